What follows belongs to an exercise in optimizing a design on an open flow for small area and a short achievable clock period; a production flow would make more cautious choices. In this exercise RTL edits were held to simulation tests only and were not proved equivalent to the original. Order is by start time. A run may have started before the one above it ended, and the first run may already hold edits. Not every run is shown, and edits may drop behaviour that the tests do not exercise.

==> flow/design.v <==
module md_sched #(
    parameter int unsigned MULT_CYCLES = 5,
    parameter int unsigned DIV_CYCLES  = 10
) (
    input  logic        clk,
    input  logic        reset_n,
    input  logic [2:0]  e_op,
    input  logic [31:0] e_rs,
    input  logic [31:0] e_rt,
    input  logic        e_kill,
    input  logic        d_is_md,
    output logic [31:0] hi,
    output logic [31:0] lo,
    output logic        busy,
    output logic        md_stall
);
    typedef enum logic [2:0] {
        OP_NONE  = 3'd0,
        OP_MULT  = 3'd1,
        OP_MULTU = 3'd2,
        OP_DIV   = 3'd3,
        OP_DIVU  = 3'd4,
        OP_MTHI  = 3'd5,
        OP_MTLO  = 3'd6,
        OP_RSVD  = 3'd7
    } md_op_e;
    typedef enum logic {
        IDLE,
        BUSY
    } state_e;
    state_e      state;
    logic [3:0]  count;
    logic [63:0] pending;
    logic        pend_wr;
    logic [31:0] hi_q;
    logic [31:0] lo_q;
    logic        busy_q;
    md_op_e      eff_op;
    logic        issue_md;
    logic        is_mult;
    logic        signed_div;
    logic        div_zero;
    logic [63:0] ext_rs;
    logic [63:0] ext_rt;
    logic [63:0] product;
    logic [31:0] rs_mag;
    logic [31:0] rt_mag;
    logic [31:0] q_mag;
    logic [31:0] r_mag;
    logic [31:0] quot;
    logic [31:0] rem;
    logic [63:0] md_result;
    always_comb begin
        eff_op   = e_kill ? OP_NONE : md_op_e'(e_op);
        issue_md = (eff_op == OP_MULT) || (eff_op == OP_MULTU) ||
                   (eff_op == OP_DIV) || (eff_op == OP_DIVU);
        is_mult  = (eff_op == OP_MULT) || (eff_op == OP_MULTU);
    end
    always_comb begin
        signed_div = (eff_op == OP_DIV);
        div_zero   = (e_rt == '0);
        if (eff_op == OP_MULT) begin
            ext_rs = {{32{e_rs[31]}}, e_rs};
            ext_rt = {{32{e_rt[31]}}, e_rt};
        end else begin
            ext_rs = {32'd0, e_rs};
            ext_rt = {32'd0, e_rt};
        end
        product = ext_rs * ext_rt;
        rs_mag = (signed_div && e_rs[31]) ? (32'd0 - e_rs) : e_rs;
        rt_mag = (signed_div && e_rt[31]) ? (32'd0 - e_rt) : e_rt;
        if (div_zero) begin
            q_mag = '0;
            r_mag = '0;
        end else begin
            q_mag = rs_mag / rt_mag;
            r_mag = rs_mag % rt_mag;
        end
        quot = (signed_div && (e_rs[31] ^ e_rt[31])) ? (32'd0 - q_mag) : q_mag;
        rem  = (signed_div && e_rs[31]) ? (32'd0 - r_mag) : r_mag;
        md_result = is_mult ? product : {rem, quot};
    end
    always_ff @(posedge clk or negedge reset_n) begin
        if (!reset_n) begin
            state   <= IDLE;
            count   <= '0;
            pending <= '0;
            pend_wr <= 1'b0;
            hi_q    <= '0;
            lo_q    <= '0;
            busy_q  <= 1'b0;
        end else begin
            case (state)
                IDLE: begin
                    if (issue_md) begin
                        pending <= md_result;
                        pend_wr <= is_mult || !div_zero;
                        count   <= is_mult ? 4'(MULT_CYCLES) : 4'(DIV_CYCLES);
                        busy_q  <= 1'b1;
                        state   <= BUSY;
                    end else if (eff_op == OP_MTHI) begin
                        hi_q <= e_rs;
                    end else if (eff_op == OP_MTLO) begin
                        lo_q <= e_rs;
                    end
                end
                BUSY: begin
                    count <= count - 4'd1;
                    if (count <= 4'd1) begin
                        if (pend_wr) begin
                            {hi_q, lo_q} <= pending;
                        end
                        busy_q <= 1'b0;
                        state  <= IDLE;
                    end
                end
            endcase
        end
    end
    assign hi       = hi_q;
    assign lo       = lo_q;
    assign busy     = busy_q;
    assign md_stall = d_is_md && (busy_q || issue_md);
endmodule
==> flow/run.sh <==
#!/bin/bash
# synth_recipe.tcl (not shown) runs the flow's synth.tcl, then flattens the netlist and writes it again
# the make line also repeats each setting of config.mk as NAME=value (left out here)
make -C /OpenROAD-flow-scripts/flow DESIGN_CONFIG=/design/flow/config.mk WORK_HOME=/design/flow/orfs CLKGATE_MAP_FILE= SYNTH_SCRIPT=/design/flow/synth_recipe.tcl finish
==> flow/config.mk <==
export PLATFORM = sky130hd
export DESIGN_NAME = md_sched
export DESIGN_NICKNAME = md_sched
export VERILOG_FILES = /design/flow/design.v
export SDC_FILE = /design/flow/constraint.sdc
export NUM_CORES = 4
export LEC_CHECK = 0
export CAP_MARGIN = 20
export CORE_MARGIN = 2
export CORE_UTILIZATION = 40
export SLEW_MARGIN = 20
==> flow/constraint.sdc <==
create_clock -name core_clock -period 100.0 [get_ports {clk}]
set_input_delay 20.0000 -clock core_clock [delete_from_list [all_inputs] [get_ports {clk}]]
set_output_delay 20.0000 -clock core_clock [all_outputs]
set_load 0.01 [all_outputs]
==> summary.md, run 1 <==
| Metric | Value |
|---|---|
| Status | `finished clean` |
| Minimum clock period | `97,570 ps` |
| Crit end category | `flip-flop` |
| Number of flops mapped to enable cells by yosys | `0` |
| CTS buffer count | `17` |
| Fin. Hold Viols | `0` |
| Critical path's top delay family | `compound AO/OA/AOI/OAI gates` |
| Most used routing layer | `met2` |
| FMAX | `0.01025 GHz` |
| Die Width | `475.8 µm` |
| Worst-path clk slew | `70 ps` |
| Routability Congestion | `1.112` |
| Min-Delay Startpoint | `lo_q[21]` |
| Hold EP | `lo_q[21]` |
| Max FO, Critical Path | `27` |
| Clock Skews | `19.58 ps` |
| Syn Nets | `13,500` |
| Worst Reg2Reg Path Length in Cells | `4` |
| Max-slew violation count | `0` |
| Die Height | `475.8 µm` |
| Compound-Gate Fraction of Synth Area | `0.1744` |
| DP HPWL | `382,900 µm` |
| Grt total ovfl | `0` |
| DIE AREA | `226,400 µm²` |
| Row cnt | `173` |
| Reg2reg setup slack | `97,020 ps` |
| Fin cells | `15,130` |
| CTS tree | `done` |
| Synth top area share | `0.3242` |
| Average cell area after synthesis | `7.980 µm²` |
| Slowest cell on crit path | `nor4b_2` |
| Hold Path Class | `reg -> reg` |
| CP peak stage delay | `790 ps` |
| Reg-to-Reg Start | `state` |
| Xor/xnor share of the synthesized area | `0.05597` |
| Root Buffer Master | `clkbuf_16` |
| Nets | `14,460` |
| Vias in the first global route | `93,420` |
| Drt wl/cell | `31.21 µm` |
| Routed vias/inst | `6.092` |
| Syn Std Cell Area | `89,040 µm²` |
| Asr flop ratio synth | `1.000` |
| Setup ws final | `2428 ps` |
| Register area share after synthesis | `0.03794` |
| Number of synthesized register bits | `135` |
| Cells after synthesis | `11,160` |
| Hold path depth | `2` |
| Synth top area cells | `fa_1, ha_1, inv_1` |
| Max-cap violation count | `0` |
| Cts hold-fix bufs | `0` |
| Via Count | `92,170` |
| Period Utilization, post-route | `0.9757` |
| Worst path most repeated cell | `buf_4` |
| Endpoints failing setup | `0` |
| Pin count of the biggest net entering global routing | `86` |
| Initial Util | `0.4013` |
| Max clock buf depth | `2` |
| Setup WS pre-CTS | `-4032 ps` |
| First-pass iteration count of the detailed router | `9` |
| Required time of the critical path | `100,350 ps` |
| Met2 usage | `0.6109` |
| Tot GR Track Use | `0.4127` |
| Post-synthesis simple-gate area fraction | `0.1911` |
| Synth Warn # | `1` |
| Boundary pin count | `137` |
| # DRC | `0` |
| Post-synthesis adder-cell area fraction | `0.4411` |
| Share of cells above drive strength 1 | `0.1519` |
| Setup Crit Path Kind | `in -> reg` |
| Antenna violations before repair | `44` |
| Crit path depth | `349` |
| Synth cell count leaders | `inv_1, nand2_1, fa_1, ha_1, nor2_1` |
| Number of DRC markers in iteration 0 | `11,400` |
| Final wirelength | `472,300 µm` |
| Ys flop type | `dfrtp_1` |
| Layout area overhead | `16.75%` |
| Worst EP arrival | `97,920 ps` |
| Post-route antenna net violation count | `0` |
| CTS Sinks | `135` |
| Worst r2r dst | `pending[60]` |
| Yosys cell types | `114` |
| Core ar. | `221,900 µm²` |
| Met3 usage | `0.09348` |
| Worst setup SP type | `input port` |
| Multiplexer area fraction after synthesis | `0.01069` |
| Met1 Use GR | `0.5378` |
| Buffers & Inverters on Critical Path | `55` |
| Synth area leader | `fa_1` |
| Most frequent cell after synthesis | `inv_1` |
| Slew @ Worst Pin | `1334 ps` |
| Clk latency of the worst-skew pair | `500 ps` |
| Relative slew slack | `0.1011` |
| First-pass GRT wire length | `668,200 µm` |
| Input/output buffers | `136` |
| Cell count after placement | `15,040` |
| Largest family of logic cells by synthesized area | `adder cells` |
| Htree depth | `4` |
repair_timing:
action	4_1_cts	5_1_grt
setup buffers	5	25
hold endpoints to repair	0	0
pin swaps	3	32
endpoints found under the setup margin	64	64
gates resized for setup	48	233
tightest hold or removal path: cells and delay by family, from the launching register on:
family	cells	cell delay, ps
flip-flops	1	350
AO/OA/AOI/OAI	1	60
AND/OR/NAND/NOR	1	50
cell type report:
type,instances,area (µm²)
Multi-Input combinational cell,8950,79200
Inverter,1557,5844
Timing Repair Buffer,1454,11120
Antenna cell,28,70.07
Fill cell,22150,117900
Sequential cell,135,3382
Tap cell,2975,3722
Clock buffer,19,452.9
Clock inverter,13,157.7
flip-flops by register name (all words and copies together), names as in the netlist:
| register | flops |
|---|---|
| pend_wr | 1 |
| lo_q | 32 |
| hi_q | 32 |
| pending | 64 |
| busy_q | 1 |
| count | 4 |
| state | 1 |
cells in the final DEF, fill, tap and decap left out, drive strengths merged, types with 214 or more instances in the layout:
master / Yosys / layout
a21oi: 686 / 686
and2: 349 / 349
buf: 163 / 1377
fa: 1442 / 1442
ha: 832 / 832
inv: 1555 / 1561
nand2: 1492 / 1492
nor2: 747 / 747
nor3: 224 / 224
o21ai: 514 / 514
xnor2: 355 / 355
xor2: 214 / 214
per-stage QoR:
stage               hold slack (ps)  setup TNS (ps)  area [µm²]    util
finish                        485.7               0      104000  0.4685
global route                  497.8           -6764      103900  0.4683
CTS                           481.9               0      102700  0.4629
detailed placement            465.3         -209390      101900  0.4591
global placement              458.0         -189310      101800  0.4590
floorplan                     439.0               0       89050       -
cells by family (layout without fill, tap and decap cells):
kind of cell	after synthesis	in the layout
AO/OA/AOI/OAI	2385	2385
XOR/XNOR	569	569
AND/OR/NAND/NOR	3633	3633
flip-flops	135	135
adder cells (fa/ha/maj)	2274	2274
multiplexers	89	89
buffers and inverters	2072	3043
other	0	28
worst max-delay path by stage:
stage / from / to / slack, ps
final: e_op[1] / pending[62] / 2430
after CTS: e_op[2] / pending[61] / 30
after floorplan: e_rt[0] / pending[60] / 80
after detailed placement: e_op[2] / pending[16] / -4030
after global routing: e_rs[4] / pending[61] / -410
after global placement: e_op[2] / pending[45] / -3780
metal layers:
| metal | vias up | part of all wire |
|---|---|---|
| li1 | 39090 | - |
| met1 | 45770 | 0.39 |
| met2 | 5845 | 0.42 |
| met3 | 1450 | 0.11 |
| met4 | 14 | 0.082 |
| met5 | - | 0.00046 |
Power of run 1 is left out: the tool's default activity adds up to more than one toggle a clock period on the data nets, which glitch-free logic cannot reach.
==> run 2: changes to the inputs <==
==> flow/design.v (replaced) <==
module md_sched #(
    parameter int unsigned MULT_CYCLES = 5,
    parameter int unsigned DIV_CYCLES  = 10
) (
    input  logic        clk,
    input  logic        reset_n,
    input  logic [2:0]  e_op,
    input  logic [31:0] e_rs,
    input  logic [31:0] e_rt,
    input  logic        e_kill,
    input  logic        d_is_md,
    output logic [31:0] hi,
    output logic [31:0] lo,
    output logic        busy,
    output logic        md_stall
);
    localparam int MROWS = 7;    
    localparam int DROWS = 4;    
    logic op_mult, op_multu, op_div, op_divu, op_mthi, op_mtlo;
    logic issue_md, issue_mul, issue_div;
    always_comb begin
        op_mult  = !e_kill && (e_op == 3'd1);
        op_multu = !e_kill && (e_op == 3'd2);
        op_div   = !e_kill && (e_op == 3'd3);
        op_divu  = !e_kill && (e_op == 3'd4);
        op_mthi  = !e_kill && (e_op == 3'd5);
        op_mtlo  = !e_kill && (e_op == 3'd6);
        issue_mul = op_mult || op_multu;
        issue_div = op_div || op_divu;
        issue_md  = issue_mul || issue_div;
    end
    logic        busy_q;
    logic [31:0] hi_q, lo_q;
    logic [3:0]  cnt;        
    logic        m_mul;      
    logic        m_sgn;      
    logic        m_negq;     
    logic        m_negr;     
    logic        m_dz;       
    logic        m_cin;      
    logic [31:0] h_q;        
    logic [31:0] l_q;        
    logic [31:0] a_q;        
    logic        a_x;        
    logic        neg_n, neg_d;
    logic [31:0] rs_adj, rt_adj;
    logic [31:0] rs_pre;
    always_comb begin
        neg_n = op_div && e_rs[31];
        neg_d = op_div && e_rt[31];
        rs_pre[0] = 1'b0;
        for (int i = 1; i < 32; i++) rs_pre[i] = rs_pre[i-1] | e_rs[i-1];
        rs_adj = e_rs ^ ({32{neg_n}} & rs_pre);
        rt_adj = e_rt ^ {32{issue_div && !neg_d}};
    end
    logic [31:0] mh [MROWS+1];
    logic [MROWS-1:0] mp;
    logic        m_last;
    logic        m_corr;
    assign m_last = (cnt == 4'd4);
    assign m_corr = m_last && m_sgn;    
    assign mh[0]  = h_q;
    for (genvar r = 0; r < MROWS; r++) begin : g_mrow
        wire        neg = (r == 3) ? m_corr : 1'b0;
        wire [32:0] x   = {m_sgn & mh[r][31], mh[r]};
        wire [32:0] y   = ({33{l_q[r]}} & {a_x, a_q}) ^ {33{neg}};
        wire [32:0] g   = x & y;
        wire [32:0] p   = x ^ y;
        wire [33:0] c;
        wire [32:0] s;
        assign c[0] = neg;
        for (genvar i = 0; i < 33; i++) begin : g_bit
            assign s[i]   = p[i] ^ c[i];
            assign c[i+1] = g[i] | (p[i] & c[i]);
        end
        assign mp[r]   = s[0];
        assign mh[r+1] = s[32:1];
    end
    logic [31:0] dr [DROWS+1];
    logic [DROWS-1:0] dq;
    assign dr[0] = h_q;
    for (genvar r = 0; r < DROWS; r++) begin : g_drow
        wire [32:0] x = {dr[r], l_q[31-r]};
        wire [31:0] g = x[31:0] & a_q;
        wire [31:0] p = x[31:0] ^ a_q;
        wire [32:0] c;
        wire [31:0] s;
        assign c[0] = m_cin;
        for (genvar i = 0; i < 32; i++) begin : g_bit
            assign s[i]   = p[i] ^ c[i];
            assign c[i+1] = g[i] | (p[i] & c[i]);
        end
        assign dq[r]   = x[32] | c[32];
        assign dr[r+1] = dq[r] ? s : x[31:0];
    end
    logic [31:0] h_pre, l_pre, h_neg, l_neg;
    logic        done;
    logic [31:0] hi_res, lo_res;
    always_comb begin
        h_pre[0] = 1'b0;
        l_pre[0] = 1'b0;
        for (int i = 1; i < 32; i++) begin
            h_pre[i] = h_pre[i-1] | h_q[i-1];
            l_pre[i] = l_pre[i-1] | l_q[i-1];
        end
        h_neg = h_q ^ ({32{m_negr}} & h_pre);
        l_neg = l_q ^ ({32{m_negq}} & l_pre);
        done  = m_mul ? m_last : (cnt == 4'd9);
        hi_res = m_mul ? mh[4] : h_neg;
        lo_res = m_mul ? {mp[3:0], l_q[31:4]} : l_neg;
    end
    always_ff @(posedge clk or negedge reset_n) begin
        if (!reset_n) begin
            busy_q <= 1'b0;
            hi_q   <= '0;
            lo_q   <= '0;
        end else if (!busy_q) begin
            busy_q <= issue_md;
            if (op_mthi) hi_q <= e_rs;
            if (op_mtlo) lo_q <= e_rs;
        end else if (done) begin
            busy_q <= 1'b0;
            if (m_mul || !m_dz) begin
                hi_q <= hi_res;
                lo_q <= lo_res;
            end
        end
    end
    always_ff @(posedge clk) begin
        if (!busy_q) begin
            cnt    <= '0;
            m_mul  <= issue_mul;
            m_sgn  <= op_mult;
            m_negq <= op_div && (e_rs[31] ^ e_rt[31]);
            m_negr <= op_div && e_rs[31];
            m_dz   <= (e_rt == 32'd0);
            m_cin  <= !neg_d;
            h_q    <= '0;
            l_q    <= rs_adj;
            a_q    <= rt_adj;
            a_x    <= op_mult && e_rt[31];
        end else begin
            cnt <= cnt + 4'd1;
            if (m_mul) begin
                h_q <= mh[MROWS];
                l_q <= {mp[MROWS-1:0], l_q[31:MROWS]};
            end else if (!cnt[3]) begin
                h_q <= dr[DROWS];
                l_q <= {l_q[31-DROWS:0], dq[0], dq[1], dq[2], dq[3]};
            end
        end
    end
    assign hi       = hi_q;
    assign lo       = lo_q;
    assign busy     = busy_q;
    assign md_stall = d_is_md && (busy_q || issue_md);
endmodule
==> run 2 against run 1 <==
Compared with the run above:
- synthesized cell count down 80%
- still clean
- synthesized area down 76%
- first-iteration DRC count down 88%
- design area down 77%
==> summary.md, run 2 <==
| Metric | Value |
|---|---|
| Input/output buffers | `136 (unchanged)` |
| Period Utilization, post-route | `0.5566 (was 0.9757)` |
| Min-Delay Startpoint | `cnt[0] (was lo_q[21])` |
| Max FO, Critical Path | `36 (was 27)` |
| Total setup buffers inserted after CTS | `0 (was 5)` |
| Endpoints failing setup | `0 (unchanged)` |
| Row cnt | `84 (was 173)` |
| Xor/xnor share of the synthesized area | `0.07378 (was 0.05597)` |
| Unrepaired setup endpoints after global routing | `no` |
| Met2 routed WL | `32,310 µm (was 198,400 µm)` |
| Core ar. | `52,550 µm² (was 221,900 µm²)` |
| Synth top area cells | `fa_1, edfxtp_1, dfrtp_1 (was fa_1, ha_1, inv_1)` |
| # DRC | `0 (unchanged)` |
| Number of DRC markers in iteration 0 | `1,354 (was 11,400)` |
| Synth cell count leaders | `fa_1, inv_1, nand2_1, a21oi_1, nor2_1 (was inv_1, nand2_1, fa_1, ha_1, nor2_1)` |
| Root Buffer Master | `clkbuf_16 (unchanged)` |
| Fill cells | `5,085 (was 22,150)` |
| Worst EP arrival | `56,090 ps (was 97,920 ps)` |
| Grt total ovfl | `0 (unchanged)` |
| Layout area overhead | `12.18% (was 16.75%)` |
| Worst setup path start | `a_q[0] (was e_op[1])` |
| Max-slew violation count | `0 (unchanged)` |
| Worst setup SP type | `flip-flop (was input port)` |
| Most frequent cells in the layout | `fa_1, inv_1, nand2_1 (was inv_1, nand2_1, fa_1)` |
| CP peak stage delay | `610 ps (was 790 ps)` |
| Number of synthesized register bits | `172 (was 135)` |
| Post-synthesis simple-gate area fraction | `0.1430 (was 0.1911)` |
| Crit end category | `flip-flop (unchanged)` |
| Minimum clock period | `55,660 ps (was 97,570 ps)` |
| Metal-1 WL | `27,770 µm (was 183,300 µm)` |
| Synth area leader | `fa_1 (unchanged)` |
| Nets | `2,719 (was 14,460)` |
| Yosys cell types | `79 (was 114)` |
| Setup Crit Path Kind | `reg -> reg (was in -> reg)` |
| Final wirelength | `67,090 µm (was 472,300 µm)` |
| Area of the multi-input gates | `15,340 µm² (was 79,200 µm²)` |
| Routability Congestion | `0.8984 (was 1.112)` |
| Syn Std Cell Area | `21,270 µm² (was 89,040 µm²)` |
| Htree depth | `4 (unchanged)` |
| Required time of the critical path | `100,430 ps (was 100,350 ps)` |
| Cts hold-fix bufs | `0 (unchanged)` |
| Final setup TNS | `0 ps (unchanged)` |
| Max-cap violation count | `0 (unchanged)` |
| CTS buffer count | `17 (unchanged)` |
| Most frequent cell after synthesis | `fa_1 (was inv_1)` |
| Clk latency of the worst-skew pair | `520 ps (was 500 ps)` |
| DP HPWL | `51,410 µm (was 382,900 µm)` |
| Cells after synthesis | `2,241 (was 11,160)` |
| Synth Warn # | `3 (was 1)` |
| Antenna Cells | `0 (was 28)` |
| FMAX | `0.01797 GHz (was 0.01025 GHz)` |
| Post-CTS Resized | `0 (was 48)` |
| Post-route antenna net violation count | `0 (unchanged)` |
| DIE AREA | `55,020 µm² (was 226,400 µm²)` |
| Slowest cell on crit path | `edfxtp_1 (was nor4b_2)` |
| First-pass iteration count of the detailed router | `7 (was 9)` |
| Relative slew slack | `0.3025 (was 0.1011)` |
| Vias in the first global route | `17,680 (was 93,420)` |
| Initial Util | `0.4047 (was 0.4013)` |
| Die Width | `234.6 µm (was 475.8 µm)` |
| Share of cells above drive strength 1 | `0.04898 (was 0.1519)` |
| Slew @ Worst Pin | `1046 ps (was 1334 ps)` |
| Worst path most repeated cell | `fa_1 (was buf_4)` |
| Die Height | `234.6 µm (was 475.8 µm)` |
| Max Used Layer | `met4 (was met5)` |
| Max clock buf depth | `2 (unchanged)` |
| Sequential cell area | `4483 µm² (was 3382 µm²)` |
| First-pass GRT wire length | `104,900 µm (was 668,200 µm)` |
| Synth top area share | `0.3248 (was 0.3242)` |
| Asr flop ratio synth | `0.3779 (was 1.000)` |
| Largest family of logic cells by synthesized area | `adder cells (unchanged)` |
| Status | `finished clean (unchanged)` |
| Met3 Wirelength | `4806 µm (was 51,740 µm)` |
| Average cell area after synthesis | `9.489 µm² (was 7.980 µm²)` |
| Drt wl/cell | `22.40 µm (was 31.21 µm)` |
| Syn Nets | `2,666 (was 13,500)` |
| Register area share after synthesis | `0.2106 (was 0.03794)` |
| Multiplexer area fraction after synthesis | `0.02506 (was 0.01069)` |
| CTS tree | `done (unchanged)` |
| Reg-to-Reg Start | `a_q[0] (was state)` |
| Worst-path clk slew | `80 ps (was 70 ps)` |
| Fin. Hold Viols | `0 (unchanged)` |
| Ys flop type | `edfxtp_1 (was dfrtp_1)` |
| Post-synthesis adder-cell area fraction | `0.3301 (was 0.4411)` |
| CTS Sinks | `172 (was 135)` |
| Pin count of the biggest net entering global routing | `74 (was 86)` |
| Number of flops mapped to enable cells by yosys | `71 (was 0)` |
| Routed vias/inst | `5.593 (was 6.092)` |
| Tot GR Track Use | `0.2559 (was 0.4127)` |
| Antenna violations before repair | `1 (was 44)` |
| Via Count | `16,750 (was 92,170)` |
| Boundary pin count | `137 (unchanged)` |
| Compound-Gate Fraction of Synth Area | `0.1480 (was 0.1744)` |
| Most common cell after layout, fill and taps aside | `fa_1 (was inv_1)` |
| Clock Skews | `19.58 ps (about the same)` |
| Hold Path Class | `reg -> reg (unchanged)` |
## run 2: worst paths after layout
kind / to / slack (ps) / cells past startpoint
setup / recovery: h_q[23] / 44340 / 141
hold / removal: cnt[0] / 470 / 1
hold reg to reg: cnt[0] / 470 / 1
setup reg to reg: h_q[23] / 44340 / 141
min in group asynchronous: hi_q[12] / 19310 / 1
max in group asynchronous: busy_q / 79580 / 2
## run 2: worst max-delay path, delay by kind of cell (launching register included)
kind | cells | cell delay, ps
simple gates | 2 | 320
mux | 3 | 960
buf+inv | 8 | 1510
compound gates | 4 | 660
flops | 1 | 610
fa+ha+maj | 124 | 51430
## run 2: final cells by class
cell class / count / area share
sequential: 172 / 0.1879
tap: 688 / 0.03609
inverter: 245 / 0.03855
clock buffer: 18 / 0.01799
multi-input combinational: 1683 / 0.6429
timing repair buffer: 175 / 0.06923
clock inverter: 14 / 0.007343
## run 2: logic make-up (layout without fill, tap and decap cells)
| logic type | Yosys count | in the layout |
|---|---|---|
| compound gates | 473 | 473 |
| simple gates | 628 | 628 |
| mux | 52 | 52 |
| fa+ha+maj | 354 | 354 |
| buf+inv | 386 | 452 |
| xor+xnor | 176 | 176 |
| flops | 172 | 172 |
## run 2: stage by stage
step	util	hold slack (ps)	cell area, µm²	std cells	worst slack [ps]
after floorplan	-	429.6	21270	2241	46590
after global placement	0.4424	448.9	23250	2963	44760
after detailed placement	0.4424	454.4	23250	2963	44390
after CTS	0.4539	471.4	23850	2995	44190
after global routing	0.4540	502.1	23860	2995	42500
final	0.4540	468.4	23860	2995	44340
## run 2: routing by layer
layer,vias up,global-route usage
li1,7518,-
met1,8513,0.3277
met2,611,0.4237
met3,108,0.05766
met4,0,0.09532
met5,-,0
Power of run 2 is left out for the same reason.
==> run 3: changes to the inputs <==
--- a/flow/design.v
+++ b/flow/design.v
@@ -15,7 +15,7 @@
     output logic        md_stall
 );
     localparam int MROWS = 7;    
-    localparam int DROWS = 4;    
+    localparam int DROWS = 3;    
     logic op_mult, op_multu, op_div, op_divu, op_mthi, op_mtlo;
     logic issue_md, issue_mul, issue_div;
     always_comb begin
@@ -42,6 +42,7 @@
     logic [31:0] l_q;        
     logic [31:0] a_q;        
     logic        a_x;        
+    logic [2:0]  q3_q;       
     logic        neg_n, neg_d;
     logic [31:0] rs_adj, rt_adj;
     logic [31:0] rs_pre;
@@ -52,6 +53,21 @@
         for (int i = 1; i < 32; i++) rs_pre[i] = rs_pre[i-1] | e_rs[i-1];
         rs_adj = e_rs ^ ({32{neg_n}} & rs_pre);
         rt_adj = e_rt ^ {32{issue_div && !neg_d}};
+    end
+    logic [2:0] d3, t3, n_q3, n_r3;
+    logic       d_small;
+    always_comb begin
+        d3      = neg_d ? (3'd0 - e_rt[2:0]) : e_rt[2:0];
+        d_small = neg_d ? ((&e_rt[31:3]) && (|e_rt[2:0]))
+                        : (!(|e_rt[31:3]) && (|e_rt[2:0]));
+        t3      = rs_adj[31:29];
+        if (d_small) begin
+            n_q3 = t3 / d3;
+            n_r3 = t3 % d3;
+        end else begin
+            n_q3 = 3'd0;
+            n_r3 = t3;
+        end
     end
     logic [31:0] mh [MROWS+1];
     logic [MROWS-1:0] mp;
@@ -80,7 +96,7 @@
     logic [DROWS-1:0] dq;
     assign dr[0] = h_q;
     for (genvar r = 0; r < DROWS; r++) begin : g_drow
-        wire [32:0] x = {dr[r], l_q[31-r]};
+        wire [32:0] x = {dr[r], l_q[28-r]};
         wire [31:0] g = x[31:0] & a_q;
         wire [31:0] p = x[31:0] ^ a_q;
         wire [32:0] c;
@@ -93,18 +109,20 @@
         assign dq[r]   = x[32] | c[32];
         assign dr[r+1] = dq[r] ? s : x[31:0];
     end
-    logic [31:0] h_pre, l_pre, h_neg, l_neg;
+    logic [31:0] h_pre, l_pre, h_neg, l_neg, d_rem, d_quo;
     logic        done;
     logic [31:0] hi_res, lo_res;
     always_comb begin
+        d_rem = dr[2];
+        d_quo = {q3_q, l_q[26:0], dq[0], dq[1]};
         h_pre[0] = 1'b0;
         l_pre[0] = 1'b0;
         for (int i = 1; i < 32; i++) begin
-            h_pre[i] = h_pre[i-1] | h_q[i-1];
-            l_pre[i] = l_pre[i-1] | l_q[i-1];
+            h_pre[i] = h_pre[i-1] | d_rem[i-1];
+            l_pre[i] = l_pre[i-1] | d_quo[i-1];
         end
-        h_neg = h_q ^ ({32{m_negr}} & h_pre);
-        l_neg = l_q ^ ({32{m_negq}} & l_pre);
+        h_neg = d_rem ^ ({32{m_negr}} & h_pre);
+        l_neg = d_quo ^ ({32{m_negq}} & l_pre);
         done  = m_mul ? m_last : (cnt == 4'd9);
         hi_res = m_mul ? mh[4] : h_neg;
         lo_res = m_mul ? {mp[3:0], l_q[31:4]} : l_neg;
@@ -135,7 +153,8 @@
             m_negr <= op_div && e_rs[31];
             m_dz   <= (e_rt == 32'd0);
             m_cin  <= !neg_d;
-            h_q    <= '0;
+            h_q    <= {29'd0, n_r3 & {3{issue_div}}};
+            q3_q   <= n_q3;
             l_q    <= rs_adj;
             a_q    <= rt_adj;
             a_x    <= op_mult && e_rt[31];
@@ -144,9 +163,9 @@
             if (m_mul) begin
                 h_q <= mh[MROWS];
                 l_q <= {mp[MROWS-1:0], l_q[31:MROWS]};
-            end else if (!cnt[3]) begin
+            end else begin
                 h_q <= dr[DROWS];
-                l_q <= {l_q[31-DROWS:0], dq[0], dq[1], dq[2], dq[3]};
+                l_q <= {l_q[31-DROWS:0], dq[0], dq[1], dq[2]};
             end
         end
     end
==> run 3 against run 2 <==
Compared with the run above:
- still clean on timing, DRC and antenna
- largest cell class unchanged
- critical path type unchanged
- non-clock buffer count is 5 lower
- hold slack better by 8.2 ps
- design area is 2.6% lower
- synthesized cell count is 1.0% higher
==> summary.md, run 3 <==
| Metric | Value |
|---|---|
| Status | `finished clean (unchanged)` |
| Input/output buffers | `136 (unchanged)` |
| DIE AREA | `53,640 µm² (was 55,020 µm²)` |
| # DRC | `0 (unchanged)` |
| Via Count | `16,800 (was 16,750)` |
| Met1 Use GR | `0.3461 (was 0.3277)` |
| Setup Crit Path Kind | `reg -> reg (unchanged)` |
| Drt wl/cell | `22.30 µm (was 22.40 µm)` |
| Required time of the critical path | `100,390 ps (was 100,430 ps)` |
| Post-route antenna net violation count | `0 (unchanged)` |
| Syn Std Cell Area | `20,720 µm² (was 21,270 µm²)` |
| Share of cells above drive strength 1 | `0.05062 (was 0.04898)` |
| Routability Congestion | `0.9193 (was 0.8984)` |
| Relative slew slack | `0.2652 (was 0.3025)` |
| Yosys cell types | `94 (was 79)` |
| Nets | `2,720 (was 2,719)` |
| Number of flops mapped to enable cells by yosys | `42 (was 71)` |
| Max-cap violation count | `0 (unchanged)` |
| Number of synthesized register bits | `175 (was 172)` |
| Synth area leader | `fa_1 (unchanged)` |
| Total setup buffers inserted after CTS | `0 (unchanged)` |
| Cells after synthesis | `2,264 (was 2,241)` |
| CP peak stage delay | `680 ps (was 610 ps)` |
| Hold Path Class | `reg -> reg (unchanged)` |
| Met3 usage | `0.03839 (was 0.05766)` |
| Final setup TNS | `0 ps (unchanged)` |
| FMAX | `0.02341 GHz (was 0.01797 GHz)` |
| Die Height | `231.6 µm (was 234.6 µm)` |
| Register area share after synthesis | `0.2050 (was 0.2106)` |
| Clk latency of the worst-skew pair | `500 ps (was 520 ps)` |
| Max clock buf depth | `2 (unchanged)` |
| CTS tree | `done (unchanged)` |
| Antenna violations before repair | `0 (was 1)` |
| Setup WS pre-CTS | `57,210 ps (was 44,390 ps)` |
| Layout area overhead | `12.09% (was 12.18%)` |
| Number of DRC markers in iteration 0 | `1,523 (was 1,354)` |
| Slowest cell on crit path | `fa_1 (was edfxtp_1)` |
| Vias in the first global route | `17,200 (was 17,680)` |
| Synth Warn # | `3 (unchanged)` |
| Initial Util | `0.4039 (was 0.4047)` |
| Routed vias/inst | `5.578 (was 5.593)` |
| Tot GR Track Use | `0.2607 (was 0.2559)` |
| Cell count after placement | `2,979 (was 2,963)` |
| Worst EP arrival | `43,100 ps (was 56,090 ps)` |
| Fin. Hold Viols | `0 (unchanged)` |
| Max-slew violation count | `0 (unchanged)` |
| First-pass iteration count of the detailed router | `5 (was 7)` |
| Synth top area share | `0.3033 (was 0.3248)` |
| Max FO, Critical Path | `42 (was 36)` |
| CTS Sinks | `175 (was 172)` |
| Worst setup SP type | `flip-flop (unchanged)` |
| Average cell area after synthesis | `9.153 µm² (was 9.489 µm²)` |
| Antenna Cells | `0 (unchanged)` |
| Slew @ Worst Pin | `1092 ps (was 1046 ps)` |
| Core ar. | `51,300 µm² (was 52,550 µm²)` |
| Met2 usage | `0.4341 (was 0.4237)` |
| Cts hold-fix bufs | `0 (unchanged)` |
| Syn Nets | `2,666 (unchanged)` |
| Htree depth | `4 (unchanged)` |
| DP HPWL | `52,250 µm (was 51,410 µm)` |
| Setup ws final | `57,290 ps (was 44,340 ps)` |
| Post-CTS Resized | `0 (unchanged)` |
| Fin cells | `3,011 (was 2,995)` |
| Ys flop type | `dfxtp_1 (was edfxtp_1)` |
| Grt total ovfl | `0 (unchanged)` |
| Most used routing layer | `met2 (unchanged)` |
| Final wirelength | `67,130 µm (was 67,090 µm)` |
| Root Buffer Master | `clkbuf_16 (unchanged)` |
| Clock Skews | `13.22 ps (was 19.58 ps)` |
| Die Width | `231.6 µm (was 234.6 µm)` |
| Most common cell after layout, fill and taps aside | `fa_1 (unchanged)` |
| Period Utilization, post-route | `0.4271 (was 0.5566)` |
| Synth top area cells | `fa_1, dfrtp_1, dfxtp_1 (was fa_1, edfxtp_1, dfrtp_1)` |
| CTS buffer count | `17 (unchanged)` |
| Crit end category | `flip-flop (unchanged)` |
| Worst path most repeated cell | `fa_1 (unchanged)` |
| Asr flop ratio synth | `0.3714 (was 0.3779)` |
| Worst-path clk slew | `80 ps (about the same)` |
| Boundary pin count | `137 (unchanged)` |
| Endpoints failing setup | `0 (unchanged)` |
| Reg2reg setup slack | `57,290 ps (was 44,340 ps)` |
| Pin count of the biggest net entering global routing | `148 (was 74)` |
| Most frequent cells in the layout | `fa_1, nand2_1, inv_1 (was fa_1, inv_1, nand2_1)` |
| Unrepaired setup endpoints after global routing | `no (unchanged)` |
| First-pass GRT wire length | `105,600 µm (was 104,900 µm)` |
| Minimum clock period | `42,710 ps (was 55,660 ps)` |
| Synth cell count leaders | `fa_1, nand2_1, inv_1, nor2_1, and2_1 (was fa_1, inv_1, nand2_1, a21oi_1, nor2_1)` |
| Fill cells | `5,082 (was 5,085)` |
| Most frequent cell after synthesis | `fa_1 (unchanged)` |
| Row cnt | `83 (was 84)` |
run 3: cell count changes in the layout (fill, tap and decap cells not counted), moves of 9 or more:
cell	before	now
dfxtp_1	36	68
o2bb2ai_1	27	1
mux2i_1	44	35
nand2_1	231	293
xor2_1	57	66
inv_1	242	228
edfxtp_1	71	42
o221ai_1	27	4
nor4_1	9	19
a21oi_1	151	123
a211oi_1	7	38
a2bb2oi_1	27	0
fa_1	345	314
a31oi_1	20	33
run 3: worst max-delay path, delay by kind of cell (launching register included):
kind / cells / cell delay [ps]
compound gates: 3 / 810
fa+ha+maj: 93 / 38470
buf+inv: 6 / 1510
flops: 1 / 560
mux: 1 / 300
simple gates: 3 / 850
run 3: per-stage QoR:
step / cell area (µm²) / hold slack [ps] / utilization
6_report: 23230 / 476.6 / 0.4528
5_1_grt: 23230 / 511.7 / 0.4528
4_1_cts: 23230 / 485.6 / 0.4528
3_5_place_dp: 22640 / 468.7 / 0.4413
3_3_place_gp: 22640 / 447.6 / 0.4413
2_1_floorplan: 20720 / 429.6 / -
run 3: path summary, 6_finish.rpt:
check,from,to,depth (start not counted)
worst max-delay path,a_q[0],h_q[18],106
worst min-delay path,lo_q[4],lo_q[4],2
worst max register to register,a_q[0],h_q[18],106
worst min register to register,lo_q[4],lo_q[4],2
max in group asynchronous,reset_n,busy_q,2
min in group asynchronous,reset_n,lo_q[12],2
run 3: cells by family after synthesis:
group	synth area share
AOI/OAI and AO/OA	0.1421
xor gates and xnor gates	0.07735
adders and majority gates	0.3136
buffers and inverters	0.07040
DFF	0.2050
muxes	0.02192
and+or+nand+nor	0.1695
run 3: cell type report:
type,count,area [µm²],area share
inverter,230,865.8,0.03728
timing repair buffer,170,1624,0.06992
sequential,175,4253,0.1831
clock buffer,18,439.2,0.01891
tap,680,850.8,0.03663
multi-input combinational,1724,15050,0.6478
clock inverter,14,148.9,0.006410
run 3: metal layers:
layer	share of wire	up-vias
met4	0.031	0
met1	0.42	8566
met5	0	-
met2	0.49	576
met3	0.061	76
li1	-	7577
Power of run 3 is left out for the same reason.
==> run 4: changes to the inputs <==
==> flow/config.mk (replaced) <==
export PLATFORM = sky130hd
export DESIGN_NAME = md_sched
export DESIGN_NICKNAME = md_sched
export VERILOG_FILES = /design/flow/design.v
export SDC_FILE = /design/flow/constraint.sdc
export NUM_CORES = 4
export LEC_CHECK = 0
export CAP_MARGIN = 0
export CORE_MARGIN = 2
export CORE_UTILIZATION = 65
export CTS_BUF_LIST = sky130_fd_sc_hd__clkbuf_4 sky130_fd_sc_hd__clkbuf_8
export SLEW_MARGIN = 0
==> run 4 against run 3 <==
Compared with the run above:
- flip-flop and latch count stayed put
- critical path depth stayed put
- fmax hardly changed
==> summary.md, run 4 <==
| Metric | Value |
|---|---|
| Via Count | `17,370 (was 16,800)` |
| Register area share after synthesis | `0.2050 (unchanged)` |
| Ys flop type | `dfxtp_1 (unchanged)` |
| Syn Nets | `2,666 (unchanged)` |
| Final wirelength | `63,290 µm (was 67,130 µm)` |
| Synth area leader | `fa_1 (unchanged)` |
| CP peak stage delay | `640 ps (was 680 ps)` |
| Vias in the first global route | `17,430 (was 17,200)` |
| Initial Util | `0.6584 (was 0.4039)` |
| Synth top area cells | `fa_1, dfrtp_1, dfxtp_1 (unchanged)` |
| CTS buffer count | `17 (unchanged)` |
| Drt wl/cell | `23.18 µm (was 22.30 µm)` |
| Routed vias/inst | `6.363 (was 5.578)` |
| Grt total ovfl | `0 (unchanged)` |
| Synth Warn # | `3 (unchanged)` |
| Core ar. | `31,470 µm² (was 51,300 µm²)` |
| Post-CTS Resized | `0 (unchanged)` |
| Fin. Hold Viols | `0 (unchanged)` |
| Pin count of the biggest net entering global routing | `100 (was 148)` |
| Sequential cell area | `4253 µm² (unchanged)` |
| Number of flops mapped to enable cells by yosys | `42 (unchanged)` |
| Htree depth | `4 (unchanged)` |
| CTS Sinks | `175 (unchanged)` |
| DP HPWL | `48,850 µm (was 52,250 µm)` |
| Max clock buf depth | `2 (unchanged)` |
| Clock Skews | `20.33 ps (was 13.22 ps)` |
| Row cnt | `65 (was 83)` |
| Most common cell after layout, fill and taps aside | `fa_1 (unchanged)` |
| Asr flop ratio synth | `0.3714 (unchanged)` |
| Endpoints failing setup | `0 (unchanged)` |
| Max-slew violation count | `0 (unchanged)` |
| Average cell area after synthesis | `9.153 µm² (unchanged)` |
| Synth top area share | `0.3033 (unchanged)` |
| Layout area overhead | `9.286% (was 12.09%)` |
| Area of the multi-input gates | `15,050 µm² (unchanged)` |
| Routability Congestion | `0.9899 (was 0.9193)` |
| Slowest cell on crit path | `fa_1 (unchanged)` |
| Yosys cell types | `94 (unchanged)` |
| Input/output buffers | `136 (unchanged)` |
| Final setup TNS | `0 ps (unchanged)` |
| Total setup buffers inserted after CTS | `0 (unchanged)` |
| First-pass GRT wire length | `100,700 µm (was 105,600 µm)` |
| Synth cell count leaders | `fa_1, nand2_1, inv_1, nor2_1, and2_1 (unchanged)` |
| FMAX | `0.02340 GHz (was 0.02341 GHz)` |
| Clk latency of the worst-skew pair | `530 ps (was 500 ps)` |
| Cts hold-fix bufs | `0 (unchanged)` |
| Syn Std Cell Area | `20,720 µm² (unchanged)` |
| Boundary pin count | `137 (unchanged)` |
| Die Width | `182.6 µm (was 231.6 µm)` |
| Worst path most repeated cell | `fa_1 (unchanged)` |
| Minimum clock period | `42,740 ps (was 42,710 ps)` |
| First-pass iteration count of the detailed router | `8 (was 5)` |
| Tot GR Track Use | `0.3984 (was 0.2607)` |
| Nets | `2,718 (was 2,720)` |
| Worst setup SP type | `flip-flop (unchanged)` |
| Most frequent cells in the layout | `fa_1, nand2_1, inv_1 (unchanged)` |
| # DRC | `0 (unchanged)` |
| CTS tree | `done (unchanged)` |
| Status | `finished clean (unchanged)` |
| Setup Crit Path Kind | `reg -> reg (unchanged)` |
| Slew @ Worst Pin | `1007 ps (was 1092 ps)` |
| Worst EP arrival | `43,150 ps (was 43,100 ps)` |
| Unrepaired setup endpoints after global routing | `no (unchanged)` |
| Worst-path clk slew | `110 ps (was 80 ps)` |
| Max FO, Critical Path | `42 (unchanged)` |
| Relative slew slack | `0.3286 (was 0.2652)` |
| Fill cells | `2,421 (was 5,082)` |
| Antenna violations before repair | `0 (unchanged)` |
| Die Height | `182.6 µm (was 231.6 µm)` |
| Antenna Cells | `0 (unchanged)` |
| Post-route antenna net violation count | `0 (unchanged)` |
| Max-cap violation count | `0 (unchanged)` |
| Cells after synthesis | `2,264 (unchanged)` |
| Share of cells above drive strength 1 | `0.04940 (was 0.05062)` |
| DIE AREA | `33,320 µm² (was 53,640 µm²)` |
| Number of synthesized register bits | `175 (unchanged)` |
| Root Buffer Master | `clkbuf_8 (was clkbuf_16)` |
| Crit end category | `flip-flop (unchanged)` |
| Most frequent cell after synthesis | `fa_1 (unchanged)` |
| Required time of the critical path | `100,420 ps (was 100,390 ps)` |
| Number of DRC markers in iteration 0 | `2,144 (was 1,523)` |
| Period Utilization, post-route | `0.4274 (was 0.4271)` |
| Hold Path Class | `reg -> reg (unchanged)` |
[run 4: cell counts after synthesis]
Identical to the previous run, type by type.
[run 4: layer usage]
layer / track usage / up-vias / share of wire / wire length, µm
met2: 0.6301 / 919 / 0.46 / 29170
li1: - / 7559 / - / -
met3: 0.05488 / 175 / 0.085 / 5376
met4: 0.1887 / 0 / 0.053 / 3371
met5: 0.005926 / - / 0 / 0
met1: 0.5482 / 8718 / 0.40 / 25380
[run 4: worst max-delay path, delay by kind of cell, from the launching register on]
family,cells,cell delay [ps]
fa+ha+maj,93,38540
buf+inv,6,1480
simple gates,3,830
compound gates,3,790
flops,1,580
mux,1,290
[run 4: through the flow]
step                        util  instances  hold WS, ps  cell area (µm²)  setup slack, ps
after floorplan                -       2264        429.6            20720            59090
after global placement    0.7073       2699        446.2            22260            57960
after detailed placement  0.7073       2699        458.0            22260            57330
after CTS                 0.7195       2730        481.4            22650            57330
after global routing      0.7195       2730        510.2            22650            55930
final                     0.7195       2730        472.9            22650            57260
[run 4: kinds of logic (layout without fill, tap and decap cells)]
family | after synthesis | in the layout | synth area share
adder cells (fa/ha/maj) | 331 | 331 | 0.3136
XOR/XNOR | 179 | 179 | 0.07735
buffers and inverters | 365 | 429 | 0.07040
AND/OR/NAND/NOR | 726 | 726 | 0.1695
flip-flops | 175 | 175 | 0.2050
multiplexers | 44 | 44 | 0.02192
AO/OA/AOI/OAI | 444 | 444 | 0.1421
[run 4: layout make-up]
cell class / count / area share
tap: 402 / 0.02221
clock buffer: 19 / 0.01155
timing repair buffer: 168 / 0.07050
clock inverter: 12 / 0.005414
sequential: 175 / 0.1878
inverter: 230 / 0.03818
multi-input combinational: 1724 / 0.6644
[run 4: final timing paths]
kind | from | end | slack [ps] | cells after the start
hold reg to reg | cnt[0] | cnt[0] | 470 | 1
max in group asynchronous | reset_n | busy_q | 79640 | 2
hold / removal | cnt[0] | cnt[0] | 470 | 1
setup reg to reg | a_q[0] | h_q[18] | 57260 | 106
min in group asynchronous | reset_n | hi_q[13] | 19680 | 2
setup / recovery | a_q[0] | h_q[18] | 57260 | 106
Power of run 4 is left out for the same reason.
==> run 5: changes to the inputs <==
==> flow/flow/run.sh (new file) <==
#!/bin/bash
set -euo pipefail
bash standard.sh "BUFFER_PORTS_ARGS=-buffer_cell sky130_fd_sc_hd__buf_1" finish > standard.log 2>&1
==> flow/standard.sh (new file) <==
#!/bin/bash
# synth_recipe.tcl (not shown) runs the flow's synth.tcl, then flattens the netlist and writes it again
# the make line also repeats each setting of config.mk as NAME=value (left out here)
make -C /OpenROAD-flow-scripts/flow DESIGN_CONFIG=/design/flow/config.mk WORK_HOME=/design/flow/orfs CLKGATE_MAP_FILE= SYNTH_SCRIPT=/design/flow/synth_recipe.tcl "${@:-finish}"
removed: flow/run.sh
==> run 5 against run 4 <==
Compared with the run above:
- design area decreased by 3.7%
- wire length grew 0.49%
- non-clock buffer count fell by 1
- critical endpoint is now h_q[23]
- fmax down 0.74%
- utilization fell by 2.6 points
==> summary.md, run 5 <==
| Metric | Value |
|---|---|
| Via Count | `17,190 (was 17,370)` |
| Htree depth | `4 (unchanged)` |
| Synth cell count leaders | `fa_1, nand2_1, inv_1, nor2_1, and2_1 (unchanged)` |
| DP HPWL | `49,180 µm (was 48,850 µm)` |
| Buffers & Inverters on Critical Path | `6 (unchanged)` |
| Boundary pin count | `137 (unchanged)` |
| Input/output buffers | `136 (unchanged)` |
| # DRC | `0 (unchanged)` |
| Endpoints failing setup | `0 (unchanged)` |
| Total setup buffers inserted after CTS | `0 (unchanged)` |
| CTS Sinks | `175 (unchanged)` |
| DIE AREA | `33,320 µm² (unchanged)` |
| Nets | `2,717 (was 2,718)` |
| Worst EP arrival | `43,520 ps (was 43,150 ps)` |
| Vias in the first global route | `17,430 (unchanged)` |
| Initial Util | `0.6584 (unchanged)` |
| Drt wl/cell | `23.29 µm (was 23.18 µm)` |
| Setup Crit Path Kind | `reg -> reg (unchanged)` |
| Clk latency of the worst-skew pair | `520 ps (was 530 ps)` |
| Row cnt | `65 (unchanged)` |
| Worst setup SP type | `flip-flop (unchanged)` |
| Critical path's top delay family | `adder cells (unchanged)` |
| Synth Warn # | `3 (unchanged)` |
| Max FO, Critical Path | `42 (unchanged)` |
| Crit end category | `flip-flop (unchanged)` |
| Met1 Use GR | `0.5535 (was 0.5482)` |
| Post-CTS Resized | `0 (unchanged)` |
| Synth top area cells | `fa_1, dfrtp_1, dfxtp_1 (unchanged)` |
| Yosys cell types | `94 (unchanged)` |
| Final wirelength | `63,600 µm (was 63,290 µm)` |
| Pin count of the biggest net entering global routing | `147 (was 100)` |
| First-pass GRT wire length | `100,900 µm (was 100,700 µm)` |
| Cells after synthesis | `2,264 (unchanged)` |
| Sequential cell area | `4253 µm² (unchanged)` |
| Max-slew violation count | `0 (unchanged)` |
| Fill cells | `2,584 (was 2,421)` |
| Register area share after synthesis | `0.2050 (unchanged)` |
| FMAX | `0.02323 GHz (was 0.02340 GHz)` |
| Period Utilization, post-route | `0.4305 (was 0.4274)` |
| Asr flop ratio synth | `0.3714 (unchanged)` |
| Relative slew slack | `0.2964 (was 0.3286)` |
| Most used routing layer | `met2 (unchanged)` |
| Core ar. | `31,470 µm² (unchanged)` |
| Minimum clock period | `43,050 ps (was 42,740 ps)` |
| First-pass iteration count of the detailed router | `6 (was 8)` |
| Tot GR Track Use | `0.4014 (was 0.3984)` |
| Share of cells above drive strength 1 | `0.04940 (unchanged)` |
| Root Buffer Master | `clkbuf_8 (unchanged)` |
| Worst-path clk slew | `110 ps (about the same)` |
| Synth area leader | `fa_1 (unchanged)` |
| Grt total ovfl | `0 (unchanged)` |
| Max clock buf depth | `2 (unchanged)` |
| Slew @ Worst Pin | `1049 ps (was 1007 ps)` |
| Max-cap violation count | `0 (unchanged)` |
| Final setup TNS | `0 ps (unchanged)` |
| Most common cell after layout, fill and taps aside | `fa_1 (unchanged)` |
| Slowest cell on crit path | `nand2b_1 (was fa_1)` |
| CP peak stage delay | `690 ps (was 640 ps)` |
| Antenna violations before repair | `0 (unchanged)` |
| Syn Nets | `2,666 (unchanged)` |
| Ys flop type | `dfxtp_1 (unchanged)` |
| Met3 usage | `0.06546 (was 0.05488)` |
| Post-route antenna net violation count | `0 (unchanged)` |
| Number of synthesized register bits | `175 (unchanged)` |
| Worst path most repeated cell | `fa_1 (unchanged)` |
| Most frequent cell after synthesis | `fa_1 (unchanged)` |
| Status | `finished clean (unchanged)` |
| Met2 usage | `0.6237 (was 0.6301)` |
| Most frequent cells in the layout | `fa_1, nand2_1, inv_1 (unchanged)` |
| CTS buffer count | `17 (unchanged)` |
| Number of DRC markers in iteration 0 | `2,010 (was 2,144)` |
| Clock Skews | `20.00 ps (was 20.33 ps)` |
| Routed vias/inst | `6.293 (was 6.363)` |
| Area of the multi-input gates | `15,050 µm² (unchanged)` |
| Hold Path Class | `reg -> reg (unchanged)` |
| Cts hold-fix bufs | `0 (unchanged)` |
| Number of flops mapped to enable cells by yosys | `42 (unchanged)` |
| Required time of the critical path | `100,470 ps (was 100,420 ps)` |
| Synth top area share | `0.3033 (unchanged)` |
| Routability Congestion | `0.9552 (was 0.9899)` |
| Unrepaired setup endpoints after global routing | `no (unchanged)` |
| Syn Std Cell Area | `20,720 µm² (unchanged)` |
| Die Width | `182.6 µm (unchanged)` |
| Layout area overhead | `5.295% (was 9.286%)` |
| Die Height | `182.6 µm (unchanged)` |
| Average cell area after synthesis | `9.153 µm² (unchanged)` |
| CTS tree | `done (unchanged)` |
| Fin. Hold Viols | `0 (unchanged)` |
[run 5: cell counts after synthesis]
Identical to the previous run, type by type.
[run 5: layer usage]
layer | share of wire | routed length, µm
met5 | 0 | 0
met2 | 0.46 | 29200
met1 | 0.40 | 25700
met3 | 0.087 | 5564
met4 | 0.049 | 3143
[run 5: worst paths after layout]
check / end / start / slack, ps / cells past startpoint
hold reg to reg: cnt[0] / cnt[0] / 480 / 1
min in group asynchronous: lo_q[19] / reset_n / 19700 / 2
hold / removal: cnt[0] / cnt[0] / 480 / 1
setup reg to reg: h_q[23] / a_q[0] / 56950 / 107
setup / recovery: h_q[23] / a_q[0] / 56950 / 107
max in group asynchronous: busy_q / reset_n / 79610 / 2
[run 5: stage by stage]
| stage | hold WS [ps] | setup WS, ps | cells | utilization | area [µm²] |
|---|---|---|---|---|---|
| 6_report | 481.0 | 56950 | 2731 | 0.6933 | 21820 |
| 5_1_grt | 500.4 | 55570 | 2730 | 0.6932 | 21820 |
| 4_1_cts | 486.4 | 57060 | 2730 | 0.6932 | 21820 |
| 3_3_place_gp | 443.3 | 57840 | 2698 | 0.6807 | 21420 |
| 3_5_place_dp | 461.7 | 57120 | 2698 | 0.6807 | 21420 |
| 2_1_floorplan | 429.6 | 59090 | 2264 | - | 20720 |
[run 5: logic make-up after synthesis]
family / share of synthesized area
compound gates: 0.1421
xor+xnor: 0.07735
fa+ha+maj: 0.3136
buf+inv: 0.07040
flops: 0.2050
mux: 0.02192
simple gates: 0.1695
[run 5: area by class of cell]
cell class,count,share of cell area
inverters,230,0.03968
multi-input cells,1724,0.6895
flip-flops and latches,175,0.1949
clock buffers,20,0.01204
clock inverters,12,0.005964
diodes,1,0.0001147
repair buffers,167,0.03469
well taps,402,0.02305
Power of run 5 is left out for the same reason.
==> run 6: changes to the inputs <==
--- a/flow/design.v
+++ b/flow/design.v
@@ -38,7 +38,7 @@
     logic        m_negr;     
     logic        m_dz;       
     logic        m_cin;      
-    logic [31:0] h_q;        
+    logic [32:0] h_q;        
     logic [31:0] l_q;        
     logic [31:0] a_q;        
     logic        a_x;        
@@ -69,52 +69,77 @@
             n_r3 = t3;
         end
     end
-    logic [31:0] mh [MROWS+1];
-    logic [MROWS-1:0] mp;
+    logic        m_div;
     logic        m_last;
     logic        m_corr;
+    logic [MROWS-1:0][32:0] rx;  
+    logic [MROWS-1:0][32:0] rs;  
+    logic [MROWS-1:0] rc;        
+    logic [MROWS-1:0] rp;        
+    logic [32:0] h_nxt;          
+    assign m_div  = !m_mul;
     assign m_last = (cnt == 4'd4);
     assign m_corr = m_last && m_sgn;    
-    assign mh[0]  = h_q;
-    for (genvar r = 0; r < MROWS; r++) begin : g_mrow
+    assign rx[0]  = h_q;
+    for (genvar r = 0; r < MROWS; r++) begin : g_row
+        localparam bit SHARED = (r == 0) || (r == 1) || (r == 6);
         wire        neg = (r == 3) ? m_corr : 1'b0;
-        wire [32:0] x   = {m_sgn & mh[r][31], mh[r]};
-        wire [32:0] y   = ({33{l_q[r]}} & {a_x, a_q}) ^ {33{neg}};
-        wire [32:0] g   = x & y;
-        wire [32:0] p   = x ^ y;
+        wire [32:0] y;
+        wire [32:0] g   = rx[r] & y;
+        wire [32:0] p   = rx[r] ^ y;
         wire [33:0] c;
-        wire [32:0] s;
-        assign c[0] = neg;
+        if (SHARED) begin : g_sh
+            assign y    = {a_x, a_q};
+            assign c[0] = m_cin;
+            assign rp[r] = l_q[r] ? rs[r][0] : rx[r][0];
+        end else begin : g_mo
+            assign y    = ({33{l_q[r]}} & {a_x, a_q}) ^ {33{neg}};
+            assign c[0] = neg;
+            assign rp[r] = rs[r][0];
+        end
         for (genvar i = 0; i < 33; i++) begin : g_bit
-            assign s[i]   = p[i] ^ c[i];
-            assign c[i+1] = g[i] | (p[i] & c[i]);
-        end
-        assign mp[r]   = s[0];
-        assign mh[r+1] = s[32:1];
-    end
-    logic [31:0] dr [DROWS+1];
-    logic [DROWS-1:0] dq;
-    assign dr[0] = h_q;
-    for (genvar r = 0; r < DROWS; r++) begin : g_drow
-        wire [32:0] x = {dr[r], l_q[28-r]};
-        wire [31:0] g = x[31:0] & a_q;
-        wire [31:0] p = x[31:0] ^ a_q;
-        wire [32:0] c;
-        wire [31:0] s;
-        assign c[0] = m_cin;
-        for (genvar i = 0; i < 32; i++) begin : g_bit
-            assign s[i]   = p[i] ^ c[i];
-            assign c[i+1] = g[i] | (p[i] & c[i]);
-        end
-        assign dq[r]   = x[32] | c[32];
-        assign dr[r+1] = dq[r] ? s : x[31:0];
-    end
+            assign rs[r][i] = p[i] ^ c[i];
+            assign c[i+1]   = g[i] | (p[i] & c[i]);
+        end
+        assign rc[r] = c[33];
+    end
+    function automatic logic [32:0] shared_next(input logic [32:0] s, input logic [32:0] x,
+                                                input logic b, input logic q, input logic n);
+        logic mb, mn, dq, dn;
+        logic [32:0] o;
+        mb = m_mul & b;
+        mn = m_mul & !b;
+        dq = m_div & q;
+        dn = m_div & !q;
+        o[0] = (mb & s[1]) | (mn & x[1]) | (m_div & n);
+        for (int i = 1; i < 32; i++)
+            o[i] = (mb & s[i+1]) | (mn & x[i+1]) | (dq & s[i-1]) | (dn & x[i-1]);
+        o[32] = (mb & m_sgn & s[32]) | (mn & m_sgn & x[32]) | (dq & s[31]) | (dn & x[31]);
+        shared_next = o;
+    endfunction
+    assign rx[1] = shared_next(rs[0], rx[0], l_q[0], rc[0], l_q[27]);
+    for (genvar r = 2; r < 6; r++) begin : g_mwire
+        if (r == 2) begin : g_from_shared
+            wire [32:0] o1 = l_q[1] ? rs[1] : rx[1];
+            assign rx[r] = {m_sgn & o1[32], o1[32:1]};
+        end else begin : g_plain
+            assign rx[r] = {m_sgn & rs[r-1][32], rs[r-1][32:1]};
+        end
+    end
+    wire dq1 = m_div & rc[1];
+    wire dn1 = m_div & !rc[1];
+    assign rx[6][0] = m_mul ? rs[5][1] : l_q[26];
+    for (genvar i = 1; i < 32; i++) begin : g_mux6
+        assign rx[6][i] = (m_mul & rs[5][i+1]) | (dq1 & rs[1][i-1]) | (dn1 & rx[1][i-1]);
+    end
+    assign rx[6][32] = (m_mul & m_sgn & rs[5][32]) | (dq1 & rs[1][31]) | (dn1 & rx[1][31]);
+    assign h_nxt = shared_next(rs[6], rx[6], l_q[6], rc[6], l_q[25]);
     logic [31:0] h_pre, l_pre, h_neg, l_neg, d_rem, d_quo;
     logic        done;
     logic [31:0] hi_res, lo_res;
     always_comb begin
-        d_rem = dr[2];
-        d_quo = {q3_q, l_q[26:0], dq[0], dq[1]};
+        d_rem = rx[6][32:1];
+        d_quo = {q3_q, l_q[26:0], rc[0], rc[1]};
         h_pre[0] = 1'b0;
         l_pre[0] = 1'b0;
         for (int i = 1; i < 32; i++) begin
@@ -124,8 +149,8 @@
         h_neg = d_rem ^ ({32{m_negr}} & h_pre);
         l_neg = d_quo ^ ({32{m_negq}} & l_pre);
         done  = m_mul ? m_last : (cnt == 4'd9);
-        hi_res = m_mul ? mh[4] : h_neg;
-        lo_res = m_mul ? {mp[3:0], l_q[31:4]} : l_neg;
+        hi_res = m_mul ? rs[3][32:1] : h_neg;
+        lo_res = m_mul ? {rp[3], rp[2], rp[1], rp[0], l_q[31:4]} : l_neg;
     end
     always_ff @(posedge clk or negedge reset_n) begin
         if (!reset_n) begin
@@ -152,20 +177,19 @@
             m_negq <= op_div && (e_rs[31] ^ e_rt[31]);
             m_negr <= op_div && e_rs[31];
             m_dz   <= (e_rt == 32'd0);
-            m_cin  <= !neg_d;
-            h_q    <= {29'd0, n_r3 & {3{issue_div}}};
+            m_cin  <= issue_div && !neg_d;
+            h_q    <= {29'd0, n_r3 & {3{issue_div}}, rs_adj[28] & issue_div};
             q3_q   <= n_q3;
             l_q    <= rs_adj;
             a_q    <= rt_adj;
-            a_x    <= op_mult && e_rt[31];
+            a_x    <= issue_div || (op_mult && e_rt[31]);
         end else begin
             cnt <= cnt + 4'd1;
+            h_q <= h_nxt;
             if (m_mul) begin
-                h_q <= mh[MROWS];
-                l_q <= {mp[MROWS-1:0], l_q[31:MROWS]};
+                l_q <= {rp[6], rp[5], rp[4], rp[3], rp[2], rp[1], rp[0], l_q[31:MROWS]};
             end else begin
-                h_q <= dr[DROWS];
-                l_q <= {l_q[31-DROWS:0], dq[0], dq[1], dq[2]};
+                l_q <= {l_q[31-DROWS:0], rc[0], rc[1], rc[6]};
             end
         end
     end
==> flow/run.sh (new file) <==
#!/bin/bash
# synth_recipe.tcl (not shown) runs the flow's synth.tcl, then flattens the netlist and writes it again
# the make line also repeats each setting of config.mk as NAME=value (left out here)
make -C /OpenROAD-flow-scripts/flow DESIGN_CONFIG=/design/flow/config.mk WORK_HOME=/design/flow/orfs CLKGATE_MAP_FILE= SYNTH_SCRIPT=/design/flow/synth_recipe.tcl finish
--- a/flow/config.mk
+++ b/flow/config.mk
@@ -5,6 +5,7 @@
 export SDC_FILE = /design/flow/constraint.sdc
 export NUM_CORES = 4
 export LEC_CHECK = 0
+export ABC_AREA = 1
 export CAP_MARGIN = 0
 export CORE_MARGIN = 2
 export CORE_UTILIZATION = 65
removed: flow/flow/run.sh
removed: flow/standard.sh
==> run 6 against run 5 <==
Compared with the run above:
- utilization grew 4.0 points
- design area shrank 6.1%
- setup slack gained 510 ps
- wire length shrank 7.3%
- hold slack lost 1.1 ps
- final cell count grew 4.5%
- fmax grew 1.2%
- synthesized cell count grew 6.0%
- first-iteration DRC count grew 12%
- critical path depth grew 11
- critical path type unchanged
- largest cell class unchanged
==> summary.md, run 6 <==
| Metric | Value |
|---|---|
| Grt total ovfl | `0 (unchanged)` |
| Crit end category | `flip-flop (unchanged)` |
| Die Height | `172.9 µm (was 182.6 µm)` |
| Unrepaired setup endpoints after global routing | `no (unchanged)` |
| DIE AREA | `29,900 µm² (was 33,320 µm²)` |
| Number of flops mapped to enable cells by yosys | `42 (unchanged)` |
| Total setup buffers inserted after CTS | `0 (unchanged)` |
| Max-slew violation count | `0 (unchanged)` |
| Slew @ Worst Pin | `1291 ps (was 1049 ps)` |
| Synth area leader | `fa_1 (unchanged)` |
| Routed vias/inst | `6.136 (was 6.293)` |
| Synth cell count leaders | `nand2_1, inv_1, nor2_1, fa_1, o21ai_0 (was fa_1, nand2_1, inv_1, nor2_1, and2_1)` |
| Most frequent cells in the layout | `nand2_1, inv_1, nor2_1 (was fa_1, nand2_1, inv_1)` |
| Fin. Hold Viols | `0 (unchanged)` |
| Register area share after synthesis | `0.2302 (was 0.2050)` |
| DP HPWL | `44,320 µm (was 49,180 µm)` |
| Relative slew slack | `0.1315 (was 0.2964)` |
| Largest register FFs | `33` |
| Share of cells above drive strength 1 | `0.05374 (was 0.04940)` |
| Endpoints failing setup | `0 (unchanged)` |
| Synth top area share | `0.2418 (was 0.3033)` |
| Cell count after placement | `2,821 (was 2,698)` |
| Most common cell after layout, fill and taps aside | `nand2_1 (was fa_1)` |
| Worst Reg2Reg Path Length in Cells | `118 (was 107)` |
| Htree depth | `4 (unchanged)` |
| Cts hold-fix bufs | `0 (unchanged)` |
| CTS Sinks | `176 (was 175)` |
| Hold Path Class | `reg -> reg (unchanged)` |
| Final setup TNS | `0 ps (unchanged)` |
| Synth Warn # | `1 (was 3)` |
| Number of DRC markers in iteration 0 | `2,254 (was 2,010)` |
| Max clock buf depth | `2 (unchanged)` |
| Synth top area cells | `fa_1, nand2_1, dfrtp_1 (was fa_1, dfrtp_1, dfxtp_1)` |
| Max FO, Critical Path | `29 (was 42)` |
| Worst setup path start | `a_q[0] (unchanged)` |
| First-pass iteration count of the detailed router | `8 (was 6)` |
| Reg-to-Reg Start | `a_q[0] (unchanged)` |
| Max-cap violation count | `0 (unchanged)` |
| Drt wl/cell | `20.66 µm (was 23.29 µm)` |
| Slowest cell on crit path | `inv_1 (was nand2b_1)` |
| Ys flop type | `dfxtp_1 (unchanged)` |
| Worst-path clk slew | `120 ps (was 110 ps)` |
| Layout area overhead | `10.43% (was 5.295%)` |
| First-pass GRT wire length | `93,890 µm (was 100,900 µm)` |
| Nets | `2,771 (was 2,717)` |
| # DRC | `0 (unchanged)` |
| Cells after synthesis | `2,399 (was 2,264)` |
| Fin cells | `2,853 (was 2,731)` |
| Antenna violations before repair | `1 (was 0)` |
| CTS buffer count | `17 (unchanged)` |
| Most frequent cell after synthesis | `nand2_1 (was fa_1)` |
| Setup ws final | `57,460 ps (was 56,950 ps)` |
| Largest reg by FF count | `h_q` |
| CTS tree | `done (unchanged)` |
| Post-route antenna net violation count | `0 (unchanged)` |
| Clock Skews | `27.47 ps (was 20.00 ps)` |
| Boundary pin count | `137 (unchanged)` |
| Min-Delay Startpoint | `l_q[30] (was cnt[0])` |
| Asr flop ratio synth | `0.3693 (was 0.3714)` |
| Initial Util | `0.6640 (was 0.6584)` |
| Setup WS pre-CTS | `57,870 ps (was 57,120 ps)` |
| Tot GR Track Use | `0.4034 (was 0.4014)` |
| Status | `finished clean (unchanged)` |
| Routability Congestion | `0.9986 (was 0.9552)` |
| Worst path most repeated cell | `fa_1 (unchanged)` |
| Pin count of the biggest net entering global routing | `66 (was 147)` |
| Root Buffer Master | `clkbuf_8 (unchanged)` |
| Row cnt | `61 (was 65)` |
| Minimum clock period | `42,540 ps (was 43,050 ps)` |
| Die Width | `172.9 µm (was 182.6 µm)` |
| Period Utilization, post-route | `0.4254 (was 0.4305)` |
| Syn Std Cell Area | `18,550 µm² (was 20,720 µm²)` |
| Average cell area after synthesis | `7.732 µm² (was 9.153 µm²)` |
| Setup Crit Path Kind | `reg -> reg (unchanged)` |
| FMAX | `0.02351 GHz (was 0.02323 GHz)` |
| Required time of the critical path | `100,430 ps (was 100,470 ps)` |
| Final wirelength | `58,940 µm (was 63,600 µm)` |
| Clk latency of the worst-skew pair | `550 ps (was 520 ps)` |
| Yosys cell types | `64 (was 94)` |
| Vias in the first global route | `17,260 (was 17,430)` |
| Antenna Cells | `0 (was 1)` |
| CP peak stage delay | `780 ps (was 690 ps)` |
| Fin util | `0.7333 (was 0.6933)` |
| Input/output buffers | `136 (unchanged)` |
| Worst EP arrival | `42,970 ps (was 43,520 ps)` |
| Syn Nets | `2,708 (was 2,666)` |
| Post-CTS Resized | `0 (unchanged)` |
| Number of synthesized register bits | `176 (was 175)` |
| Reg2reg setup slack | `57,460 ps (was 56,950 ps)` |
| Worst setup SP type | `flip-flop (unchanged)` |
| Core ar. | `27,930 µm² (was 31,470 µm²)` |
| Hold path depth | `2 (was 1)` |
| Via Count | `17,510 (was 17,190)` |
[run 6: logic make-up (layout without fill, tap and decap cells)]
group	Yosys count	in the layout	synth area share
compound gates	455	455	0.1522
xor+xnor	87	87	0.04148
fa+ha+maj	238	238	0.2512
buf+inv	557	633	0.1160
flops	176	176	0.2302
mux	2	2	0.001754
simple gates	884	884	0.2073
[run 6: worst max-delay path, delay by kind of cell (launching register included)]
kind,cells,cell delay (ps)
AND/OR/NAND/NOR,7,680
buffers and inverters,12,1910
AO/OA/AOI/OAI,3,590
adder cells (fa/ha/maj),96,38760
flip-flops,1,500
[run 6: layer usage]
metal | track usage | routed length (µm)
met2 | 0.6153 | 26050
met5 | 0 | 0
met1 | 0.5497 | 22510
met4 | 0.1871 | 2988
met3 | 0.09433 | 7386
[run 6: final cells by class]
class | instances | area, µm²
well taps | 378 | 473.0
inverters | 442 | 1662
clock buffers | 17 | 234.0
clock inverters | 15 | 147.6
repair buffers | 159 | 1531
multi-input cells | 1666 | 12160
flip-flops and latches | 176 | 4272
fillers | 2277 | 7451
[run 6: final timing paths]
path                            end
setup / recovery            h_q[23]
hold / removal              l_q[23]
setup reg to reg            h_q[23]
max in group asynchronous    busy_q
hold reg to reg             l_q[23]
min in group asynchronous  hi_q[11]
[run 6: through the flow]
stage | hold WS, ps | cell area [µm²]
2_1_floorplan | 431.3 | 18550
3_3_place_gp | 444.6 | 20100
3_5_place_dp | 455.4 | 20100
4_1_cts | 479.9 | 20480
5_1_grt | 527.5 | 20480
6_report | 479.8 | 20480
Power of run 6 is left out for the same reason.
==> run 7: changes to the inputs <==
==> flow/flow/run.sh (new file) <==
#!/bin/bash
set -euo pipefail
bash standard.sh "BUFFER_PORTS_ARGS=-buffer_cell sky130_fd_sc_hd__buf_1" finish > standard.log 2>&1
==> flow/standard.sh (new file) <==
#!/bin/bash
# synth_recipe.tcl (not shown) runs the flow's synth.tcl, then flattens the netlist and writes it again
# the make line also repeats each setting of config.mk as NAME=value (left out here)
make -C /OpenROAD-flow-scripts/flow DESIGN_CONFIG=/design/flow/config.mk WORK_HOME=/design/flow/orfs CLKGATE_MAP_FILE= SYNTH_SCRIPT=/design/flow/synth_recipe.tcl "${@:-finish}"
removed: flow/run.sh
==> run 7 against run 6 <==
Compared with the run above:
- still clean
- global-route usage increased by 0.098 points
- design area decreased by 4.3%
- critical path type unchanged
- setup slack got worse by 52 ps
- clock skew increased by 3.2 ps
- sequential share of layout area increased by 0.94 points
- register-to-register slack got worse by 50 ps
- fmax decreased by 0.12%
- utilization decreased by 3.2 points
- first-iteration DRC count decreased by 9.4%
- synthesized cell count unchanged
- hold slack improved by 6.8 ps
==> summary.md, run 7 <==
| Metric | Value |
|---|---|
| Status | `finished clean (unchanged)` |
| Largest register FFs | `33 (unchanged)` |
| Nets | `2,769 (was 2,771)` |
| Fin. Hold Viols | `0 (unchanged)` |
| Synth cell count leaders | `nand2_1, inv_1, nor2_1, fa_1, o21ai_0 (unchanged)` |
| Die Height | `172.9 µm (unchanged)` |
| Initial Util | `0.6640 (unchanged)` |
| Syn Nets | `2,708 (unchanged)` |
| Unrepaired setup endpoints after global routing | `no (unchanged)` |
| Via Count | `17,430 (was 17,510)` |
| Yosys cell types | `64 (unchanged)` |
| Post-route cell area | `19,600 µm² (was 20,480 µm²)` |
| Compound-Gate Fraction of Synth Area | `0.1522 (unchanged)` |
| Multiplexer area fraction after synthesis | `0.001754 (unchanged)` |
| Vias in the first global route | `17,220 (was 17,260)` |
| CTS tree | `done (unchanged)` |
| Max FO, Critical Path | `29 (unchanged)` |
| Synth area leader | `fa_1 (unchanged)` |
| # DRC | `0 (unchanged)` |
| CTS buffer count | `17 (unchanged)` |
| Syn Std Cell Area | `18,550 µm² (unchanged)` |
| Drt wl/cell | `20.68 µm (was 20.66 µm)` |
| Row cnt | `61 (unchanged)` |
| Setup Crit Path Kind | `reg -> reg (unchanged)` |
| Routed vias/inst | `6.114 (was 6.136)` |
| Total setup buffers inserted after CTS | `0 (unchanged)` |
| Slowest cell on crit path | `inv_1 (unchanged)` |
| Layout area overhead | `5.673% (was 10.43%)` |
| Max-cap violation count | `0 (unchanged)` |
| Worst EP arrival | `43,020 ps (was 42,970 ps)` |
| Routability Congestion | `0.9848 (was 0.9986)` |
| Worst-path clk slew | `120 ps (about the same)` |
| CTS Sinks | `176 (unchanged)` |
| Worst path most repeated cell | `fa_1 (unchanged)` |
| Htree depth | `4 (unchanged)` |
| Root Buffer Master | `clkbuf_8 (unchanged)` |
| Asr flop ratio synth | `0.3693 (unchanged)` |
| Grt total ovfl | `0 (unchanged)` |
| Slew @ Worst Pin | `1411 ps (was 1291 ps)` |
| Max clock buf depth | `2 (unchanged)` |
| Input/output buffers | `136 (unchanged)` |
| DIE AREA | `29,900 µm² (unchanged)` |
| Ys flop type | `dfxtp_1 (unchanged)` |
| Most common cell after layout, fill and taps aside | `nand2_1 (unchanged)` |
| Die Width | `172.9 µm (unchanged)` |
| Post-route antenna net violation count | `0 (unchanged)` |
| Hold Path Class | `reg -> reg (unchanged)` |
| Number of flops mapped to enable cells by yosys | `42 (unchanged)` |
| Antenna violations before repair | `0 (was 1)` |
| Relative slew slack | `0.05093 (was 0.1315)` |
| Largest family of logic cells by synthesized area | `adder cells (unchanged)` |
| Register area share after synthesis | `0.2302 (unchanged)` |
| Post-synthesis simple-gate area fraction | `0.2073 (unchanged)` |
| Pin count of the biggest net entering global routing | `74 (was 66)` |
| Post-CTS Resized | `0 (unchanged)` |
| Xor/xnor share of the synthesized area | `0.04148 (unchanged)` |
| Tot GR Track Use | `0.4043 (was 0.4034)` |
| Worst setup SP type | `flip-flop (unchanged)` |
| Required time of the critical path | `100,430 ps (about the same)` |
| Clk latency of the worst-skew pair | `550 ps (about the same)` |
| Final setup TNS | `0 ps (unchanged)` |
| Largest reg by FF count | `h_q (unchanged)` |
| Most frequent cell after synthesis | `nand2_1 (unchanged)` |
| FMAX | `0.02348 GHz (was 0.02351 GHz)` |
| Number of synthesized register bits | `176 (unchanged)` |
| Average cell area after synthesis | `7.732 µm² (unchanged)` |
| Synth top area cells | `fa_1, nand2_1, dfrtp_1 (unchanged)` |
| Endpoints failing setup | `0 (unchanged)` |
| Max-slew violation count | `0 (unchanged)` |
| Cells after synthesis | `2,399 (unchanged)` |
| CP peak stage delay | `800 ps (was 780 ps)` |
| Antenna Cells | `0 (unchanged)` |
| Placed cell area | `19,240 µm² (was 20,100 µm²)` |
| Final wirelength | `58,970 µm (was 58,940 µm)` |
| Cts hold-fix bufs | `0 (unchanged)` |
| Most frequent cells in the layout | `nand2_1, inv_1, nor2_1 (unchanged)` |
| Period Utilization, post-route | `0.4259 (was 0.4254)` |
| First-pass GRT wire length | `93,800 µm (was 93,890 µm)` |
| DP HPWL | `44,590 µm (was 44,320 µm)` |
| Minimum clock period | `42,590 ps (was 42,540 ps)` |
| Core ar. | `27,930 µm² (unchanged)` |
| Share of cells above drive strength 1 | `0.05297 (was 0.05374)` |
| First-pass iteration count of the detailed router | `5 (was 8)` |
| Boundary pin count | `137 (unchanged)` |
| Crit end category | `flip-flop (unchanged)` |
| Clock Skews | `30.63 ps (was 27.47 ps)` |
| Synth top area share | `0.2418 (unchanged)` |
| Post-synthesis adder-cell area fraction | `0.2512 (unchanged)` |
| Number of DRC markers in iteration 0 | `2,042 (was 2,254)` |
| Fill cells | `2,378 (was 2,277)` |
| Synth Warn # | `1 (unchanged)` |
==> run 7: path summary, 6_finish.rpt <==
| check | to | from | depth (start not counted) | slack [ps] |
|---|---|---|---|---|
| min in group asynchronous | hi_q[12] | reset_n | 1 | 19680 |
| min | l_q[20] | l_q[27] | 2 | 490 |
| min reg2reg | l_q[20] | l_q[27] | 2 | 490 |
| max in group asynchronous | busy_q | reset_n | 1 | 79560 |
| max reg2reg | h_q[23] | a_q[0] | 118 | 57410 |
| max | h_q[23] | a_q[0] | 118 | 57410 |
==> run 7: cell type report <==
| cell class | instances | area (µm²) | area share |
|---|---|---|---|
| clock buffers | 24 | 299.0 | 0.01526 |
| clock inverters | 8 | 60.06 | 0.003064 |
| inverters | 442 | 1662 | 0.08477 |
| multi-input cells | 1666 | 12160 | 0.6206 |
| flip-flops and latches | 176 | 4272 | 0.2179 |
| well taps | 378 | 473.0 | 0.02413 |
| repair buffers | 157 | 671.9 | 0.03428 |
==> run 7: cell families after synthesis <==
logic type | Yosys count
buffers and inverters | 557
flip-flops | 176
AND/OR/NAND/NOR | 884
XOR/XNOR | 87
adder cells (fa/ha/maj) | 238
multiplexers | 2
AO/OA/AOI/OAI | 455
==> run 7: metal layers <==
metal / track usage / wire length, µm / vias to the layer above
met5: 0 / 0 / -
met4: 0.1871 / 3025 / 0
met3: 0.1159 / 6858 / 164
met2: 0.6165 / 26190 / 1054
met1: 0.5377 / 22890 / 8387
li1: - / - / 7826
==> run 7: critical path, delay by kind of cell (launching register included) <==
kind | cells | cell delay [ps]
AND/OR/NAND/NOR | 7 | 680
flip-flops | 1 | 470
AO/OA/AOI/OAI | 3 | 640
adder cells (fa/ha/maj) | 96 | 38780
buffers and inverters | 12 | 1910
==> run 7: stage by stage <==
stage | util | hold WS [ps] | cells | setup WS, ps
2_1_floorplan | - | 431.3 | 2399 | 59330
3_3_place_gp | 0.6888 | 456.3 | 2819 | 58190
3_5_place_dp | 0.6888 | 470.2 | 2819 | 57780
4_1_cts | 0.7017 | 493.5 | 2851 | 57680
5_1_grt | 0.7017 | 522.1 | 2851 | 56050
6_report | 0.7017 | 486.6 | 2851 | 57410
Power of run 7 is left out for the same reason.
==> run 8: changes to the inputs <==
==> flow/flow/run.sh (replaced) <==
#!/bin/bash
# The standard layout with two changes:
#  * port buffers are sky130_fd_sc_hd__buf_1 (the default picks a larger,
#    slower delay buffer);
#  * after the unchanged standard synthesis, the full adders on the slowest
#    register paths (the divide rows) are upsized to fa_2 (flow/upsize_fa.tcl).
# Each step's output goes to its own log in this folder.
set -euo pipefail
ARGS=("BUFFER_PORTS_ARGS=-buffer_cell sky130_fd_sc_hd__buf_1")
bash standard.sh "${ARGS[@]}" synth > synth.log 2>&1
export RESULTS=$PWD/orfs/results/sky130hd/md_sched/base
export FA_SLACK_LIMIT=62
openroad -no_init -exit flow/upsize_fa.tcl > upsize.log 2>&1
touch "$RESULTS/1_synth.sdc"
bash standard.sh "${ARGS[@]}" finish > finish.log 2>&1
==> flow/flow/upsize_fa.tcl (new file) <==
# Upsize the full adders of the divide's ripple rows (the slowest register
# paths) from fa_1 to fa_2 in the synthesized netlist, before floorplanning.
# Only drive strength changes; timing is read against the design's SDC.
set results $::env(RESULTS)
read_db $results/1_synth.odb
read_liberty $::env(FLOW_HOME)/platforms/sky130hd/lib/sky130_fd_sc_hd__tt_025C_1v80.lib
read_sdc $results/1_synth.sdc
set limit $::env(FA_SLACK_LIMIT)
set sel {}
foreach inst [get_cells -filter "ref_name == sky130_fd_sc_hd__fa_1"] {
  set s 1e9
  foreach pp [get_pins -of_objects $inst -filter "direction == output"] {
    set v [get_property $pp slack_max]
    if {$v < $s} { set s $v }
  }
  if {$s < $limit} { lappend sel $inst }
}
puts "upsizing [llength $sel] full adders with slack below $limit ns"
report_checks -path_delay max -path_group core_clock -format end -group_path_count 3
foreach inst $sel { replace_cell $inst sky130_fd_sc_hd__fa_2 }
report_checks -path_delay max -path_group core_clock -format end -group_path_count 3
write_db $results/1_synth.odb
--- a/flow/config.mk
+++ b/flow/config.mk
@@ -9,5 +9,4 @@
 export CAP_MARGIN = 0
 export CORE_MARGIN = 2
 export CORE_UTILIZATION = 65
-export CTS_BUF_LIST = sky130_fd_sc_hd__clkbuf_4 sky130_fd_sc_hd__clkbuf_8
 export SLEW_MARGIN = 0
==> run 8 against run 7 <==
Compared with the run above:
- still clean on timing, DRC and antenna
- design area is 2.8% higher
- largest cell class unchanged
- register-to-register slack better by 4100 ps
- flip-flop and latch count stayed put
==> summary.md, run 8 <==
| Metric | Value |
|---|---|
| Max-slew violation count | `0 (unchanged)` |
| Fin util | `0.7058 (was 0.7017)` |
| Most common cell after layout, fill and taps aside | `nand2_1 (unchanged)` |
| Fin Hold WS | `461.0 ps (was 486.6 ps)` |
| Most frequent cells in the layout | `nand2_1, inv_1, nor2_1 (unchanged)` |
| Synth Warn # | `1 (unchanged)` |
| Max-cap violation count | `0 (unchanged)` |
| Post-route antenna net violation count | `0 (unchanged)` |
| Core ar. | `28,550 µm² (was 27,930 µm²)` |
| Antenna Cells | `0 (unchanged)` |
| Htree depth | `4 (unchanged)` |
| Input/output buffers | `136 (unchanged)` |
| # DRC | `0 (unchanged)` |
| Fill cells | `2,400 (was 2,378)` |
| Cells after synthesis | `2,399 (unchanged)` |
| Period Utilization, post-route | `0.4112 (was 0.4259)` |
| Number of DRC markers in iteration 0 | `2,009 (was 2,042)` |
| Routed vias/inst | `6.033 (was 6.114)` |
| Cts hold-fix bufs | `0 (unchanged)` |
| Routability Congestion | `0.9503 (was 0.9848)` |
| Post-CTS Resized | `0 (unchanged)` |
| Slew @ Worst Pin | `1218 ps (was 1411 ps)` |
| Die Width | `174.0 µm (was 172.9 µm)` |
| Crit end category | `primary output (was flip-flop)` |
| Drt wl/cell | `20.29 µm (was 20.68 µm)` |
| Share of cells above drive strength 1 | `0.09289 (was 0.05297)` |
| Minimum clock period | `41,120 ps (was 42,590 ps)` |
| Max FO, Critical Path | `5 (was 29)` |
| Worst setup SP type | `input port (was flip-flop)` |
| Clock Skews | `18.48 ps (was 30.63 ps)` |
| Root Buffer Master | `clkbuf_16 (was clkbuf_8)` |
| DP HPWL | `43,490 µm (was 44,590 µm)` |
| Vias in the first global route | `16,880 (was 17,220)` |
| Grt total ovfl | `0 (unchanged)` |
| Antenna violations before repair | `1 (was 0)` |
| Total setup buffers inserted after CTS | `0 (unchanged)` |
| Sequential cell area | `4272 µm² (unchanged)` |
| Final setup TNS | `0 ps (unchanged)` |
| Tot GR Track Use | `0.3933 (was 0.4043)` |
| First-pass GRT wire length | `92,150 µm (was 93,800 µm)` |
| Relative slew slack | `0.1868 (was 0.05093)` |
| Largest reg by FF count | `h_q (unchanged)` |
| Average cell area after synthesis | `7.833 µm² (was 7.732 µm²)` |
| Area of the multi-input gates | `12,410 µm² (was 12,160 µm²)` |
| Final wirelength | `58,030 µm (was 58,970 µm)` |
| Status | `finished clean (unchanged)` |
| Nets | `2,772 (was 2,769)` |
| Endpoints failing setup | `0 (unchanged)` |
| Largest register FFs | `33 (unchanged)` |
| Syn Std Cell Area | `18,790 µm² (was 18,550 µm²)` |
| DIE AREA | `30,290 µm² (was 29,900 µm²)` |
| Row cnt | `62 (was 61)` |
| Max clock buf depth | `2 (unchanged)` |
| Setup Crit Path Kind | `in -> out (was reg -> reg)` |
| First-pass iteration count of the detailed router | `7 (was 5)` |
| Via Count | `17,250 (was 17,430)` |
| Fin. Hold Viols | `0 (unchanged)` |
| Clk latency of the worst-skew pair | `460 ps (was 550 ps)` |
| Layout area overhead | `7.224% (was 5.673%)` |
| Initial Util | `0.6583 (was 0.6640)` |
| Hold Path Class | `reg -> reg (unchanged)` |
| CTS tree | `done (unchanged)` |
| Syn Nets | `2,708 (unchanged)` |
| CTS Sinks | `176 (unchanged)` |
| Unrepaired setup endpoints after global routing | `no (unchanged)` |
| Worst-path clk slew | `70 ps (was 120 ps)` |
| Pin count of the biggest net entering global routing | `74 (unchanged)` |
| FMAX | `0.02432 GHz (was 0.02348 GHz)` |
| Boundary pin count | `137 (unchanged)` |
| CTS buffer count | `17 (unchanged)` |
| Worst EP arrival | `21,120 ps (was 43,020 ps)` |
| Die Height | `174.0 µm (was 172.9 µm)` |
| Required time of the critical path | `80,000 ps (was 100,430 ps)` |
-- run 8: path summary, 6_finish.rpt --
kind,slack (ps),cells past startpoint,end,start
max reg2reg,61550,119,h_q[23],a_q[0]
min,460,2,l_q[23],l_q[30]
max,58880,11,md_stall,e_op[1]
min reg2reg,460,2,l_q[23],l_q[30]
max in group asynchronous,79440,1,busy_q,reset_n
min in group asynchronous,19790,1,hi_q[11],reset_n
-- run 8: worst max-delay path: stages --
cell and delay, ps:
buf_1 140, nor2_1 70, inv_1 90, nor2_1 50, nor2_1 250, inv_1 110
nor2_1 130, nand2_1 60, nand2_1 60, inv_1 40, buf_1 110
-- run 8: area by class of cell --
class,instances,share of cell area
flip-flops and latches,176,0.2120
multi-input cells,1666,0.6157
clock buffers,19,0.02304
well taps,384,0.02385
inverters,442,0.08253
clock inverters,13,0.008507
repair buffers,160,0.03434
-- run 8: stage by stage --
step                      worst slack, ps  instance area [µm²]  std cells
after floorplan                     59330                18790       2399
after global placement              59020                19510       2827
after detailed placement            58900                19510       2827
after CTS                           58900                20140       2859
after global routing                58680                20150       2860
final                               58880                20150       2860
-- run 8: per-layer routing --
metal  up-vias  part of all wire  track usage  routed length [µm]
met1      8316              0.40       0.5384               23010
met4         0             0.040       0.1667                2348
li1       7829                 -            -                   -
met3       104              0.10      0.07983                6075
met5         -                 0            0                   0
met2      1004              0.46       0.6139               26590
Power of run 8 is left out for the same reason.
==> run 9: changes to the inputs <==
--- a/flow/config.mk
+++ b/flow/config.mk
@@ -9,4 +9,5 @@
 export CAP_MARGIN = 0
 export CORE_MARGIN = 2
 export CORE_UTILIZATION = 65
+export CTS_BUF_LIST = sky130_fd_sc_hd__clkbuf_8
 export SLEW_MARGIN = 0
==> run 9 against run 8 <==
Compared with the run above:
- register-to-register slack lost 50 ps
- still clean on timing, DRC and antenna
- setup slack got worse by 1.4 ps
- die area is the same
- highest routed layer unchanged
- utilization fell by 0.65 points
- final cell count about the same
==> summary.md, run 9 <==
| Metric | Value |
|---|---|
| Setup ws final | `58,870 ps (was 58,880 ps)` |
| Met2 routed WL | `26,410 µm (was 26,590 µm)` |
| CP peak stage delay | `250 ps (about the same)` |
| Max Used Layer | `met4 (unchanged)` |
| Initial Util | `0.6583 (unchanged)` |
| Routability Congestion | `0.9503 (unchanged)` |
| Layout area overhead | `6.232% (was 7.224%)` |
| Total setup buffers inserted after CTS | `0 (unchanged)` |
| Metal-1 WL | `23,320 µm (was 23,010 µm)` |
| Routed vias/inst | `5.993 (was 6.033)` |
| Crit-path cells | `buf_1, nor2_1, inv_1, nor2_1, nor2_1, inv_1, nor2_1, nand2_1, nand2_1, inv_1, buf_1 (unchanged)` |
| Reg-to-Reg Start | `a_q[0] (unchanged)` |
| Post-route antenna net violation count | `0 (unchanged)` |
| Largest reg by FF count | `h_q (unchanged)` |
| Hold Path Class | `reg -> reg (unchanged)` |
| Via Count | `17,150 (was 17,250)` |
| CTS buffer count | `17 (unchanged)` |
| Tot GR Track Use | `0.3908 (was 0.3933)` |
| Die Height | `174.0 µm (unchanged)` |
| Worst EP arrival | `21,130 ps (was 21,120 ps)` |
| Average cell area after synthesis | `7.833 µm² (unchanged)` |
| Max clock buf depth | `2 (unchanged)` |
| Input/output buffers | `136 (unchanged)` |
| Most common cell after layout, fill and taps aside | `nand2_1 (unchanged)` |
| First-pass iteration count of the detailed router | `7 (unchanged)` |
| Fin util | `0.6993 (was 0.7058)` |
| Relative slew slack | `0.1352 (was 0.1868)` |
| Status | `finished clean (unchanged)` |
| Setup Crit Path Kind | `in -> out (unchanged)` |
| Htree depth | `4 (unchanged)` |
| Period Utilization, post-route | `0.4113 (was 0.4112)` |
| Die Width | `174.0 µm (unchanged)` |
| Fin. Hold Viols | `0 (unchanged)` |
| Final setup TNS | `0 ps (unchanged)` |
| Vias in the first global route | `16,710 (was 16,880)` |
| Worst path most repeated cell | `nor2_1 (unchanged)` |
| Antenna violations before repair | `1 (unchanged)` |
| DIE AREA | `30,290 µm² (unchanged)` |
| Number of DRC markers in iteration 0 | `2,027 (was 2,009)` |
| Worst-path clk slew | `100 ps (was 70 ps)` |
| Worst r2r dst | `h_q[23] (unchanged)` |
| Row cnt | `62 (unchanged)` |
| Syn Std Cell Area | `18,790 µm² (unchanged)` |
| Met3 Wirelength | `5687 µm (was 6075 µm)` |
| Min-Delay Startpoint | `l_q[30] (unchanged)` |
| Pin count of the biggest net entering global routing | `74 (unchanged)` |
| Core ar. | `28,550 µm² (unchanged)` |
| Hold EP | `l_q[23] (unchanged)` |
| Slew @ Worst Pin | `1285 ps (was 1218 ps)` |
| Slowest cell on crit path | `nor2_1 (unchanged)` |
| Final wirelength | `57,740 µm (was 58,030 µm)` |
| Max-slew violation count | `0 (unchanged)` |
| Syn Nets | `2,708 (unchanged)` |
| Minimum clock period | `41,130 ps (was 41,120 ps)` |
| Unrepaired setup endpoints after global routing | `no (unchanged)` |
| Worst Reg2Reg Path Length in Cells | `119 (unchanged)` |
| First-pass GRT wire length | `91,540 µm (was 92,150 µm)` |
| Cells after synthesis | `2,399 (unchanged)` |
| Reg2reg setup slack | `61,500 ps (was 61,550 ps)` |
| Boundary pin count | `137 (unchanged)` |
| Share of cells above drive strength 1 | `0.09253 (was 0.09289)` |
| Clk latency of the worst-skew pair | `510 ps (was 460 ps)` |
| Endpoints failing setup | `0 (unchanged)` |
| Hold path depth | `2 (unchanged)` |
| Clock Skews | `23.76 ps (was 18.48 ps)` |
| CTS tree | `done (unchanged)` |
| Cts hold-fix bufs | `0 (unchanged)` |
| Max FO, Critical Path | `5 (unchanged)` |
| Most frequent cells in the layout | `nand2_1, inv_1, nor2_1 (unchanged)` |
| Synth Warn # | `1 (unchanged)` |
| Setup WS pre-CTS | `58,900 ps (unchanged)` |
| Drt wl/cell | `20.18 µm (was 20.29 µm)` |
| Worst setup SP type | `input port (unchanged)` |
| CTS Sinks | `176 (unchanged)` |
| # DRC | `0 (unchanged)` |
| Max-cap violation count | `0 (unchanged)` |
| Largest register FFs | `33 (unchanged)` |
| Required time of the critical path | `80,000 ps (about the same)` |
| Post-CTS Resized | `0 (unchanged)` |
| Root Buffer Master | `clkbuf_8 (was clkbuf_16)` |
| Nets | `2,771 (was 2,772)` |
| FMAX | `0.02432 GHz (about the same)` |
| DP HPWL | `43,490 µm (unchanged)` |
| Crit end category | `primary output (unchanged)` |
| Grt total ovfl | `0 (unchanged)` |
-- run 9: worst max-delay path: cells and delay by family --
kind / cells / cell delay (ps)
buffers and inverters: 5 / 490
and+or+nand+nor: 6 / 640
-- run 9: final cells by class --
cell class	instances	area (µm²)
diodes	2	5.005
clock buffers	18	247.7
clock inverters	14	201.4
fillers	2448	8584
inverters	442	1663
multi-input cells	1666	12410
flip-flops and latches	176	4272
well taps	384	480.5
repair buffers	159	686.9
-- run 9: per-stage QoR --
step	instances	instance area, µm²	hold slack, ps
6_report	2861	19960	465.9
2_1_floorplan	2399	18790	431.3
3_3_place_gp	2827	19510	446.9
4_1_cts	2859	19960	466.5
5_1_grt	2860	19960	488.3
3_5_place_dp	2827	19510	450.5
-- run 9: worst max-delay path by stage --
stage | start | to | slack [ps] | cells past startpoint
after CTS | e_op[1] | md_stall | 58900 | 11
after floorplan | e_op[2] | md_stall | 59330 | 10
after global placement | e_op[1] | md_stall | 59020 | 11
after global routing | e_op[1] | md_stall | 58680 | 11
after detailed placement | e_op[1] | md_stall | 58900 | 11
final | e_op[1] | md_stall | 58870 | 11
-- run 9: layer usage --
layer | track usage | vias to the layer above
li1 | - | 7817
met1 | 0.5440 | 8302
met2 | 0.6167 | 913
met3 | 0.06955 | 114
met4 | 0.1453 | 0
met5 | 0 | -
Power of run 9 is left out for the same reason.
==> run 10: changes to the inputs <==
--- a/flow/config.mk
+++ b/flow/config.mk
@@ -9,5 +9,6 @@
 export CAP_MARGIN = 0
 export CORE_MARGIN = 2
 export CORE_UTILIZATION = 65
-export CTS_BUF_LIST = sky130_fd_sc_hd__clkbuf_8
+export CTS_BUF_LIST = sky130_fd_sc_hd__clkbuf_8 sky130_fd_sc_hd__clkbuf_16
+export CTS_CLUSTER_SIZE = 30
 export SLEW_MARGIN = 0
==> run 10 against run 9 <==
Compared with the run above:
- still clean on timing, DRC and antenna
- synthesized area unchanged
- die area stayed put
- critical path depth did not move
- register-to-register slack improved by 50 ps
- via count increased by 0.62%
- sequential share of layout area is 0.20 points lower
- wire length is 0.50% higher
- critical path type unchanged
- highest routed layer unchanged
==> summary.md, run 10 <==
| Metric | Value |
|---|---|
| Setup Crit Path Kind | `in -> out (unchanged)` |
| Drt wl/cell | `20.29 µm (was 20.18 µm)` |
| Placed cell area | `19,510 µm² (unchanged)` |
| Worst EP arrival | `21,120 ps (was 21,130 ps)` |
| CP peak stage delay | `250 ps (about the same)` |
| Root Buffer Master | `clkbuf_16 (was clkbuf_8)` |
| Routability Congestion | `0.9503 (unchanged)` |
| Input/output buffers | `136 (unchanged)` |
| Post-route antenna net violation count | `0 (unchanged)` |
| Nets | `2,772 (was 2,771)` |
| Antenna violations before repair | `1 (unchanged)` |
| Max-slew violation count | `0 (unchanged)` |
| Status | `finished clean (unchanged)` |
| Endpoints failing setup | `0 (unchanged)` |
| CTS Sinks | `176 (unchanged)` |
| Post-CTS Resized | `0 (unchanged)` |
| Synth Warn # | `1 (unchanged)` |
| Tot GR Track Use | `0.3933 (was 0.3908)` |
| Final wirelength | `58,030 µm (was 57,740 µm)` |
| Fill cells | `2,400 (was 2,448)` |
| Hold path depth | `2 (unchanged)` |
| Buffers & Inverters on Critical Path | `5 (unchanged)` |
| Worst-path clk slew | `70 ps (was 100 ps)` |
| Relative slew slack | `0.1868 (was 0.1352)` |
| Post-route cell area | `20,150 µm² (was 19,960 µm²)` |
| Syn Nets | `2,708 (unchanged)` |
| Sequential cell area | `4272 µm² (unchanged)` |
| Critical path's top delay family | `simple AND/OR/NAND/NOR gates (unchanged)` |
| Htree depth | `4 (unchanged)` |
| Reg2reg setup slack | `61,550 ps (was 61,500 ps)` |
| Vias in the first global route | `16,880 (was 16,710)` |
| Minimum clock period | `41,120 ps (was 41,130 ps)` |
| Cells after synthesis | `2,399 (unchanged)` |
| Grt total ovfl | `0 (unchanged)` |
| Worst r2r dst | `h_q[23] (unchanged)` |
| Worst setup SP type | `input port (unchanged)` |
| Core ar. | `28,550 µm² (unchanged)` |
| FMAX | `0.02432 GHz (about the same)` |
| Largest register FFs | `33 (unchanged)` |
| Total setup buffers inserted after CTS | `0 (unchanged)` |
| Crit end category | `primary output (unchanged)` |
| Fin util | `0.7058 (was 0.6993)` |
| Share of cells above drive strength 1 | `0.09289 (was 0.09253)` |
| Initial Util | `0.6583 (unchanged)` |
| Final setup TNS | `0 ps (unchanged)` |
| Largest reg by FF count | `h_q (unchanged)` |
| Max clock buf depth | `2 (unchanged)` |
| First-pass iteration count of the detailed router | `7 (unchanged)` |
| Max-cap violation count | `0 (unchanged)` |
| Slowest cell on crit path | `nor2_1 (unchanged)` |
| Via Count | `17,250 (was 17,150)` |
| Max FO, Critical Path | `5 (unchanged)` |
| First-pass GRT wire length | `92,150 µm (was 91,540 µm)` |
| CTS buffer count | `17 (unchanged)` |
| Hold Path Class | `reg -> reg (unchanged)` |
| Worst Reg2Reg Path Length in Cells | `119 (unchanged)` |
| Most common cell after layout, fill and taps aside | `nand2_1 (unchanged)` |
| DIE AREA | `30,290 µm² (unchanged)` |
| Syn Std Cell Area | `18,790 µm² (unchanged)` |
| Row cnt | `62 (unchanged)` |
| Crit-path cells | `buf_1, nor2_1, inv_1, nor2_1, nor2_1, inv_1, nor2_1, nand2_1, nand2_1, inv_1, buf_1 (unchanged)` |
| Worst path most repeated cell | `nor2_1 (unchanged)` |
| # DRC | `0 (unchanged)` |
| Antenna Cells | `0 (was 2)` |
| Number of DRC markers in iteration 0 | `2,009 (was 2,027)` |
| Routed vias/inst | `6.033 (was 5.993)` |
| Required time of the critical path | `80,000 ps (about the same)` |
| Fin. Hold Viols | `0 (unchanged)` |
| Reg-to-Reg Start | `a_q[0] (unchanged)` |
| Area of the multi-input gates | `12,410 µm² (unchanged)` |
| Die Height | `174.0 µm (unchanged)` |
| Pin count of the biggest net entering global routing | `74 (unchanged)` |
| Layout area overhead | `7.224% (was 6.232%)` |
| Die Width | `174.0 µm (unchanged)` |
| Slew @ Worst Pin | `1218 ps (was 1285 ps)` |
| Clock Skews | `18.48 ps (was 23.76 ps)` |
| Boundary pin count | `137 (unchanged)` |
| Unrepaired setup endpoints after global routing | `no (unchanged)` |
| Average cell area after synthesis | `7.833 µm² (unchanged)` |
| Cts hold-fix bufs | `0 (unchanged)` |
| CTS tree | `done (unchanged)` |
| Most frequent cells in the layout | `nand2_1, inv_1, nor2_1 (unchanged)` |
| Period Utilization, post-route | `0.4112 (was 0.4113)` |
| Min-Delay Startpoint | `l_q[30] (unchanged)` |
| DP HPWL | `43,490 µm (unchanged)` |
| Hold EP | `l_q[23] (unchanged)` |
| Clk latency of the worst-skew pair | `460 ps (was 510 ps)` |
-- run 10: per-layer routing --
layer  vias up  global-route usage  share of wire
met4         0              0.1667          0.040
li1       7829                   -              -
met2      1004              0.6139           0.46
met5         -                   0              0
met1      8316              0.5384           0.40
met3       104             0.07983           0.10
-- run 10: area by class of cell --
cell class / count / area share
Clock buffer: 19 / 0.02304
Clock inverter: 13 / 0.008507
Inverter: 442 / 0.08253
Multi-Input combinational cell: 1666 / 0.6157
Sequential cell: 176 / 0.2120
Tap cell: 384 / 0.02385
Timing Repair Buffer: 160 / 0.03434
-- run 10: worst max path at each step --
stage / slack [ps] / cells after the start / start / end
finish: 58880 / 11 / e_op[1] / md_stall
global route: 58680 / 11 / e_op[1] / md_stall
CTS: 58900 / 11 / e_op[1] / md_stall
detailed placement: 58900 / 11 / e_op[1] / md_stall
global placement: 59020 / 11 / e_op[1] / md_stall
floorplan: 59330 / 10 / e_op[2] / md_stall
-- run 10: stage by stage --
stage,cells,setup slack (ps),hold WS [ps]
after floorplan,2399,59330,431.3
after global placement,2827,59020,446.9
final,2860,58880,461.0
after CTS,2859,58900,462.7
after global routing,2860,58680,484.1
after detailed placement,2827,58900,450.5
-- run 10: worst reg2reg max path: cells and delay by family (launching register included) --
kind	cells	cell delay, ps
compound gates	2	550
fa+ha+maj	97	34610
buf+inv	12	1860
flops	1	500
simple gates	8	780
Power of run 10 is left out for the same reason.
==> run 11: changes to the inputs <==
--- a/flow/design.v
+++ b/flow/design.v
@@ -43,6 +43,7 @@
     logic [31:0] a_q;        
     logic        a_x;        
     logic [2:0]  q3_q;       
+    logic [2:0]  t_q;        
     logic        neg_n, neg_d;
     logic [31:0] rs_adj, rt_adj;
     logic [31:0] rs_pre;
@@ -75,56 +76,36 @@
     logic [MROWS-1:0][32:0] rx;  
     logic [MROWS-1:0][32:0] rs;  
     logic [MROWS-1:0] rc;        
-    logic [MROWS-1:0] rp;        
-    logic [32:0] h_nxt;          
+    logic [MROWS-1:0] take;      
+    logic [31:0] d_out;          
     assign m_div  = !m_mul;
     assign m_last = (cnt == 4'd4);
     assign m_corr = m_last && m_sgn;    
     assign rx[0]  = h_q;
+    assign take   = {t_q[2], l_q[5:2], t_q[1:0]};
     for (genvar r = 0; r < MROWS; r++) begin : g_row
         localparam bit SHARED = (r == 0) || (r == 1) || (r == 6);
-        wire        neg = (r == 3) ? m_corr : 1'b0;
-        wire [32:0] y;
-        wire [32:0] g   = rx[r] & y;
-        wire [32:0] p   = rx[r] ^ y;
+        wire        neg  = (r == 3) ? m_corr : 1'b0;
+        wire [32:0] y    = ({33{take[r]}} & {a_x, a_q}) ^ {33{neg}};
+        wire [32:0] g    = rx[r] & y;
+        wire [32:0] p    = rx[r] ^ y;
         wire [33:0] c;
-        if (SHARED) begin : g_sh
-            assign y    = {a_x, a_q};
-            assign c[0] = m_cin;
-            assign rp[r] = l_q[r] ? rs[r][0] : rx[r][0];
-        end else begin : g_mo
-            assign y    = ({33{l_q[r]}} & {a_x, a_q}) ^ {33{neg}};
-            assign c[0] = neg;
-            assign rp[r] = rs[r][0];
-        end
+        assign c[0] = neg | (SHARED ? m_cin : 1'b0);
         for (genvar i = 0; i < 33; i++) begin : g_bit
             assign rs[r][i] = p[i] ^ c[i];
             assign c[i+1]   = g[i] | (p[i] & c[i]);
         end
         assign rc[r] = c[33];
     end
-    function automatic logic [32:0] shared_next(input logic [32:0] s, input logic [32:0] x,
-                                                input logic b, input logic q, input logic n);
-        logic mb, mn, dq, dn;
-        logic [32:0] o;
-        mb = m_mul & b;
-        mn = m_mul & !b;
-        dq = m_div & q;
-        dn = m_div & !q;
-        o[0] = (mb & s[1]) | (mn & x[1]) | (m_div & n);
-        for (int i = 1; i < 32; i++)
-            o[i] = (mb & s[i+1]) | (mn & x[i+1]) | (dq & s[i-1]) | (dn & x[i-1]);
-        o[32] = (mb & m_sgn & s[32]) | (mn & m_sgn & x[32]) | (dq & s[31]) | (dn & x[31]);
-        shared_next = o;
-    endfunction
-    assign rx[1] = shared_next(rs[0], rx[0], l_q[0], rc[0], l_q[27]);
+    wire dq0 = m_div & rc[0];
+    wire dn0 = m_div & !rc[0];
+    assign rx[1][0] = m_mul ? rs[0][1] : l_q[27];
+    for (genvar i = 1; i < 32; i++) begin : g_mux1
+        assign rx[1][i] = (m_mul & rs[0][i+1]) | (dq0 & rs[0][i-1]) | (dn0 & rx[0][i-1]);
+    end
+    assign rx[1][32] = (m_mul & m_sgn & rs[0][32]) | (dq0 & rs[0][31]) | (dn0 & rx[0][31]);
     for (genvar r = 2; r < 6; r++) begin : g_mwire
-        if (r == 2) begin : g_from_shared
-            wire [32:0] o1 = l_q[1] ? rs[1] : rx[1];
-            assign rx[r] = {m_sgn & o1[32], o1[32:1]};
-        end else begin : g_plain
-            assign rx[r] = {m_sgn & rs[r-1][32], rs[r-1][32:1]};
-        end
+        assign rx[r] = {m_sgn & rs[r-1][32], rs[r-1][32:1]};
     end
     wire dq1 = m_div & rc[1];
     wire dn1 = m_div & !rc[1];
@@ -133,7 +114,7 @@
         assign rx[6][i] = (m_mul & rs[5][i+1]) | (dq1 & rs[1][i-1]) | (dn1 & rx[1][i-1]);
     end
     assign rx[6][32] = (m_mul & m_sgn & rs[5][32]) | (dq1 & rs[1][31]) | (dn1 & rx[1][31]);
-    assign h_nxt = shared_next(rs[6], rx[6], l_q[6], rc[6], l_q[25]);
+    assign d_out = rc[6] ? rs[6][31:0] : rx[6][31:0];
     logic [31:0] h_pre, l_pre, h_neg, l_neg, d_rem, d_quo;
     logic        done;
     logic [31:0] hi_res, lo_res;
@@ -150,7 +131,7 @@
         l_neg = d_quo ^ ({32{m_negq}} & l_pre);
         done  = m_mul ? m_last : (cnt == 4'd9);
         hi_res = m_mul ? rs[3][32:1] : h_neg;
-        lo_res = m_mul ? {rp[3], rp[2], rp[1], rp[0], l_q[31:4]} : l_neg;
+        lo_res = m_mul ? {rs[3][0], rs[2][0], rs[1][0], rs[0][0], l_q[31:4]} : l_neg;
     end
     always_ff @(posedge clk or negedge reset_n) begin
         if (!reset_n) begin
@@ -183,12 +164,16 @@
             l_q    <= rs_adj;
             a_q    <= rt_adj;
             a_x    <= issue_div || (op_mult && e_rt[31]);
+            t_q    <= issue_mul ? {e_rs[6], e_rs[1:0]} : 3'b111;
         end else begin
             cnt <= cnt + 4'd1;
-            h_q <= h_nxt;
             if (m_mul) begin
-                l_q <= {rp[6], rp[5], rp[4], rp[3], rp[2], rp[1], rp[0], l_q[31:MROWS]};
+                t_q <= {l_q[13], l_q[8:7]};
+                h_q <= {m_sgn & rs[MROWS-1][32], rs[MROWS-1][32:1]};
+                l_q <= {rs[6][0], rs[5][0], rs[4][0], rs[3][0], rs[2][0], rs[1][0], rs[0][0],
+                        l_q[31:MROWS]};
             end else begin
+                h_q <= {d_out, l_q[25]};
                 l_q <= {l_q[31-DROWS:0], rc[0], rc[1], rc[6]};
             end
         end
--- a/flow/config.mk
+++ b/flow/config.mk
@@ -9,6 +9,4 @@
 export CAP_MARGIN = 0
 export CORE_MARGIN = 2
 export CORE_UTILIZATION = 65
-export CTS_BUF_LIST = sky130_fd_sc_hd__clkbuf_8 sky130_fd_sc_hd__clkbuf_16
-export CTS_CLUSTER_SIZE = 30
 export SLEW_MARGIN = 0
==> run 11 against run 10 <==
Compared with the run above:
- clock skew is 6.6 ps lower
- synthesized area is 1.9% lower
- fmax hardly changed
- largest cell class unchanged
- synthesized cell count is 2.6% lower
- final cell count is 2.3% lower
- still clean
- hold slack better by 23 ps
- count of clock-buffer cells in the layout stayed put
- global-route usage is 0.40 points higher
- first-iteration DRC count is 7.0% higher
- critical path depth stayed put
- setup slack worse by 38 ps
==> summary.md, run 11 <==
| Metric | Value |
|---|---|
| Row cnt | `61 (was 62)` |
| Endpoints failing setup | `0 (unchanged)` |
| Area of the multi-input gates | `11,860 µm² (was 12,410 µm²)` |
| Synth Warn # | `1 (unchanged)` |
| Hold Path Class | `reg -> reg (unchanged)` |
| Routed vias/inst | `5.975 (was 6.033)` |
| Placed cell area | `19,090 µm² (was 19,510 µm²)` |
| Most frequent cells in the layout | `nand2_1, inv_1, nor2_1 (unchanged)` |
| Largest reg by FF count | `h_q (unchanged)` |
| Tot GR Track Use | `0.3973 (was 0.3933)` |
| Die Width | `172.4 µm (was 174.0 µm)` |
| First-pass GRT wire length | `89,230 µm (was 92,150 µm)` |
| Crit end category | `primary output (unchanged)` |
| Fin. Hold Viols | `0 (unchanged)` |
| FMAX | `0.02429 GHz (was 0.02432 GHz)` |
| Period Utilization, post-route | `0.4116 (was 0.4112)` |
| Share of cells above drive strength 1 | `0.08696 (was 0.09289)` |
| Routability Congestion | `0.9598 (was 0.9503)` |
| Total setup buffers inserted after CTS | `0 (unchanged)` |
| Largest register FFs | `33 (unchanged)` |
| Via Count | `16,690 (was 17,250)` |
| Fin cells | `2,793 (was 2,860)` |
| Critical path's top delay family | `simple AND/OR/NAND/NOR gates (unchanged)` |
| Crit-path cells | `buf_1, nor2_1, inv_1, nor3_1, nor2_1, inv_1, nor2_1, nand2_1, nand2_1, inv_1, buf_1 (was buf_1, nor2_1, inv_1, nor2_1, nor2_1, inv_1, nor2_1, nand2_1, nand2_1, inv_1, buf_1)` |
| Antenna violations before repair | `0 (was 1)` |
| Hold EP | `l_q[22] (was l_q[23])` |
| Boundary pin count | `137 (unchanged)` |
| Most common cell after layout, fill and taps aside | `nand2_1 (unchanged)` |
| Clock Skews | `11.91 ps (was 18.48 ps)` |
| Status | `finished clean (unchanged)` |
| Average cell area after synthesis | `7.891 µm² (was 7.833 µm²)` |
| Htree depth | `4 (unchanged)` |
| Hold path depth | `2 (unchanged)` |
| Slowest cell on crit path | `nor3_1 (was nor2_1)` |
| Max clock buf depth | `2 (unchanged)` |
| Max-cap violation count | `0 (unchanged)` |
| Worst setup SP type | `input port (unchanged)` |
| # DRC | `0 (unchanged)` |
| Max-slew violation count | `0 (unchanged)` |
| CTS Sinks | `179 (was 176)` |
| Number of DRC markers in iteration 0 | `2,150 (was 2,009)` |
| Die Height | `172.4 µm (was 174.0 µm)` |
| Unrepaired setup endpoints after global routing | `no (unchanged)` |
| Minimum clock period | `41,160 ps (was 41,120 ps)` |
| Max FO, Critical Path | `5 (unchanged)` |
| Fill cells | `2,368 (was 2,400)` |
| Fin util | `0.7048 (was 0.7058)` |
| Cell count after placement | `2,761 (was 2,827)` |
| Pin count of the biggest net entering global routing | `66 (was 74)` |
| Root Buffer Master | `clkbuf_16 (unchanged)` |
| Reg-to-Reg Start | `t_q[0] (was a_q[0])` |
| Layout area overhead | `6.516% (was 7.224%)` |
| Final setup TNS | `0 ps (unchanged)` |
| CTS tree | `done (unchanged)` |
| Nets | `2,711 (was 2,772)` |
| Syn Nets | `2,645 (was 2,708)` |
| Worst Reg2Reg Path Length in Cells | `116 (was 119)` |
| CTS buffer count | `17 (unchanged)` |
| Required time of the critical path | `80,000 ps (about the same)` |
| Worst-path clk slew | `80 ps (was 70 ps)` |
| Slew @ Worst Pin | `1225 ps (was 1218 ps)` |
| Buffers & Inverters on Critical Path | `5 (unchanged)` |
| DP HPWL | `42,000 µm (was 43,490 µm)` |
| Initial Util | `0.6617 (was 0.6583)` |
| Worst r2r dst | `h_q[3] (was h_q[23])` |
| Final wirelength | `56,480 µm (was 58,030 µm)` |
| Min-Delay Startpoint | `l_q[29] (was l_q[30])` |
| Sequential cell area | `4360 µm² (was 4272 µm²)` |
| First-pass iteration count of the detailed router | `10 (was 7)` |
| Drt wl/cell | `20.22 µm (was 20.29 µm)` |
| Worst EP arrival | `21,160 ps (was 21,120 ps)` |
| Input/output buffers | `136 (unchanged)` |
| Post-CTS Resized | `0 (unchanged)` |
| Reg2reg setup slack | `60,780 ps (was 61,550 ps)` |
| Cts hold-fix bufs | `0 (unchanged)` |
| Syn Std Cell Area | `18,430 µm² (was 18,790 µm²)` |
| Post-route cell area | `19,630 µm² (was 20,150 µm²)` |
| Cells after synthesis | `2,336 (was 2,399)` |
| Post-route antenna net violation count | `0 (unchanged)` |
| CP peak stage delay | `240 ps (was 250 ps)` |
| Setup Crit Path Kind | `in -> out (unchanged)` |
| Vias in the first global route | `16,410 (was 16,880)` |
| DIE AREA | `29,720 µm² (was 30,290 µm²)` |
| Antenna Cells | `0 (unchanged)` |
| Clk latency of the worst-skew pair | `470 ps (was 460 ps)` |
| Grt total ovfl | `0 (unchanged)` |
| Core ar. | `27,860 µm² (was 28,550 µm²)` |
| Relative slew slack | `0.1760 (was 0.1868)` |
run 11: worst max-delay path by stage:
stage | from | end | slack (ps) | depth (start not counted)
final | e_kill | md_stall | 58840 | 11
after global routing | e_kill | md_stall | 58720 | 11
after CTS | e_kill | md_stall | 58860 | 11
after detailed placement | e_kill | md_stall | 58860 | 11
after global placement | e_op[2] | md_stall | 58980 | 12
after floorplan | e_op[2] | md_stall | 59280 | 10
run 11: final cells by class:
| class | count | share of cell area |
|---|---|---|
| timing repair buffer | 160 | 0.03537 |
| tap | 378 | 0.02409 |
| clock inverter | 13 | 0.004971 |
| sequential | 179 | 0.2221 |
| clock buffer | 19 | 0.02256 |
| inverter | 454 | 0.08680 |
| multi-input combinational | 1590 | 0.6041 |
run 11: tightest hold or removal path, cell delays in order (launching register included):
cell	delay, ps
dfxtp_1	310
nand2_1	70
o221ai_1	70
run 11: per-stage QoR:
stage,hold WS (ps),setup WS (ps)
after global placement,457.9,58980
after detailed placement,454.4,58860
after floorplan,424.4,59280
after CTS,471.7,58860
after global routing,523.5,58720
final,483.9,58840
run 11: per-layer routing:
metal,wire (µm),part of all wire,global-route usage
met5,0,0,0
met1,22170,0.39,0.5321
met2,25390,0.45,0.6151
met4,2767,0.049,0.1893
met3,6157,0.11,0.08858
Power of run 11 is left out for the same reason.
==> run 12: changes to the inputs <==
--- a/flow/config.mk
+++ b/flow/config.mk
@@ -9,4 +9,5 @@
 export CAP_MARGIN = 0
 export CORE_MARGIN = 2
 export CORE_UTILIZATION = 65
+export CTS_BUF_LIST = sky130_fd_sc_hd__clkbuf_8
 export SLEW_MARGIN = 0
==> run 12 against run 11 <==
Compared with the run above:
- still clean
- clock skew is 2.9 ps higher
- design area fell by 0.97%
- die area stayed put
- via count fell by 0.24%
- global-route usage is 0.19 points lower
- first-iteration DRC count fell by 6.2%
- final cell count unchanged
- count of clock-buffer cells in the layout is 1 lower
- critical path type unchanged
- highest routed layer unchanged
==> summary.md, run 12 <==
| Metric | Value |
|---|---|
| Fin cells | `2,793 (unchanged)` |
| Layout area overhead | `5.478% (was 6.516%)` |
| Post-route antenna net violation count | `0 (unchanged)` |
| Cts hold-fix bufs | `0 (unchanged)` |
| Post-CTS Resized | `0 (unchanged)` |
| Cells after synthesis | `2,336 (unchanged)` |
| Most common cell after layout, fill and taps aside | `nand2_1 (unchanged)` |
| Worst Reg2Reg Path Length in Cells | `116 (unchanged)` |
| Hold Path Class | `reg -> reg (unchanged)` |
| Relative slew slack | `0.1814 (was 0.1760)` |
| Largest register FFs | `33 (unchanged)` |
| Total setup buffers inserted after CTS | `0 (unchanged)` |
| Share of cells above drive strength 1 | `0.08696 (unchanged)` |
| Most frequent cells in the layout | `nand2_1, inv_1, nor2_1 (unchanged)` |
| Fin. Hold Viols | `0 (unchanged)` |
| Hold path depth | `2 (unchanged)` |
| First-pass GRT wire length | `88,870 µm (was 89,230 µm)` |
| Root Buffer Master | `clkbuf_8 (was clkbuf_16)` |
| Endpoints failing setup | `0 (unchanged)` |
| Min-Delay Startpoint | `l_q[29] (unchanged)` |
| Slew @ Worst Pin | `1217 ps (was 1225 ps)` |
| Final wirelength | `55,940 µm (was 56,480 µm)` |
| Average cell area after synthesis | `7.891 µm² (unchanged)` |
| Largest reg by FF count | `h_q (unchanged)` |
| Vias in the first global route | `16,260 (was 16,410)` |
| Nets | `2,711 (unchanged)` |
| Max clock buf depth | `2 (unchanged)` |
| Row cnt | `61 (unchanged)` |
| DIE AREA | `29,720 µm² (unchanged)` |
| Period Utilization, post-route | `0.4114 (was 0.4116)` |
| Reg-to-Reg Start | `t_q[0] (unchanged)` |
| First-pass iteration count of the detailed router | `8 (was 10)` |
| Post-route cell area | `19,440 µm² (was 19,630 µm²)` |
| Via Count | `16,650 (was 16,690)` |
| Htree depth | `4 (unchanged)` |
| Routed vias/inst | `5.961 (was 5.975)` |
| Final setup TNS | `0 ps (unchanged)` |
| DP HPWL | `42,000 µm (unchanged)` |
| Required time of the critical path | `80,000 ps (about the same)` |
| Syn Std Cell Area | `18,430 µm² (unchanged)` |
| Worst-path clk slew | `110 ps (was 80 ps)` |
| CTS tree | `done (unchanged)` |
| Worst setup SP type | `input port (unchanged)` |
| Routability Congestion | `0.9598 (unchanged)` |
| Number of DRC markers in iteration 0 | `2,016 (was 2,150)` |
| Syn Nets | `2,645 (unchanged)` |
| Die Width | `172.4 µm (unchanged)` |
| Max FO, Critical Path | `5 (unchanged)` |
| Max-cap violation count | `0 (unchanged)` |
| Initial Util | `0.6617 (unchanged)` |
| Worst r2r dst | `h_q[3] (unchanged)` |
| # DRC | `0 (unchanged)` |
| Max-slew violation count | `0 (unchanged)` |
| Synth Warn # | `1 (unchanged)` |
| Setup Crit Path Kind | `in -> out (unchanged)` |
| Core ar. | `27,860 µm² (unchanged)` |
| FMAX | `0.02431 GHz (was 0.02429 GHz)` |
| Reg2reg setup slack | `60,760 ps (was 60,780 ps)` |
| Worst EP arrival | `21,140 ps (was 21,160 ps)` |
| CTS buffer count | `17 (unchanged)` |
| Minimum clock period | `41,140 ps (was 41,160 ps)` |
| Clock Skews | `14.82 ps (was 11.91 ps)` |
| Boundary pin count | `137 (unchanged)` |
| Tot GR Track Use | `0.3954 (was 0.3973)` |
| Status | `finished clean (unchanged)` |
| Hold EP | `l_q[22] (unchanged)` |
| Drt wl/cell | `20.03 µm (was 20.22 µm)` |
| Antenna violations before repair | `0 (unchanged)` |
| Cell count after placement | `2,761 (unchanged)` |
| Crit end category | `primary output (unchanged)` |
| CTS Sinks | `179 (unchanged)` |
| Input/output buffers | `136 (unchanged)` |
| Clk latency of the worst-skew pair | `510 ps (was 470 ps)` |
| Unrepaired setup endpoints after global routing | `no (unchanged)` |
| Antenna Cells | `0 (unchanged)` |
| Die Height | `172.4 µm (unchanged)` |
| Pin count of the biggest net entering global routing | `66 (unchanged)` |
| Grt total ovfl | `0 (unchanged)` |
| Placed cell area | `19,090 µm² (unchanged)` |
[run 12: final cells by class]
type,instances,area (µm²)
Clock buffer,18,247.7
Multi-Input combinational cell,1590,11860
Inverter,454,1704
Tap cell,378,473.0
Sequential cell,179,4360
Timing Repair Buffer,160,694.4
Fill cell,2407,8416
Clock inverter,14,101.3
[run 12: worst max-delay path by stage]
stage | from | endpoint | cells after the start
after global placement | e_op[2] | md_stall | 12
final | e_kill | md_stall | 11
after detailed placement | e_kill | md_stall | 11
after global routing | e_kill | md_stall | 11
after floorplan | e_op[2] | md_stall | 10
after CTS | e_kill | md_stall | 11
[run 12: worst max-delay path, cell delays in order]
cell	delay [ps]
buf_1	80
nor2_1	120
inv_1	80
nor3_1	230
nor2_1	160
inv_1	110
nor2_1	50
nand2_1	70
nand2_1	50
inv_1	40
buf_1	140
[run 12: routing by layer]
metal	GRT usage	vias up	wire length [µm]
met4	0.1988	0	3039
met2	0.6007	1002	24840
met5	0	-	0
li1	-	7552	-
met3	0.09430	168	6003
met1	0.5313	7926	22060
[run 12: stage by stage]
step	worst slack, ps	hold WS (ps)	utilization
4_1_cts	58860	479.3	0.6979
3_3_place_gp	58980	457.9	0.6854
6_report	58860	481.7	0.6979
5_1_grt	58720	531.6	0.6979
3_5_place_dp	58860	454.4	0.6854
2_1_floorplan	59280	424.4	-
Power of run 12 is left out for the same reason.
==> run 13: changes to the inputs <==
==> flow/flow/run.sh (replaced) <==
#!/bin/bash
# The standard layout with two changes:
#  * port buffers are sky130_fd_sc_hd__buf_1 (the default picks a larger,
#    slower delay buffer);
#  * after the unchanged standard synthesis, the full adders on the slowest
#    register paths (the divide rows) are upsized to fa_2, and the md_stall
#    logic is rebuilt as a shallow gate tree (flow/prep.tcl, flow/md_stall.tcl).
# Each step's output goes to its own log in this folder.
set -euo pipefail
ARGS=("BUFFER_PORTS_ARGS=-buffer_cell sky130_fd_sc_hd__buf_1")
bash standard.sh "${ARGS[@]}" synth > synth.log 2>&1
export RESULTS=$PWD/orfs/results/sky130hd/md_sched/base
export FA_SLACK_LIMIT=62
openroad -no_init -exit flow/prep.tcl > prep.log 2>&1
touch "$RESULTS/1_synth.sdc"
bash standard.sh "${ARGS[@]}" finish > finish.log 2>&1
==> flow/flow/md_stall.tcl (new file) <==
# Rebuild the md_stall cone as a shallow dedicated gate tree:
#   md_stall = d_is_md & (busy | (!e_kill & (e_op in 1..4)))
# and delete the logic that only fed the old md_stall driver.
proc net_of {pin} { return [get_nets -of_objects [get_pins $pin]] }
set out_net [get_nets md_stall]
set busy_net [get_nets busy]
set e0 [get_nets {e_op[0]}]
set e1 [get_nets {e_op[1]}]
set e2 [get_nets {e_op[2]}]
set ek [get_nets e_kill]
set dm [get_nets d_is_md]
# old driver of md_stall
set old_drv {}
foreach p [get_pins -of_objects $out_net] {
  if {[get_property $p direction] == "output"} { set old_drv [get_cells -of_objects $p] }
}
puts "old md_stall driver: [get_full_name $old_drv] ([get_property $old_drv ref_name])"
foreach n {mds_n1 mds_t mds_u mds_nv mds_w} { set N($n) [make_net $n] }
make_instance mds_i1 sky130_fd_sc_hd__nor2_1
make_instance mds_i2 sky130_fd_sc_hd__nor2_1
make_instance mds_i3 sky130_fd_sc_hd__nor3b_1
make_instance mds_i4 sky130_fd_sc_hd__nor2_1
make_instance mds_i5 sky130_fd_sc_hd__nor2_1
make_instance mds_i6 sky130_fd_sc_hd__o21a_1
connect_pin $e1 mds_i1/A ; connect_pin $e0 mds_i1/B ; connect_pin $N(mds_n1) mds_i1/Y
connect_pin $e2 mds_i2/A ; connect_pin $N(mds_n1) mds_i2/B ; connect_pin $N(mds_t) mds_i2/Y
connect_pin $e1 mds_i3/A ; connect_pin $e0 mds_i3/B ; connect_pin $e2 mds_i3/C_N ; connect_pin $N(mds_u) mds_i3/Y
connect_pin $N(mds_t) mds_i4/A ; connect_pin $N(mds_u) mds_i4/B ; connect_pin $N(mds_nv) mds_i4/Y
connect_pin $ek mds_i5/A ; connect_pin $N(mds_nv) mds_i5/B ; connect_pin $N(mds_w) mds_i5/Y
# swap the driver of md_stall
set old_out [get_pins -of_objects $old_drv -filter "direction == output"]
disconnect_pin $out_net $old_out
connect_pin $busy_net mds_i6/A1 ; connect_pin $N(mds_w) mds_i6/A2 ; connect_pin $dm mds_i6/B1
connect_pin $out_net mds_i6/X
# delete logic left without loads
set work [list $old_drv]
set ndel 0
while {[llength $work] > 0} {
  set inst [lindex $work 0]
  set work [lrange $work 1 end]
  set used 0
  foreach op [get_pins -of_objects $inst -filter "direction == output"] {
    set n [get_nets -quiet -of_objects $op]
    if {$n eq "" || $n eq "NULL"} { continue }
    foreach lp [get_pins -quiet -of_objects $n] { if {[get_property $lp direction] != "output"} { set used 1 } }
    if {[llength [get_ports -quiet [get_full_name $n]]] > 0} { set used 1 }
  }
  if {$used} { continue }
  if {[string match "*DFF*" [get_full_name $inst]] || [string match "*df*" [get_property $inst ref_name]]} { continue }
  set drivers {}
  foreach ip [get_pins -of_objects $inst -filter "direction == input"] {
    set n [get_nets -quiet -of_objects $ip]
    if {$n eq "" || $n eq "NULL"} { continue }
    foreach dp [get_pins -quiet -of_objects $n] {
      if {[get_property $dp direction] != "output"} { continue }
      set dc [get_cells -quiet -of_objects $dp]
      if {$dc ne "" && $dc ne "NULL"} { lappend drivers $dc }
    }
  }
  set onets {}
  foreach op [get_pins -of_objects $inst -filter "direction == output"] {
    set n [get_nets -quiet -of_objects $op]
    if {$n ne "" && $n ne "NULL"} { lappend onets $n }
  }
  puts "delete [get_full_name $inst] ([get_property $inst ref_name])"
  delete_instance $inst
  foreach n $onets { if {[llength [get_pins -quiet -of_objects $n]] == 0 && [llength [get_ports -quiet [get_full_name $n]]] == 0} { delete_net $n } }
  incr ndel
  foreach d $drivers { lappend work $d }
}
puts "md_stall rebuilt; deleted $ndel cells"
==> flow/flow/prep.tcl (new file) <==
# Netlist preparation between the standard synthesis and floorplanning.
# 1. Upsize the full adders of the divide's ripple rows (the slowest register
#    paths) from fa_1 to fa_2.  Only drive strength changes; timing is read
#    against the design's SDC.
# 2. Rebuild the md_stall cone (the input-to-output path that sets the
#    period floor) as a shallow gate tree; see md_stall.tcl.
set results $::env(RESULTS)
read_db $results/1_synth.odb
read_liberty $::env(FLOW_HOME)/platforms/sky130hd/lib/sky130_fd_sc_hd__tt_025C_1v80.lib
read_sdc $results/1_synth.sdc
set limit $::env(FA_SLACK_LIMIT)
set sel {}
foreach inst [get_cells -filter "ref_name == sky130_fd_sc_hd__fa_1"] {
  set s 1e9
  foreach pp [get_pins -of_objects $inst -filter "direction == output"] {
    set v [get_property $pp slack_max]
    if {$v < $s} { set s $v }
  }
  if {$s < $limit} { lappend sel $inst }
}
puts "upsizing [llength $sel] full adders with slack below $limit ns"
report_checks -path_delay max -path_group core_clock -format end -group_path_count 3
foreach inst $sel { replace_cell $inst sky130_fd_sc_hd__fa_2 }
report_checks -path_delay max -path_group core_clock -format end -group_path_count 3
source [file join [file dirname [info script]] md_stall.tcl]
report_checks -path_delay max -to [get_ports md_stall] -fields {fanout}
write_db $results/1_synth.odb
removed: flow/flow/upsize_fa.tcl
==> run 13 against run 12 <==
Compared with the run above:
- die area barely moved
- fmax rose by 0.98%
- synthesized area rose by 0.10%
- count of clock-buffer cells in the layout did not move
- flip-flop and latch count did not move
- still clean on timing, DRC and antenna
- sequential share of layout area fell by 0.10 points
==> summary.md, run 13 <==
| Metric | Value |
|---|---|
| Nets | `2,715 (was 2,711)` |
| Worst EP arrival | `20,740 ps (was 21,140 ps)` |
| Cts hold-fix bufs | `0 (unchanged)` |
| Setup Crit Path Kind | `in -> out (unchanged)` |
| Via Count | `16,810 (was 16,650)` |
| Number of DRC markers in iteration 0 | `2,012 (was 2,016)` |
| Share of cells above drive strength 1 | `0.08640 (was 0.08696)` |
| Status | `finished clean (unchanged)` |
| Crit end category | `primary output (unchanged)` |
| Synth Warn # | `1 (unchanged)` |
| Max clock buf depth | `2 (unchanged)` |
| Slowest cell on crit path | `nor3b_1 (was nor3_1)` |
| Total setup buffers inserted after CTS | `0 (unchanged)` |
| Grt total ovfl | `0 (unchanged)` |
| Period Utilization, post-route | `0.4074 (was 0.4114)` |
| Hold Path Class | `reg -> reg (unchanged)` |
| Post-route antenna net violation count | `0 (unchanged)` |
| Layout area overhead | `5.845% (was 5.478%)` |
| Max-slew violation count | `0 (unchanged)` |
| Post-CTS Resized | `0 (unchanged)` |
| Row cnt | `61 (unchanged)` |
| CTS Sinks | `179 (unchanged)` |
| CP peak stage delay | `210 ps (was 230 ps)` |
| Syn Std Cell Area | `18,450 µm² (was 18,430 µm²)` |
| Max-cap violation count | `0 (unchanged)` |
| DP HPWL | `42,870 µm (was 42,000 µm)` |
| First-pass GRT wire length | `90,190 µm (was 88,870 µm)` |
| Largest reg by FF count | `h_q (unchanged)` |
| Endpoints failing setup | `0 (unchanged)` |
| Tot GR Track Use | `0.4023 (was 0.3954)` |
| Cells after synthesis | `2,339 (was 2,336)` |
| Critical path's top delay family | `simple AND/OR/NAND/NOR gates (unchanged)` |
| Antenna Cells | `0 (unchanged)` |
| First-pass iteration count of the detailed router | `6 (was 8)` |
| Final wirelength | `56,930 µm (was 55,940 µm)` |
| Relative slew slack | `0.2134 (was 0.1814)` |
| Worst-path clk slew | `100 ps (was 110 ps)` |
| Initial Util | `0.6623 (was 0.6617)` |
| Fin. Hold Viols | `0 (unchanged)` |
| Slew @ Worst Pin | `1179 ps (was 1217 ps)` |
| DIE AREA | `29,750 µm² (was 29,720 µm²)` |
| # DRC | `0 (unchanged)` |
| Syn Nets | `2,648 (was 2,645)` |
| Die Width | `172.5 µm (was 172.4 µm)` |
| Routed vias/inst | `6.010 (was 5.961)` |
| Core ar. | `27,860 µm² (unchanged)` |
| Largest register FFs | `33 (unchanged)` |
| Pin count of the biggest net entering global routing | `66 (unchanged)` |
| Root Buffer Master | `clkbuf_8 (unchanged)` |
| Antenna violations before repair | `0 (unchanged)` |
| Max FO, Critical Path | `5 (unchanged)` |
| CTS buffer count | `17 (unchanged)` |
| Final setup TNS | `0 ps (unchanged)` |
| Clock Skews | `14.80 ps (was 14.82 ps)` |
| FMAX | `0.02455 GHz (was 0.02431 GHz)` |
| Buffers & Inverters on Critical Path | `2 (was 5)` |
| Unrepaired setup endpoints after global routing | `no (unchanged)` |
| Crit-path cells | `buf_1, nor3b_1, nor2_1, nor2_1, o21a_1, buf_1 (was buf_1, nor2_1, inv_1, nor3_1, nor2_1, inv_1, nor2_1, nand2_1, nand2_1, inv_1, buf_1)` |
| Input/output buffers | `136 (unchanged)` |
| Average cell area after synthesis | `7.889 µm² (was 7.891 µm²)` |
| Boundary pin count | `137 (unchanged)` |
| Routability Congestion | `0.9508 (was 0.9598)` |
| Required time of the critical path | `80,000 ps (about the same)` |
| Worst setup SP type | `input port (unchanged)` |
| Most frequent cells in the layout | `nand2_1, inv_1, nor2_1 (unchanged)` |
| Htree depth | `4 (unchanged)` |
| Drt wl/cell | `20.35 µm (was 20.03 µm)` |
| Most common cell after layout, fill and taps aside | `nand2_1 (unchanged)` |
| Vias in the first global route | `16,600 (was 16,260)` |
| Clk latency of the worst-skew pair | `510 ps (about the same)` |
| Die Height | `172.5 µm (was 172.4 µm)` |
| CTS tree | `done (unchanged)` |
| Minimum clock period | `40,740 ps (was 41,140 ps)` |
-- run 13: cell count changes in the layout (fill, tap and decap cells not counted) --
cell,before,now
nand2_1,486,484
nor3b_1,2,3
clkinv_2,2,1
inv_6,4,2
nor2_1,176,180
clkinvlp_4,3,2
inv_4,2,1
buf_4,24,25
clkinv_1,4,5
o21a_1,0,1
bufinv_16,0,3
-- run 13: per-stage QoR --
stage / utilization / hold WS (ps) / worst slack, ps / cell area, µm² / std cells
final: 0.7011 / 488.9 / 59260 / 19530 / 2797
after global routing: 0.7011 / 525.0 / 59100 / 19530 / 2797
after CTS: 0.7011 / 489.0 / 59250 / 19530 / 2797
after detailed placement: 0.6863 / 464.8 / 59250 / 19120 / 2765
after global placement: 0.6863 / 462.3 / 59260 / 19120 / 2765
after floorplan: - / 424.4 / 59550 / 18450 / 2339
-- run 13: worst min-delay path, cell delays in order (launching register included) --
cell	delay, ps
dfrtp_1	350
nand2_1	50
nand2_1	60
-- run 13: path summary, 6_finish.rpt --
| path | slack (ps) | endpoint | start | depth (start not counted) |
|---|---|---|---|---|
| worst min register to register | 490 | lo_q[22] | lo_q[22] | 2 |
| max in group asynchronous | 79580 | busy_q | reset_n | 1 |
| worst min-delay path | 490 | lo_q[22] | lo_q[22] | 2 |
| min in group asynchronous | 19690 | hi_q[6] | reset_n | 1 |
| worst max register to register | 60700 | h_q[23] | t_q[0] | 115 |
| worst max-delay path | 59260 | md_stall | e_op[1] | 6 |
-- run 13: layout make-up --
type / instances / area, µm²
Inverter: 453 / 1700
Clock inverter: 14 / 162.7
Sequential cell: 179 / 4360
Multi-Input combinational cell: 1594 / 11880
Clock buffer: 18 / 247.7
Timing Repair Buffer: 161 / 701.9
Tap cell: 378 / 473.0
Fill cell: 2402 / 8328
-- run 13: layer usage --
metal,routed length (µm),GRT usage,vias up
met5,0,0,-
met1,21890,0.5271,8085
met2,25690,0.6257,1004
met3,6017,0.08881,172
li1,-,-,7548
met4,3324,0.2170,0
Power of run 13 is left out for the same reason.
==> run 14: changes to the inputs <==
--- a/flow/flow/run.sh
+++ b/flow/flow/run.sh
@@ -3,8 +3,9 @@
 #  * port buffers are sky130_fd_sc_hd__buf_1 (the default picks a larger,
 #    slower delay buffer);
 #  * after the unchanged standard synthesis, the full adders on the slowest
-#    register paths (the divide rows) are upsized to fa_2, and the md_stall
-#    logic is rebuilt as a shallow gate tree (flow/prep.tcl, flow/md_stall.tcl).
+#    register paths (the divide rows) are upsized to fa_2, gate+inverter
+#    pairs are merged into single cells, and the md_stall logic is rebuilt
+#    as a shallow gate tree (flow/prep.tcl, invmerge.tcl, md_stall.tcl).
 # Each step's output goes to its own log in this folder.
 set -euo pipefail
 ARGS=("BUFFER_PORTS_ARGS=-buffer_cell sky130_fd_sc_hd__buf_1")
==> flow/flow/invmerge.tcl (new file) <==
# Merge an inverting gate followed by an inverter into the equivalent
# non-inverting gate (e.g. nand2 + inv -> and2) where the gate drives only
# that inverter and the merged cell is smaller.  Functionally identical.
set pairs {
  nand2_1 and2_1  nor2_1 or2_1  nand3_1 and3_1  nor3_1 or3_1  nand4_1 and4_1  nor4_1 or4_1
  xor2_1 xnor2_1  xnor2_1 xor2_1
  a21oi_1 a21o_1  o21ai_0 o21a_1  o21ai_1 o21a_1  a22oi_1 a22o_1  o22ai_1 o22a_1
  a31oi_1 a31o_1  o31ai_1 o31a_1  a211oi_1 a211o_1  o211ai_1 o211a_1
  a221oi_1 a221o_1  o221ai_1 o221a_1  a32oi_1 a32o_1  o32ai_1 o32a_1
  a41oi_1 a41o_1  o41ai_1 o41a_1  a2bb2oi_1 a2bb2o_1  o2bb2ai_1 o2bb2a_1
  nand2b_1 and2b_1  nor2b_1 or2b_1
}
set to {}
foreach {a b} $pairs { dict set to sky130_fd_sc_hd__$a sky130_fd_sc_hd__$b }
proc cell_area {name} {
  set m [[ord::get_db] findMaster $name]
  return [expr {[$m getWidth] * [$m getHeight]}]
}
set merged 0
set k 0
foreach inv [get_cells -filter "ref_name =~ sky130_fd_sc_hd__inv_*"] {
  set ipin [get_pins -of_objects $inv -filter "direction == input"]
  set opin [get_pins -of_objects $inv -filter "direction == output"]
  set in_net [get_nets -quiet -of_objects $ipin]
  set out_net [get_nets -quiet -of_objects $opin]
  if {$in_net eq "" || $in_net eq "NULL" || $out_net eq "" || $out_net eq "NULL"} { continue }
  if {[llength [get_ports -quiet [get_full_name $in_net]]] > 0} { continue }
  set drv {}
  set nload 0
  foreach p [get_pins -quiet -of_objects $in_net] {
    if {[get_property $p direction] == "output"} { set drv [get_cells -quiet -of_objects $p] } else { incr nload }
  }
  if {$nload != 1 || $drv eq "" || $drv eq "NULL"} { continue }
  set dref [get_property $drv ref_name]
  if {![dict exists $to $dref]} { continue }
  set nref [dict get $to $dref]
  set iref [get_property $inv ref_name]
  if {[cell_area $nref] >= [cell_area $dref] + [cell_area $iref]} { continue }
  # new cell with the same input connections, driving the inverter's output net
  set conns {}
  foreach p [get_pins -of_objects $drv -filter "direction == input"] {
    lappend conns [get_property $p lib_pin_name] [get_nets -of_objects $p]
  }
  set name "invm_$k"
  incr k
  make_instance $name $nref
  foreach {pn n} $conns { connect_pin $n $name/$pn }
  set dout [get_pins -of_objects $drv -filter "direction == output"]
  disconnect_pin $out_net $opin
  delete_instance $inv
  delete_instance $drv
  delete_net $in_net
  set npin [get_pins -of_objects [get_cells $name] -filter "direction == output"]
  connect_pin $out_net $npin
  incr merged
}
puts "merged $merged gate+inverter pairs"
--- a/flow/flow/prep.tcl
+++ b/flow/flow/prep.tcl
@@ -2,7 +2,9 @@
 # 1. Upsize the full adders of the divide's ripple rows (the slowest register
 #    paths) from fa_1 to fa_2.  Only drive strength changes; timing is read
 #    against the design's SDC.
-# 2. Rebuild the md_stall cone (the input-to-output path that sets the
+# 2. Merge inverting gates with the inverter they alone drive into the
+#    equivalent non-inverting cell where that is smaller; see invmerge.tcl.
+# 3. Rebuild the md_stall cone (the input-to-output path that sets the
 #    period floor) as a shallow gate tree; see md_stall.tcl.
 set results $::env(RESULTS)
 read_db $results/1_synth.odb
@@ -22,6 +24,9 @@
 report_checks -path_delay max -path_group core_clock -format end -group_path_count 3
 foreach inst $sel { replace_cell $inst sky130_fd_sc_hd__fa_2 }
 report_checks -path_delay max -path_group core_clock -format end -group_path_count 3
+report_design_area
+source [file join [file dirname [info script]] invmerge.tcl]
+report_design_area
 source [file join [file dirname [info script]] md_stall.tcl]
 report_checks -path_delay max -to [get_ports md_stall] -fields {fanout}
 write_db $results/1_synth.odb
==> run 14 against run 13 <==
Compared with the run above:
- highest routed layer unchanged
- design area down 1.3%
- critical path depth unchanged
- non-clock buffer count down 1
- via count down 5.2%
- clock skew up 6.2 ps
- sequential share of layout area up 0.29 points
- fmax about the same
- critical path type unchanged
- largest cell class unchanged
- critical endpoint unchanged
- setup slack about the same
==> summary.md, run 14 <==
| Metric | Value |
|---|---|
| Tot GR Track Use | `0.3937 (was 0.4023)` |
| Layout area overhead | `5.910% (was 5.845%)` |
| Area of the multi-input gates | `12,370 µm² (was 11,880 µm²)` |
| Htree depth | `4 (unchanged)` |
| Antenna violations before repair | `0 (unchanged)` |
| Period Utilization, post-route | `0.4074 (about the same)` |
| Vias in the first global route | `15,690 (was 16,600)` |
| Max-cap violation count | `0 (unchanged)` |
| Worst setup SP type | `input port (unchanged)` |
| Max-slew violation count | `0 (unchanged)` |
| Syn Nets | `2,454 (was 2,648)` |
| Syn Std Cell Area | `18,210 µm² (was 18,450 µm²)` |
| Endpoints failing setup | `0 (unchanged)` |
| Routability Congestion | `0.9442 (was 0.9508)` |
| Nets | `2,520 (was 2,715)` |
| Reg2reg setup slack | `61,050 ps (was 60,700 ps)` |
| Buffers & Inverters on Critical Path | `2 (unchanged)` |
| Routed vias/inst | `6.120 (was 6.010)` |
| # DRC | `0 (unchanged)` |
| Number of DRC markers in iteration 0 | `1,743 (was 2,012)` |
| Fin. Hold Viols | `0 (unchanged)` |
| Die Height | `171.4 µm (was 172.5 µm)` |
| Fin util | `0.6960 (was 0.7011)` |
| Largest reg by FF count | `h_q (unchanged)` |
| Crit end category | `primary output (unchanged)` |
| Unrepaired setup endpoints after global routing | `no (unchanged)` |
| Pin count of the biggest net entering global routing | `66 (unchanged)` |
| Initial Util | `0.6571 (was 0.6623)` |
| Drt wl/cell | `21.37 µm (was 20.35 µm)` |
| First-pass GRT wire length | `87,310 µm (was 90,190 µm)` |
| Max clock buf depth | `2 (unchanged)` |
| Cells after synthesis | `2,145 (was 2,339)` |
| Die Width | `171.4 µm (was 172.5 µm)` |
| Minimum clock period | `40,740 ps (about the same)` |
| Post-route antenna net violation count | `0 (unchanged)` |
| Worst-path clk slew | `100 ps (about the same)` |
| DIE AREA | `29,360 µm² (was 29,750 µm²)` |
| Cts hold-fix bufs | `0 (unchanged)` |
| CTS tree | `done (unchanged)` |
| Final wirelength | `55,620 µm (was 56,930 µm)` |
| Slew @ Worst Pin | `1230 ps (was 1179 ps)` |
| Grt total ovfl | `0 (unchanged)` |
| Synth Warn # | `1 (unchanged)` |
| Total setup buffers inserted after CTS | `0 (unchanged)` |
| Setup WS pre-CTS | `59,270 ps (was 59,250 ps)` |
| Input/output buffers | `136 (unchanged)` |
| Required time of the critical path | `80,000 ps (about the same)` |
| Hold Path Class | `reg -> reg (unchanged)` |
| CTS buffer count | `17 (unchanged)` |
| Share of cells above drive strength 1 | `0.09487 (was 0.08640)` |
| FMAX | `0.02455 GHz (about the same)` |
| Crit-path cells | `buf_1, nor3b_1, nor2_1, nor2_1, o21a_1, buf_1 (unchanged)` |
| CTS Sinks | `179 (unchanged)` |
| Average cell area after synthesis | `8.488 µm² (was 7.889 µm²)` |
| Via Count | `15,930 (was 16,810)` |
| Worst setup path start | `e_op[1] (unchanged)` |
| Largest register FFs | `33 (unchanged)` |
| Worst EP arrival | `20,740 ps (about the same)` |
| Fin Hold WS | `486.3 ps (was 488.9 ps)` |
| Relative slew slack | `0.1788 (was 0.2134)` |
| Fill cells | `2,277 (was 2,402)` |
| Min-Delay Startpoint | `lo_q[22] (unchanged)` |
| Critical path's top delay family | `simple AND/OR/NAND/NOR gates (unchanged)` |
| DP HPWL | `41,290 µm (was 42,870 µm)` |
| Final setup TNS | `0 ps (unchanged)` |
| CP peak stage delay | `220 ps (was 210 ps)` |
| Boundary pin count | `137 (unchanged)` |
| Root Buffer Master | `clkbuf_8 (unchanged)` |
| Row cnt | `61 (unchanged)` |
| Most common cell after layout, fill and taps aside | `nand2_1 (unchanged)` |
| Core ar. | `27,710 µm² (was 27,860 µm²)` |
| Max FO, Critical Path | `5 (unchanged)` |
| First-pass iteration count of the detailed router | `13 (was 6)` |
| Clk latency of the worst-skew pair | `500 ps (was 510 ps)` |
| Setup Crit Path Kind | `in -> out (unchanged)` |
| Status | `finished clean (unchanged)` |
| Slowest cell on crit path | `nor3b_1 (unchanged)` |
| Sequential cell area | `4360 µm² (unchanged)` |
| Post-CTS Resized | `0 (unchanged)` |
| Most frequent cells in the layout | `nand2_1, inv_1, nor2_1 (unchanged)` |
| Clock Skews | `21.02 ps (was 14.80 ps)` |
| Reg-to-Reg Start | `t_q[0] (unchanged)` |
| Setup ws final | `59,260 ps (about the same)` |
==> run 14: cell type report <==
| type | count | area share |
|---|---|---|
| Multi-Input combinational cell | 1594 | 0.6414 |
| Sequential cell | 179 | 0.2261 |
| Inverter | 259 | 0.05042 |
| Timing Repair Buffer | 160 | 0.03588 |
| Tap cell | 378 | 0.02453 |
| Clock buffer | 20 | 0.01428 |
| Clock inverter | 12 | 0.007268 |
| Antenna cell | 1 | 0.0001298 |
==> run 14: worst paths after layout <==
kind	cells past startpoint	end
max in group asynchronous	2	busy_q
min in group asynchronous	2	hi_q[9]
setup reg to reg	115	h_q[3]
hold reg to reg	2	lo_q[22]
setup / recovery	6	md_stall
hold / removal	2	lo_q[22]
==> run 14: worst register-to-register path, delay by kind of cell (launching register included) <==
family          cells  cell delay (ps)
compound gates      2              550
fa+ha+maj          97            36040
buf+inv             7              850
flops               1              340
simple gates        9             1020
==> run 14: per-stage QoR <==
stage	cell area, µm²	cells
after floorplan	18210	2145
after global placement	18860	2570
after detailed placement	18860	2570
after CTS	19280	2602
after global routing	19280	2602
final	19280	2603
==> run 14: routing by layer <==
layer / vias to the layer above / global-route usage / wire length (µm)
met5: - / 0 / 0
met4: 0 / 0.1794 / 2522
met3: 131 / 0.07179 / 5494
met2: 911 / 0.6145 / 25260
met1: 7726 / 0.5385 / 22340
li1: 7163 / - / -
Power of run 14 is left out for the same reason.
==> run 15: changes to the inputs <==
==> flow/flow/run.sh (replaced) <==
#!/bin/bash
# The standard layout with these changes:
#  * port buffers are sky130_fd_sc_hd__buf_1 (the default picks a larger,
#    slower delay buffer);
#  * after the unchanged standard synthesis, the full adders on the slowest
#    register paths (the divide rows) are upsized to fa_2, the synthesis
#    buffers are removed, gate+inverter pairs are merged into single cells,
#    and the md_stall logic is rebuilt as a shallow gate tree (flow/prep.tcl,
#    flow/invmerge.tcl, flow/md_stall.tcl).
# Each step's output goes to its own log in this folder.
set -euo pipefail
ARGS=("BUFFER_PORTS_ARGS=-buffer_cell sky130_fd_sc_hd__buf_1")
bash standard.sh "${ARGS[@]}" synth > synth.log 2>&1
export RESULTS=$PWD/orfs/results/sky130hd/md_sched/base
export FA_SLACK_LIMIT=62
openroad -no_init -exit flow/prep.tcl > prep.log 2>&1
touch "$RESULTS/1_synth.sdc"
bash standard.sh "${ARGS[@]}" finish > finish.log 2>&1
--- a/flow/flow/prep.tcl
+++ b/flow/flow/prep.tcl
@@ -2,9 +2,11 @@
 # 1. Upsize the full adders of the divide's ripple rows (the slowest register
 #    paths) from fa_1 to fa_2.  Only drive strength changes; timing is read
 #    against the design's SDC.
-# 2. Merge inverting gates with the inverter they alone drive into the
+# 2. Remove the buffers Yosys/ABC inserted (placement re-buffers the nets
+#    that need it, with the real loads).
+# 3. Merge inverting gates with the inverter they alone drive into the
 #    equivalent non-inverting cell where that is smaller; see invmerge.tcl.
-# 3. Rebuild the md_stall cone (the input-to-output path that sets the
+# 4. Rebuild the md_stall cone (the input-to-output path that sets the
 #    period floor) as a shallow gate tree; see md_stall.tcl.
 set results $::env(RESULTS)
 read_db $results/1_synth.odb
@@ -25,6 +27,8 @@
 foreach inst $sel { replace_cell $inst sky130_fd_sc_hd__fa_2 }
 report_checks -path_delay max -path_group core_clock -format end -group_path_count 3
 report_design_area
+remove_buffers
+report_design_area
 source [file join [file dirname [info script]] invmerge.tcl]
 report_design_area
 source [file join [file dirname [info script]] md_stall.tcl]
==> run 15 against run 14 <==
Compared with the run above:
- still clean
- wire length increased by 0.27%
- non-clock buffer count up 2
- fmax is essentially flat
- clock skew shrank 0.86 ps
- synthesized cell count decreased by 5.3%
- global-route usage grew 1.1 points
- register-to-register slack lost 170 ps
- critical path type unchanged
- largest cell class unchanged
==> summary.md, run 15 <==
| Metric | Value |
|---|---|
| Routed vias/inst | `6.327 (was 6.120)` |
| Critical path's top delay family | `simple AND/OR/NAND/NOR gates (unchanged)` |
| Setup Crit Path Kind | `in -> out (unchanged)` |
| Status | `finished clean (unchanged)` |
| Syn Std Cell Area | `17,660 µm² (was 18,210 µm²)` |
| Number of DRC markers in iteration 0 | `1,741 (was 1,743)` |
| Clk latency of the worst-skew pair | `510 ps (was 500 ps)` |
| Max-cap violation count | `0 (unchanged)` |
| CTS Sinks | `179 (unchanged)` |
| Worst setup SP type | `input port (unchanged)` |
| Grt total ovfl | `0 (unchanged)` |
| Boundary pin count | `137 (unchanged)` |
| Hold Path Class | `reg -> reg (unchanged)` |
| First-pass GRT wire length | `88,620 µm (was 87,310 µm)` |
| Unrepaired setup endpoints after global routing | `no (unchanged)` |
| Largest register FFs | `33 (unchanged)` |
| Initial Util | `0.6590 (was 0.6571)` |
| Post-route antenna net violation count | `0 (unchanged)` |
| Endpoints failing setup | `0 (unchanged)` |
| Pin count of the biggest net entering global routing | `66 (unchanged)` |
| Nets | `2,522 (was 2,520)` |
| Crit-path cells | `buf_1, nor3b_1, nor2_1, nor2_1, o21a_1, buf_1 (unchanged)` |
| Syn Nets | `2,341 (was 2,454)` |
| Synth Warn # | `1 (unchanged)` |
| Max clock buf depth | `2 (unchanged)` |
| Sequential cell area | `4360 µm² (unchanged)` |
| Tot GR Track Use | `0.4045 (was 0.3937)` |
| Worst Reg2Reg Path Length in Cells | `114 (was 115)` |
| Final setup TNS | `0 ps (unchanged)` |
| Row cnt | `60 (was 61)` |
| Antenna Cells | `0 (was 1)` |
| Most common cell after layout, fill and taps aside | `nand2_1 (unchanged)` |
| Clock Skews | `20.16 ps (was 21.02 ps)` |
| Min-Delay Startpoint | `l_q[30] (was lo_q[22])` |
| Area of the multi-input gates | `12,370 µm² (unchanged)` |
| Input/output buffers | `136 (unchanged)` |
| Die Height | `168.8 µm (was 171.4 µm)` |
| Slew @ Worst Pin | `1236 ps (was 1230 ps)` |
| Required time of the critical path | `80,000 ps (about the same)` |
| Share of cells above drive strength 1 | `0.09479 (was 0.09487)` |
| Layout area overhead | `8.594% (was 5.910%)` |
| # DRC | `0 (unchanged)` |
| Post-CTS Resized | `0 (unchanged)` |
| Htree depth | `4 (unchanged)` |
| Routability Congestion | `0.9289 (was 0.9442)` |
| Max-slew violation count | `0 (unchanged)` |
| Slowest cell on crit path | `nor3b_1 (unchanged)` |
| Most frequent cells in the layout | `nand2_1, inv_1, nor2_1 (unchanged)` |
| CP peak stage delay | `200 ps (was 220 ps)` |
| Antenna violations before repair | `0 (unchanged)` |
| Die Width | `168.8 µm (was 171.4 µm)` |
| Minimum clock period | `40,730 ps (was 40,740 ps)` |
| Root Buffer Master | `clkbuf_8 (unchanged)` |
| Average cell area after synthesis | `8.691 µm² (was 8.488 µm²)` |
| Hold path depth | `2 (unchanged)` |
| DP HPWL | `41,560 µm (was 41,290 µm)` |
| Via Count | `16,240 (was 15,930)` |
| Reg2reg setup slack | `60,880 ps (was 61,050 ps)` |
| Fill cells | `2,194 (was 2,277)` |
| Cells after synthesis | `2,032 (was 2,145)` |
| Vias in the first global route | `16,230 (was 15,690)` |
| Drt wl/cell | `21.72 µm (was 21.37 µm)` |
| Largest reg by FF count | `h_q (unchanged)` |
| Final wirelength | `55,770 µm (was 55,620 µm)` |
| Reg-to-Reg Start | `t_q[0] (unchanged)` |
| Worst r2r dst | `h_q[15] (was h_q[3])` |
| Total setup buffers inserted after CTS | `0 (unchanged)` |
| Cts hold-fix bufs | `0 (unchanged)` |
| Fin. Hold Viols | `0 (unchanged)` |
| CTS buffer count | `17 (unchanged)` |
| Period Utilization, post-route | `0.4073 (was 0.4074)` |
| First-pass iteration count of the detailed router | `9 (was 13)` |
| DIE AREA | `28,510 µm² (was 29,360 µm²)` |
| CTS tree | `done (unchanged)` |
| Max FO, Critical Path | `4 (was 5)` |
| Core ar. | `26,800 µm² (was 27,710 µm²)` |
| Relative slew slack | `0.1748 (was 0.1788)` |
| Hold EP | `l_q[23] (was lo_q[22])` |
| Worst-path clk slew | `110 ps (was 100 ps)` |
| FMAX | `0.02455 GHz (about the same)` |
| Crit end category | `primary output (unchanged)` |
| Buffers & Inverters on Critical Path | `2 (unchanged)` |
| Worst EP arrival | `20,730 ps (was 20,740 ps)` |
[run 15: worst max path at each step]
stage / startpoint / end / slack (ps) / cells past startpoint
final: e_op[2] / md_stall / 59270 / 6
after global routing: e_op[2] / md_stall / 59160 / 6
after CTS: e_op[2] / md_stall / 59280 / 6
after detailed placement: e_op[2] / md_stall / 59280 / 6
after global placement: e_op[1] / md_stall / 59260 / 6
after floorplan: e_op[1] / md_stall / 59550 / 4
[run 15: metrics by stage]
step                cells  hold slack (ps)    util  setup slack [ps]  instance area, µm²
floorplan            2032            424.4       -             59550               17660
global placement     2535            461.4  0.7028             59260               18840
detailed placement   2535            473.5  0.7028             59280               18840
CTS                  2567            484.8  0.7156             59280               19180
global route         2567            528.9  0.7156             59160               19180
finish               2567            482.5  0.7156             59270               19180
[run 15: layer usage]
metal  global-route usage  routed length, µm  vias to the layer above
li1                     -                  -                     7181
met1               0.5365              21270                     7878
met2               0.6402              25320                     1005
met3              0.07903               5836                      177
met4               0.2028               3339                        0
met5                    0                  0                        -
[run 15: cell type report]
type | instances | area share
clock inverters | 15 | 0.005676
well taps | 341 | 0.02225
multi-input cells | 1594 | 0.6448
inverters | 259 | 0.05069
flip-flops and latches | 179 | 0.2274
repair buffers | 162 | 0.03699
clock buffers | 17 | 0.01220
[run 15: worst min-delay path: cells and delay by family (launching register included)]
family | cells | cell delay [ps]
compound gates | 1 | 80
flops | 1 | 320
simple gates | 1 | 60
Power of run 15 is left out for the same reason.
==> run 16: changes to the inputs <==
--- a/flow/design.v
+++ b/flow/design.v
@@ -15,7 +15,6 @@
     output logic        md_stall
 );
     localparam int MROWS = 7;    
-    localparam int DROWS = 3;    
     logic op_mult, op_multu, op_div, op_divu, op_mthi, op_mtlo;
     logic issue_md, issue_mul, issue_div;
     always_comb begin
@@ -39,7 +38,7 @@
     logic        m_dz;       
     logic        m_cin;      
     logic [32:0] h_q;        
-    logic [31:0] l_q;        
+    logic [34:0] l_q;        
     logic [31:0] a_q;        
     logic        a_x;        
     logic [2:0]  q3_q;       
@@ -85,7 +84,7 @@
     assign take   = {t_q[2], l_q[5:2], t_q[1:0]};
     for (genvar r = 0; r < MROWS; r++) begin : g_row
         localparam bit SHARED = (r == 0) || (r == 1) || (r == 6);
-        wire        neg  = (r == 3) ? m_corr : 1'b0;
+        wire        neg  = (r == 6) ? m_corr : 1'b0;
         wire [32:0] y    = ({33{take[r]}} & {a_x, a_q}) ^ {33{neg}};
         wire [32:0] g    = rx[r] & y;
         wire [32:0] p    = rx[r] ^ y;
@@ -99,7 +98,7 @@
     end
     wire dq0 = m_div & rc[0];
     wire dn0 = m_div & !rc[0];
-    assign rx[1][0] = m_mul ? rs[0][1] : l_q[27];
+    assign rx[1][0] = m_mul ? rs[0][1] : l_q[30];
     for (genvar i = 1; i < 32; i++) begin : g_mux1
         assign rx[1][i] = (m_mul & rs[0][i+1]) | (dq0 & rs[0][i-1]) | (dn0 & rx[0][i-1]);
     end
@@ -109,48 +108,65 @@
     end
     wire dq1 = m_div & rc[1];
     wire dn1 = m_div & !rc[1];
-    assign rx[6][0] = m_mul ? rs[5][1] : l_q[26];
+    assign rx[6][0] = m_mul ? rs[5][1] : l_q[29];
     for (genvar i = 1; i < 32; i++) begin : g_mux6
         assign rx[6][i] = (m_mul & rs[5][i+1]) | (dq1 & rs[1][i-1]) | (dn1 & rx[1][i-1]);
     end
     assign rx[6][32] = (m_mul & m_sgn & rs[5][32]) | (dq1 & rs[1][31]) | (dn1 & rx[1][31]);
     assign d_out = rc[6] ? rs[6][31:0] : rx[6][31:0];
+    logic [32:0] h_nxt;
+    logic [34:0] l_nxt;
+    always_comb begin
+        if (!busy_q) begin
+            if (issue_div)      h_nxt = {29'd0, n_r3, rs_adj[28]};
+            else if (issue_mul) h_nxt = 33'd0;
+            else                h_nxt = {1'b0, e_rs};
+            l_nxt = {rs_adj, 3'b000};
+        end else if (m_mul) begin
+            h_nxt = {m_sgn & rs[6][32], rs[6][32:1]};
+            l_nxt = {rs[6][0], rs[5][0], rs[4][0], rs[3][0], rs[2][0], rs[1][0], rs[0][0],
+                     l_q[34:MROWS]};
+        end else begin
+            h_nxt = {d_out, l_q[28]};
+            l_nxt = {l_q[31:3], rc[0], rc[1], rc[6], l_q[9:7]};
+        end
+    end
     logic [31:0] h_pre, l_pre, h_neg, l_neg, d_rem, d_quo;
-    logic        done;
-    logic [31:0] hi_res, lo_res;
+    logic        done, commit, ld_hi, ld_lo;
+    logic [31:0] hi_src, lo_src;
     always_comb begin
         d_rem = rx[6][32:1];
-        d_quo = {q3_q, l_q[26:0], rc[0], rc[1]};
+        d_quo = {q3_q, l_q[29:3], rc[0], rc[1]};
         h_pre[0] = 1'b0;
         l_pre[0] = 1'b0;
         for (int i = 1; i < 32; i++) begin
             h_pre[i] = h_pre[i-1] | d_rem[i-1];
             l_pre[i] = l_pre[i-1] | d_quo[i-1];
         end
-        h_neg = d_rem ^ ({32{m_negr}} & h_pre);
-        l_neg = d_quo ^ ({32{m_negq}} & l_pre);
-        done  = m_mul ? m_last : (cnt == 4'd9);
-        hi_res = m_mul ? rs[3][32:1] : h_neg;
-        lo_res = m_mul ? {rs[3][0], rs[2][0], rs[1][0], rs[0][0], l_q[31:4]} : l_neg;
+        h_neg  = d_rem ^ ({32{m_negr}} & h_pre);
+        l_neg  = d_quo ^ ({32{m_negq}} & l_pre);
+        done   = m_mul ? m_last : (cnt == 4'd9);
+        commit = busy_q && done && (m_mul || !m_dz);
+        ld_hi  = (!busy_q && op_mthi) || commit;
+        ld_lo  = (!busy_q && op_mtlo) || commit;
+        hi_src = (busy_q && m_div) ? h_neg : h_nxt[31:0];
+        lo_src = (busy_q && m_div) ? l_neg : l_nxt[34:3];
     end
     always_ff @(posedge clk or negedge reset_n) begin
         if (!reset_n) begin
             busy_q <= 1'b0;
             hi_q   <= '0;
             lo_q   <= '0;
-        end else if (!busy_q) begin
-            busy_q <= issue_md;
-            if (op_mthi) hi_q <= e_rs;
-            if (op_mtlo) lo_q <= e_rs;
-        end else if (done) begin
-            busy_q <= 1'b0;
-            if (m_mul || !m_dz) begin
-                hi_q <= hi_res;
-                lo_q <= lo_res;
-            end
+        end else begin
+            if (!busy_q) busy_q <= issue_md;
+            else if (done) busy_q <= 1'b0;
+            if (ld_hi) hi_q <= hi_src;
+            if (ld_lo) lo_q <= lo_src;
         end
     end
     always_ff @(posedge clk) begin
+        h_q <= h_nxt;
+        l_q <= l_nxt;
         if (!busy_q) begin
             cnt    <= '0;
             m_mul  <= issue_mul;
@@ -159,23 +175,13 @@
             m_negr <= op_div && e_rs[31];
             m_dz   <= (e_rt == 32'd0);
             m_cin  <= issue_div && !neg_d;
-            h_q    <= {29'd0, n_r3 & {3{issue_div}}, rs_adj[28] & issue_div};
             q3_q   <= n_q3;
-            l_q    <= rs_adj;
             a_q    <= rt_adj;
             a_x    <= issue_div || (op_mult && e_rt[31]);
-            t_q    <= issue_mul ? {e_rs[6], e_rs[1:0]} : 3'b111;
+            t_q    <= issue_mul ? {e_rs[3], 2'b00} : 3'b111;
         end else begin
             cnt <= cnt + 4'd1;
-            if (m_mul) begin
-                t_q <= {l_q[13], l_q[8:7]};
-                h_q <= {m_sgn & rs[MROWS-1][32], rs[MROWS-1][32:1]};
-                l_q <= {rs[6][0], rs[5][0], rs[4][0], rs[3][0], rs[2][0], rs[1][0], rs[0][0],
-                        l_q[31:MROWS]};
-            end else begin
-                h_q <= {d_out, l_q[25]};
-                l_q <= {l_q[31-DROWS:0], rc[0], rc[1], rc[6]};
-            end
+            if (m_mul) t_q <= {l_q[13], l_q[8:7]};
         end
     end
     assign hi       = hi_q;
--- a/flow/config.mk
+++ b/flow/config.mk
@@ -9,5 +9,4 @@
 export CAP_MARGIN = 0
 export CORE_MARGIN = 2
 export CORE_UTILIZATION = 65
-export CTS_BUF_LIST = sky130_fd_sc_hd__clkbuf_8
 export SLEW_MARGIN = 0
==> run 16 against run 15 <==
Compared with the run above:
- still clean
- critical path type unchanged
- clock skew is 2.6 ps lower
- utilization is 1.7 points higher
- fmax is 0.13% lower
- final cell count is 5.1% lower
- synthesized cell count is 6.1% lower
- via count is 3.3% lower
- die area is 2.0% lower
- setup slack worse by 51 ps
==> summary.md, run 16 <==
| Metric | Value |
|---|---|
| Post-CTS Resized | `0 (unchanged)` |
| Input/output buffers | `136 (unchanged)` |
| Die Height | `167.1 µm (was 168.8 µm)` |
| Initial Util | `0.6637 (was 0.6590)` |
| Slowest cell on crit path | `nor3b_1 (unchanged)` |
| Fin cells | `2,437 (was 2,567)` |
| Area of the multi-input gates | `12,210 µm² (was 12,370 µm²)` |
| Endpoints failing setup | `0 (unchanged)` |
| CTS buffer count | `17 (unchanged)` |
| Critical path's top delay family | `simple AND/OR/NAND/NOR gates (unchanged)` |
| First-pass iteration count of the detailed router | `6 (was 9)` |
| Worst setup path start | `e_op[2] (unchanged)` |
| Boundary pin count | `137 (unchanged)` |
| DIE AREA | `27,930 µm² (was 28,510 µm²)` |
| Setup Crit Path Kind | `in -> out (unchanged)` |
| Max clock buf depth | `2 (unchanged)` |
| Syn Nets | `2,218 (was 2,341)` |
| Unrepaired setup endpoints after global routing | `no (unchanged)` |
| Worst EP arrival | `20,780 ps (was 20,730 ps)` |
| Core ar. | `26,060 µm² (was 26,800 µm²)` |
| Row cnt | `59 (was 60)` |
| DP HPWL | `42,490 µm (was 41,560 µm)` |
| Antenna Cells | `0 (unchanged)` |
| Tot GR Track Use | `0.4174 (was 0.4045)` |
| Routability Congestion | `1.023 (was 0.9289)` |
| Worst Reg2Reg Path Length in Cells | `118 (was 114)` |
| Cts hold-fix bufs | `0 (unchanged)` |
| Most common cell after layout, fill and taps aside | `nand2_1 (unchanged)` |
| Slew @ Worst Pin | `1298 ps (was 1236 ps)` |
| Nets | `2,399 (was 2,522)` |
| Final wirelength | `56,770 µm (was 55,770 µm)` |
| Required time of the critical path | `80,000 ps (about the same)` |
| Fill cells | `1,984 (was 2,194)` |
| Buffers & Inverters on Critical Path | `2 (unchanged)` |
| Via Count | `15,700 (was 16,240)` |
| Synth Warn # | `1 (unchanged)` |
| Min-Delay Startpoint | `lo_q[5] (was l_q[30])` |
| First-pass GRT wire length | `89,850 µm (was 88,620 µm)` |
| Reg-to-Reg Start | `t_q[0] (unchanged)` |
| Fin. Hold Viols | `0 (unchanged)` |
| CP peak stage delay | `200 ps (about the same)` |
| Share of cells above drive strength 1 | `0.1028 (was 0.09479)` |
| Crit-path cells | `buf_1, nor3b_1, nor2_1, nor2_1, o21a_1, buf_1 (unchanged)` |
| Clock Skews | `17.57 ps (was 20.16 ps)` |
| Layout area overhead | `10.37% (was 8.594%)` |
| Max FO, Critical Path | `5 (was 4)` |
| Crit path depth | `6 (unchanged)` |
| Final setup TNS | `0 ps (unchanged)` |
| Routed vias/inst | `6.441 (was 6.327)` |
| Cell count after placement | `2,405 (was 2,535)` |
| Period Utilization, post-route | `0.4078 (was 0.4073)` |
| Htree depth | `4 (unchanged)` |
| Syn Std Cell Area | `17,300 µm² (was 17,660 µm²)` |
| Die Width | `167.1 µm (was 168.8 µm)` |
| CTS Sinks | `180 (was 179)` |
| Crit end category | `primary output (unchanged)` |
| Clk latency of the worst-skew pair | `460 ps (was 510 ps)` |
| Hold path depth | `2 (unchanged)` |
| CTS tree | `done (unchanged)` |
| Vias in the first global route | `16,190 (was 16,230)` |
| Pin count of the biggest net entering global routing | `67 (was 66)` |
| Top flop regs | `h_q x33, l_q x33` |
| Post-route antenna net violation count | `0 (unchanged)` |
| Hold Path Class | `reg -> reg (unchanged)` |
| Cells after synthesis | `1,908 (was 2,032)` |
| Number of DRC markers in iteration 0 | `1,952 (was 1,741)` |
| Total setup buffers inserted after CTS | `0 (unchanged)` |
| Average cell area after synthesis | `9.065 µm² (was 8.691 µm²)` |
| Max-slew violation count | `0 (unchanged)` |
| FMAX | `0.02452 GHz (was 0.02455 GHz)` |
| Worst-path clk slew | `80 ps (was 110 ps)` |
| Minimum clock period | `40,780 ps (was 40,730 ps)` |
| Root Buffer Master | `clkbuf_16 (was clkbuf_8)` |
| Most frequent cells in the layout | `nand2_1, inv_1, nor2_1 (unchanged)` |
| Antenna violations before repair | `1 (was 0)` |
| Fin Hold WS | `486.1 ps (was 482.5 ps)` |
| Relative slew slack | `0.1345 (was 0.1748)` |
| Worst setup SP type | `input port (unchanged)` |
| Sequential cell area | `4379 µm² (was 4360 µm²)` |
| Max-cap violation count | `0 (unchanged)` |
| Grt total ovfl | `0 (unchanged)` |
| Reg2reg setup slack | `59,610 ps (was 60,880 ps)` |
| # DRC | `0 (unchanged)` |
| Drt wl/cell | `23.30 µm (was 21.72 µm)` |
| Status | `finished clean (unchanged)` |
-- run 16: routing by layer --
metal | vias to the layer above | part of all wire | track usage | wire length (µm)
met3 | 197 | 0.11 | 0.1054 | 6465
met2 | 1000 | 0.46 | 0.6677 | 26160
met1 | 7679 | 0.38 | 0.5459 | 21440
met4 | 2 | 0.047 | 0.1754 | 2695
met5 | - | 0.00023 | 0 | 13
li1 | 6819 | - | - | -
-- run 16: metrics by stage --
stage | area [µm²] | worst slack, ps | utilization
4_1_cts | 19090 | 59210 | 0.7326
3_3_place_gp | 18440 | 59230 | 0.7076
5_1_grt | 19090 | 58410 | 0.7326
2_1_floorplan | 17300 | 59550 | -
6_report | 19090 | 59220 | 0.7326
3_5_place_dp | 18440 | 59220 | 0.7076
-- run 16: worst register-to-register path: cells and delay by family, from the launching register on --
family                   cells  cell delay, ps
AO/OA/AOI/OAI                5             880
buffers and inverters       11            1990
adder cells (fa/ha/maj)     94           34930
AND/OR/NAND/NOR              8            2210
flip-flops                   1             330
-- run 16: final cells by class --
cell class,count,area share
clock inverters,15,0.01180
multi-input cells,1536,0.6398
clock buffers,17,0.02228
repair buffers,162,0.03703
inverters,192,0.03775
flip-flops and latches,180,0.2294
well taps,335,0.02196
-- run 16: final timing paths --
| kind | to |
|---|---|
| max | md_stall |
| min reg2reg | lo_q[5] |
| max in group asynchronous | lo_q[6] |
| min in group asynchronous | hi_q[9] |
| min | lo_q[5] |
| max reg2reg | hi_q[1] |
Power of run 16 is left out for the same reason.
==> run 17: changes to the inputs <==
--- a/flow/flow/run.sh
+++ b/flow/flow/run.sh
@@ -2,6 +2,8 @@
 # The standard layout with these changes:
 #  * port buffers are sky130_fd_sc_hd__buf_1 (the default picks a larger,
 #    slower delay buffer);
+#  * clock tree synthesis runs with its default arguments plus
+#    -dont_use_dummy_load (no dummy load cells);
 #  * after the unchanged standard synthesis, the full adders on the slowest
 #    register paths (the divide rows) are upsized to fa_2, the synthesis
 #    buffers are removed, gate+inverter pairs are merged into single cells,
@@ -9,7 +11,8 @@
 #    flow/invmerge.tcl, flow/md_stall.tcl).
 # Each step's output goes to its own log in this folder.
 set -euo pipefail
-ARGS=("BUFFER_PORTS_ARGS=-buffer_cell sky130_fd_sc_hd__buf_1")
+ARGS=("BUFFER_PORTS_ARGS=-buffer_cell sky130_fd_sc_hd__buf_1"
+      "CTS_ARGS=-sink_clustering_enable -repair_clock_nets -dont_use_dummy_load")
 bash standard.sh "${ARGS[@]}" synth > synth.log 2>&1
 export RESULTS=$PWD/orfs/results/sky130hd/md_sched/base
 export FA_SLACK_LIMIT=62
==> run 17 against run 16 <==
Compared with the run above:
- clock skew is 25 ps higher
- synthesized area stayed put
- first-iteration DRC count is 11% lower
- design area is 1.2% lower
- sequential share of layout area is 0.27 points higher
- fmax hardly changed
- hold slack worse by 3.6 ps
- via count is 0.92% lower
- utilization is 0.86 points lower
- register-to-register slack better by 70 ps
- final cell count is 0.62% lower
- non-clock buffer count stayed put
- critical endpoint unchanged
- largest cell class unchanged
- highest routed layer is now met4
==> summary.md, run 17 <==
| Metric | Value |
|---|---|
| Root Buffer Master | `clkbuf_16 (unchanged)` |
| Final setup TNS | `0 ps (unchanged)` |
| Die Width | `167.1 µm (unchanged)` |
| Boundary pin count | `137 (unchanged)` |
| Pin count of the biggest net entering global routing | `67 (unchanged)` |
| First-pass iteration count of the detailed router | `8 (was 6)` |
| Routability Congestion | `1.023 (unchanged)` |
| Minimum clock period | `40,780 ps (about the same)` |
| Row cnt | `59 (unchanged)` |
| CTS tree | `done (unchanged)` |
| Synth Warn # | `1 (unchanged)` |
| Most common cell after layout, fill and taps aside | `nand2_1 (unchanged)` |
| Slowest cell on crit path | `nor3b_1 (unchanged)` |
| DP HPWL | `42,490 µm (unchanged)` |
| Clk latency of the worst-skew pair | `450 ps (was 460 ps)` |
| Worst r2r dst | `hi_q[1] (unchanged)` |
| Top flop regs | `h_q x33, l_q x33 (unchanged)` |
| Htree depth | `4 (unchanged)` |
| Share of cells above drive strength 1 | `0.09631 (was 0.1028)` |
| Max-cap violation count | `0 (unchanged)` |
| Core ar. | `26,060 µm² (unchanged)` |
| Status | `finished clean (unchanged)` |
| # DRC | `0 (unchanged)` |
| Hold Path Class | `reg -> reg (unchanged)` |
| Clock Skews | `42.38 ps (was 17.57 ps)` |
| Fill cells | `2,023 (was 1,984)` |
| Die Height | `167.1 µm (unchanged)` |
| Vias in the first global route | `15,990 (was 16,190)` |
| Cts hold-fix bufs | `0 (unchanged)` |
| Hold EP | `lo_q[5] (unchanged)` |
| Tot GR Track Use | `0.4125 (was 0.4174)` |
| DIE AREA | `27,930 µm² (unchanged)` |
| Drt wl/cell | `23.22 µm (was 23.30 µm)` |
| Total setup buffers inserted after CTS | `0 (unchanged)` |
| CP peak stage delay | `200 ps (about the same)` |
| Antenna Cells | `0 (unchanged)` |
| Number of DRC markers in iteration 0 | `1,747 (was 1,952)` |
| Layout area overhead | `9.072% (was 10.37%)` |
| Max FO, Critical Path | `5 (unchanged)` |
| Antenna violations before repair | `0 (was 1)` |
| Most frequent cells in the layout | `nand2_1, inv_1, nor2_1 (unchanged)` |
| Crit-path cells | `buf_1, nor3b_1, nor2_1, nor2_1, o21a_1, buf_1 (unchanged)` |
| First-pass GRT wire length | `88,730 µm (was 89,850 µm)` |
| Hold path depth | `2 (unchanged)` |
| Syn Std Cell Area | `17,300 µm² (unchanged)` |
| Worst setup SP type | `input port (unchanged)` |
| CTS buffer count | `17 (unchanged)` |
| Unrepaired setup endpoints after global routing | `no (unchanged)` |
| Min-Delay Startpoint | `lo_q[5] (unchanged)` |
| Input/output buffers | `136 (unchanged)` |
| Via Count | `15,550 (was 15,700)` |
| Worst-path clk slew | `60 ps (was 80 ps)` |
| Period Utilization, post-route | `0.4078 (about the same)` |
| Crit end category | `primary output (unchanged)` |
| Fin. Hold Viols | `0 (unchanged)` |
| Required time of the critical path | `80,000 ps (about the same)` |
| Reg-to-Reg Start | `t_q[0] (unchanged)` |
| Routed vias/inst | `6.421 (was 6.441)` |
| Syn Nets | `2,218 (unchanged)` |
| Setup Crit Path Kind | `in -> out (unchanged)` |
| Max-slew violation count | `0 (unchanged)` |
| Grt total ovfl | `0 (unchanged)` |
| Slew @ Worst Pin | `1180 ps (was 1298 ps)` |
| Average cell area after synthesis | `9.065 µm² (unchanged)` |
| Worst Reg2Reg Path Length in Cells | `118 (unchanged)` |
| Nets | `2,399 (unchanged)` |
| Post-route antenna net violation count | `0 (unchanged)` |
| Reg2reg setup slack | `59,680 ps (was 59,610 ps)` |
| Max clock buf depth | `2 (unchanged)` |
| Endpoints failing setup | `0 (unchanged)` |
| CTS Sinks | `180 (unchanged)` |
| Final wirelength | `56,230 µm (was 56,770 µm)` |
| Post-CTS Resized | `0 (unchanged)` |
| Initial Util | `0.6637 (unchanged)` |
| Worst EP arrival | `20,780 ps (about the same)` |
| Cells after synthesis | `1,908 (unchanged)` |
| Relative slew slack | `0.2103 (was 0.1345)` |
| FMAX | `0.02452 GHz (about the same)` |
==> run 17: stage by stage <==
stage	instance area, µm²	std cells	setup WS [ps]	util	hold WS (ps)
global route	18860	2422	58480	0.7239	504.1
finish	18860	2422	59220	0.7239	482.5
CTS	18860	2422	59210	0.7239	485.4
detailed placement	18440	2405	59220	0.7076	469.1
floorplan	17300	1908	59550	-	444.9
global placement	18440	2405	59230	0.7076	462.2
==> run 17: routing by layer <==
metal / vias to the layer above / global-route usage / part of all wire
met1: 7647 / 0.5420 / 0.38
met2: 919 / 0.6602 / 0.46
li1: 6793 / - / -
met5: - / 0 / 0
met4: 0 / 0.1732 / 0.048
met3: 193 / 0.1002 / 0.11
==> run 17: critical path, delay by kind of cell <==
family | cells | cell delay [ps]
buf+inv | 2 | 300
compound gates | 1 | 120
simple gates | 3 | 370
==> run 17: layout make-up <==
cell class | instances | area, µm² | area share
Clock buffer | 17 | 425.4 | 0.02255
Inverter | 192 | 720.7 | 0.03820
Multi-Input combinational cell | 1536 | 12210 | 0.6474
Sequential cell | 180 | 4379 | 0.2321
Tap cell | 335 | 419.2 | 0.02222
Timing Repair Buffer | 162 | 706.9 | 0.03747
==> run 17: worst max path at each step <==
stage                 start        to  slack (ps)  cells past startpoint
CTS                 e_op[2]  md_stall       59210                      6
detailed placement  e_op[2]  md_stall       59220                      6
finish              e_op[2]  md_stall       59220                      6
global placement    e_op[2]  md_stall       59230                      6
global route         t_q[0]   hi_q[1]       58480                    118
floorplan           e_op[1]  md_stall       59550                      4
Power of run 17 is left out for the same reason.
==> run 18: changes to the inputs <==
--- a/flow/flow/run.sh
+++ b/flow/flow/run.sh
@@ -3,7 +3,7 @@
 #  * port buffers are sky130_fd_sc_hd__buf_1 (the default picks a larger,
 #    slower delay buffer);
 #  * clock tree synthesis runs with its default arguments plus
-#    -dont_use_dummy_load (no dummy load cells);
+#    -dont_use_dummy_load (no dummy load cells) and larger sink clusters;
 #  * after the unchanged standard synthesis, the full adders on the slowest
 #    register paths (the divide rows) are upsized to fa_2, the synthesis
 #    buffers are removed, gate+inverter pairs are merged into single cells,
@@ -12,7 +12,7 @@
 # Each step's output goes to its own log in this folder.
 set -euo pipefail
 ARGS=("BUFFER_PORTS_ARGS=-buffer_cell sky130_fd_sc_hd__buf_1"
-      "CTS_ARGS=-sink_clustering_enable -repair_clock_nets -dont_use_dummy_load")
+      "CTS_ARGS=-sink_clustering_enable -repair_clock_nets -dont_use_dummy_load -sink_clustering_size 30 -sink_clustering_max_diameter 80")
 bash standard.sh "${ARGS[@]}" synth > synth.log 2>&1
 export RESULTS=$PWD/orfs/results/sky130hd/md_sched/base
 export FA_SLACK_LIMIT=62
==> run 18 against run 17 <==
Compared with the run above:
- still clean on timing, DRC and antenna
- utilization is the same
- sequential share of layout area is the same
- flip-flop and latch count is the same
- first-iteration DRC count is the same
- fmax is the same
- critical endpoint unchanged
==> summary.md, run 18 <==
| Metric | Value |
|---|---|
| Share of cells above drive strength 1 | `0.09631 (unchanged)` |
| Relative slew slack | `0.2103 (unchanged)` |
| Worst setup SP type | `input port (unchanged)` |
| Tot GR Track Use | `0.4125 (unchanged)` |
| Crit-path cells | `buf_1, nor3b_1, nor2_1, nor2_1, o21a_1, buf_1 (unchanged)` |
| Period Utilization, post-route | `0.4078 (unchanged)` |
| Number of DRC markers in iteration 0 | `1,747 (unchanged)` |
| Hold path depth | `2 (unchanged)` |
| Max-slew violation count | `0 (unchanged)` |
| Min-Delay Startpoint | `lo_q[5] (unchanged)` |
| Htree depth | `4 (unchanged)` |
| Drt wl/cell | `23.22 µm (unchanged)` |
| Layout area overhead | `9.072% (unchanged)` |
| Max-cap violation count | `0 (unchanged)` |
| Root Buffer Master | `clkbuf_16 (unchanged)` |
| Worst-path clk slew | `60 ps (about the same)` |
| CTS Sinks | `180 (unchanged)` |
| Average cell area after synthesis | `9.065 µm² (unchanged)` |
| Crit end category | `primary output (unchanged)` |
| Cells after synthesis | `1,908 (unchanged)` |
| Placed cell area | `18,440 µm² (unchanged)` |
| Max FO, Critical Path | `5 (unchanged)` |
| Core ar. | `26,060 µm² (unchanged)` |
| CTS buffer count | `17 (unchanged)` |
| CP peak stage delay | `200 ps (about the same)` |
| Reg2reg setup slack | `59,680 ps (about the same)` |
| Setup ws final | `59,220 ps (unchanged)` |
| Syn Std Cell Area | `17,300 µm² (unchanged)` |
| Row cnt | `59 (unchanged)` |
| Final setup TNS | `0 ps (unchanged)` |
| Reg-to-Reg Start | `t_q[0] (unchanged)` |
| Top flop regs | `h_q x33, l_q x33 (unchanged)` |
| Routed vias/inst | `6.421 (unchanged)` |
| Minimum clock period | `40,780 ps (unchanged)` |
| Vias in the first global route | `15,990 (unchanged)` |
| Cts hold-fix bufs | `0 (unchanged)` |
| Grt total ovfl | `0 (unchanged)` |
| Clk latency of the worst-skew pair | `450 ps (about the same)` |
| Antenna violations before repair | `0 (unchanged)` |
| Hold EP | `lo_q[5] (unchanged)` |
| Cell count after placement | `2,405 (unchanged)` |
| Total setup buffers inserted after CTS | `0 (unchanged)` |
| Post-CTS Resized | `0 (unchanged)` |
| Endpoints failing setup | `0 (unchanged)` |
| Antenna Cells | `0 (unchanged)` |
| Boundary pin count | `137 (unchanged)` |
| CTS tree | `done (unchanged)` |
| Initial Util | `0.6637 (unchanged)` |
| Die Height | `167.1 µm (unchanged)` |
| Max clock buf depth | `2 (unchanged)` |
| Slowest cell on crit path | `nor3b_1 (unchanged)` |
| DP HPWL | `42,490 µm (unchanged)` |
| Most common cell after layout, fill and taps aside | `nand2_1 (unchanged)` |
| Routability Congestion | `1.023 (unchanged)` |
| Setup WS pre-CTS | `59,220 ps (unchanged)` |
| Via Count | `15,550 (unchanged)` |
| Hold Path Class | `reg -> reg (unchanged)` |
| Nets | `2,399 (unchanged)` |
| Syn Nets | `2,218 (unchanged)` |
| Most frequent cells in the layout | `nand2_1, inv_1, nor2_1 (unchanged)` |
| Status | `finished clean (unchanged)` |
| Unrepaired setup endpoints after global routing | `no (unchanged)` |
| Worst EP arrival | `20,780 ps (about the same)` |
| Pin count of the biggest net entering global routing | `67 (unchanged)` |
| Input/output buffers | `136 (unchanged)` |
| # DRC | `0 (unchanged)` |
| Clock Skews | `42.38 ps (unchanged)` |
| First-pass GRT wire length | `88,730 µm (unchanged)` |
| Post-route cell area | `18,860 µm² (unchanged)` |
| Die Width | `167.1 µm (unchanged)` |
| Fin cells | `2,422 (unchanged)` |
| Setup Crit Path Kind | `in -> out (unchanged)` |
| Slew @ Worst Pin | `1180 ps (unchanged)` |
| DIE AREA | `27,930 µm² (unchanged)` |
| First-pass iteration count of the detailed router | `8 (unchanged)` |
| Worst r2r dst | `hi_q[1] (unchanged)` |
| Required time of the critical path | `80,000 ps (about the same)` |
| Final wirelength | `56,230 µm (unchanged)` |
| Synth Warn # | `1 (unchanged)` |
| FMAX | `0.02452 GHz (unchanged)` |
| Worst Reg2Reg Path Length in Cells | `118 (unchanged)` |
| Post-route antenna net violation count | `0 (unchanged)` |
| Fin. Hold Viols | `0 (unchanged)` |
run 18: worst max-delay path by stage:
| stage | cells after the start | end | start |
|---|---|---|---|
| after floorplan | 4 | md_stall | e_op[1] |
| after detailed placement | 6 | md_stall | e_op[2] |
| after global placement | 6 | md_stall | e_op[2] |
| after CTS | 6 | md_stall | e_op[2] |
| after global routing | 118 | hi_q[1] | t_q[0] |
| final | 6 | md_stall | e_op[2] |
run 18: worst max-delay path, delay by kind of cell:
kind	cells	cell delay [ps]
compound gates	1	120
buf+inv	2	300
simple gates	3	370
run 18: area by class of cell:
cell class,count,area [µm²]
Timing Repair Buffer,162,706.9
Tap cell,335,419.2
Fill cell,2023,7194
Multi-Input combinational cell,1536,12210
Inverter,192,720.7
Clock buffer,17,425.4
Sequential cell,180,4379
run 18: layer usage:
layer | global-route usage | up-vias | part of all wire
met2 | 0.6602 | 919 | 0.46
met5 | 0 | - | 0
met3 | 0.1002 | 193 | 0.11
met1 | 0.5420 | 7647 | 0.38
met4 | 0.1732 | 0 | 0.048
li1 | - | 6793 | -
run 18: through the flow:
| stage | hold slack, ps | utilization |
|---|---|---|
| 2_1_floorplan | 444.9 | - |
| 3_3_place_gp | 462.2 | 0.7076 |
| 3_5_place_dp | 469.1 | 0.7076 |
| 4_1_cts | 485.4 | 0.7239 |
| 5_1_grt | 504.1 | 0.7239 |
| 6_report | 482.5 | 0.7239 |
Power of run 18 is left out for the same reason.
==> run 19: changes to the inputs <==
--- a/flow/design.v
+++ b/flow/design.v
@@ -45,13 +45,17 @@
     logic [2:0]  t_q;        
     logic        neg_n, neg_d;
     logic [31:0] rs_adj, rt_adj;
-    logic [31:0] rs_pre;
+    logic [31:0] ng_in, ng_pre, ng_out, d_quo;
+    logic        ng_en;
     always_comb begin
         neg_n = op_div && e_rs[31];
         neg_d = op_div && e_rt[31];
-        rs_pre[0] = 1'b0;
-        for (int i = 1; i < 32; i++) rs_pre[i] = rs_pre[i-1] | e_rs[i-1];
-        rs_adj = e_rs ^ ({32{neg_n}} & rs_pre);
+        ng_in  = busy_q ? d_quo : e_rs;
+        ng_en  = busy_q ? m_negq : neg_n;
+        ng_pre[0] = 1'b0;
+        for (int i = 1; i < 32; i++) ng_pre[i] = ng_pre[i-1] | ng_in[i-1];
+        ng_out = ng_in ^ ({32{ng_en}} & ng_pre);
+        rs_adj = ng_out;
         rt_adj = e_rt ^ {32{issue_div && !neg_d}};
     end
     logic [2:0] d3, t3, n_q3, n_r3;
@@ -131,20 +135,16 @@
             l_nxt = {l_q[31:3], rc[0], rc[1], rc[6], l_q[9:7]};
         end
     end
-    logic [31:0] h_pre, l_pre, h_neg, l_neg, d_rem, d_quo;
+    logic [31:0] h_pre, h_neg, l_neg, d_rem;
     logic        done, commit, ld_hi, ld_lo;
     logic [31:0] hi_src, lo_src;
     always_comb begin
         d_rem = rx[6][32:1];
         d_quo = {q3_q, l_q[29:3], rc[0], rc[1]};
         h_pre[0] = 1'b0;
-        l_pre[0] = 1'b0;
-        for (int i = 1; i < 32; i++) begin
-            h_pre[i] = h_pre[i-1] | d_rem[i-1];
-            l_pre[i] = l_pre[i-1] | d_quo[i-1];
-        end
+        for (int i = 1; i < 32; i++) h_pre[i] = h_pre[i-1] | d_rem[i-1];
         h_neg  = d_rem ^ ({32{m_negr}} & h_pre);
-        l_neg  = d_quo ^ ({32{m_negq}} & l_pre);
+        l_neg  = ng_out;
         done   = m_mul ? m_last : (cnt == 4'd9);
         commit = busy_q && done && (m_mul || !m_dz);
         ld_hi  = (!busy_q && op_mthi) || commit;
--- a/flow/flow/run.sh
+++ b/flow/flow/run.sh
@@ -3,7 +3,7 @@
 #  * port buffers are sky130_fd_sc_hd__buf_1 (the default picks a larger,
 #    slower delay buffer);
 #  * clock tree synthesis runs with its default arguments plus
-#    -dont_use_dummy_load (no dummy load cells) and larger sink clusters;
+#    -dont_use_dummy_load (no dummy load cells);
 #  * after the unchanged standard synthesis, the full adders on the slowest
 #    register paths (the divide rows) are upsized to fa_2, the synthesis
 #    buffers are removed, gate+inverter pairs are merged into single cells,
@@ -12,7 +12,7 @@
 # Each step's output goes to its own log in this folder.
 set -euo pipefail
 ARGS=("BUFFER_PORTS_ARGS=-buffer_cell sky130_fd_sc_hd__buf_1"
-      "CTS_ARGS=-sink_clustering_enable -repair_clock_nets -dont_use_dummy_load -sink_clustering_size 30 -sink_clustering_max_diameter 80")
+      "CTS_ARGS=-sink_clustering_enable -repair_clock_nets -dont_use_dummy_load")
 bash standard.sh "${ARGS[@]}" synth > synth.log 2>&1
 export RESULTS=$PWD/orfs/results/sky130hd/md_sched/base
 export FA_SLACK_LIMIT=62
==> run 19 against run 18 <==
Compared with the run above:
- still clean
- clock skew is 7.0 ps lower
- first-iteration DRC count fell by 6.8%
- setup slack worse by 4.5 ps
- count of clock-buffer cells in the layout unchanged
- final cell count down 2.3%
- synthesized area down 1.2%
- critical endpoint unchanged
- largest cell class unchanged
- highest routed layer unchanged
==> summary.md, run 19 <==
| Metric | Value |
|---|---|
| Endpoints failing setup | `0 (unchanged)` |
| Row cnt | `59 (unchanged)` |
| Cells after synthesis | `1,845 (was 1,908)` |
| Vias in the first global route | `14,670 (was 15,990)` |
| Max FO, Critical Path | `6 (was 5)` |
| Tot GR Track Use | `0.3796 (was 0.4125)` |
| First-pass GRT wire length | `81,370 µm (was 88,730 µm)` |
| DIE AREA | `27,590 µm² (was 27,930 µm²)` |
| Crit-path cells | `buf_1, nor3b_1, nor2_1, nor2_1, o21a_1, buf_1 (unchanged)` |
| Layout area overhead | `9.507% (was 9.072%)` |
| Drt wl/cell | `21.53 µm (was 23.22 µm)` |
| Max clock buf depth | `2 (unchanged)` |
| Average cell area after synthesis | `9.259 µm² (was 9.065 µm²)` |
| Clk latency of the worst-skew pair | `440 ps (was 450 ps)` |
| Via Count | `14,550 (was 15,550)` |
| Post-route antenna net violation count | `0 (unchanged)` |
| Hold Path Class | `reg -> reg (unchanged)` |
| Total setup buffers inserted after CTS | `0 (unchanged)` |
| Fin util | `0.7220 (was 0.7239)` |
| Unrepaired setup endpoints after global routing | `no (unchanged)` |
| First-pass iteration count of the detailed router | `6 (was 8)` |
| Minimum clock period | `40,790 ps (was 40,780 ps)` |
| CP peak stage delay | `220 ps (was 200 ps)` |
| Required time of the critical path | `80,000 ps (about the same)` |
| Antenna violations before repair | `0 (unchanged)` |
| Syn Nets | `2,155 (was 2,218)` |
| Final setup TNS | `0 ps (unchanged)` |
| Status | `finished clean (unchanged)` |
| Final wirelength | `50,950 µm (was 56,230 µm)` |
| Fin. Hold Viols | `0 (unchanged)` |
| Routed vias/inst | `6.149 (was 6.421)` |
| Post-route cell area | `18,710 µm² (was 18,860 µm²)` |
| Grt total ovfl | `0 (unchanged)` |
| Root Buffer Master | `clkbuf_16 (unchanged)` |
| Worst-path clk slew | `80 ps (was 60 ps)` |
| Post-CTS Resized | `0 (unchanged)` |
| Worst setup SP type | `input port (unchanged)` |
| Slowest cell on crit path | `nor3b_1 (unchanged)` |
| Initial Util | `0.6593 (was 0.6637)` |
| Placed cell area | `18,280 µm² (was 18,440 µm²)` |
| Pin count of the biggest net entering global routing | `66 (was 67)` |
| Setup Crit Path Kind | `in -> out (unchanged)` |
| FMAX | `0.02452 GHz (about the same)` |
| Crit end category | `primary output (unchanged)` |
| CTS tree | `done (unchanged)` |
| Top flop regs | `h_q x33, l_q x33 (unchanged)` |
| Die Width | `166.1 µm (was 167.1 µm)` |
| DP HPWL | `37,840 µm (was 42,490 µm)` |
| Max-slew violation count | `0 (unchanged)` |
| Routability Congestion | `0.9402 (was 1.023)` |
| Syn Std Cell Area | `17,080 µm² (was 17,300 µm²)` |
| Share of cells above drive strength 1 | `0.1004 (was 0.09631)` |
| Boundary pin count | `137 (unchanged)` |
| CTS buffer count | `17 (unchanged)` |
| Core ar. | `25,910 µm² (was 26,060 µm²)` |
| # DRC | `0 (unchanged)` |
| Worst EP arrival | `20,790 ps (was 20,780 ps)` |
| Period Utilization, post-route | `0.4079 (was 0.4078)` |
| Antenna Cells | `0 (unchanged)` |
| Max-cap violation count | `0 (unchanged)` |
| CTS Sinks | `180 (unchanged)` |
| Number of DRC markers in iteration 0 | `1,629 (was 1,747)` |
| Die Height | `166.1 µm (was 167.1 µm)` |
| Most common cell after layout, fill and taps aside | `nand2_1 (unchanged)` |
| Input/output buffers | `136 (unchanged)` |
| Synth Warn # | `1 (unchanged)` |
| Most frequent cells in the layout | `nand2_1, and2_1, inv_1 (was nand2_1, inv_1, nor2_1)` |
| Relative slew slack | `0.1517 (was 0.2103)` |
| Slew @ Worst Pin | `1269 ps (was 1180 ps)` |
| Cts hold-fix bufs | `0 (unchanged)` |
| Htree depth | `4 (unchanged)` |
| Nets | `2,343 (was 2,399)` |
| Clock Skews | `35.42 ps (was 42.38 ps)` |
## run 19: changes by cell type in the layout (fill, tap and decap cells not counted), moves of 17 or more
cell and delta:
xor2_1 +38, nand2_1 +17, nand3_1 -44, nor2_1 -22
xnor2_1 -17, a21oi_1 -27, and2_1 +18
## run 19: layer usage
metal  part of all wire  track usage  routed length [µm]  vias to the layer above
met2               0.47       0.6096               23770                      747
met4              0.037       0.1331                1900                        0
li1                   -            -                   -                     6526
met3              0.090      0.07293                4608                      111
met1               0.41       0.5225               20670                     7165
met5                  0            0                   0                        -
## run 19: worst paths after layout
path / depth (start not counted) / end / start / slack (ps)
worst min-delay path: 2 / l_q[12] / l_q[9] / 470
worst max register to register: 118 / hi_q[3] / t_q[0] / 59390
worst max-delay path: 6 / md_stall / e_op[2] / 59210
worst min register to register: 2 / l_q[12] / l_q[9] / 470
min in group asynchronous: 1 / hi_q[14] / reset_n / 19740
max in group asynchronous: 1 / busy_q / reset_n / 79480
## run 19: worst max-delay path: cells and delay by family
kind	cells	cell delay, ps
AO/OA/AOI/OAI	1	110
AND/OR/NAND/NOR	3	360
buffers and inverters	2	330
## run 19: layout make-up
type | count | area [µm²]
multi-input cells | 1484 | 12040
fillers | 2014 | 7204
flip-flops and latches | 180 | 4380
repair buffers | 169 | 762.0
inverters | 181 | 680.7
clock buffers | 17 | 425.4
well taps | 335 | 419.2
## run 19: stage by stage
stage          instances  hold WS (ps)  worst slack, ps
2_1_floorplan       1845         418.4            59550
3_3_place_gp        2349         450.6            59210
3_5_place_dp        2349         446.8            59220
4_1_cts             2366         470.3            59210
5_1_grt             2366         504.7            58210
6_report            2366         465.7            59210
Power of run 19 is left out for the same reason.
==> run 20: changes to the inputs <==
--- a/flow/flow/run.sh
+++ b/flow/flow/run.sh
@@ -3,7 +3,7 @@
 #  * port buffers are sky130_fd_sc_hd__buf_1 (the default picks a larger,
 #    slower delay buffer);
 #  * clock tree synthesis runs with its default arguments plus
-#    -dont_use_dummy_load (no dummy load cells);
+#    -dont_use_dummy_load (no dummy load cells), clkbuf_8 cluster buffers;
 #  * after the unchanged standard synthesis, the full adders on the slowest
 #    register paths (the divide rows) are upsized to fa_2, the synthesis
 #    buffers are removed, gate+inverter pairs are merged into single cells,
@@ -12,7 +12,7 @@
 # Each step's output goes to its own log in this folder.
 set -euo pipefail
 ARGS=("BUFFER_PORTS_ARGS=-buffer_cell sky130_fd_sc_hd__buf_1"
-      "CTS_ARGS=-sink_clustering_enable -repair_clock_nets -dont_use_dummy_load")
+      "CTS_ARGS=-sink_clustering_enable -repair_clock_nets -dont_use_dummy_load -buf_list sky130_fd_sc_hd__clkbuf_16 -sink_clustering_buffer sky130_fd_sc_hd__clkbuf_8")
 bash standard.sh "${ARGS[@]}" synth > synth.log 2>&1
 export RESULTS=$PWD/orfs/results/sky130hd/md_sched/base
 export FA_SLACK_LIMIT=62
==> run 20 against run 19 <==
Compared with the run above:
- still clean on timing, DRC and antenna
- global-route usage unchanged
- setup slack unchanged
- via count unchanged
- wire length unchanged
- synthesized cell count unchanged
- count of clock-buffer cells in the layout unchanged
- non-clock buffer count unchanged
- first-iteration DRC count unchanged
- sequential share of layout area unchanged
- clock skew unchanged
- highest routed layer unchanged
==> summary.md, run 20 <==
| Metric | Value |
|---|---|
| Syn Nets | `2,155 (unchanged)` |
| Minimum clock period | `40,790 ps (unchanged)` |
| Most common cell after layout, fill and taps aside | `nand2_1 (unchanged)` |
| Average cell area after synthesis | `9.259 µm² (unchanged)` |
| First-pass iteration count of the detailed router | `6 (unchanged)` |
| Boundary pin count | `137 (unchanged)` |
| Antenna violations before repair | `0 (unchanged)` |
| Grt total ovfl | `0 (unchanged)` |
| CTS tree | `done (unchanged)` |
| Max-slew violation count | `0 (unchanged)` |
| Metal-1 WL | `20,670 µm (unchanged)` |
| Vias in the first global route | `14,670 (unchanged)` |
| Htree depth | `4 (unchanged)` |
| Relative slew slack | `0.1517 (unchanged)` |
| Top flop regs | `h_q x33, l_q x33 (unchanged)` |
| CTS Sinks | `180 (unchanged)` |
| Pin count of the biggest net entering global routing | `66 (unchanged)` |
| Tot GR Track Use | `0.3796 (unchanged)` |
| Number of DRC markers in iteration 0 | `1,629 (unchanged)` |
| Fin. Hold Viols | `0 (unchanged)` |
| Max FO, Critical Path | `6 (unchanged)` |
| Max-cap violation count | `0 (unchanged)` |
| Max clock buf depth | `2 (unchanged)` |
| Final setup TNS | `0 ps (unchanged)` |
| Worst-path clk slew | `80 ps (about the same)` |
| Worst EP arrival | `20,790 ps (about the same)` |
| Reg2reg setup slack | `59,390 ps (about the same)` |
| Drt wl/cell | `21.53 µm (unchanged)` |
| Hold path depth | `2 (unchanged)` |
| Core ar. | `25,910 µm² (unchanged)` |
| Hold Path Class | `reg -> reg (unchanged)` |
| Row cnt | `59 (unchanged)` |
| Routed vias/inst | `6.149 (unchanged)` |
| Input/output buffers | `136 (unchanged)` |
| Synth Warn # | `1 (unchanged)` |
| Die Width | `166.1 µm (unchanged)` |
| Met3 Wirelength | `4608 µm (unchanged)` |
| Post-route antenna net violation count | `0 (unchanged)` |
| Syn Std Cell Area | `17,080 µm² (unchanged)` |
| DIE AREA | `27,590 µm² (unchanged)` |
| DP HPWL | `37,840 µm (unchanged)` |
| Via Count | `14,550 (unchanged)` |
| # DRC | `0 (unchanged)` |
| Total setup buffers inserted after CTS | `0 (unchanged)` |
| Share of cells above drive strength 1 | `0.1004 (unchanged)` |
| Cts hold-fix bufs | `0 (unchanged)` |
| Nets | `2,343 (unchanged)` |
| Post-CTS Resized | `0 (unchanged)` |
| Cells after synthesis | `1,845 (unchanged)` |
| FMAX | `0.02452 GHz (unchanged)` |
| Initial Util | `0.6593 (unchanged)` |
| Required time of the critical path | `80,000 ps (about the same)` |
| Met2 routed WL | `23,770 µm (unchanged)` |
| Fill cells | `2,014 (unchanged)` |
| Crit end category | `primary output (unchanged)` |
| Root Buffer Master | `clkbuf_16 (unchanged)` |
| Endpoints failing setup | `0 (unchanged)` |
| Setup Crit Path Kind | `in -> out (unchanged)` |
| Max Used Layer | `met4 (unchanged)` |
| Clock Skews | `35.42 ps (unchanged)` |
| Layout area overhead | `9.507% (unchanged)` |
| Period Utilization, post-route | `0.4079 (unchanged)` |
| Slew @ Worst Pin | `1269 ps (unchanged)` |
| Antenna Cells | `0 (unchanged)` |
| Worst setup SP type | `input port (unchanged)` |
| Clk latency of the worst-skew pair | `440 ps (about the same)` |
| Most frequent cells in the layout | `nand2_1, and2_1, inv_1 (unchanged)` |
| Routability Congestion | `0.9402 (unchanged)` |
| First-pass GRT wire length | `81,370 µm (unchanged)` |
| Unrepaired setup endpoints after global routing | `no (unchanged)` |
| CTS buffer count | `17 (unchanged)` |
| Worst Reg2Reg Path Length in Cells | `118 (unchanged)` |
| Die Height | `166.1 µm (unchanged)` |
| Final wirelength | `50,950 µm (unchanged)` |
| Status | `finished clean (unchanged)` |
-- run 20: cell counts in the layout (fill, tap and decap cells not counted) --
Identical to the previous run, type by type.
-- run 20: per-stage QoR --
step                utilization  std cells  cell area, µm²  setup WS [ps]  hold WS, ps
global placement         0.7055       2349           18280          59210        450.6
floorplan                     -       1845           17080          59550        418.4
global route             0.7220       2366           18710          58210        504.7
finish                   0.7220       2366           18710          59210        465.7
detailed placement       0.7055       2349           18280          59220        446.8
CTS                      0.7220       2366           18710          59210        470.3
-- run 20: final timing paths --
check                         from        to
min                         l_q[9]   l_q[12]
max in group asynchronous  reset_n    busy_q
min in group asynchronous  reset_n  hi_q[14]
min reg2reg                 l_q[9]   l_q[12]
max                        e_op[2]  md_stall
max reg2reg                 t_q[0]   hi_q[3]
-- run 20: critical path: stages --
cell     delay, ps
buf_1          190
nor3b_1        220
nor2_1          60
nor2_1          80
o21a_1         110
buf_1          140
-- run 20: area by class of cell --
class,count,area (µm²),area share
Inverter,181,680.7,0.03639
Multi-Input combinational cell,1484,12040,0.6436
Tap cell,335,419.2,0.02241
Timing Repair Buffer,169,762.0,0.04073
Sequential cell,180,4380,0.2342
Clock buffer,17,425.4,0.02274
-- run 20: routing by layer --
metal,vias up,GRT usage
li1,6526,-
met5,-,0
met4,0,0.1331
met2,747,0.6096
met3,111,0.07293
met1,7165,0.5225
Power of run 20 is left out for the same reason.
==> run 21: changes to the inputs <==
==> flow/flow/run.sh (replaced) <==
#!/bin/bash
# The standard layout with these changes:
#  * port buffers are sky130_fd_sc_hd__buf_1 (the default picks a larger,
#    slower delay buffer);
#  * clock tree synthesis runs with its default arguments plus
#    -dont_use_dummy_load (no dummy load cells);
#  * after the unchanged standard synthesis, the full adders on the slowest
#    register paths (the divide rows) are upsized to fa_2, the synthesis
#    buffers are removed, gate+inverter pairs are merged into single cells,
#    and the md_stall logic is rebuilt as a shallow gate tree (flow/prep.tcl,
#    flow/invmerge.tcl, flow/md_stall.tcl).
# Each step's output goes to its own log in this folder.
set -euo pipefail
ARGS=("BUFFER_PORTS_ARGS=-buffer_cell sky130_fd_sc_hd__buf_1"
      "CTS_ARGS=-sink_clustering_enable -repair_clock_nets -dont_use_dummy_load")
bash standard.sh "${ARGS[@]}" synth > synth.log 2>&1
export RESULTS=$PWD/orfs/results/sky130hd/md_sched/base
export FA_SLACK_LIMIT=62
openroad -no_init -exit flow/prep.tcl > prep.log 2>&1
touch "$RESULTS/1_synth.sdc"
bash standard.sh "${ARGS[@]}" finish > finish.log 2>&1
--- a/flow/config.mk
+++ b/flow/config.mk
@@ -8,5 +8,5 @@
 export ABC_AREA = 1
 export CAP_MARGIN = 0
 export CORE_MARGIN = 2
-export CORE_UTILIZATION = 65
+export CORE_UTILIZATION = 80
 export SLEW_MARGIN = 0
==> run 21 against run 20 <==
Compared with the run above:
- still clean on timing, DRC and antenna
- critical path depth up 112
- first-iteration DRC count grew 37%
- non-clock buffer count shrank 5
- flip-flop and latch count stayed put
- count of clock-buffer cells in the layout is the same
- synthesized area unchanged
- fmax decreased by 0.52%
- final cell count fell by 2.7%
- via count is 9.0% higher
- synthesized cell count stayed put
- critical path type is now reg -> reg
==> summary.md, run 21 <==
| Metric | Value |
|---|---|
| Most common cell after layout, fill and taps aside | `nand2_1 (unchanged)` |
| Routed vias/inst | `6.889 (was 6.149)` |
| Top flop regs | `h_q x33, l_q x33 (unchanged)` |
| Crit end category | `flip-flop (was primary output)` |
| Post-CTS Resized | `0 (unchanged)` |
| CTS buffer count | `17 (unchanged)` |
| Die Height | `150.1 µm (was 166.1 µm)` |
| Syn Std Cell Area | `17,080 µm² (unchanged)` |
| Fill cells | `1,056 (was 2,014)` |
| Nets | `2,338 (was 2,343)` |
| Max-cap violation count | `0 (unchanged)` |
| Antenna violations before repair | `0 (unchanged)` |
| Hold Path Class | `reg -> reg (unchanged)` |
| DIE AREA | `22,540 µm² (was 27,590 µm²)` |
| Core ar. | `21,020 µm² (was 25,910 µm²)` |
| Relative slew slack | `0.1599 (was 0.1517)` |
| Share of cells above drive strength 1 | `0.09822 (was 0.1004)` |
| Vias in the first global route | `16,130 (was 14,670)` |
| First-pass iteration count of the detailed router | `9 (was 6)` |
| Antenna Cells | `0 (unchanged)` |
| Required time of the critical path | `100,320 ps (was 80,000 ps)` |
| First-pass GRT wire length | `86,170 µm (was 81,370 µm)` |
| Worst setup SP type | `flip-flop (was input port)` |
| Worst Reg2Reg Path Length in Cells | `118 (unchanged)` |
| Unrepaired setup endpoints after global routing | `no (unchanged)` |
| Worst-path clk slew | `70 ps (was 80 ps)` |
| Status | `finished clean (unchanged)` |
| Period Utilization, post-route | `0.4100 (was 0.4079)` |
| # DRC | `0 (unchanged)` |
| Total setup buffers inserted after CTS | `0 (unchanged)` |
| Max clock buf depth | `2 (unchanged)` |
| Minimum clock period | `41,000 ps (was 40,790 ps)` |
| Pin count of the biggest net entering global routing | `65 (was 66)` |
| DP HPWL | `39,700 µm (was 37,840 µm)` |
| Tot GR Track Use | `0.5079 (was 0.3796)` |
| Routability Congestion | `0.9699 (was 0.9402)` |
| CTS Sinks | `180 (unchanged)` |
| Htree depth | `4 (unchanged)` |
| Max FO, Critical Path | `33 (was 6)` |
| Syn Nets | `2,155 (unchanged)` |
| Die Width | `150.1 µm (was 166.1 µm)` |
| CTS tree | `done (unchanged)` |
| Grt total ovfl | `0 (unchanged)` |
| Area of the multi-input gates | `12,040 µm² (unchanged)` |
| CP peak stage delay | `930 ps (was 220 ps)` |
| Worst path most repeated cell | `fa_2` |
| FMAX | `0.02439 GHz (was 0.02452 GHz)` |
| Layout area overhead | `8.833% (was 9.507%)` |
| Root Buffer Master | `clkbuf_16 (unchanged)` |
| Initial Util | `0.8126 (was 0.6593)` |
| Max-slew violation count | `0 (unchanged)` |
| Final wirelength | `54,810 µm (was 50,950 µm)` |
| Post-route antenna net violation count | `0 (unchanged)` |
| Average cell area after synthesis | `9.259 µm² (unchanged)` |
| Final setup TNS | `0 ps (unchanged)` |
| Buffers & Inverters on Critical Path | `11 (was 2)` |
| Slowest cell on crit path | `nand2_1 (was nor3b_1)` |
| Critical path's top delay family | `adder cells (was simple AND/OR/NAND/NOR gates)` |
| Number of DRC markers in iteration 0 | `2,239 (was 1,629)` |
| Clock Skews | `24.06 ps (was 35.42 ps)` |
| Synth Warn # | `1 (unchanged)` |
| Cts hold-fix bufs | `0 (unchanged)` |
| Slew @ Worst Pin | `1257 ps (was 1269 ps)` |
| Row cnt | `53 (was 59)` |
| Input/output buffers | `136 (unchanged)` |
| Crit path depth | `118 (was 6)` |
| Fin. Hold Viols | `0 (unchanged)` |
| Drt wl/cell | `23.82 µm (was 21.53 µm)` |
| Worst EP arrival | `41,320 ps (was 20,790 ps)` |
| Most frequent cells in the layout | `nand2_1, and2_1, inv_1 (unchanged)` |
| Setup Crit Path Kind | `reg -> reg (was in -> out)` |
| Sequential cell area | `4380 µm² (unchanged)` |
| Cells after synthesis | `1,845 (unchanged)` |
| Fin util | `0.8844 (was 0.7220)` |
| Endpoints failing setup | `0 (unchanged)` |
| Via Count | `15,850 (was 14,550)` |
| Hold path depth | `1 (was 2)` |
| Clk latency of the worst-skew pair | `450 ps (was 440 ps)` |
| Boundary pin count | `137 (unchanged)` |
[run 21: final cells by class]
class	count	share of cell area
multi-input cells	1484	0.6476
flip-flops and latches	180	0.2356
repair buffers	164	0.03883
inverters	181	0.03661
clock buffers	17	0.02288
well taps	275	0.01851
[run 21: final timing paths]
kind	start	slack, ps	to
worst max-delay path	t_q[0]	59000	hi_q[3]
worst min-delay path	l_q[19]	470	l_q[22]
worst max register to register	t_q[0]	59000	hi_q[3]
worst min register to register	l_q[19]	470	l_q[22]
max in group asynchronous	reset_n	79500	busy_q
min in group asynchronous	reset_n	19350	hi_q[12]
[run 21: worst reg2reg max path, delay by kind of cell (launching register included)]
kind | cells | cell delay, ps
AOI/OAI and AO/OA | 4 | 990
DFF | 1 | 320
and+or+nand+nor | 8 | 2090
buffers and inverters | 11 | 2360
adders and majority gates | 95 | 35090
[run 21: stage by stage]
step           cell area [µm²]  setup WS, ps  std cells  hold WS (ps)
3_5_place_dp             18170         59200       2284         445.1
4_1_cts                  18590         59200       2301         453.0
5_1_grt                  18590         58060       2301         474.2
2_1_floorplan            17080         59550       1845         418.4
6_report                 18590         59000       2301         468.7
3_3_place_gp             18170         59230       2284         445.0
[run 21: metal layers]
| metal | part of all wire | track usage | vias to the layer above |
|---|---|---|---|
| met1 | 0.33 | 0.6196 | 7486 |
| met5 | 0 | 0 | - |
| met2 | 0.45 | 0.7888 | 1458 |
| met4 | 0.086 | 0.3208 | 0 |
| met3 | 0.14 | 0.1606 | 385 |
| li1 | - | - | 6523 |
Power of run 21 is left out for the same reason.

[separate check: timing with driven ports]
Ports are ideal in the flow. The routed layouts listed here were re-timed in OpenROAD.
Step 1 sets driving cells, clkbuf_16 on the clock port and buf_2 on the other inputs (assumed; they add their load-dependent delay and slew).
Step 2 moves the port delays by t, midway between the first and last clock arrival at a register: inputs arrive t later, outputs are due t later. That takes back most of the time a late clock gives input paths.
Slacks: ideal ports / drivers / drivers and shift; pairs: ideal ports / drivers.
run | shift t [ns] | setup slack, ns | worst hold slack (ns) | clock arrival spread, ns | worst slew at a driven data input, ns
run 1 | 0.557 | 2.428 / 2.464 / 1.906 | 0.486 / 0.486 / 0.486 | 0.020 / 0.021 | 0.24
run 2 | 0.565 | 44.344 / 44.344 / 44.344 | 0.468 / 0.468 / 0.468 | 0.021 / 0.020 | 0.04
run 3 | 0.550 | 57.286 / 57.286 / 57.286 | 0.477 / 0.477 / 0.477 | 0.014 / 0.013 | 0.06
run 4 | 0.570 | 57.265 / 57.265 / 57.265 | 0.473 / 0.473 / 0.473 | 0.022 / 0.021 | 0.04
run 5 | 0.563 | 56.947 / 56.947 / 56.947 | 0.481 / 0.481 / 0.481 | 0.020 / 0.020 | 0.06
run 6 | 0.583 | 57.458 / 57.458 / 57.458 | 0.480 / 0.480 / 0.480 | 0.028 / 0.027 | 0.04
run 7 | 0.583 | 57.406 / 57.406 / 57.406 | 0.487 / 0.487 / 0.487 | 0.030 / 0.031 | 0.06
run 8 | 0.508 | 58.876 / 58.854 / 58.854 | 0.461 / 0.461 / 0.461 | 0.018 / 0.019 | 0.05
run 9 | 0.552 | 58.874 / 58.852 / 58.852 | 0.466 / 0.466 / 0.466 | 0.024 / 0.024 | 0.05
run 10 | 0.508 | 58.876 / 58.854 / 58.854 | 0.461 / 0.461 / 0.461 | 0.018 / 0.019 | 0.05
run 11 | 0.514 | 58.838 / 58.818 / 58.818 | 0.484 / 0.484 / 0.484 | 0.012 / 0.012 | 0.06
run 12 | 0.552 | 58.859 / 58.839 / 58.839 | 0.482 / 0.482 / 0.482 | 0.015 / 0.015 | 0.05
run 13 | 0.548 | 59.260 / 59.240 / 59.240 | 0.489 / 0.489 / 0.489 | 0.015 / 0.015 | 0.04
run 14 | 0.538 | 59.261 / 59.241 / 59.241 | 0.486 / 0.486 / 0.486 | 0.021 / 0.021 | 0.04
run 15 | 0.544 | 59.274 / 59.246 / 59.246 | 0.483 / 0.483 / 0.483 | 0.020 / 0.021 | 0.05
run 16 | 0.502 | 59.223 / 59.199 / 59.199 | 0.486 / 0.486 / 0.486 | 0.017 / 0.017 | 0.05
run 17 | 0.481 | 59.217 / 59.193 / 59.193 | 0.483 / 0.483 / 0.483 | 0.043 / 0.043 | 0.05
run 18 | 0.481 | 59.217 / 59.193 / 59.193 | 0.483 / 0.483 / 0.483 | 0.043 / 0.043 | 0.05
run 19 | 0.480 | 59.213 / 59.192 / 59.192 | 0.466 / 0.466 / 0.466 | 0.036 / 0.036 | 0.04
run 20 | 0.480 | 59.213 / 59.192 / 59.192 | 0.466 / 0.466 / 0.466 | 0.036 / 0.036 | 0.04
run 21 | 0.493 | 59.000 / 59.000 / 59.000 | 0.469 / 0.469 / 0.469 | 0.024 / 0.024 | 0.06
After both steps setup and hold are still met in every run listed. For run 1, which loses most, drivers alone change the setup slack by +0.036 ns; drivers and shift together by -0.522 ns.
